Context: an optimization exercise on an open-source flow, tuned for small area, a short achievable clock period and few clock cycles per item. The choices shown serve that exercise and are no tape-out recipe. Where RTL was checked, it was by simulation tests only, not by an equivalence proof against the original. The runs stand in the order in which they began. Some may have run side by side, so a run need not build on the results above it, and the first need not be the original design. The series may have gaps, and a smaller design here may also do less where the tests do not look. For runs 4 to 7 and 9, only the layout was checked, not whether the RTL still works.

`config.mk`:
```
export PLATFORM = sky130hd
export DESIGN_NAME = priority_ordered_ready_ring_top
export DESIGN_NICKNAME = priority_ordered_ready_ring_top
export VERILOG_FILES = /design/flow/design.v
export SDC_FILE = /design/flow/constraint.sdc
export NUM_CORES = 4
export LEC_CHECK = 0
export CAP_MARGIN = 20
export CORE_MARGIN = 2
export CORE_UTILIZATION = 40
export SLEW_MARGIN = 20
```
`constraint.sdc`:
```
create_clock -name core_clock -period 6.0 [get_ports {clk}]
set_input_delay 1.2000 -clock core_clock [delete_from_list [all_inputs] [get_ports {clk}]]
set_output_delay 1.2000 -clock core_clock [all_outputs]
set_load 0.01 [all_outputs]
```
`design.v`:
```
package orr_pkg;
  localparam int MAX_THREADS = 16;
  localparam int ID_BITS     = 8;
  localparam int PRIO_BITS   = 8;
  localparam int IDX_W       = $clog2(MAX_THREADS);
  localparam int CNT_W       = $clog2(MAX_THREADS + 1);
  localparam logic [1:0] CMD_ADD    = 2'd0;
  localparam logic [1:0] CMD_REMOVE = 2'd1;
  localparam logic [1:0] CMD_SCHED  = 2'd2;
  localparam logic [1:0] ST_OK        = 2'd0;
  localparam logic [1:0] ST_NOT_FOUND = 2'd1;
  localparam logic [1:0] ST_FULL      = 2'd2;
  localparam logic [1:0] ST_PRESENT   = 2'd3;
  typedef struct packed {
    logic load;      
    logic compare;   
    logic locate;    
    logic execute;   
  } dp_cmd_t;
  typedef struct packed {
    logic out_hold;   
  } dp_stat_t;
endpackage
module orr_ctrl (
  input  logic              clk,
  input  logic              rst,
  input  logic              in_valid,
  output logic              in_stall,
  input  orr_pkg::dp_stat_t dp_stat,
  output orr_pkg::dp_cmd_t  dp_cmd
);
  localparam logic [1:0] S_IDLE = 2'd0;
  localparam logic [1:0] S_CMP  = 2'd1;
  localparam logic [1:0] S_POS  = 2'd2;
  localparam logic [1:0] S_EXEC = 2'd3;
  logic [1:0] state;
  logic [1:0] state_next;
  assign in_stall = (state != S_IDLE);
  always_comb begin
    state_next = state;
    dp_cmd     = '0;
    case (state)
      S_IDLE: begin
        if (in_valid) begin
          dp_cmd.load = 1'b1;
          state_next  = S_CMP;
        end
      end
      S_CMP: begin
        dp_cmd.compare = 1'b1;
        state_next     = S_POS;
      end
      S_POS: begin
        dp_cmd.locate = 1'b1;
        state_next    = S_EXEC;
      end
      S_EXEC: begin
        if (!dp_stat.out_hold) begin
          dp_cmd.execute = 1'b1;
          state_next     = S_IDLE;
        end
      end
      default: state_next = S_IDLE;
    endcase
  end
  always_ff @(posedge clk) begin
    if (rst) begin
      state <= S_IDLE;
    end else begin
      state <= state_next;
    end
  end
endmodule
module orr_datapath (
  input  logic                          clk,
  input  logic                          rst,
  input  orr_pkg::dp_cmd_t              dp_cmd,
  output orr_pkg::dp_stat_t             dp_stat,
  input  logic [1:0]                    command,
  input  logic [orr_pkg::ID_BITS-1:0]   thread_id,
  input  logic [orr_pkg::PRIO_BITS-1:0] priority_req,
  output logic                          out_valid,
  input  logic                          out_stall,
  output logic [1:0]                    status,
  output logic [orr_pkg::ID_BITS-1:0]   current_id,
  output logic                          current_valid
);
  localparam int N = orr_pkg::MAX_THREADS;
  logic [N-1:0][orr_pkg::ID_BITS-1:0]   slot_thread;
  logic [N-1:0][orr_pkg::PRIO_BITS-1:0] slot_priority;
  logic [N-1:0][orr_pkg::ID_BITS-1:0]   slot_thread_next;
  logic [N-1:0][orr_pkg::PRIO_BITS-1:0] slot_priority_next;
  logic [orr_pkg::CNT_W-1:0]     entry_count, entry_count_next;
  logic [orr_pkg::IDX_W-1:0]     cursor_position, cursor_position_next;
  logic                          cursor_valid, cursor_valid_next;
  logic [orr_pkg::ID_BITS-1:0]   current_thread, current_thread_next;
  logic                          current_present, current_present_next;
  logic [1:0]                    status_next;
  logic [1:0]                    cmd_q;
  logic [orr_pkg::ID_BITS-1:0]   id_q;
  logic [orr_pkg::PRIO_BITS-1:0] prio_q;
  logic [N-1:0]                  hit_vec, le_vec;
  logic [N-1:0]                  hit_vec_next, le_vec_next;
  logic                          found;
  logic [orr_pkg::IDX_W-1:0]     find_pos, find_pos_next;
  logic [orr_pkg::CNT_W-1:0]     ins_pos, ins_pos_next;
  logic [orr_pkg::CNT_W-1:0]     cnt_dec;
  logic [orr_pkg::IDX_W-1:0]     sched_next;
  assign dp_stat.out_hold = out_valid & out_stall;
  always_comb begin
    for (int i = 0; i < N; i++) begin
      hit_vec_next[i] = (orr_pkg::CNT_W'(i) < entry_count) && (slot_thread[i] == id_q);
      le_vec_next[i]  = (orr_pkg::CNT_W'(i) < entry_count) && (slot_priority[i] <= prio_q);
    end
  end
  always_comb begin
    find_pos_next = '0;
    ins_pos_next  = '0;
    for (int i = 0; i < N; i++) begin
      if (hit_vec[i]) find_pos_next = find_pos_next | orr_pkg::IDX_W'(i);
      ins_pos_next = ins_pos_next + orr_pkg::CNT_W'(le_vec[i]);
    end
  end
  assign cnt_dec = entry_count - orr_pkg::CNT_W'(1);
  always_comb begin
    if ((orr_pkg::CNT_W'(cursor_position) + orr_pkg::CNT_W'(1)) >= entry_count) begin
      sched_next = '0;
    end else begin
      sched_next = cursor_position + orr_pkg::IDX_W'(1);
    end
  end
  always_comb begin
    slot_thread_next     = slot_thread;
    slot_priority_next   = slot_priority;
    entry_count_next     = entry_count;
    cursor_position_next = cursor_position;
    cursor_valid_next    = cursor_valid;
    current_thread_next  = current_thread;
    current_present_next = current_present;
    status_next          = orr_pkg::ST_OK;
    case (cmd_q)
      orr_pkg::CMD_ADD: begin
        if (found) begin
          status_next = orr_pkg::ST_PRESENT;
        end else if (entry_count == orr_pkg::CNT_W'(N)) begin
          status_next = orr_pkg::ST_FULL;
        end else begin
          for (int i = 1; i < N; i++) begin
            if (orr_pkg::CNT_W'(i) > ins_pos) begin
              slot_thread_next[i]   = slot_thread[i-1];
              slot_priority_next[i] = slot_priority[i-1];
            end
          end
          slot_thread_next[ins_pos[orr_pkg::IDX_W-1:0]]   = id_q;
          slot_priority_next[ins_pos[orr_pkg::IDX_W-1:0]] = prio_q;
          entry_count_next = entry_count + orr_pkg::CNT_W'(1);
          if (cursor_valid && (ins_pos <= orr_pkg::CNT_W'(cursor_position))) begin
            cursor_position_next = cursor_position + orr_pkg::IDX_W'(1);
          end
        end
      end
      orr_pkg::CMD_REMOVE: begin
        if (!found) begin
          status_next = orr_pkg::ST_NOT_FOUND;
        end else begin
          for (int i = 0; i < N - 1; i++) begin
            if (orr_pkg::IDX_W'(i) >= find_pos) begin
              slot_thread_next[i]   = slot_thread[i+1];
              slot_priority_next[i] = slot_priority[i+1];
            end
          end
          entry_count_next = cnt_dec;
          if (current_present && (current_thread == id_q)) begin
            current_present_next = 1'b0;
            current_thread_next  = '0;
          end
          if (cnt_dec == '0) begin
            cursor_valid_next    = 1'b0;
            cursor_position_next = '0;
          end else if (cursor_valid) begin
            if (find_pos < cursor_position) begin
              cursor_position_next = cursor_position - orr_pkg::IDX_W'(1);
            end else if (find_pos == cursor_position) begin
              cursor_position_next = (find_pos == '0) ?
                  (cnt_dec[orr_pkg::IDX_W-1:0] - orr_pkg::IDX_W'(1)) :
                  (find_pos - orr_pkg::IDX_W'(1));
            end
          end
        end
      end
      orr_pkg::CMD_SCHED: begin
        if (entry_count == '0) begin
          cursor_valid_next    = 1'b0;
          cursor_position_next = '0;
          current_present_next = 1'b0;
          current_thread_next  = '0;
        end else if (!cursor_valid ||
                     (orr_pkg::CNT_W'(cursor_position) >= entry_count)) begin
          cursor_position_next = '0;
          cursor_valid_next    = 1'b1;
          current_thread_next  = slot_thread[0];
          current_present_next = 1'b1;
        end else begin
          cursor_position_next = sched_next;
          current_thread_next  = slot_thread[sched_next];
          current_present_next = 1'b1;
        end
      end
      default: status_next = orr_pkg::ST_OK;
    endcase
  end
  always_ff @(posedge clk) begin
    if (rst) begin
      entry_count     <= '0;
      cursor_position <= '0;
      cursor_valid    <= 1'b0;
      current_thread  <= '0;
      current_present <= 1'b0;
      out_valid       <= 1'b0;
    end else begin
      if (dp_cmd.execute) begin
        entry_count     <= entry_count_next;
        cursor_position <= cursor_position_next;
        cursor_valid    <= cursor_valid_next;
        current_thread  <= current_thread_next;
        current_present <= current_present_next;
      end
      out_valid <= dp_cmd.execute | (out_valid & out_stall);
    end
  end
  always_ff @(posedge clk) begin
    if (dp_cmd.load) begin
      cmd_q  <= command;
      id_q   <= thread_id;
      prio_q <= priority_req;
    end
    if (dp_cmd.compare) begin
      hit_vec <= hit_vec_next;
      le_vec  <= le_vec_next;
    end
    if (dp_cmd.locate) begin
      found    <= |hit_vec;
      find_pos <= find_pos_next;
      ins_pos  <= ins_pos_next;
    end
    if (dp_cmd.execute) begin
      slot_thread   <= slot_thread_next;
      slot_priority <= slot_priority_next;
      status        <= status_next;
      current_id    <= current_present_next ? current_thread_next : '0;
      current_valid <= current_present_next;
    end
  end
endmodule
module priority_ordered_ready_ring_top (
  input  logic                          clk,
  input  logic                          rst,
  input  logic                          in_valid,
  output logic                          in_stall,
  input  logic [1:0]                    command,
  input  logic [orr_pkg::ID_BITS-1:0]   thread_id,
  input  logic [orr_pkg::PRIO_BITS-1:0] priority_req,
  output logic                          out_valid,
  input  logic                          out_stall,
  output logic [1:0]                    status,
  output logic [orr_pkg::ID_BITS-1:0]   current_id,
  output logic                          current_valid
);
  orr_pkg::dp_cmd_t  dp_cmd;
  orr_pkg::dp_stat_t dp_stat;
  orr_ctrl u_ctrl (
    .clk      (clk),
    .rst      (rst),
    .in_valid (in_valid),
    .in_stall (in_stall),
    .dp_stat  (dp_stat),
    .dp_cmd   (dp_cmd)
  );
  orr_datapath u_datapath (
    .clk           (clk),
    .rst           (rst),
    .dp_cmd        (dp_cmd),
    .dp_stat       (dp_stat),
    .command       (command),
    .thread_id     (thread_id),
    .priority_req  (priority_req),
    .out_valid     (out_valid),
    .out_stall     (out_stall),
    .status        (status),
    .current_id    (current_id),
    .current_valid (current_valid)
  );
endmodule
```
`run.sh`:
```
#!/bin/bash
# synth_recipe.tcl (not shown) runs the flow's synth.tcl, then flattens the netlist and writes it again
# the make line also repeats each setting of config.mk as NAME=value (left out here)
make -C /OpenROAD-flow-scripts/flow DESIGN_CONFIG=/design/flow/config.mk WORK_HOME=/design/flow/orfs CLKGATE_MAP_FILE= SYNTH_SCRIPT=/design/flow/synth_recipe.tcl finish
```
==> results.json, run 1 <==
{
  "period_share_pct": 67.0,
  "post_cts_buffers": 0,
  "area_growth_pct": 10.4,
  "cts_resized": 0,
  "setup_viol": 0,
  "slew_viol_final": 0,
  "wl_mm": 95.1,
  "crit_path_start_kind": "register",
  "cts_sinks": 349,
  "cap_viol_max_count": 0,
  "ys_warn_count": 2,
  "final_cell_mix": "edfxtp_1, a21oi_1, nand2_1, nor2_1, ha_1",
  "synth_area_leader_cell": "edfxtp_1",
  "detail_route.vias_per_cell": 6.25,
  "grt_pass1_wl_mm": 141,
  "synth.distinct_cells": 74,
  "rsz0062_at_grt": "false",
  "path_clk_slew_ns": 0.07,
  "htreeDepth": 2,
  "final.min_clock_period_ns": 4.02,
  "cts_tree": "done",
  "async_flop_share_pct": 0,
  "first_pass_iters": 6,
  "critPathArrivalTime_ns": 4.37,
  "worstPathMaxFanout": 2,
  "max_freq_mhz": 249,
  "antenna_left": 0,
  "ys_ff_latch": 349,
  "synth_fp_nets": 2989,
  "wl_per_cell_um": 26.3,
  "clock_latency_ns": 0.60,
  "synthFlopType": "edfxtp_1",
  "worst_slew_pin_slew_ns": 1.10,
  "outcome": "timing/DRC/antenna clean",
  "hold_viol_final": 0,
  "drcViolationCount": 0,
  "hp-class": "register to register",
  "place_area_um2": 27500,
  "port_buffers": 34,
  "initial_utilization_pct": 40.6,
  "cts_max_path_buffers": 3,
  "drt_iter0_markers": 2721,
  "finalNetCount": 2943,
  "fp.coreArea_um2": 64600,
  "synth_area_leaders": "edfxtp_1, ha_1, mux2i_1",
  "antenna_found_initial": 1,
  "vias": 22700,
  "critical_path_class": "register to register",
  "drive_above_1_share_pct": 9.07,
  "dp_hpwl_mm": 65.7,
  "synth_edf_count": 327,
  "design_area_um2": 28900,
  "grt_max_degree": 105,
  "grt_pass1_vias": 21700,
  "cts_root_buffer": "clkbuf_16",
  "die_area_um2": 67600,
  "mostFrequentLayoutCell": "edfxtp_1",
  "required_ns": 6.35,
  "synth.top_cell.area_share_pct": 37.5,
  "global_route.overflow_total": 0,
  "die_x_um": 260,
  "syn_area_per_cell_um2": 9.43,
  "cts_inserted_buffers": 44,
  "rows": 93,
  "io_pins": 35,
  "gp_congestion": 0.941,
  "syn_inst": 2777,
  "tns_ns": 0,
  "grtUsageTotal_pct": 27.7,
  "synthesis.area_um2": 26200,
  "slew_headroom_pct": 26.5,
  "end_kind": "register",
  "fin_skew_ns": 0.0294,
  "ys_seq_area_share_pct": 39.2,
  "ctsHoldBuffers": 0,
  "fp.dieH_um": 260
}
critical path, cell delays in order, from the launching register on:
cell	delay, ns
edfxtp_1	0.39
ha_1	0.30
inv_1	0.05
fa_1	0.47
fa_1	0.55
fa_1	0.44
fa_1	0.50
inv_1	0.05
fa_1	0.39
fa_1	0.41
a21oi_1	0.15
nor2b_1	0.07
registers in the layout, summed over array words and instances (netlist names), 2 cells and up:
name and cells:
u_datapath.slot_priority 128, u_datapath.slot_thread 128, u_datapath.hit_vec 16, u_datapath.le_vec 16, u_datapath.current_id 8, u_datapath.current_thread 8, u_datapath.id_q 8, u_datapath.prio_q 8
u_datapath.entry_count 5, u_datapath.ins_pos 5, u_datapath.cursor_position 4, u_datapath.find_pos 4, u_ctrl.state 2, u_datapath.cmd_q 2, u_datapath.status 2
routing by layer:
metal	vias to the layer above	global-route usage, %	wire length (um)
met5	-	0	9
met4	2	11.6	3890
met1	11100	38.3	40600
li1	10200	-	-
met3	224	4.71	8470
met2	1136	42.8	42200
final cells by class:
type,count,area [um2]
diodes,1,2.50
clock buffers,61,1240
clock inverters,21,185
fillers,6163,35600
inverters,135,507
multi-input cells,2105,14900
flip-flops and latches,349,10300
well taps,855,1070
repair buffers,96,813
cell usage after synthesis (5+ instances only):
| library cell | n |
|---|---|
| a21o_1 | 35 |
| buf_1 | 26 |
| mux2i_1 | 165 |
| edfxtp_1 | 327 |
| nor3_1 | 23 |
| nand3_1 | 39 |
| a221oi_1 | 66 |
| o21ai_0 | 84 |
| o221ai_1 | 45 |
| xor2_1 | 34 |
| o21a_1 | 62 |
| xnor2_1 | 115 |
| dfxtp_1 | 22 |
| nand2_1 | 269 |
| clkbuf_1 | 130 |
| nor4_1 | 20 |
| a21oi_1 | 288 |
| nor2b_1 | 19 |
| inv_2 | 11 |
| o211ai_1 | 8 |
| fa_1 | 10 |
| inv_1 | 124 |
| a211o_1 | 9 |
| nand2b_1 | 26 |
| or3_1 | 8 |
| nand4_1 | 39 |
| buf_2 | 31 |
| and3_1 | 5 |
| o21ai_1 | 148 |
| or2_2 | 7 |
| mux4_2 | 6 |
| a31oi_1 | 20 |
| and2_1 | 7 |
| a2bb2oi_1 | 6 |
| nor2_1 | 189 |
| o22ai_1 | 34 |
| a211oi_1 | 13 |
| mux2_1 | 15 |
| ha_1 | 180 |
| mux2_2 | 52 |
| or4_1 | 5 |
path summary, 6_finish.rpt:
path                                                    from                            to  slack [ns]  cells past startpoint
worst max-delay path                    u_datapath.le_vec[1]         u_datapath.ins_pos[4]        1.98                     11
worst min-delay path            u_datapath.current_thread[0]  u_datapath.current_thread[0]        0.54                      2
worst max register to register          u_datapath.le_vec[1]         u_datapath.ins_pos[4]        1.98                     11
worst min register to register  u_datapath.current_thread[0]  u_datapath.current_thread[0]        0.54                      2
cells by family after synthesis:
logic type,synth area share (%)
AND/OR/NAND/NOR,11.7
AO/OA/AOI/OAI,20.1
XOR/XNOR,5.04
flip-flops,39.2
multiplexers,9.90
adder cells (fa/ha/maj),9.36
buffers and inverters,4.79
stage by stage:
step / instances / setup slack, ns / util (%) / hold slack [ns]
3_3_place_gp: 3538 / 1.84 / 42.5 / 0.513
2_1_floorplan: 2777 / 2.18 / - / 0.474
5_1_grt: 3622 / 1.81 / 44.8 / 0.562
4_1_cts: 3621 / 1.96 / 44.7 / 0.534
6_report: 3623 / 1.98 / 44.8 / 0.538
3_5_place_dp: 3539 / 1.79 / 42.5 / 0.523
Testbench counts, summed over its fixed seeds: cycles 96,008, items 24,000.
Power of run 1 is not shown: the default activity estimate is doubtful for this run.
==> inputs of run 2 (changes only) <==
==> design.v (replaced) <==
package orr_pkg;
  localparam int MAX_THREADS = 16;
  localparam int ID_BITS     = 8;
  localparam int PRIO_BITS   = 8;
  localparam int IDX_W       = $clog2(MAX_THREADS);
  localparam int CNT_W       = $clog2(MAX_THREADS + 1);
  localparam logic [1:0] CMD_ADD    = 2'd0;
  localparam logic [1:0] CMD_REMOVE = 2'd1;
  localparam logic [1:0] CMD_SCHED  = 2'd2;
  localparam logic [1:0] ST_OK        = 2'd0;
  localparam logic [1:0] ST_NOT_FOUND = 2'd1;
  localparam logic [1:0] ST_FULL      = 2'd2;
  localparam logic [1:0] ST_PRESENT   = 2'd3;
  typedef struct packed {
    logic load;      
    logic compare;   
    logic locate;    
    logic execute;   
  } dp_cmd_t;
  typedef struct packed {
    logic out_hold;   
  } dp_stat_t;
endpackage
module orr_ctrl (
  input  logic                          clk,
  input  logic                          rst,
  input  logic                          in_valid,
  output logic                          in_stall,
  input  logic [1:0]                    command,
  input  logic [orr_pkg::ID_BITS-1:0]   thread_id,
  input  logic [orr_pkg::PRIO_BITS-1:0] priority_req,
  output logic                          out_valid,
  input  logic                          out_stall,
  output logic [1:0]                    status,
  output logic [orr_pkg::ID_BITS-1:0]   current_id,
  output logic                          current_valid,
  output logic                          exec,
  output logic [1:0]                    cmd_q,
  output logic [orr_pkg::ID_BITS-1:0]   id_q,
  output logic [orr_pkg::PRIO_BITS-1:0] prio_q,
  input  logic [1:0]                    res_status,
  input  logic [orr_pkg::ID_BITS-1:0]   res_id,
  input  logic                          res_valid
);
  logic                        in_full;    
  logic                        q_one;      
  logic                        q_two;      
  logic [1:0]                  old_status;
  logic [orr_pkg::ID_BITS-1:0] old_id;
  logic                        old_valid;
  logic                        accept, pop;
  assign exec      = in_full & ~q_two;
  assign in_stall  = in_full & q_two;
  assign accept    = in_valid & ~in_stall;
  assign out_valid = q_one;
  assign pop       = q_one & ~out_stall;
  assign status        = q_two ? old_status : res_status;
  assign current_id    = q_two ? old_id     : res_id;
  assign current_valid = q_two ? old_valid  : res_valid;
  always_ff @(posedge clk) begin
    if (rst) begin
      in_full <= 1'b0;
      q_one   <= 1'b0;
      q_two   <= 1'b0;
    end else begin
      in_full <= accept | (in_full & ~exec);
      if (exec & ~pop) begin
        q_one <= 1'b1;
        q_two <= q_one;
      end else if (pop & ~exec) begin
        q_one <= q_two;
        q_two <= 1'b0;
      end
    end
  end
  always_ff @(posedge clk) begin
    if (~in_stall) begin
      cmd_q  <= command;
      id_q   <= thread_id;
      prio_q <= priority_req;
    end
    if (~q_two) begin
      old_status <= res_status;
      old_id     <= res_id;
      old_valid  <= res_valid;
    end
  end
endmodule
module orr_datapath (
  input  logic                          clk,
  input  logic                          rst,
  input  logic                          exec,
  input  logic [1:0]                    cmd_q,
  input  logic [orr_pkg::ID_BITS-1:0]   id_q,
  input  logic [orr_pkg::PRIO_BITS-1:0] prio_q,
  output logic [1:0]                    res_status,
  output logic [orr_pkg::ID_BITS-1:0]   res_id,
  output logic                          res_valid
);
  localparam int N  = orr_pkg::MAX_THREADS;
  localparam int IW = orr_pkg::ID_BITS;
  localparam int PW = orr_pkg::PRIO_BITS;
  logic [N-1:0][IW-1:0] slot_id;
  logic [N-1:0][PW-1:0] slot_prio;
  logic [N-1:0]         slot_valid;
  logic [N-1:0]         slot_mark;
  logic [N-1:0]         hit, le, hit_pre;
  logic                 found, full, mark_hit, mark_last, any_mark;
  logic                 do_add, do_rem, do_sched;
  logic [N-1:0]         sel_new, sel_up, sel_dn;
  logic [N-1:0]         mark_sched;
  logic [IW-1:0]        sched_id;
  always_comb begin
    for (int i = 0; i < N; i++) begin
      hit[i] = slot_valid[i] && (slot_id[i] == id_q);
      le[i]  = slot_valid[i] && (slot_prio[i] <= prio_q);
    end
  end
  always_comb begin
    hit_pre[0] = hit[0];
    for (int i = 1; i < N; i++) hit_pre[i] = hit_pre[i-1] | hit[i];
  end
  assign found     = |hit;
  assign full      = slot_valid[N-1];
  assign mark_hit  = |(hit & slot_mark);
  assign any_mark  = |slot_mark;
  assign mark_last = |(slot_mark & ~{1'b0, slot_valid[N-1:1]});
  assign do_add   = exec && (cmd_q == orr_pkg::CMD_ADD) && !found && !full;
  assign do_rem   = exec && (cmd_q == orr_pkg::CMD_REMOVE);
  assign do_sched = exec && (cmd_q == orr_pkg::CMD_SCHED);
  always_comb begin
    for (int i = 0; i < N; i++) begin
      sel_new[i] = do_add && !le[i] && ((i == 0) || le[(i == 0) ? 0 : i-1]);
      sel_up[i]  = do_add && (i != 0) && !le[(i == 0) ? 0 : i-1];
      sel_dn[i]  = do_rem && hit_pre[i];
    end
  end
  always_comb begin
    mark_sched[0] = !any_mark || mark_last;
    for (int i = 1; i < N; i++) mark_sched[i] = slot_mark[i-1] && slot_valid[i];
  end
  always_comb begin
    sched_id = '0;
    for (int i = 0; i < N; i++) sched_id = sched_id | ({IW{mark_sched[i]}} & slot_id[i]);
  end
  always_ff @(posedge clk) begin
    for (int i = 0; i < N; i++) begin
      if (sel_new[i]) begin
        slot_id[i]   <= id_q;
        slot_prio[i] <= prio_q;
      end else if (sel_up[i]) begin
        slot_id[i]   <= slot_id[(i == 0) ? 0 : i-1];
        slot_prio[i] <= slot_prio[(i == 0) ? 0 : i-1];
      end else if (sel_dn[i] && (i != N-1)) begin
        slot_id[i]   <= slot_id[(i == N-1) ? N-1 : i+1];
        slot_prio[i] <= slot_prio[(i == N-1) ? N-1 : i+1];
      end
    end
  end
  always_ff @(posedge clk) begin
    if (rst) begin
      slot_valid <= '0;
      slot_mark  <= '0;
    end else begin
      for (int i = 0; i < N; i++) begin
        if (sel_new[i]) begin
          slot_valid[i] <= 1'b1;
          slot_mark[i]  <= 1'b0;
        end else if (sel_up[i]) begin
          slot_valid[i] <= slot_valid[(i == 0) ? 0 : i-1];
          slot_mark[i]  <= slot_mark[(i == 0) ? 0 : i-1];
        end else if (sel_dn[i]) begin
          slot_valid[i] <= (i == N-1) ? 1'b0 : slot_valid[(i == N-1) ? N-1 : i+1];
          slot_mark[i]  <= ((i == N-1) ? 1'b0 : slot_mark[(i == N-1) ? N-1 : i+1]) ||
                           (mark_hit && (i != N-1) && hit[(i == N-1) ? N-1 : i+1]) ||
                           (mark_hit && hit[0] && (i < N-1) &&
                            slot_valid[(i >= N-1) ? N-1 : i+1] &&
                            ((i >= N-2) ? 1'b1 : !slot_valid[(i >= N-2) ? N-1 : i+2]));
        end else if (do_rem) begin
          slot_mark[i]  <= slot_mark[i] ||
                           (mark_hit && (i != N-1) && hit[(i == N-1) ? N-1 : i+1]);
        end else if (do_sched) begin
          slot_mark[i]  <= mark_sched[i] && slot_valid[0];
        end
      end
    end
  end
  always_ff @(posedge clk) begin
    if (rst) begin
      res_valid <= 1'b0;
      res_id    <= '0;
    end else if (do_rem && mark_hit) begin
      res_valid <= 1'b0;
      res_id    <= '0;
    end else if (do_sched) begin
      res_valid <= slot_valid[0];
      res_id    <= slot_valid[0] ? sched_id : '0;
    end
  end
  always_ff @(posedge clk) begin
    if (exec) begin
      case (cmd_q)
        orr_pkg::CMD_ADD:    res_status <= found ? orr_pkg::ST_PRESENT :
                                           full  ? orr_pkg::ST_FULL : orr_pkg::ST_OK;
        orr_pkg::CMD_REMOVE: res_status <= found ? orr_pkg::ST_OK : orr_pkg::ST_NOT_FOUND;
        default:             res_status <= orr_pkg::ST_OK;
      endcase
    end
  end
endmodule
module priority_ordered_ready_ring_top (
  input  logic                          clk,
  input  logic                          rst,
  input  logic                          in_valid,
  output logic                          in_stall,
  input  logic [1:0]                    command,
  input  logic [orr_pkg::ID_BITS-1:0]   thread_id,
  input  logic [orr_pkg::PRIO_BITS-1:0] priority_req,
  output logic                          out_valid,
  input  logic                          out_stall,
  output logic [1:0]                    status,
  output logic [orr_pkg::ID_BITS-1:0]   current_id,
  output logic                          current_valid
);
  logic                          exec;
  logic [1:0]                    cmd_q;
  logic [orr_pkg::ID_BITS-1:0]   id_q;
  logic [orr_pkg::PRIO_BITS-1:0] prio_q;
  logic [1:0]                    res_status;
  logic [orr_pkg::ID_BITS-1:0]   res_id;
  logic                          res_valid;
  orr_ctrl u_ctrl (
    .clk           (clk),
    .rst           (rst),
    .in_valid      (in_valid),
    .in_stall      (in_stall),
    .command       (command),
    .thread_id     (thread_id),
    .priority_req  (priority_req),
    .out_valid     (out_valid),
    .out_stall     (out_stall),
    .status        (status),
    .current_id    (current_id),
    .current_valid (current_valid),
    .exec          (exec),
    .cmd_q         (cmd_q),
    .id_q          (id_q),
    .prio_q        (prio_q),
    .res_status    (res_status),
    .res_id        (res_id),
    .res_valid     (res_valid)
  );
  orr_datapath u_datapath (
    .clk        (clk),
    .rst        (rst),
    .exec       (exec),
    .cmd_q      (cmd_q),
    .id_q       (id_q),
    .prio_q     (prio_q),
    .res_status (res_status),
    .res_id     (res_id),
    .res_valid  (res_valid)
  );
endmodule
==> results.json, run 2 <==
{
  "critical_path_class": "register to register",
  "ys_seq_area_share_pct": 42.8,
  "required_ns": 6.29,
  "cts_root_buffer": "clkbuf_16",
  "cts_tree": "done",
  "post_cts_buffers": 0,
  "top_regs": "u_datapath.slot_id (128), u_datapath.slot_prio (128)",
  "end_kind": "register",
  "crit_buf_inv": 2,
  "hp-class": "register to register",
  "yosysMostFrequentCell": "edfxtp_1",
  "port_buffers": 34,
  "multi_input_area_um2": 11600,
  "final.min_clock_period_ns": 4.84,
  "outcome": "timing/DRC/antenna clean",
  "clock_latency_ns": 0.61,
  "cap_viol_max_count": 0,
  "place_area_um2": 23100,
  "detail_route.vias_per_cell": 6.59,
  "final_cell_mix": "edfxtp_1, nand2_1, o21ai_0, a21oi_1, ha_1",
  "gp_congestion": 1.02,
  "cts_resized": 0,
  "max_freq_mhz": 206,
  "ctsHoldBuffers": 0,
  "io_pins": 35,
  "die_area_um2": 56700,
  "syn_inst": 2250,
  "path_clk_slew_ns": 0.06,
  "area_growth_pct": 11.6,
  "placedCellCount": 2915,
  "setup_viol": 0,
  "die_x_um": 238,
  "worst_slack_ns": 1.16,
  "mostFrequentLayoutCell": "edfxtp_1",
  "finalNetCount": 2408,
  "drive_above_1_share_pct": 9.54,
  "slew_headroom_pct": 18.9,
  "fp.coreArea_um2": 54000,
  "cts_sinks": 331,
  "synth_area_leaders": "edfxtp_1, ha_1, dfxtp_1",
  "global_route.overflow_total": 0,
  "crit_chain": "buf_4 -> xor2_1 -> nor3_1 -> and3_1 -> nor3_1 -> nand3_1 -> a211o_1 -> o21ai_1 -> buf_4",
  "crit_family": "simple AND/OR/NAND/NOR gates",
  "synth_top_cells_by_count": "edfxtp_1, nand2_1, o21ai_0",
  "final-seq-area_um2": 9390,
  "worstPathMaxFanout": 12,
  "grtUsageTotal_pct": 31.3,
  "critPathArrivalTime_ns": 5.13,
  "period_share_pct": 80.7,
  "synth.top_cell.area_share_pct": 37.8,
  "stdcell_count": 2992,
  "syn_area_per_cell_um2": 9.74,
  "design_area_um2": 24500,
  "fin_skew_ns": 0.0331,
  "slew_viol_final": 0,
  "antenna_left": 0,
  "antenna_found_initial": 3,
  "wl_mm": 89.9,
  "ys_warn_count": 2,
  "synth.distinct_cells": 77,
  "max_stage_delay_ns": 0.83,
  "rows": 85,
  "initial_utilization_pct": 40.6,
  "cts_max_path_buffers": 3,
  "synthFlopType": "edfxtp_1",
  "vias": 19700,
  "grt_pass1_vias": 19200,
  "synth_edf_count": 276,
  "htreeDepth": 2,
  "wl_per_cell_um": 30.0,
  "grt_pass1_wl_mm": 131,
  "crit_path_start_kind": "register",
  "fp.dieH_um": 238,
  "grt_max_degree": 83,
  "dp_hpwl_mm": 65.6,
  "tns_ns": 0,
  "cts_inserted_buffers": 42,
  "ys_ff_latch": 331,
  "critPathSlowestCell": "edfxtp_1",
  "place_ws_ns": 1.35,
  "drt_iter0_markers": 2335,
  "async_flop_share_pct": 0,
  "hold_viol_final": 0,
  "synth_fp_nets": 2393,
  "rsz0062_at_grt": "false",
  "first_pass_iters": 6,
  "synth_area_leader_cell": "edfxtp_1",
  "diodes": 0,
  "synthesis.area_um2": 21900,
  "drcViolationCount": 0,
  "worst_slew_pin_slew_ns": 1.21,
  "fillers": 5146
}
[run 2: logic make-up (layout without fill, tap and decap cells)]
group	Yosys count	count (layout)	share of synthesized area, %
adders and majority gates	121	121	6.91
and+or+nand+nor	631	631	14.1
AOI/OAI and AO/OA	697	697	20.2
buffers and inverters	208	254	4.53
muxes	133	133	6.27
DFF	331	331	42.8
xor gates and xnor gates	129	129	5.16
[run 2: worst paths after layout]
check / end / slack [ns] / cells after the start / start
setup / recovery: u_datapath.slot_prio[101] / 1.16 / 9 / u_ctrl.id_q[1]
hold / removal: u_datapath.res_id[3] / 0.45 / 2 / u_datapath.res_id[3]
setup reg to reg: u_datapath.slot_prio[101] / 1.16 / 9 / u_ctrl.id_q[1]
hold reg to reg: u_datapath.res_id[3] / 0.45 / 2 / u_datapath.res_id[3]
[run 2: worst reg2reg max path, delay by kind of cell, from the launching register on]
family,cells,cell delay (ns)
AND/OR/NAND/NOR,4,1.55
AO/OA/AOI/OAI,2,1.25
flip-flops,1,0.83
buffers and inverters,2,0.71
XOR/XNOR,1,0.18
[run 2: layout make-up]
cell class,count,share of cell area (%)
Inverter,58,0.895
Timing Repair Buffer,121,4.21
Tap cell,696,3.56
Multi-Input combinational cell,1711,47.3
Clock buffer,60,4.78
Clock inverter,15,0.829
Sequential cell,331,38.4
[run 2: metrics by stage]
step	utilization [%]	hold WS [ns]
4_1_cts	45.2	0.455
3_5_place_dp	42.7	0.448
5_1_grt	45.3	0.480
6_report	45.3	0.453
3_3_place_gp	42.7	0.450
2_1_floorplan	-	0.434
[run 2: per-layer routing]
metal	up-vias	wire length (um)	global-route usage, %
li1	8533	-	-
met1	9588	35800	41.3
met2	1275	39500	48.8
met3	317	9010	5.92
met4	4	5450	16.8
met5	-	23	0
Testbench counts for the RTL of run 2, summed over its fixed seeds: cycles 24,016, items 24,000.
Power of run 2 is not shown: the default activity estimate is doubtful for this run.
==> inputs of run 3 (changes only) <==
--- a/config.mk
+++ b/config.mk
@@ -8,4 +8,5 @@
 export CAP_MARGIN = 20
 export CORE_MARGIN = 2
 export CORE_UTILIZATION = 40
+export SETUP_SLACK_MARGIN = 2.5
 export SLEW_MARGIN = 20
==> results.json, run 3 <==
{
  "area_growth_pct": 20.0,
  "htreeDepth": 2,
  "rows": 85,
  "fp.dieH_um": 238,
  "synthMuxAreaShare_pct": 6.27,
  "drt_iter0_markers": 2538,
  "wl_per_cell_um": 29.9,
  "clock_latency_ns": 0.61,
  "wl_mm": 92.8,
  "required_ns": 6.32,
  "worst_slew_pin_slew_ns": 1.10,
  "fillers": 4971,
  "mostFrequentLayoutCell": "edfxtp_1",
  "multi_input_area_um2": 12200,
  "cts_sinks": 331,
  "initial_utilization_pct": 40.6,
  "synth_edf_count": 276,
  "final_cell_mix": "edfxtp_1, nand2_1, o21ai_0, buf_4, a21oi_1",
  "cap_viol_max_count": 0,
  "global_route.overflow_total": 0,
  "max_freq_mhz": 289,
  "place_area_um2": 23100,
  "critPathSlowestCell": "nor2_4",
  "yosysMostFrequentCell": "edfxtp_1",
  "grt_pass1_vias": 19600,
  "final.min_clock_period_ns": 3.46,
  "synth_fp_nets": 2393,
  "drcViolationCount": 0,
  "tns_ns": 0,
  "synthFlopType": "edfxtp_1",
  "top_regs": "u_datapath.slot_id (128), u_datapath.slot_prio (128)",
  "port_buffers": 34,
  "fp.coreArea_um2": 54000,
  "max_stage_delay_ns": 0.45,
  "path_clk_slew_ns": 0.06,
  "worstPathMaxFanout": 17,
  "ys_seq_area_share_pct": 42.8,
  "hold_path_depth": 2,
  "synth.top_cell.area_share_pct": 37.8,
  "slew_headroom_pct": 26.1,
  "detail_route.vias_per_cell": 6.56,
  "syn_area_per_cell_um2": 9.74,
  "grt_max_degree": 34,
  "die_x_um": 238,
  "path_common_cell": "buf_4",
  "outcome": "timing/DRC/antenna clean",
  "ys_warn_count": 2,
  "gp_congestion": 1.02,
  "synthAdderAreaFrac_pct": 6.91,
  "rsz0062_at_grt": "true",
  "crit_chain": "buf_12 -> buf_4 -> xor2_1 -> nor4_2 -> and4_2 -> nor4_4 -> and3_4 -> nand2_8 -> buf_4 -> nor2_4 -> mux2_2",
  "ctsHoldBuffers": 0,
  "hp-class": "register to register",
  "cts_root_buffer": "clkbuf_16",
  "yosys.area_share.simple_pct": 14.1,
  "worst-r2r-cell-count": 11,
  "slew_viol_final": 0,
  "critical_path_class": "register to register",
  "fin_skew_ns": 0.0368,
  "synth_top_cells_by_count": "edfxtp_1, nand2_1, o21ai_0",
  "ys_ff_latch": 331,
  "critPathArrivalTime_ns": 3.78,
  "synth_area_leader_cell": "edfxtp_1",
  "grtUsageTotal_pct": 32.0,
  "vias": 20400,
  "final-seq-area_um2": 9390,
  "synth.distinct_cells": 77,
  "synth-compound-area-share_pct": 20.2,
  "setup_viol": 0,
  "syn_inst": 2250,
  "cts_tree": "done",
  "cts_inserted_buffers": 42,
  "synth_comb_area_leader": "compound AO/OA/AOI/OAI gates",
  "design_area_um2": 26300,
  "finalNetCount": 2519,
  "synth_area_leaders": "edfxtp_1, ha_1, dfxtp_1",
  "async_flop_share_pct": 0,
  "diodes": 0,
  "dp_hpwl_mm": 65.9,
  "antenna_left": 0,
  "cts_max_path_buffers": 3,
  "period_share_pct": 57.7,
  "io_pins": 35,
  "drive_above_1_share_pct": 17.6,
  "end_kind": "register",
  "die_area_um2": 56700,
  "first_pass_iters": 6,
  "hold_viol_final": 0,
  "synth_xor_xnor_area_share_pct": 5.16,
  "crit_path_start_kind": "register",
  "antenna_found_initial": 0,
  "grt_pass1_wl_mm": 133,
  "synthesis.area_um2": 21900
}
[run 3: metrics by stage]
step / utilization (%) / worst slack (ns) / cells / hold slack, ns
global route: 48.7 / 2.42 / 3105 / 0.475
finish: 48.7 / 2.54 / 3105 / 0.455
CTS: 47.3 / 2.42 / 3053 / 0.458
global placement: 42.7 / 1.03 / 2915 / 0.443
detailed placement: 42.8 / 0.949 / 2916 / 0.448
floorplan: - / 2.53 / 2250 / 0.434
[run 3: cells by family after synthesis]
family | count (synthesis)
xor+xnor | 129
buf+inv | 208
flops | 331
compound gates | 697
simple gates | 631
mux | 133
fa+ha+maj | 121
[run 3: layout make-up]
cell class              count  area share [%]
flip-flops and latches    331            35.7
clock inverters            25           0.914
inverters                  58           0.937
multi-input cells        1716            46.3
repair buffers            227            8.33
clock buffers              52            4.45
well taps                 696            3.31
[run 3: critical path, delay by kind of cell, from the launching register on]
family,cells,cell delay [ns]
XOR/XNOR,1,0.26
buffers and inverters,3,0.51
flip-flops,1,0.43
multiplexers,1,0.43
AND/OR/NAND/NOR,6,1.51
[run 3: per-layer routing]
| layer | GRT usage, % | part of all wire [%] | vias up |
|---|---|---|---|
| met3 | 6.20 | 10 | 363 |
| met2 | 50.3 | 44 | 1298 |
| met1 | 41.5 | 39 | 9940 |
| met4 | 17.4 | 6.5 | 0 |
| li1 | - | - | 8770 |
| met5 | 0 | 0 | - |
[run 3: timing repair]
| item | 4_1_cts | 5_1_grt |
|---|---|---|
| resized for setup | 100 | 67 |
| setup buffers | 53 | 48 |
| setup endpoints to repair | 565 | 443 |
| hold endpoints to repair | 0 | 0 |
| pin swaps | 8 | 20 |
| gates cloned | 7 | 4 |
[run 3: final timing paths]
kind / startpoint / slack, ns / end
worst min-delay path: u_datapath.res_id[4] / 0.46 / u_datapath.res_id[4]
worst max register to register: u_ctrl.id_q[3] / 2.54 / u_datapath.slot_id[120]
worst max-delay path: u_ctrl.id_q[3] / 2.54 / u_datapath.slot_id[120]
worst min register to register: u_datapath.res_id[4] / 0.46 / u_datapath.res_id[4]
Power of run 3 is not shown: the default activity estimate is doubtful for this run.
==> inputs of run 4 (changes only) <==
--- a/design.v
+++ b/design.v
@@ -143,19 +143,25 @@
     sched_id = '0;
     for (int i = 0; i < N; i++) sched_id = sched_id | ({IW{mark_sched[i]}} & slot_id[i]);
   end
-  always_ff @(posedge clk) begin
+  logic [N-1:0] sel_hold;
+  logic [N-1:0][IW-1:0] id_up, id_dn, id_nx;
+  logic [N-1:0][PW-1:0] pr_up, pr_dn, pr_nx;
+  always_comb begin
     for (int i = 0; i < N; i++) begin
-      if (sel_new[i]) begin
-        slot_id[i]   <= id_q;
-        slot_prio[i] <= prio_q;
-      end else if (sel_up[i]) begin
-        slot_id[i]   <= slot_id[(i == 0) ? 0 : i-1];
-        slot_prio[i] <= slot_prio[(i == 0) ? 0 : i-1];
-      end else if (sel_dn[i] && (i != N-1)) begin
-        slot_id[i]   <= slot_id[(i == N-1) ? N-1 : i+1];
-        slot_prio[i] <= slot_prio[(i == N-1) ? N-1 : i+1];
-      end
-    end
+      sel_hold[i] = !(sel_new[i] || sel_up[i] || (sel_dn[i] && (i != N-1)));
+      id_up[i] = (i == 0)   ? '0 : slot_id[(i == 0) ? 0 : i-1];
+      pr_up[i] = (i == 0)   ? '0 : slot_prio[(i == 0) ? 0 : i-1];
+      id_dn[i] = (i == N-1) ? '0 : slot_id[(i == N-1) ? N-1 : i+1];
+      pr_dn[i] = (i == N-1) ? '0 : slot_prio[(i == N-1) ? N-1 : i+1];
+      id_nx[i] = ({IW{sel_hold[i]}} & slot_id[i]) | ({IW{sel_new[i]}} & id_q) |
+                 ({IW{sel_up[i]}} & id_up[i]) | ({IW{sel_dn[i]}} & id_dn[i]);
+      pr_nx[i] = ({PW{sel_hold[i]}} & slot_prio[i]) | ({PW{sel_new[i]}} & prio_q) |
+                 ({PW{sel_up[i]}} & pr_up[i]) | ({PW{sel_dn[i]}} & pr_dn[i]);
+    end
+  end
+  always_ff @(posedge clk) begin
+    slot_id   <= id_nx;
+    slot_prio <= pr_nx;
   end
   always_ff @(posedge clk) begin
     if (rst) begin
==> results.json, run 4 <==
{
  "rows": 82,
  "final.min_clock_period_ns": 3.52,
  "cts_max_path_buffers": 3,
  "synth_area_leader_cell": "dfxtp_1",
  "ys_warn_count": 2,
  "synthMuxAreaShare_pct": 1.61,
  "fin_skew_ns": 0.0268,
  "outcome": "timing/DRC/antenna clean",
  "syn_inst": 2114,
  "end_kind": "register",
  "synthAdderAreaFrac_pct": 7.51,
  "yosysMostFrequentCell": "dfxtp_1",
  "cts_root_buffer": "clkbuf_16",
  "htreeDepth": 2,
  "worstPathMaxFanout": 12,
  "hold_viol_final": 0,
  "die_area_um2": 52200,
  "path_clk_slew_ns": 0.06,
  "grtUsageTotal_pct": 29.5,
  "area_growth_pct": 16.4,
  "drt_iter0_markers": 2751,
  "synth_comb_area_leader": "compound AO/OA/AOI/OAI gates",
  "worst-r2r-cell-count": 13,
  "synth_fp_nets": 2257,
  "max_stage_delay_ns": 0.42,
  "max_freq_mhz": 284,
  "detail_route.vias_per_cell": 6.71,
  "dp_hpwl_mm": 56.9,
  "port_buffers": 34,
  "die_x_um": 229,
  "cts_sinks": 331,
  "initial_utilization_pct": 40.4,
  "antenna_found_initial": 0,
  "grt_max_degree": 37,
  "wl_mm": 80.7,
  "drcViolationCount": 0,
  "gp_congestion": 1.01,
  "crit_path_start_kind": "register",
  "wl_per_cell_um": 28.1,
  "async_flop_share_pct": 0,
  "worst_slew_pin_slew_ns": 1.14,
  "synthFlopType": "dfxtp_1",
  "synth_edf_count": 20,
  "r2r-end": "u_datapath.slot_prio[41]",
  "finalNetCount": 2317,
  "syn_area_per_cell_um2": 9.54,
  "grt_pass1_vias": 18500,
  "critical_path_class": "register to register",
  "synth_top_cells_by_count": "dfxtp_1, a22o_1, a221o_1",
  "ff2ff_setup_slack_ns": 2.48,
  "synth.distinct_cells": 88,
  "ctsHoldBuffers": 0,
  "tns_ns": 0,
  "slew_headroom_pct": 24.0,
  "slew_viol_final": 0,
  "yosys.area_share.simple_pct": 12.8,
  "period_share_pct": 58.6,
  "global_route.overflow_total": 0,
  "first_pass_iters": 6,
  "setup_viol": 0,
  "critPathSlowestCell": "edfxtp_1",
  "cts_inserted_buffers": 40,
  "crit_buf_inv": 4,
  "crit_family": "simple AND/OR/NAND/NOR gates",
  "synth_area_leaders": "dfxtp_1, a221o_1, a22o_1",
  "top_regs": "u_datapath.slot_id (128), u_datapath.slot_prio (128)",
  "antenna_left": 0,
  "cts_tree": "done",
  "synthesis.area_um2": 20200,
  "fillers": 4708,
  "ys_seq_area_share_pct": 33.9,
  "critPathArrivalTime_ns": 3.98,
  "synth.top_cell.area_share_pct": 30.9,
  "hp-class": "register to register",
  "grt_pass1_wl_mm": 119,
  "io_pins": 35,
  "min_to": "u_datapath.slot_prio[123]",
  "synth-compound-area-share_pct": 32.4,
  "drive_above_1_share_pct": 15.4,
  "final_cell_mix": "dfxtp_1, a22o_1, a221o_1, nand2_1, buf_4",
  "cap_viol_max_count": 0,
  "crit_chain": "buf_12 -> buf_4 -> xor2_1 -> nor4_2 -> and4_2 -> and4bb_4 -> and3_4 -> buf_4 -> and3_4 -> and3_4 -> nor3_4 -> buf_4 -> a221o_1",
  "min_from": "u_datapath.slot_prio[123]",
  "mostFrequentLayoutCell": "dfxtp_1",
  "rsz0062_at_grt": "true",
  "ys_ff_latch": 331,
  "vias": 19300,
  "clock_latency_ns": 0.59,
  "synth_xor_xnor_area_share_pct": 5.60,
  "timing.rr.start": "u_ctrl.id_q[6]",
  "required_ns": 6.47,
  "diodes": 0,
  "hold_path_depth": 2,
  "fp.dieH_um": 229,
  "fp.coreArea_um2": 50000
}
run 4: cell types whose count changed after synthesis, moves of 24 or more:
cell      delta
o22ai_1     -54
nor2_1      -52
a22o_1     +167
o21ai_0    -128
a222oi_1    +63
edfxtp_1   -256
mux2i_1     -79
nor3_1      -24
a21oi_1     -81
dfxtp_1    +256
nand2_1     -71
a221o_1    +157
a22oi_1     -57
nand3_1     -24
run 4: what timing repair did:
item | CTS | global route
setup buffers | 65 | 25
cloned | 2 | 5
pin swaps | 19 | 12
resized for setup | 46 | 43
setup endpoints to repair | 278 | 259
run 4: layout make-up:
cell class / instances / area (um2) / area share (%)
Sequential cell: 331 / 6830 / 29.1
Clock inverter: 12 / 148 / 0.629
Inverter: 71 / 285 / 1.22
Timing Repair Buffer: 194 / 1790 / 7.61
Multi-Input combinational cell: 1536 / 12500 / 53.0
Tap cell: 672 / 841 / 3.58
Clock buffer: 57 / 1140 / 4.84
run 4: stage by stage:
step / area [um2] / worst slack, ns / std cells / hold slack [ns] / utilization, %
finish: 23500 / 2.48 / 2873 / 0.456 / 47.0
detailed placement: 20900 / 1.41 / 2707 / 0.446 / 41.8
global placement: 20900 / 1.47 / 2707 / 0.439 / 41.8
floorplan: 20200 / 2.51 / 2114 / 0.426 / -
CTS: 23000 / 2.50 / 2843 / 0.459 / 46.1
global route: 23500 / 2.44 / 2873 / 0.479 / 47.0
run 4: worst max-delay path by stage:
stage | startpoint | to | slack [ns] | cells past startpoint
finish | u_ctrl.id_q[6] | u_datapath.slot_prio[41] | 2.48 | 13
global route | u_ctrl.id_q[6] | u_datapath.slot_prio[43] | 2.44 | 13
CTS | u_ctrl.prio_q[6] | u_datapath.slot_prio[57] | 2.50 | 12
detailed placement | u_ctrl.prio_q[5] | u_datapath.slot_prio[41] | 1.41 | 10
global placement | u_ctrl.prio_q[5] | u_datapath.slot_id[42] | 1.47 | 10
floorplan | u_ctrl.prio_q[1] | u_datapath.slot_prio[21] | 2.51 | 14
run 4: cells by family (layout without fill, tap and decap cells):
group                      count (synthesis)  count (layout)
AOI/OAI and AO/OA                        785             786
and+or+nand+nor                          464             469
DFF                                      331             331
buffers and inverters                    253             334
xor gates and xnor gates                 129             129
adders and majority gates                121             121
muxes                                     31              31
run 4: worst min-delay path, delay by kind of cell (launching register included):
family | cells | cell delay [ns]
flops | 1 | 0.32
compound gates | 1 | 0.06
simple gates | 1 | 0.04
run 4: layer usage:
metal	global-route usage, %	share of wire (%)
met1	39.3	41
met2	45.2	44
met3	5.74	9.0
met4	15.4	5.2
met5	0	0
Power of run 4 is not shown: the default activity estimate is doubtful for this run.
==> inputs of run 5 (changes only) <==
--- a/config.mk
+++ b/config.mk
@@ -8,5 +8,5 @@
 export CAP_MARGIN = 20
 export CORE_MARGIN = 2
 export CORE_UTILIZATION = 40
-export SETUP_SLACK_MARGIN = 2.5
+export SETUP_SLACK_MARGIN = 3.2
 export SLEW_MARGIN = 20
==> results.json, run 5 <==
{
  "outcome": "timing/DRC/antenna clean",
  "max_freq_mhz": 292,
  "multi_input_area_um2": 13400,
  "cts_root_buffer": "clkbuf_16",
  "synth_fp_nets": 2257,
  "synth_edf_count": 20,
  "grtUsageTotal_pct": 34.2,
  "cts_sinks": 331,
  "drt_iter0_markers": 3218,
  "drive_above_1_share_pct": 28.2,
  "setup_viol": 0,
  "htreeDepth": 2,
  "synth_top_cells_by_count": "dfxtp_1, a22o_1, a221o_1",
  "final.min_clock_period_ns": 3.43,
  "fin_skew_ns": 0.0301,
  "async_flop_share_pct": 0,
  "ys_ff_latch": 331,
  "synth.top_cell.area_share_pct": 30.9,
  "cts_tree": "done",
  "top_regs": "u_datapath.slot_id (128), u_datapath.slot_prio (128)",
  "antenna_found_initial": 1,
  "worst_slew_pin_slew_ns": 1.22,
  "cts_inserted_buffers": 39,
  "synth_area_leaders": "dfxtp_1, a221o_1, a22o_1",
  "syn_area_per_cell_um2": 9.54,
  "critPathArrivalTime_ns": 3.89,
  "crit_path_start_kind": "register",
  "fillers": 4275,
  "diodes": 0,
  "grt_pass1_vias": 20000,
  "io_pins": 35,
  "die_x_um": 229,
  "dp_hpwl_mm": 57.9,
  "path_clk_slew_ns": 0.06,
  "hp-class": "register to register",
  "area_growth_pct": 36.2,
  "post-route-util_pct": 55.0,
  "detail_route.vias_per_cell": 6.91,
  "wl_per_cell_um": 30.8,
  "required_ns": 6.46,
  "worstPathMaxFanout": 8,
  "clock_latency_ns": 0.59,
  "tns_ns": 0,
  "slew_viol_final": 0,
  "rsz0062_at_grt": "true",
  "finalNetCount": 2532,
  "ys_seq_area_share_pct": 33.9,
  "ctsHoldBuffers": 0,
  "port_buffers": 34,
  "period_share_pct": 57.2,
  "slew_headroom_pct": 18.7,
  "initial_utilization_pct": 40.4,
  "synth.distinct_cells": 88,
  "grt_max_degree": 38,
  "cts_max_path_buffers": 3,
  "synthesis.area_um2": 20200,
  "gp_congestion": 1.03,
  "first_pass_iters": 9,
  "critical_path_class": "register to register",
  "yosysMostFrequentCell": "dfxtp_1",
  "synth_area_leader_cell": "dfxtp_1",
  "hold-worst-slack_ns": 0.453,
  "die_area_um2": 52200,
  "ys_warn_count": 2,
  "final-seq-area_um2": 6830,
  "syn_inst": 2114,
  "hold_viol_final": 0,
  "global_route.overflow_total": 0,
  "final_cell_mix": "dfxtp_1, a22o_1, a221o_1, buf_4, nand2_1",
  "mostFrequentLayoutCell": "dfxtp_1",
  "wl_mm": 95.1,
  "fp.coreArea_um2": 50000,
  "rows": 82,
  "grt_pass1_wl_mm": 136,
  "fp.dieH_um": 229,
  "cap_viol_max_count": 0,
  "synthFlopType": "dfxtp_1",
  "vias": 21400,
  "design_area_um2": 27500,
  "antenna_left": 0,
  "place_area_um2": 20900,
  "end_kind": "register",
  "drcViolationCount": 0
}
run 5: cell counts after synthesis:
Identical to the previous run, type by type.
run 5: what timing repair did:
item                       CTS  global route
cloned                      45            12
setup endpoints to repair  311           308
pin swaps                  101           125
resized for setup          349           171
hold endpoints to repair     0             0
setup buffers              202            64
run 5: cells by family (layout without fill, tap and decap cells):
logic type | Yosys count | count (layout) | share of synthesized area (%)
flip-flops | 331 | 331 | 33.9
AO/OA/AOI/OAI | 785 | 787 | 32.4
multiplexers | 31 | 31 | 1.61
buffers and inverters | 253 | 542 | 6.22
adder cells (fa/ha/maj) | 121 | 121 | 7.51
AND/OR/NAND/NOR | 464 | 478 | 12.8
XOR/XNOR | 129 | 129 | 5.60
run 5: metrics by stage:
stage                     setup slack, ns  std cells
after floorplan                      3.12       2114
after global placement               1.15       2696
after detailed placement             1.07       2696
after CTS                            2.77       3014
after global routing                 2.54       3091
final                                2.57       3091
run 5: worst paths after layout:
check | from | slack [ns] | endpoint | depth (start not counted)
worst max-delay path | u_ctrl.id_q[5] | 2.57 | u_datapath.slot_prio[42] | 14
worst min register to register | u_datapath.slot_prio[127] | 0.45 | u_datapath.slot_prio[127] | 2
worst min-delay path | u_datapath.slot_prio[127] | 0.45 | u_datapath.slot_prio[127] | 2
worst max register to register | u_ctrl.id_q[5] | 2.57 | u_datapath.slot_prio[42] | 14
run 5: cell type report:
class / count / area share, %
flip-flops and latches: 331 / 24.9
multi-input cells: 1546 / 48.8
clock inverters: 16 / 0.642
clock buffers: 55 / 4.22
well taps: 672 / 3.06
inverters: 71 / 1.08
repair buffers: 400 / 17.3
run 5: per-layer routing:
layer	GRT usage (%)	vias to the layer above	share of wire, %
met1	45.0	10400	38
met5	0	-	0.0084
li1	-	8944	-
met3	7.50	374	11
met4	19.5	2	7.0
met2	51.5	1637	43
run 5: critical path, cell delays in order (launching register included):
cell      delay (ns)
edfxtp_1        0.39
buf_6           0.18
buf_12          0.16
xor2_4          0.18
nor4_4          0.35
nand4_1         0.24
and4bb_4        0.35
and3_4          0.25
buf_4           0.16
buf_6           0.12
and3_4          0.15
and3_4          0.21
buf_6           0.15
a22o_1          0.17
a221o_1         0.26
Power of run 5 is not shown: the default activity estimate is doubtful for this run.
==> inputs of run 6 (changes only) <==
--- a/design.v
+++ b/design.v
@@ -34,6 +34,7 @@
   output logic [1:0]                    status,
   output logic [orr_pkg::ID_BITS-1:0]   current_id,
   output logic                          current_valid,
+  output logic                          move,
   output logic                          exec,
   output logic [1:0]                    cmd_q,
   output logic [orr_pkg::ID_BITS-1:0]   id_q,
@@ -42,15 +43,17 @@
   input  logic [orr_pkg::ID_BITS-1:0]   res_id,
   input  logic                          res_valid
 );
-  logic                        in_full;    
+  logic                        r_full;     
+  logic                        e_full;     
   logic                        q_one;      
   logic                        q_two;      
   logic [1:0]                  old_status;
   logic [orr_pkg::ID_BITS-1:0] old_id;
   logic                        old_valid;
   logic                        accept, pop;
-  assign exec      = in_full & ~q_two;
-  assign in_stall  = in_full & q_two;
+  assign exec      = e_full & ~q_two;
+  assign move      = r_full & (~e_full | ~q_two);
+  assign in_stall  = r_full & e_full & q_two;
   assign accept    = in_valid & ~in_stall;
   assign out_valid = q_one;
   assign pop       = q_one & ~out_stall;
@@ -59,11 +62,13 @@
   assign current_valid = q_two ? old_valid  : res_valid;
   always_ff @(posedge clk) begin
     if (rst) begin
-      in_full <= 1'b0;
-      q_one   <= 1'b0;
-      q_two   <= 1'b0;
+      r_full <= 1'b0;
+      e_full <= 1'b0;
+      q_one  <= 1'b0;
+      q_two  <= 1'b0;
     end else begin
-      in_full <= accept | (in_full & ~exec);
+      r_full <= accept | (r_full & ~move);
+      e_full <= move | (e_full & ~exec);
       if (exec & ~pop) begin
         q_one <= 1'b1;
         q_two <= q_one;
@@ -89,6 +94,7 @@
 module orr_datapath (
   input  logic                          clk,
   input  logic                          rst,
+  input  logic                          move,
   input  logic                          exec,
   input  logic [1:0]                    cmd_q,
   input  logic [orr_pkg::ID_BITS-1:0]   id_q,
@@ -104,35 +110,66 @@
   logic [N-1:0][PW-1:0] slot_prio;
   logic [N-1:0]         slot_valid;
   logic [N-1:0]         slot_mark;
-  logic [N-1:0]         hit, le, hit_pre;
-  logic                 found, full, mark_hit, mark_last, any_mark;
+  logic [1:0]           cmd_e;
+  logic [IW-1:0]        id_e;
+  logic [PW-1:0]        prio_e;
+  logic [N-1:0]         hit_e, le_e;
+  logic                 found_e;
+  logic [N-1:0]         hit_r, le_r, hit_f, le_f;
+  logic                 found_r, found_f, same_id, same_le;
+  logic [N-1:0]         hit_pre;
+  logic                 full, mark_hit, mark_last, any_mark;
   logic                 do_add, do_rem, do_sched;
-  logic [N-1:0]         sel_new, sel_up, sel_dn;
+  logic [N-1:0]         sel_new, sel_up, sel_dn, sel_hold;
   logic [N-1:0]         mark_sched;
   logic [IW-1:0]        sched_id;
   always_comb begin
     for (int i = 0; i < N; i++) begin
-      hit[i] = slot_valid[i] && (slot_id[i] == id_q);
-      le[i]  = slot_valid[i] && (slot_prio[i] <= prio_q);
-    end
-  end
-  always_comb begin
-    hit_pre[0] = hit[0];
-    for (int i = 1; i < N; i++) hit_pre[i] = hit_pre[i-1] | hit[i];
-  end
-  assign found     = |hit;
+      hit_r[i] = slot_valid[i] && (slot_id[i] == id_q);
+      le_r[i]  = slot_valid[i] && (slot_prio[i] <= prio_q);
+    end
+  end
+  assign found_r = |hit_r;
+  assign same_id = (id_e == id_q);
+  assign same_le = (prio_e <= prio_q);
+  always_comb begin
+    for (int i = 0; i < N; i++) begin
+      hit_f[i] = (sel_hold[i] && hit_r[i]) || (sel_new[i] && same_id) ||
+                 (sel_up[i] && hit_r[(i == 0) ? 0 : i-1]) ||
+                 (sel_dn[i] && (i != N-1) && hit_r[(i == N-1) ? N-1 : i+1]);
+      le_f[i]  = (sel_hold[i] && le_r[i]) || (sel_new[i] && same_le) ||
+                 (sel_up[i] && le_r[(i == 0) ? 0 : i-1]) ||
+                 (sel_dn[i] && (i != N-1) && le_r[(i == N-1) ? N-1 : i+1]);
+    end
+  end
+  assign found_f = (do_add && same_id) || (found_r && !(do_rem && same_id));
+  always_ff @(posedge clk) begin
+    if (move) begin
+      cmd_e   <= cmd_q;
+      id_e    <= id_q;
+      prio_e  <= prio_q;
+      hit_e   <= hit_f;
+      le_e    <= le_f;
+      found_e <= found_f;
+    end
+  end
+  always_comb begin
+    hit_pre[0] = hit_e[0];
+    for (int i = 1; i < N; i++) hit_pre[i] = hit_pre[i-1] | hit_e[i];
+  end
   assign full      = slot_valid[N-1];
-  assign mark_hit  = |(hit & slot_mark);
+  assign mark_hit  = |(hit_e & slot_mark);
   assign any_mark  = |slot_mark;
   assign mark_last = |(slot_mark & ~{1'b0, slot_valid[N-1:1]});
-  assign do_add   = exec && (cmd_q == orr_pkg::CMD_ADD) && !found && !full;
-  assign do_rem   = exec && (cmd_q == orr_pkg::CMD_REMOVE);
-  assign do_sched = exec && (cmd_q == orr_pkg::CMD_SCHED);
+  assign do_add   = exec && (cmd_e == orr_pkg::CMD_ADD) && !found_e && !full;
+  assign do_rem   = exec && (cmd_e == orr_pkg::CMD_REMOVE) && found_e;
+  assign do_sched = exec && (cmd_e == orr_pkg::CMD_SCHED);
   always_comb begin
     for (int i = 0; i < N; i++) begin
-      sel_new[i] = do_add && !le[i] && ((i == 0) || le[(i == 0) ? 0 : i-1]);
-      sel_up[i]  = do_add && (i != 0) && !le[(i == 0) ? 0 : i-1];
-      sel_dn[i]  = do_rem && hit_pre[i];
+      sel_new[i]  = do_add && !le_e[i] && ((i == 0) || le_e[(i == 0) ? 0 : i-1]);
+      sel_up[i]   = do_add && (i != 0) && !le_e[(i == 0) ? 0 : i-1];
+      sel_dn[i]   = do_rem && hit_pre[i];
+      sel_hold[i] = !(sel_new[i] || sel_up[i] || sel_dn[i]);
     end
   end
   always_comb begin
@@ -143,20 +180,16 @@
     sched_id = '0;
     for (int i = 0; i < N; i++) sched_id = sched_id | ({IW{mark_sched[i]}} & slot_id[i]);
   end
-  logic [N-1:0] sel_hold;
-  logic [N-1:0][IW-1:0] id_up, id_dn, id_nx;
-  logic [N-1:0][PW-1:0] pr_up, pr_dn, pr_nx;
+  logic [N-1:0][IW-1:0] id_nx;
+  logic [N-1:0][PW-1:0] pr_nx;
   always_comb begin
     for (int i = 0; i < N; i++) begin
-      sel_hold[i] = !(sel_new[i] || sel_up[i] || (sel_dn[i] && (i != N-1)));
-      id_up[i] = (i == 0)   ? '0 : slot_id[(i == 0) ? 0 : i-1];
-      pr_up[i] = (i == 0)   ? '0 : slot_prio[(i == 0) ? 0 : i-1];
-      id_dn[i] = (i == N-1) ? '0 : slot_id[(i == N-1) ? N-1 : i+1];
-      pr_dn[i] = (i == N-1) ? '0 : slot_prio[(i == N-1) ? N-1 : i+1];
-      id_nx[i] = ({IW{sel_hold[i]}} & slot_id[i]) | ({IW{sel_new[i]}} & id_q) |
-                 ({IW{sel_up[i]}} & id_up[i]) | ({IW{sel_dn[i]}} & id_dn[i]);
-      pr_nx[i] = ({PW{sel_hold[i]}} & slot_prio[i]) | ({PW{sel_new[i]}} & prio_q) |
-                 ({PW{sel_up[i]}} & pr_up[i]) | ({PW{sel_dn[i]}} & pr_dn[i]);
+      id_nx[i] = ({IW{sel_hold[i]}} & slot_id[i]) | ({IW{sel_new[i]}} & id_e) |
+                 ({IW{sel_up[i]}} & ((i == 0) ? '0 : slot_id[(i == 0) ? 0 : i-1])) |
+                 ({IW{sel_dn[i]}} & ((i == N-1) ? '0 : slot_id[(i == N-1) ? N-1 : i+1]));
+      pr_nx[i] = ({PW{sel_hold[i]}} & slot_prio[i]) | ({PW{sel_new[i]}} & prio_e) |
+                 ({PW{sel_up[i]}} & ((i == 0) ? '0 : slot_prio[(i == 0) ? 0 : i-1])) |
+                 ({PW{sel_dn[i]}} & ((i == N-1) ? '0 : slot_prio[(i == N-1) ? N-1 : i+1]));
     end
   end
   always_ff @(posedge clk) begin
@@ -178,13 +211,12 @@
         end else if (sel_dn[i]) begin
           slot_valid[i] <= (i == N-1) ? 1'b0 : slot_valid[(i == N-1) ? N-1 : i+1];
           slot_mark[i]  <= ((i == N-1) ? 1'b0 : slot_mark[(i == N-1) ? N-1 : i+1]) ||
-                           (mark_hit && (i != N-1) && hit[(i == N-1) ? N-1 : i+1]) ||
-                           (mark_hit && hit[0] && (i < N-1) &&
+                           (mark_hit && hit_e[0] && (i < N-1) &&
                             slot_valid[(i >= N-1) ? N-1 : i+1] &&
                             ((i >= N-2) ? 1'b1 : !slot_valid[(i >= N-2) ? N-1 : i+2]));
         end else if (do_rem) begin
           slot_mark[i]  <= slot_mark[i] ||
-                           (mark_hit && (i != N-1) && hit[(i == N-1) ? N-1 : i+1]);
+                           (mark_hit && (i != N-1) && hit_e[(i == N-1) ? N-1 : i+1]);
         end else if (do_sched) begin
           slot_mark[i]  <= mark_sched[i] && slot_valid[0];
         end
@@ -205,10 +237,10 @@
   end
   always_ff @(posedge clk) begin
     if (exec) begin
-      case (cmd_q)
-        orr_pkg::CMD_ADD:    res_status <= found ? orr_pkg::ST_PRESENT :
-                                           full  ? orr_pkg::ST_FULL : orr_pkg::ST_OK;
-        orr_pkg::CMD_REMOVE: res_status <= found ? orr_pkg::ST_OK : orr_pkg::ST_NOT_FOUND;
+      case (cmd_e)
+        orr_pkg::CMD_ADD:    res_status <= found_e ? orr_pkg::ST_PRESENT :
+                                           full    ? orr_pkg::ST_FULL : orr_pkg::ST_OK;
+        orr_pkg::CMD_REMOVE: res_status <= found_e ? orr_pkg::ST_OK : orr_pkg::ST_NOT_FOUND;
         default:             res_status <= orr_pkg::ST_OK;
       endcase
     end
@@ -228,6 +260,7 @@
   output logic [orr_pkg::ID_BITS-1:0]   current_id,
   output logic                          current_valid
 );
+  logic                          move;
   logic                          exec;
   logic [1:0]                    cmd_q;
   logic [orr_pkg::ID_BITS-1:0]   id_q;
@@ -248,6 +281,7 @@
     .status        (status),
     .current_id    (current_id),
     .current_valid (current_valid),
+    .move          (move),
     .exec          (exec),
     .cmd_q         (cmd_q),
     .id_q          (id_q),
@@ -259,6 +293,7 @@
   orr_datapath u_datapath (
     .clk        (clk),
     .rst        (rst),
+    .move       (move),
     .exec       (exec),
     .cmd_q      (cmd_q),
     .id_q       (id_q),
--- a/config.mk
+++ b/config.mk
@@ -8,5 +8,5 @@
 export CAP_MARGIN = 20
 export CORE_MARGIN = 2
 export CORE_UTILIZATION = 40
-export SETUP_SLACK_MARGIN = 3.2
+export SETUP_SLACK_MARGIN = 3.5
 export SLEW_MARGIN = 20
==> results.json, run 6 <==
{
  "crit_path_start_kind": "register",
  "hp-class": "register to register",
  "synth_top_cells_by_count": "nand2_1, dfxtp_1, a222oi_1",
  "fp.coreArea_um2": 54800,
  "cts_sinks": 383,
  "gp_congestion": 0.996,
  "slew_viol_final": 0,
  "outcome": "timing/DRC/antenna clean",
  "initial_utilization_pct": 40.2,
  "synth.top_cell.area_share_pct": 28.4,
  "fillers": 4920,
  "mostFrequentLayoutCell": "nand2_1",
  "global_route.overflow_total": 0,
  "antenna_found_initial": 3,
  "die_x_um": 239,
  "setup_viol": 0,
  "final_cell_mix": "nand2_1, dfxtp_1, a222oi_1, ha_1, buf_4",
  "first_pass_iters": 13,
  "cts_root_buffer": "clkbuf_16",
  "synthesis.area_um2": 22000,
  "critPathArrivalTime_ns": 3.43,
  "synth_area_leader_cell": "dfxtp_1",
  "finalNetCount": 2812,
  "synth_edf_count": 71,
  "required_ns": 6.51,
  "slew_headroom_pct": 26.3,
  "port_buffers": 34,
  "cts_tree": "done",
  "detail_route.vias_per_cell": 6.94,
  "cts_inserted_buffers": 45,
  "synth.distinct_cells": 68,
  "grt_pass1_wl_mm": 148,
  "rows": 86,
  "cap_viol_max_count": 0,
  "ys_ff_latch": 383,
  "dp_hpwl_mm": 65.5,
  "rsz0062_at_grt": "true",
  "tns_ns": 0,
  "htreeDepth": 2,
  "synth_area_leaders": "dfxtp_1, edfxtp_1, nand2_1",
  "critical_path_class": "register to register",
  "period_share_pct": 48.6,
  "syn_area_per_cell_um2": 8.74,
  "antenna_left": 0,
  "drt_iter0_markers": 4380,
  "yosysMostFrequentCell": "nand2_1",
  "wl_per_cell_um": 30.4,
  "final.min_clock_period_ns": 2.92,
  "grtUsageTotal_pct": 34.7,
  "worst-r2r-cell-count": 11,
  "end_kind": "register",
  "wl_mm": 103,
  "worstPathMaxFanout": 8,
  "synth_fp_nets": 2680,
  "vias": 23500,
  "ys_warn_count": 2,
  "max_freq_mhz": 343,
  "die_area_um2": 57000,
  "io_pins": 35,
  "drive_above_1_share_pct": 23.1,
  "drcViolationCount": 0,
  "fin_skew_ns": 0.0168,
  "syn_inst": 2521,
  "top_regs": "u_datapath.slot_id (128), u_datapath.slot_prio (128)",
  "ys_seq_area_share_pct": 38.0,
  "area_growth_pct": 28.2,
  "fp.dieH_um": 239,
  "path_clk_slew_ns": 0.06,
  "async_flop_share_pct": 0,
  "cts_max_path_buffers": 3,
  "grt_pass1_vias": 22200,
  "worst_slew_pin_slew_ns": 1.11,
  "synthFlopType": "dfxtp_1",
  "grt_max_degree": 38,
  "hold_viol_final": 0,
  "clock_latency_ns": 0.59,
  "hold_path_depth": 0
}
==> run 6: logic make-up (layout without fill, tap and decap cells) <==
group                    Yosys count  after routing  synth area share [%]
AO/OA/AOI/OAI                    681            689                  24.9
other                              0              1                     0
multiplexers                      14             14                 0.699
AND/OR/NAND/NOR                  907            911                  18.6
adder cells (fa/ha/maj)          137            137                  7.78
flip-flops                       383            383                  38.0
XOR/XNOR                         137            137                  5.45
buffers and inverters            262            417                  4.53
==> run 6: critical path: stages (launching register included) <==
cell and delay, ns:
edfxtp_1 0.39, or4_4 0.63, or4_4 0.49, nor4_4 0.24, buf_6 0.17, buf_6 0.10
a21oi_4 0.05, buf_6 0.15, nor3_4 0.26, buf_6 0.18, nand2_2 0.05, a21oi_1 0.11
==> run 6: final timing paths <==
kind | from | slack (ns) | endpoint
hold / removal | u_ctrl.cmd_q[1] | 0.42 | u_datapath.cmd_e[1]
hold reg to reg | u_ctrl.cmd_q[1] | 0.42 | u_datapath.cmd_e[1]
setup reg to reg | u_datapath.hit_e[1] | 3.08 | u_datapath.slot_valid[11]
setup / recovery | u_datapath.hit_e[1] | 3.08 | u_datapath.slot_valid[11]
==> run 6: what timing repair did <==
action	4_1_cts	5_1_grt
cloned	20	11
endpoints found under the setup margin	371	299
gates resized for setup	343	221
pin swaps	63	83
setup buffers	117	43
hold buffers	0	0
endpoints found under the hold margin	0	0
==> run 6: area by class of cell <==
class | instances | area, um2 | area share (%)
clock inverter | 21 | 131 | 0.465
tap | 704 | 881 | 3.12
multi-input combinational | 1888 | 14200 | 50.1
timing repair buffer | 282 | 3110 | 11.0
antenna | 1 | 2.50 | 0.00886
sequential | 383 | 8390 | 29.7
clock buffer | 61 | 1360 | 4.82
inverter | 53 | 208 | 0.735
==> run 6: per-stage QoR <==
step                cells  hold slack [ns]  instance area, um2  util (%)  setup WS (ns)
finish               3393            0.425               28200      51.6           3.08
global route         3393            0.426               28200      51.6           3.03
CTS                  3338            0.423               26900      49.0           3.10
detailed placement   3119            0.417               23000      42.1           2.02
global placement     3119            0.412               23000      42.1           2.10
floorplan            2521            0.400               22200         -           3.20
==> run 6: per-layer routing <==
metal / vias up / GRT usage, % / wire length, um / share of wire, %
li1: 9944 / - / - / -
met1: 11400 / 42.2 / 37400 / 36
met2: 1719 / 55.0 / 46200 / 45
met3: 515 / 8.04 / 11600 / 11
met4: 2 / 22.8 / 8060 / 7.8
met5: - / 0 / 18 / 0.017
Power of run 6 is not shown: the default activity estimate is doubtful for this run.
==> inputs of run 7 (changes only) <==
--- a/design.v
+++ b/design.v
@@ -39,17 +39,17 @@
   output logic [1:0]                    cmd_q,
   output logic [orr_pkg::ID_BITS-1:0]   id_q,
   output logic [orr_pkg::PRIO_BITS-1:0] prio_q,
-  input  logic [1:0]                    res_status,
-  input  logic [orr_pkg::ID_BITS-1:0]   res_id,
+  input  logic [1:0]                    res_status,    
+  input  logic [orr_pkg::ID_BITS-1:0]   res_id,        
   input  logic                          res_valid
 );
   logic                        r_full;     
   logic                        e_full;     
   logic                        q_one;      
   logic                        q_two;      
-  logic [1:0]                  old_status;
-  logic [orr_pkg::ID_BITS-1:0] old_id;
-  logic                        old_valid;
+  logic [1:0]                  skid_status;
+  logic [orr_pkg::ID_BITS-1:0] skid_id;
+  logic                        skid_valid;
   logic                        accept, pop;
   assign exec      = e_full & ~q_two;
   assign move      = r_full & (~e_full | ~q_two);
@@ -57,9 +57,6 @@
   assign accept    = in_valid & ~in_stall;
   assign out_valid = q_one;
   assign pop       = q_one & ~out_stall;
-  assign status        = q_two ? old_status : res_status;
-  assign current_id    = q_two ? old_id     : res_id;
-  assign current_valid = q_two ? old_valid  : res_valid;
   always_ff @(posedge clk) begin
     if (rst) begin
       r_full <= 1'b0;
@@ -84,10 +81,15 @@
       id_q   <= thread_id;
       prio_q <= priority_req;
     end
+    if (~q_one | pop) begin
+      status        <= q_two ? skid_status : res_status;
+      current_id    <= q_two ? skid_id     : res_id;
+      current_valid <= q_two ? skid_valid  : res_valid;
+    end
     if (~q_two) begin
-      old_status <= res_status;
-      old_id     <= res_id;
-      old_valid  <= res_valid;
+      skid_status <= res_status;
+      skid_id     <= res_id;
+      skid_valid  <= res_valid;
     end
   end
 endmodule
@@ -110,66 +112,93 @@
   logic [N-1:0][PW-1:0] slot_prio;
   logic [N-1:0]         slot_valid;
   logic [N-1:0]         slot_mark;
-  logic [1:0]           cmd_e;
+  logic                 add_e;       
+  logic                 rem_e;       
+  logic                 sched_e;     
+  logic [1:0]           status_e;
   logic [IW-1:0]        id_e;
   logic [PW-1:0]        prio_e;
-  logic [N-1:0]         hit_e, le_e;
-  logic                 found_e;
-  logic [N-1:0]         hit_r, le_r, hit_f, le_f;
-  logic                 found_r, found_f, same_id, same_le;
-  logic [N-1:0]         hit_pre;
-  logic                 full, mark_hit, mark_last, any_mark;
+  logic [N-1:0]         hp_e, le_e;    
+  logic [N-1:0]         hit_r, le_r, hp_r, hp_f, le_f;
+  logic                 same_id, same_le;
+  logic                 found_f, full_f, add_f, rem_f;
+  logic [1:0]           status_f;
+  logic [N-1:0]         valid_nx, mark_nx;
+  logic [N-1:0]         hit_e;
+  logic                 mark_hit, mark_last, any_mark;
   logic                 do_add, do_rem, do_sched;
   logic [N-1:0]         sel_new, sel_up, sel_dn, sel_hold;
   logic [N-1:0]         mark_sched;
   logic [IW-1:0]        sched_id;
+  logic [IW-1:0]        cur_id;      
+  logic                 cur_valid;   
   always_comb begin
     for (int i = 0; i < N; i++) begin
       hit_r[i] = slot_valid[i] && (slot_id[i] == id_q);
       le_r[i]  = slot_valid[i] && (slot_prio[i] <= prio_q);
     end
   end
-  assign found_r = |hit_r;
+  logic [N-1:0] hp1, hp2, hp3;
+  always_comb begin
+    for (int i = 0; i < N; i++) begin
+      hp1[i]  = hit_r[i] | ((i >= 1) ? hit_r[(i >= 1) ? i-1 : 0] : 1'b0);
+      hp2[i]  = hp1[i]   | ((i >= 2) ? hp1[(i >= 2) ? i-2 : 0]   : 1'b0);
+      hp3[i]  = hp2[i]   | ((i >= 4) ? hp2[(i >= 4) ? i-4 : 0]   : 1'b0);
+      hp_r[i] = hp3[i]   | ((i >= 8) ? hp3[(i >= 8) ? i-8 : 0]   : 1'b0);
+    end
+  end
   assign same_id = (id_e == id_q);
   assign same_le = (prio_e <= prio_q);
   always_comb begin
     for (int i = 0; i < N; i++) begin
-      hit_f[i] = (sel_hold[i] && hit_r[i]) || (sel_new[i] && same_id) ||
-                 (sel_up[i] && hit_r[(i == 0) ? 0 : i-1]) ||
-                 (sel_dn[i] && (i != N-1) && hit_r[(i == N-1) ? N-1 : i+1]);
-      le_f[i]  = (sel_hold[i] && le_r[i]) || (sel_new[i] && same_le) ||
-                 (sel_up[i] && le_r[(i == 0) ? 0 : i-1]) ||
-                 (sel_dn[i] && (i != N-1) && le_r[(i == N-1) ? N-1 : i+1]);
-    end
+      hp_f[i] = !(do_rem && same_id) &&
+                ((sel_hold[i] && hp_r[i]) ||
+                 ((sel_new[i] || sel_up[i]) && (same_id || ((i != 0) && hp_r[(i == 0) ? 0 : i-1]))) ||
+                 (sel_dn[i] && hp_r[(i == N-1) ? N-1 : i+1]));
+      le_f[i] = (sel_hold[i] && le_r[i]) || (sel_new[i] && same_le) ||
+                (sel_up[i] && le_r[(i == 0) ? 0 : i-1]) ||
+                (sel_dn[i] && (i != N-1) && le_r[(i == N-1) ? N-1 : i+1]);
+    end
+  end
+  assign found_f = (do_add && same_id) || (hp_r[N-1] && !(do_rem && same_id));
+  assign full_f  = valid_nx[N-1];
+  assign add_f   = (cmd_q == orr_pkg::CMD_ADD) && !found_f && !full_f;
+  assign rem_f   = (cmd_q == orr_pkg::CMD_REMOVE) && found_f;
+  always_comb begin
+    case (cmd_q)
+      orr_pkg::CMD_ADD:    status_f = found_f ? orr_pkg::ST_PRESENT :
+                                      full_f  ? orr_pkg::ST_FULL : orr_pkg::ST_OK;
+      orr_pkg::CMD_REMOVE: status_f = found_f ? orr_pkg::ST_OK : orr_pkg::ST_NOT_FOUND;
+      default:             status_f = orr_pkg::ST_OK;
+    endcase
   end
-  assign found_f = (do_add && same_id) || (found_r && !(do_rem && same_id));
   always_ff @(posedge clk) begin
     if (move) begin
-      cmd_e   <= cmd_q;
+      add_e    <= add_f;
+      rem_e    <= rem_f;
+      sched_e  <= (cmd_q == orr_pkg::CMD_SCHED);
+      status_e <= status_f;
       id_e    <= id_q;
       prio_e  <= prio_q;
-      hit_e   <= hit_f;
+      hp_e    <= hp_f;
       le_e    <= le_f;
-      found_e <= found_f;
     end
   end
   always_comb begin
-    hit_pre[0] = hit_e[0];
-    for (int i = 1; i < N; i++) hit_pre[i] = hit_pre[i-1] | hit_e[i];
+    for (int i = 0; i < N; i++) hit_e[i] = hp_e[i] && ((i == 0) || !hp_e[(i == 0) ? 0 : i-1]);
   end
-  assign full      = slot_valid[N-1];
   assign mark_hit  = |(hit_e & slot_mark);
   assign any_mark  = |slot_mark;
   assign mark_last = |(slot_mark & ~{1'b0, slot_valid[N-1:1]});
-  assign do_add   = exec && (cmd_e == orr_pkg::CMD_ADD) && !found_e && !full;
-  assign do_rem   = exec && (cmd_e == orr_pkg::CMD_REMOVE) && found_e;
-  assign do_sched = exec && (cmd_e == orr_pkg::CMD_SCHED);
+  assign do_add   = exec && add_e;
+  assign do_rem   = exec && rem_e;
+  assign do_sched = exec && sched_e;
   always_comb begin
     for (int i = 0; i < N; i++) begin
       sel_new[i]  = do_add && !le_e[i] && ((i == 0) || le_e[(i == 0) ? 0 : i-1]);
       sel_up[i]   = do_add && (i != 0) && !le_e[(i == 0) ? 0 : i-1];
-      sel_dn[i]   = do_rem && hit_pre[i];
-      sel_hold[i] = !(sel_new[i] || sel_up[i] || sel_dn[i]);
+      sel_dn[i]   = do_rem && hp_e[i];
+      sel_hold[i] = !(do_add && !le_e[i]) && !sel_dn[i];
     end
   end
   always_comb begin
@@ -196,53 +225,58 @@
     slot_id   <= id_nx;
     slot_prio <= pr_nx;
   end
+  always_comb begin
+    for (int i = 0; i < N; i++) begin
+      valid_nx[i] = slot_valid[i];
+      mark_nx[i]  = slot_mark[i];
+      if (sel_new[i]) begin
+        valid_nx[i] = 1'b1;
+        mark_nx[i]  = 1'b0;
+      end else if (sel_up[i]) begin
+        valid_nx[i] = slot_valid[(i == 0) ? 0 : i-1];
+        mark_nx[i]  = slot_mark[(i == 0) ? 0 : i-1];
+      end else if (sel_dn[i]) begin
+        valid_nx[i] = (i == N-1) ? 1'b0 : slot_valid[(i == N-1) ? N-1 : i+1];
+        mark_nx[i]  = ((i == N-1) ? 1'b0 : slot_mark[(i == N-1) ? N-1 : i+1]) ||
+                      (mark_hit && hit_e[0] && (i < N-1) &&
+                       slot_valid[(i >= N-1) ? N-1 : i+1] &&
+                       ((i >= N-2) ? 1'b1 : !slot_valid[(i >= N-2) ? N-1 : i+2]));
+      end else if (do_rem) begin
+        mark_nx[i]  = slot_mark[i] ||
+                      (mark_hit && (i != N-1) && hit_e[(i == N-1) ? N-1 : i+1]);
+      end else if (do_sched) begin
+        mark_nx[i]  = mark_sched[i] && slot_valid[0];
+      end
+    end
+  end
   always_ff @(posedge clk) begin
     if (rst) begin
       slot_valid <= '0;
       slot_mark  <= '0;
     end else begin
-      for (int i = 0; i < N; i++) begin
-        if (sel_new[i]) begin
-          slot_valid[i] <= 1'b1;
-          slot_mark[i]  <= 1'b0;
-        end else if (sel_up[i]) begin
-          slot_valid[i] <= slot_valid[(i == 0) ? 0 : i-1];
-          slot_mark[i]  <= slot_mark[(i == 0) ? 0 : i-1];
-        end else if (sel_dn[i]) begin
-          slot_valid[i] <= (i == N-1) ? 1'b0 : slot_valid[(i == N-1) ? N-1 : i+1];
-          slot_mark[i]  <= ((i == N-1) ? 1'b0 : slot_mark[(i == N-1) ? N-1 : i+1]) ||
-                           (mark_hit && hit_e[0] && (i < N-1) &&
-                            slot_valid[(i >= N-1) ? N-1 : i+1] &&
-                            ((i >= N-2) ? 1'b1 : !slot_valid[(i >= N-2) ? N-1 : i+2]));
-        end else if (do_rem) begin
-          slot_mark[i]  <= slot_mark[i] ||
-                           (mark_hit && (i != N-1) && hit_e[(i == N-1) ? N-1 : i+1]);
-        end else if (do_sched) begin
-          slot_mark[i]  <= mark_sched[i] && slot_valid[0];
-        end
-      end
+      slot_valid <= valid_nx;
+      slot_mark  <= mark_nx;
     end
   end
-  always_ff @(posedge clk) begin
-    if (rst) begin
-      res_valid <= 1'b0;
-      res_id    <= '0;
-    end else if (do_rem && mark_hit) begin
-      res_valid <= 1'b0;
-      res_id    <= '0;
+  always_comb begin
+    res_valid = cur_valid;
+    res_id    = cur_id;
+    if (do_rem && mark_hit) begin
+      res_valid = 1'b0;
+      res_id    = '0;
     end else if (do_sched) begin
-      res_valid <= slot_valid[0];
-      res_id    <= slot_valid[0] ? sched_id : '0;
+      res_valid = slot_valid[0];
+      res_id    = slot_valid[0] ? sched_id : '0;
     end
+    res_status = status_e;
   end
   always_ff @(posedge clk) begin
-    if (exec) begin
-      case (cmd_e)
-        orr_pkg::CMD_ADD:    res_status <= found_e ? orr_pkg::ST_PRESENT :
-                                           full    ? orr_pkg::ST_FULL : orr_pkg::ST_OK;
-        orr_pkg::CMD_REMOVE: res_status <= found_e ? orr_pkg::ST_OK : orr_pkg::ST_NOT_FOUND;
-        default:             res_status <= orr_pkg::ST_OK;
-      endcase
+    if (rst) begin
+      cur_valid <= 1'b0;
+      cur_id    <= '0;
+    end else begin
+      cur_valid <= res_valid;
+      cur_id    <= res_id;
     end
   end
 endmodule
--- a/config.mk
+++ b/config.mk
@@ -7,6 +7,7 @@
 export LEC_CHECK = 0
 export CAP_MARGIN = 20
 export CORE_MARGIN = 2
-export CORE_UTILIZATION = 40
-export SETUP_SLACK_MARGIN = 3.5
+export CORE_UTILIZATION = 45
+export CTS_BUF_LIST = sky130_fd_sc_hd__clkbuf_4 sky130_fd_sc_hd__clkbuf_8
+export SETUP_SLACK_MARGIN = 3.2
 export SLEW_MARGIN = 20
==> results.json, run 7 <==
{
  "outcome": "timing/DRC/antenna clean",
  "slew_headroom_pct": 35.8,
  "cp.depth": 7,
  "clock_latency_ns": 0.69,
  "critical_path_class": "register to register",
  "grtUsageTotal_pct": 34.6,
  "wl_per_cell_um": 28.3,
  "syn_area_per_cell_um2": 8.93,
  "cts_inserted_buffers": 73,
  "synth.top_cell.area_share_pct": 27.3,
  "die_x_um": 229,
  "top_regs": "u_datapath.slot_id (128), u_datapath.slot_prio (128)",
  "worstPathMaxFanout": 8,
  "max_stage_delay_ns": 0.47,
  "end_kind": "register",
  "rows": 82,
  "ff2ff_setup_slack_ns": 3.21,
  "io_pins": 35,
  "dp_hpwl_mm": 65.2,
  "hp-class": "register to register",
  "ys_seq_area_share_pct": 38.1,
  "final_cell_mix": "nand2_1, a22oi_1, dfxtp_1, ha_1, xnor2_1",
  "crit_family": "compound AO/OA/AOI/OAI gates",
  "async_flop_share_pct": 0,
  "required_ns": 6.41,
  "vias": 22600,
  "synth_area_leaders": "dfxtp_1, a22oi_1, edfxtp_1",
  "yosysMostFrequentCell": "nand2_1",
  "synth_edf_count": 82,
  "first_pass_iters": 11,
  "cap_viol_max_count": 0,
  "hold_viol_final": 0,
  "critPathSlowestCell": "and4_1",
  "area_growth_pct": 14.2,
  "max_freq_mhz": 359,
  "fin_skew_ns": 0.0388,
  "syn_inst": 2558,
  "final.min_clock_period_ns": 2.79,
  "detail_route.vias_per_cell": 6.83,
  "fp.dieH_um": 229,
  "cts_tree": "done",
  "gp_congestion": 1.03,
  "crit_chain": "clkinvlp_4 -> ha_1 -> and4_1 -> a221oi_4 -> buf_4 -> a31o_4 -> a221o_1",
  "mostFrequentLayoutCell": "nand2_1",
  "synth.distinct_cells": 77,
  "cts_max_path_buffers": 3,
  "crit_path_start_kind": "register",
  "worst-r2r-cell-count": 7,
  "synth_area_leader_cell": "dfxtp_1",
  "global_route.overflow_total": 0,
  "grt_pass1_wl_mm": 139,
  "hold_path_depth": 0,
  "diodes": 0,
  "fillers": 4633,
  "slew_viol_final": 0,
  "r2r-end": "u_datapath.le_e[11]",
  "drive_above_1_share_pct": 13.1,
  "cts_sinks": 394,
  "port_buffers": 34,
  "grt_max_degree": 39,
  "synth_fp_nets": 2717,
  "finalNetCount": 2738,
  "drt_iter0_markers": 3540,
  "antenna_found_initial": 0,
  "initial_utilization_pct": 45.5,
  "die_area_um2": 52600,
  "grt_pass1_vias": 21800,
  "path_clk_slew_ns": 0.06,
  "cts_root_buffer": "clkbuf_8",
  "min_from": "u_ctrl.prio_q[4]",
  "tns_ns": 0,
  "min_to": "u_datapath.prio_e[4]",
  "crit_path_start": "u_ctrl.prio_q[7]",
  "synth_top_cells_by_count": "nand2_1, a22oi_1, dfxtp_1",
  "ctsHoldBuffers": 0,
  "synthFlopType": "dfxtp_1",
  "critPathArrivalTime_ns": 3.19,
  "antenna_left": 0,
  "crit_buf_inv": 2,
  "period_share_pct": 46.4,
  "rsz0062_at_grt": "true",
  "setup_viol": 0,
  "fp.coreArea_um2": 50200,
  "worst_slew_pin_slew_ns": 0.962,
  "timing.rr.start": "u_ctrl.prio_q[7]",
  "synthesis.area_um2": 22800,
  "wl_mm": 93.6,
  "ys_warn_count": 2,
  "drcViolationCount": 0,
  "htreeDepth": 3,
  "hold-worst-slack_ns": 0.452,
  "ys_ff_latch": 394
}
==> run 7: changes by cell type after synthesis, moves of 14 or more <==
cell and change:
a211oi_1 +14, a221o_1 -34, a222oi_1 -85, a22o_1 -18, a22oi_1 +242, clkbuf_1 -34
inv_1 +23, nand2_1 -103, nand3_1 -41, nor2_1 -15, nor3_1 -23
==> run 7: cell type report <==
type / count / area [um2] / share of cell area [%]
Multi-Input combinational cell: 1885 / 13200 / 50.7
Sequential cell: 394 / 8720 / 33.5
Clock buffer: 117 / 1440 / 5.50
Timing Repair Buffer: 150 / 1420 / 5.45
Tap cell: 672 / 841 / 3.22
Inverter: 75 / 297 / 1.14
Clock inverter: 15 / 129 / 0.494
==> run 7: per-layer routing <==
metal  part of all wire, %  vias to the layer above  GRT usage (%)
met5                     0                        -              0
met3                    12                      289           8.76
met1                    40                    10900           45.8
met4                   4.4                        0           15.7
li1                      -                     9847              -
met2                    44                     1589           53.2
==> run 7: worst max path at each step <==
stage | endpoint | slack [ns]
2_1_floorplan | u_datapath.add_e | 3.33
4_1_cts | in_stall | 3.07
3_5_place_dp | u_datapath.le_e[13] | 2.45
5_1_grt | u_datapath.le_e[10] | 3.16
3_3_place_gp | u_datapath.le_e[13] | 2.49
6_report | u_datapath.le_e[11] | 3.21
==> run 7: repair_timing <==
item                                    4_1_cts  5_1_grt
cloned                                        0        1
pin swaps                                     2        2
setup buffers                                40       15
endpoints found under the setup margin      265       95
gates resized for setup                      47       37
==> run 7: kinds of logic (layout without fill, tap and decap cells) <==
family	Yosys count	count (layout)	share of synthesized area, %
AO/OA/AOI/OAI	834	835	27.7
XOR/XNOR	136	136	5.21
adder cells (fa/ha/maj)	137	137	7.50
buffers and inverters	280	357	5.18
flip-flops	394	394	38.1
multiplexers	3	3	0.142
AND/OR/NAND/NOR	774	774	16.1
==> run 7: per-stage QoR <==
stage | cells | utilization, % | area (um2) | setup slack [ns]
floorplan | 2558 | - | 22800 | 3.33
finish | 3308 | 52.0 | 26100 | 3.21
global placement | 3119 | 47.0 | 23600 | 2.49
CTS | 3292 | 51.3 | 25800 | 3.07
global route | 3308 | 52.0 | 26100 | 3.16
detailed placement | 3120 | 47.1 | 23600 | 2.45
Power of run 7 is not shown: the default activity estimate is doubtful for this run.
==> inputs of run 8 (changes only) <==
--- a/design.v
+++ b/design.v
@@ -39,17 +39,17 @@
   output logic [1:0]                    cmd_q,
   output logic [orr_pkg::ID_BITS-1:0]   id_q,
   output logic [orr_pkg::PRIO_BITS-1:0] prio_q,
-  input  logic [1:0]                    res_status,    
-  input  logic [orr_pkg::ID_BITS-1:0]   res_id,        
+  input  logic [1:0]                    res_status,
+  input  logic [orr_pkg::ID_BITS-1:0]   res_id,
   input  logic                          res_valid
 );
   logic                        r_full;     
   logic                        e_full;     
   logic                        q_one;      
   logic                        q_two;      
-  logic [1:0]                  skid_status;
-  logic [orr_pkg::ID_BITS-1:0] skid_id;
-  logic                        skid_valid;
+  logic [1:0]                  old_status;
+  logic [orr_pkg::ID_BITS-1:0] old_id;
+  logic                        old_valid;
   logic                        accept, pop;
   assign exec      = e_full & ~q_two;
   assign move      = r_full & (~e_full | ~q_two);
@@ -57,6 +57,9 @@
   assign accept    = in_valid & ~in_stall;
   assign out_valid = q_one;
   assign pop       = q_one & ~out_stall;
+  assign status        = q_two ? old_status : res_status;
+  assign current_id    = q_two ? old_id     : res_id;
+  assign current_valid = q_two ? old_valid  : res_valid;
   always_ff @(posedge clk) begin
     if (rst) begin
       r_full <= 1'b0;
@@ -81,15 +84,10 @@
       id_q   <= thread_id;
       prio_q <= priority_req;
     end
-    if (~q_one | pop) begin
-      status        <= q_two ? skid_status : res_status;
-      current_id    <= q_two ? skid_id     : res_id;
-      current_valid <= q_two ? skid_valid  : res_valid;
-    end
     if (~q_two) begin
-      skid_status <= res_status;
-      skid_id     <= res_id;
-      skid_valid  <= res_valid;
+      old_status <= res_status;
+      old_id     <= res_id;
+      old_valid  <= res_valid;
     end
   end
 endmodule
@@ -112,26 +110,18 @@
   logic [N-1:0][PW-1:0] slot_prio;
   logic [N-1:0]         slot_valid;
   logic [N-1:0]         slot_mark;
-  logic                 add_e;       
-  logic                 rem_e;       
-  logic                 sched_e;     
-  logic [1:0]           status_e;
+  logic [1:0]           cmd_e;
   logic [IW-1:0]        id_e;
   logic [PW-1:0]        prio_e;
   logic [N-1:0]         hp_e, le_e;    
   logic [N-1:0]         hit_r, le_r, hp_r, hp_f, le_f;
   logic                 same_id, same_le;
-  logic                 found_f, full_f, add_f, rem_f;
-  logic [1:0]           status_f;
-  logic [N-1:0]         valid_nx, mark_nx;
   logic [N-1:0]         hit_e;
-  logic                 mark_hit, mark_last, any_mark;
+  logic                 found_e, full, mark_hit, mark_last, any_mark;
   logic                 do_add, do_rem, do_sched;
   logic [N-1:0]         sel_new, sel_up, sel_dn, sel_hold;
   logic [N-1:0]         mark_sched;
   logic [IW-1:0]        sched_id;
-  logic [IW-1:0]        cur_id;      
-  logic                 cur_valid;   
   always_comb begin
     for (int i = 0; i < N; i++) begin
       hit_r[i] = slot_valid[i] && (slot_id[i] == id_q);
@@ -160,45 +150,32 @@
                 (sel_dn[i] && (i != N-1) && le_r[(i == N-1) ? N-1 : i+1]);
     end
   end
-  assign found_f = (do_add && same_id) || (hp_r[N-1] && !(do_rem && same_id));
-  assign full_f  = valid_nx[N-1];
-  assign add_f   = (cmd_q == orr_pkg::CMD_ADD) && !found_f && !full_f;
-  assign rem_f   = (cmd_q == orr_pkg::CMD_REMOVE) && found_f;
-  always_comb begin
-    case (cmd_q)
-      orr_pkg::CMD_ADD:    status_f = found_f ? orr_pkg::ST_PRESENT :
-                                      full_f  ? orr_pkg::ST_FULL : orr_pkg::ST_OK;
-      orr_pkg::CMD_REMOVE: status_f = found_f ? orr_pkg::ST_OK : orr_pkg::ST_NOT_FOUND;
-      default:             status_f = orr_pkg::ST_OK;
-    endcase
-  end
   always_ff @(posedge clk) begin
     if (move) begin
-      add_e    <= add_f;
-      rem_e    <= rem_f;
-      sched_e  <= (cmd_q == orr_pkg::CMD_SCHED);
-      status_e <= status_f;
+      cmd_e   <= cmd_q;
       id_e    <= id_q;
       prio_e  <= prio_q;
       hp_e    <= hp_f;
       le_e    <= le_f;
     end
   end
+  assign found_e = hp_e[N-1];
   always_comb begin
     for (int i = 0; i < N; i++) hit_e[i] = hp_e[i] && ((i == 0) || !hp_e[(i == 0) ? 0 : i-1]);
   end
+  assign full      = slot_valid[N-1];
   assign mark_hit  = |(hit_e & slot_mark);
   assign any_mark  = |slot_mark;
   assign mark_last = |(slot_mark & ~{1'b0, slot_valid[N-1:1]});
-  assign do_add   = exec && add_e;
-  assign do_rem   = exec && rem_e;
-  assign do_sched = exec && sched_e;
+  assign do_add   = exec && (cmd_e == orr_pkg::CMD_ADD) && !found_e && !full;
+  assign do_rem   = exec && (cmd_e == orr_pkg::CMD_REMOVE) && found_e;
+  assign do_sched = exec && (cmd_e == orr_pkg::CMD_SCHED);
   always_comb begin
     for (int i = 0; i < N; i++) begin
       sel_new[i]  = do_add && !le_e[i] && ((i == 0) || le_e[(i == 0) ? 0 : i-1]);
       sel_up[i]   = do_add && (i != 0) && !le_e[(i == 0) ? 0 : i-1];
       sel_dn[i]   = do_rem && hp_e[i];
-      sel_hold[i] = !(do_add && !le_e[i]) && !sel_dn[i];
+      sel_hold[i] = !(sel_new[i] || sel_up[i] || sel_dn[i]);
     end
   end
   always_comb begin
@@ -225,58 +202,53 @@
     slot_id   <= id_nx;
     slot_prio <= pr_nx;
   end
-  always_comb begin
-    for (int i = 0; i < N; i++) begin
-      valid_nx[i] = slot_valid[i];
-      mark_nx[i]  = slot_mark[i];
-      if (sel_new[i]) begin
-        valid_nx[i] = 1'b1;
-        mark_nx[i]  = 1'b0;
-      end else if (sel_up[i]) begin
-        valid_nx[i] = slot_valid[(i == 0) ? 0 : i-1];
-        mark_nx[i]  = slot_mark[(i == 0) ? 0 : i-1];
-      end else if (sel_dn[i]) begin
-        valid_nx[i] = (i == N-1) ? 1'b0 : slot_valid[(i == N-1) ? N-1 : i+1];
-        mark_nx[i]  = ((i == N-1) ? 1'b0 : slot_mark[(i == N-1) ? N-1 : i+1]) ||
-                      (mark_hit && hit_e[0] && (i < N-1) &&
-                       slot_valid[(i >= N-1) ? N-1 : i+1] &&
-                       ((i >= N-2) ? 1'b1 : !slot_valid[(i >= N-2) ? N-1 : i+2]));
-      end else if (do_rem) begin
-        mark_nx[i]  = slot_mark[i] ||
-                      (mark_hit && (i != N-1) && hit_e[(i == N-1) ? N-1 : i+1]);
-      end else if (do_sched) begin
-        mark_nx[i]  = mark_sched[i] && slot_valid[0];
-      end
-    end
-  end
   always_ff @(posedge clk) begin
     if (rst) begin
       slot_valid <= '0;
       slot_mark  <= '0;
     end else begin
-      slot_valid <= valid_nx;
-      slot_mark  <= mark_nx;
+      for (int i = 0; i < N; i++) begin
+        if (sel_new[i]) begin
+          slot_valid[i] <= 1'b1;
+          slot_mark[i]  <= 1'b0;
+        end else if (sel_up[i]) begin
+          slot_valid[i] <= slot_valid[(i == 0) ? 0 : i-1];
+          slot_mark[i]  <= slot_mark[(i == 0) ? 0 : i-1];
+        end else if (sel_dn[i]) begin
+          slot_valid[i] <= (i == N-1) ? 1'b0 : slot_valid[(i == N-1) ? N-1 : i+1];
+          slot_mark[i]  <= ((i == N-1) ? 1'b0 : slot_mark[(i == N-1) ? N-1 : i+1]) ||
+                           (mark_hit && hit_e[0] && (i < N-1) &&
+                            slot_valid[(i >= N-1) ? N-1 : i+1] &&
+                            ((i >= N-2) ? 1'b1 : !slot_valid[(i >= N-2) ? N-1 : i+2]));
+        end else if (do_rem) begin
+          slot_mark[i]  <= slot_mark[i] ||
+                           (mark_hit && (i != N-1) && hit_e[(i == N-1) ? N-1 : i+1]);
+        end else if (do_sched) begin
+          slot_mark[i]  <= mark_sched[i] && slot_valid[0];
+        end
+      end
     end
   end
-  always_comb begin
-    res_valid = cur_valid;
-    res_id    = cur_id;
-    if (do_rem && mark_hit) begin
-      res_valid = 1'b0;
-      res_id    = '0;
+  always_ff @(posedge clk) begin
+    if (rst) begin
+      res_valid <= 1'b0;
+      res_id    <= '0;
+    end else if (do_rem && mark_hit) begin
+      res_valid <= 1'b0;
+      res_id    <= '0;
     end else if (do_sched) begin
-      res_valid = slot_valid[0];
-      res_id    = slot_valid[0] ? sched_id : '0;
+      res_valid <= slot_valid[0];
+      res_id    <= slot_valid[0] ? sched_id : '0;
     end
-    res_status = status_e;
   end
   always_ff @(posedge clk) begin
-    if (rst) begin
-      cur_valid <= 1'b0;
-      cur_id    <= '0;
-    end else begin
-      cur_valid <= res_valid;
-      cur_id    <= res_id;
+    if (exec) begin
+      case (cmd_e)
+        orr_pkg::CMD_ADD:    res_status <= found_e ? orr_pkg::ST_PRESENT :
+                                           full    ? orr_pkg::ST_FULL : orr_pkg::ST_OK;
+        orr_pkg::CMD_REMOVE: res_status <= found_e ? orr_pkg::ST_OK : orr_pkg::ST_NOT_FOUND;
+        default:             res_status <= orr_pkg::ST_OK;
+      endcase
     end
   end
 endmodule
--- a/config.mk
+++ b/config.mk
@@ -7,7 +7,7 @@
 export LEC_CHECK = 0
 export CAP_MARGIN = 20
 export CORE_MARGIN = 2
-export CORE_UTILIZATION = 45
+export CORE_UTILIZATION = 60
 export CTS_BUF_LIST = sky130_fd_sc_hd__clkbuf_4 sky130_fd_sc_hd__clkbuf_8
 export SETUP_SLACK_MARGIN = 3.2
 export SLEW_MARGIN = 20
==> results.json, run 8 <==
{
  "outcome": "timing/DRC/antenna clean",
  "min_to": "u_datapath.cmd_e[0]",
  "cts_tree": "done",
  "global_route.overflow_total": 0,
  "cts_inserted_buffers": 67,
  "synthesis.area_um2": 21800,
  "crit_path_start_kind": "register",
  "path_clk_slew_ns": 0.06,
  "top_regs": "u_datapath.slot_id (128), u_datapath.slot_prio (128)",
  "hold_viol_final": 0,
  "final_cell_mix": "nand2_1, dfxtp_1, a222oi_1, ha_1, buf_4",
  "dp_hpwl_mm": 58.8,
  "htreeDepth": 3,
  "grtUsageTotal_pct": 43.8,
  "worst_slew_pin_slew_ns": 1.15,
  "setup_viol": 0,
  "crit_chain": "clkbuf_16 -> mux2_2 -> buf_6",
  "fillers": 2801,
  "max_stage_delay_ns": 0.41,
  "grt_pass1_wl_mm": 128,
  "synthFlopType": "dfxtp_1",
  "first_pass_iters": 17,
  "yosysMostFrequentCell": "nand2_1",
  "rsz0062_at_grt": "true",
  "cts_sinks": 382,
  "die_x_um": 195,
  "critical_path_class": "register to output port",
  "tns_ns": 0,
  "ff2ff_setup_slack_ns": 3.17,
  "wl_per_cell_um": 28.5,
  "die_area_um2": 37900,
  "synth_area_leaders": "dfxtp_1, a222oi_1, edfxtp_1",
  "drcViolationCount": 0,
  "synth.top_cell.area_share_pct": 28.7,
  "port_buffers": 34,
  "hp-class": "register to register",
  "rows": 69,
  "syn_inst": 2496,
  "synth.distinct_cells": 68,
  "finalNetCount": 2668,
  "ys_ff_latch": 382,
  "min_from": "u_ctrl.cmd_q[0]",
  "ys_seq_area_share_pct": 38.3,
  "vias": 22400,
  "clock_latency_ns": 0.65,
  "required_ns": 4.80,
  "period_share_pct": 48.2,
  "cts_root_buffer": "clkbuf_8",
  "io_pins": 35,
  "critPathArrivalTime_ns": 1.69,
  "end_kind": "output port",
  "synth_top_cells_by_count": "nand2_1, dfxtp_1, a222oi_1",
  "mostFrequentLayoutCell": "nand2_1",
  "hold_path_depth": 0,
  "synth_area_leader_cell": "dfxtp_1",
  "final.min_clock_period_ns": 2.89,
  "max_freq_mhz": 345,
  "initial_utilization_pct": 61.1,
  "drive_above_1_share_pct": 12.7,
  "antenna_left": 0,
  "slew_viol_final": 0,
  "detail_route.vias_per_cell": 7.41,
  "drt_iter0_markers": 5487,
  "antenna_found_initial": 1,
  "async_flop_share_pct": 0,
  "r2r-end": "u_datapath.hp_e[15]",
  "fp.coreArea_um2": 35700,
  "area_growth_pct": 12.9,
  "syn_area_per_cell_um2": 8.73,
  "worst-r2r-cell-count": 6,
  "wl_mm": 86.2,
  "grt_max_degree": 51,
  "cts_max_path_buffers": 3,
  "ys_warn_count": 2,
  "ctsHoldBuffers": 0,
  "synth_fp_nets": 2655,
  "slew_headroom_pct": 23.3,
  "critPathSlowestCell": "dfxtp_4",
  "fp.dieH_um": 195,
  "gp_congestion": 1.02,
  "fin_skew_ns": 0.0227,
  "timing.rr.start": "u_datapath.id_e[6]",
  "worstPathMaxFanout": 5,
  "cap_viol_max_count": 0,
  "diodes": 0,
  "synth_edf_count": 70,
  "grt_pass1_vias": 21100
}
-- run 8: cell types whose count changed after synthesis, moves of 12 or more --
| cell | previous run | this run |
|---|---|---|
| a311oi_1 | 16 | 4 |
| nand2_1 | 419 | 547 |
| nor3_1 | 13 | 43 |
| xor2_1 | 28 | 66 |
| edfxtp_1 | 82 | 70 |
| nor2_1 | 63 | 81 |
| or4_1 | 16 | 1 |
| xnor2_1 | 108 | 71 |
| a22oi_1 | 349 | 65 |
| a222oi_1 | 105 | 248 |
| a211o_1 | 4 | 18 |
-- run 8: routing by layer --
layer / vias to the layer above / wire length [um] / share of wire [%] / global-route usage (%)
met3: 377 / 13100 / 15 / 12.5
li1: 9533 / - / - / -
met4: 4 / 4310 / 5.0 / 20.9
met2: 1920 / 37400 / 43 / 67.1
met5: - / 70 / 0.081 / 1.15
met1: 10500 / 31400 / 36 / 56.8
-- run 8: cell type report --
type | instances | area (um2) | share of cell area, %
multi-input combinational | 1839 | 12600 | 51.3
sequential | 382 | 8350 | 34.0
clock inverter | 22 | 220 | 0.895
clock buffer | 98 | 1230 | 5.00
timing repair buffer | 138 | 1280 | 5.20
inverter | 81 | 327 | 1.33
tap | 461 | 577 | 2.34
-- run 8: cells by family after synthesis --
| kind of cell | Yosys count | synth area share [%] |
|---|---|---|
| adder cells (fa/ha/maj) | 137 | 7.87 |
| multiplexers | 13 | 0.660 |
| flip-flops | 382 | 38.3 |
| XOR/XNOR | 137 | 5.51 |
| AND/OR/NAND/NOR | 906 | 18.6 |
| buffers and inverters | 276 | 5.08 |
| AO/OA/AOI/OAI | 645 | 24.0 |
-- run 8: worst max path at each step --
stage / from / to / slack (ns) / cells after the start
floorplan: u_ctrl.q_two / in_stall / 3.17 / 4
global placement: u_ctrl.q_two / u_datapath.le_e[10] / 2.37 / 7
detailed placement: u_ctrl.q_two / u_datapath.le_e[10] / 2.23 / 7
CTS: u_ctrl.q_two / current_id[2] / 3.03 / 3
global route: u_ctrl.q_two / current_id[2] / 3.08 / 3
finish: u_ctrl.q_two / current_id[2] / 3.11 / 3
-- run 8: timing repair --
| item | 4_1_cts | 5_1_grt |
|---|---|---|
| resized for setup | 82 | 64 |
| gates cloned | 0 | 3 |
| setup buffers | 34 | 24 |
| pin swaps | 3 | 8 |
| setup endpoints to repair | 330 | 134 |
-- run 8: worst max-delay path, delay by kind of cell (launching register included) --
kind / cells / cell delay, ns
DFF: 1 / 0.41
buffers and inverters: 2 / 0.29
muxes: 1 / 0.35
-- run 8: per-stage QoR --
step	area (um2)	worst slack, ns	std cells	utilization, %	hold slack, ns
finish	24600	3.11	3021	69.0	0.429
detailed placement	22300	2.23	2840	62.5	0.412
global placement	22300	2.37	2839	62.5	0.401
CTS	24200	3.03	2994	67.9	0.425
global route	24600	3.08	3021	69.0	0.453
floorplan	21800	3.17	2496	-	0.400
Testbench counts for the RTL of run 8, summed over its fixed seeds: cycles 24,024, items 24,000.
Power of run 8 is not shown: the default activity estimate is doubtful for this run.
==> inputs of run 9 (changes only) <==
--- a/design.v
+++ b/design.v
@@ -39,17 +39,17 @@
   output logic [1:0]                    cmd_q,
   output logic [orr_pkg::ID_BITS-1:0]   id_q,
   output logic [orr_pkg::PRIO_BITS-1:0] prio_q,
-  input  logic [1:0]                    res_status,
-  input  logic [orr_pkg::ID_BITS-1:0]   res_id,
+  input  logic [1:0]                    res_status,    
+  input  logic [orr_pkg::ID_BITS-1:0]   res_id,        
   input  logic                          res_valid
 );
   logic                        r_full;     
   logic                        e_full;     
   logic                        q_one;      
   logic                        q_two;      
-  logic [1:0]                  old_status;
-  logic [orr_pkg::ID_BITS-1:0] old_id;
-  logic                        old_valid;
+  logic [1:0]                  skid_status;
+  logic [orr_pkg::ID_BITS-1:0] skid_id;
+  logic                        skid_valid;
   logic                        accept, pop;
   assign exec      = e_full & ~q_two;
   assign move      = r_full & (~e_full | ~q_two);
@@ -57,9 +57,6 @@
   assign accept    = in_valid & ~in_stall;
   assign out_valid = q_one;
   assign pop       = q_one & ~out_stall;
-  assign status        = q_two ? old_status : res_status;
-  assign current_id    = q_two ? old_id     : res_id;
-  assign current_valid = q_two ? old_valid  : res_valid;
   always_ff @(posedge clk) begin
     if (rst) begin
       r_full <= 1'b0;
@@ -84,10 +81,15 @@
       id_q   <= thread_id;
       prio_q <= priority_req;
     end
+    if (~q_one | pop) begin
+      status        <= q_two ? skid_status : res_status;
+      current_id    <= q_two ? skid_id     : res_id;
+      current_valid <= q_two ? skid_valid  : res_valid;
+    end
     if (~q_two) begin
-      old_status <= res_status;
-      old_id     <= res_id;
-      old_valid  <= res_valid;
+      skid_status <= res_status;
+      skid_id     <= res_id;
+      skid_valid  <= res_valid;
     end
   end
 endmodule
@@ -110,18 +112,26 @@
   logic [N-1:0][PW-1:0] slot_prio;
   logic [N-1:0]         slot_valid;
   logic [N-1:0]         slot_mark;
-  logic [1:0]           cmd_e;
+  logic                 add_e;       
+  logic                 rem_e;       
+  logic                 sched_e;     
+  logic [1:0]           status_e;
   logic [IW-1:0]        id_e;
   logic [PW-1:0]        prio_e;
   logic [N-1:0]         hp_e, le_e;    
   logic [N-1:0]         hit_r, le_r, hp_r, hp_f, le_f;
   logic                 same_id, same_le;
+  logic                 found_f, full_f, add_f, rem_f;
+  logic [1:0]           status_f;
+  logic [N-1:0]         valid_nx, mark_nx;
   logic [N-1:0]         hit_e;
-  logic                 found_e, full, mark_hit, mark_last, any_mark;
+  logic                 mark_hit, mark_last, any_mark;
   logic                 do_add, do_rem, do_sched;
   logic [N-1:0]         sel_new, sel_up, sel_dn, sel_hold;
   logic [N-1:0]         mark_sched;
   logic [IW-1:0]        sched_id;
+  logic [IW-1:0]        cur_id;      
+  logic                 cur_valid;   
   always_comb begin
     for (int i = 0; i < N; i++) begin
       hit_r[i] = slot_valid[i] && (slot_id[i] == id_q);
@@ -150,32 +160,45 @@
                 (sel_dn[i] && (i != N-1) && le_r[(i == N-1) ? N-1 : i+1]);
     end
   end
+  assign found_f = (do_add && same_id) || (hp_r[N-1] && !(do_rem && same_id));
+  assign full_f  = valid_nx[N-1];
+  assign add_f   = (cmd_q == orr_pkg::CMD_ADD) && !found_f && !full_f;
+  assign rem_f   = (cmd_q == orr_pkg::CMD_REMOVE) && found_f;
+  always_comb begin
+    case (cmd_q)
+      orr_pkg::CMD_ADD:    status_f = found_f ? orr_pkg::ST_PRESENT :
+                                      full_f  ? orr_pkg::ST_FULL : orr_pkg::ST_OK;
+      orr_pkg::CMD_REMOVE: status_f = found_f ? orr_pkg::ST_OK : orr_pkg::ST_NOT_FOUND;
+      default:             status_f = orr_pkg::ST_OK;
+    endcase
+  end
   always_ff @(posedge clk) begin
     if (move) begin
-      cmd_e   <= cmd_q;
+      add_e    <= add_f;
+      rem_e    <= rem_f;
+      sched_e  <= (cmd_q == orr_pkg::CMD_SCHED);
+      status_e <= status_f;
       id_e    <= id_q;
       prio_e  <= prio_q;
       hp_e    <= hp_f;
       le_e    <= le_f;
     end
   end
-  assign found_e = hp_e[N-1];
   always_comb begin
     for (int i = 0; i < N; i++) hit_e[i] = hp_e[i] && ((i == 0) || !hp_e[(i == 0) ? 0 : i-1]);
   end
-  assign full      = slot_valid[N-1];
   assign mark_hit  = |(hit_e & slot_mark);
   assign any_mark  = |slot_mark;
   assign mark_last = |(slot_mark & ~{1'b0, slot_valid[N-1:1]});
-  assign do_add   = exec && (cmd_e == orr_pkg::CMD_ADD) && !found_e && !full;
-  assign do_rem   = exec && (cmd_e == orr_pkg::CMD_REMOVE) && found_e;
-  assign do_sched = exec && (cmd_e == orr_pkg::CMD_SCHED);
+  assign do_add   = exec && add_e;
+  assign do_rem   = exec && rem_e;
+  assign do_sched = exec && sched_e;
   always_comb begin
     for (int i = 0; i < N; i++) begin
       sel_new[i]  = do_add && !le_e[i] && ((i == 0) || le_e[(i == 0) ? 0 : i-1]);
       sel_up[i]   = do_add && (i != 0) && !le_e[(i == 0) ? 0 : i-1];
       sel_dn[i]   = do_rem && hp_e[i];
-      sel_hold[i] = !(sel_new[i] || sel_up[i] || sel_dn[i]);
+      sel_hold[i] = !(do_add && !le_e[i]) && !sel_dn[i];
     end
   end
   always_comb begin
@@ -202,53 +225,59 @@
     slot_id   <= id_nx;
     slot_prio <= pr_nx;
   end
+  always_comb begin
+    for (int i = 0; i < N; i++) begin
+      valid_nx[i] = slot_valid[i];
+      mark_nx[i]  = slot_mark[i];
+      if (sel_new[i]) begin
+        valid_nx[i] = 1'b1;
+        mark_nx[i]  = 1'b0;
+      end else if (sel_up[i]) begin
+        valid_nx[i] = slot_valid[(i == 0) ? 0 : i-1];
+        mark_nx[i]  = slot_mark[(i == 0) ? 0 : i-1];
+      end else if (sel_dn[i]) begin
+        valid_nx[i] = (i == N-1) ? 1'b0 : slot_valid[(i == N-1) ? N-1 : i+1];
+        mark_nx[i]  = ((i == N-1) ? 1'b0 : slot_mark[(i == N-1) ? N-1 : i+1]) ||
+                      (slot_mark[0] && hit_e[0] && (i < N-1) &&
+                       slot_valid[(i >= N-1) ? N-1 : i+1] &&
+                       ((i >= N-2) ? 1'b1 : !slot_valid[(i >= N-2) ? N-1 : i+2]));
+      end else if (do_rem) begin
+        mark_nx[i]  = slot_mark[i] ||
+                      ((i != N-1) && slot_mark[(i == N-1) ? N-1 : i+1] &&
+                       hit_e[(i == N-1) ? N-1 : i+1]);
+      end else if (do_sched) begin
+        mark_nx[i]  = mark_sched[i] && slot_valid[0];
+      end
+    end
+  end
   always_ff @(posedge clk) begin
     if (rst) begin
       slot_valid <= '0;
       slot_mark  <= '0;
     end else begin
-      for (int i = 0; i < N; i++) begin
-        if (sel_new[i]) begin
-          slot_valid[i] <= 1'b1;
-          slot_mark[i]  <= 1'b0;
-        end else if (sel_up[i]) begin
-          slot_valid[i] <= slot_valid[(i == 0) ? 0 : i-1];
-          slot_mark[i]  <= slot_mark[(i == 0) ? 0 : i-1];
-        end else if (sel_dn[i]) begin
-          slot_valid[i] <= (i == N-1) ? 1'b0 : slot_valid[(i == N-1) ? N-1 : i+1];
-          slot_mark[i]  <= ((i == N-1) ? 1'b0 : slot_mark[(i == N-1) ? N-1 : i+1]) ||
-                           (mark_hit && hit_e[0] && (i < N-1) &&
-                            slot_valid[(i >= N-1) ? N-1 : i+1] &&
-                            ((i >= N-2) ? 1'b1 : !slot_valid[(i >= N-2) ? N-1 : i+2]));
-        end else if (do_rem) begin
-          slot_mark[i]  <= slot_mark[i] ||
-                           (mark_hit && (i != N-1) && hit_e[(i == N-1) ? N-1 : i+1]);
-        end else if (do_sched) begin
-          slot_mark[i]  <= mark_sched[i] && slot_valid[0];
-        end
-      end
+      slot_valid <= valid_nx;
+      slot_mark  <= mark_nx;
     end
   end
-  always_ff @(posedge clk) begin
-    if (rst) begin
-      res_valid <= 1'b0;
-      res_id    <= '0;
-    end else if (do_rem && mark_hit) begin
-      res_valid <= 1'b0;
-      res_id    <= '0;
+  always_comb begin
+    res_valid = cur_valid;
+    res_id    = cur_id;
+    if (do_rem && mark_hit) begin
+      res_valid = 1'b0;
+      res_id    = '0;
     end else if (do_sched) begin
-      res_valid <= slot_valid[0];
-      res_id    <= slot_valid[0] ? sched_id : '0;
+      res_valid = slot_valid[0];
+      res_id    = slot_valid[0] ? sched_id : '0;
     end
+    res_status = status_e;
   end
   always_ff @(posedge clk) begin
-    if (exec) begin
-      case (cmd_e)
-        orr_pkg::CMD_ADD:    res_status <= found_e ? orr_pkg::ST_PRESENT :
-                                           full    ? orr_pkg::ST_FULL : orr_pkg::ST_OK;
-        orr_pkg::CMD_REMOVE: res_status <= found_e ? orr_pkg::ST_OK : orr_pkg::ST_NOT_FOUND;
-        default:             res_status <= orr_pkg::ST_OK;
-      endcase
+    if (rst) begin
+      cur_valid <= 1'b0;
+      cur_id    <= '0;
+    end else begin
+      cur_valid <= res_valid;
+      cur_id    <= res_id;
     end
   end
 endmodule
--- a/config.mk
+++ b/config.mk
@@ -7,7 +7,7 @@
 export LEC_CHECK = 0
 export CAP_MARGIN = 20
 export CORE_MARGIN = 2
-export CORE_UTILIZATION = 60
+export CORE_UTILIZATION = 50
 export CTS_BUF_LIST = sky130_fd_sc_hd__clkbuf_4 sky130_fd_sc_hd__clkbuf_8
-export SETUP_SLACK_MARGIN = 3.2
+export SETUP_SLACK_MARGIN = 3.3
 export SLEW_MARGIN = 20
==> results.json, run 9 <==
{
  "synthFlopType": "dfxtp_1",
  "synth.top_cell.area_share_pct": 27.4,
  "worstPathMaxFanout": 20,
  "grt_pass1_vias": 21200,
  "async_flop_share_pct": 0,
  "wl_per_cell_um": 27.5,
  "die_x_um": 218,
  "rsz0062_at_grt": "true",
  "synth_fp_nets": 2758,
  "path_clk_slew_ns": 0.06,
  "hp-class": "register to register",
  "ff2ff_setup_slack_ns": 3.27,
  "antenna_left": 0,
  "global_route.overflow_total": 0,
  "max_freq_mhz": 366,
  "crit_path_start_kind": "register",
  "grt_pass1_wl_mm": 136,
  "critPathSlowestCell": "dfxtp_4",
  "required_ns": 6.41,
  "path_common_cell": "buf_4",
  "critPathArrivalTime_ns": 3.14,
  "vias": 22500,
  "design_area_um2": 25900,
  "ys_ff_latch": 394,
  "synth.distinct_cells": 72,
  "hold-worst-slack_ns": 0.459,
  "gp_congestion": 0.983,
  "cts_root_buffer": "clkbuf_8",
  "dp_hpwl_mm": 63.0,
  "die_area_um2": 47400,
  "outcome": "timing/DRC/antenna clean",
  "max_stage_delay_ns": 0.36,
  "end_kind": "register",
  "synth_area_leader_cell": "dfxtp_1",
  "cts_inserted_buffers": 72,
  "slew_headroom_pct": 28.8,
  "ys_seq_area_share_pct": 38.2,
  "final.min_clock_period_ns": 2.73,
  "first_pass_iters": 10,
  "top_regs": "u_datapath.slot_id (128), u_datapath.slot_prio (128)",
  "synth_edf_count": 82,
  "worst_slew_pin_slew_ns": 1.06,
  "cts_sinks": 394,
  "io_pins": 35,
  "syn_inst": 2599,
  "antenna_found_initial": 1,
  "fp.coreArea_um2": 45200,
  "grtUsageTotal_pct": 37.6,
  "period_share_pct": 45.5,
  "syn_area_per_cell_um2": 8.78,
  "fillers": 4045,
  "diodes": 0,
  "area_growth_pct": 13.6,
  "wl_mm": 90.2,
  "mostFrequentLayoutCell": "nand2_1",
  "drt_iter0_markers": 3378,
  "tns_ns": 0,
  "place_area_um2": 23500,
  "rows": 78,
  "synthesis.area_um2": 22800,
  "fin_skew_ns": 0.0273,
  "synth_area_leaders": "dfxtp_1, a22oi_1, edfxtp_1",
  "ys_warn_count": 2,
  "cts_tree": "done",
  "cts_max_path_buffers": 3,
  "drcViolationCount": 0,
  "hold_viol_final": 0,
  "drive_above_1_share_pct": 13.9,
  "port_buffers": 34,
  "finalNetCount": 2783,
  "crit_chain": "buf_4 -> nor2b_4 -> nand2_2 -> buf_4 -> nor2_1 -> buf_6 -> nor2_1 -> buf_4 -> and3b_1 -> a211o_1",
  "fp.dieH_um": 218,
  "grt_max_degree": 49,
  "htreeDepth": 3,
  "detail_route.vias_per_cell": 6.87,
  "synth_top_cells_by_count": "nand2_1, a22oi_1, dfxtp_1",
  "critical_path_class": "register to register",
  "setup_viol": 0,
  "yosysMostFrequentCell": "nand2_1",
  "slew_viol_final": 0,
  "cap_viol_max_count": 0,
  "clock_latency_ns": 0.67,
  "final_cell_mix": "nand2_1, a22oi_1, dfxtp_1, ha_1, xnor2_1",
  "initial_utilization_pct": 50.5
}
-- run 9: cell families (layout without fill, tap and decap cells) --
kind of cell	Yosys count	after routing	synth area share (%)
AND/OR/NAND/NOR	839	839	17.0
adder cells (fa/ha/maj)	137	137	7.51
flip-flops	394	394	38.2
buffers and inverters	273	353	5.17
AO/OA/AOI/OAI	808	808	26.4
XOR/XNOR	136	136	5.22
multiplexers	12	12	0.570
-- run 9: worst max-delay path: cells and delay by family (launching register included) --
family | cells | cell delay [ns]
DFF | 1 | 0.36
AOI/OAI and AO/OA | 1 | 0.26
and+or+nand+nor | 5 | 0.94
buffers and inverters | 4 | 0.90
-- run 9: per-layer routing --
| layer | wire [um] | global-route usage [%] | vias up | part of all wire [%] |
|---|---|---|---|---|
| li1 | - | - | 9885 | - |
| met1 | 36700 | 50.5 | 11000 | 41 |
| met2 | 40600 | 58.8 | 1429 | 45 |
| met3 | 9350 | 8.26 | 248 | 10 |
| met4 | 3550 | 14.9 | 0 | 3.9 |
| met5 | 0 | 0 | - | 0 |
-- run 9: metrics by stage --
| stage | setup WS [ns] | std cells | util [%] |
|---|---|---|---|
| 4_1_cts | 3.18 | 3262 | 56.6 |
| 2_1_floorplan | 3.23 | 2599 | - |
| 3_5_place_dp | 2.14 | 3096 | 52.0 |
| 3_3_place_gp | 2.27 | 3094 | 52.0 |
| 5_1_grt | 3.18 | 3279 | 57.4 |
| 6_report | 3.27 | 3279 | 57.4 |
-- run 9: final cells by class --
type                            count  area [um2]  share of cell area (%)
Timing Repair Buffer              153        1330                    5.13
Sequential cell                   394        8740                    33.7
Inverter                           71         278                    1.07
Clock inverter                     18         161                   0.623
Clock buffer                      111        1380                    5.34
Multi-Input combinational cell   1932       13300                    51.2
Tap cell                          600         751                    2.90
-- run 9: path summary, 6_finish.rpt --
path                     startpoint            endpoint  cells after the start
setup / recovery       u_ctrl.q_two  u_datapath.le_e[4]                     10
hold / removal    u_ctrl.skid_id[5]   u_ctrl.skid_id[5]                      2
setup reg to reg       u_ctrl.q_two  u_datapath.le_e[4]                     10
hold reg to reg   u_ctrl.skid_id[5]   u_ctrl.skid_id[5]                      2
-- run 9: what timing repair did --
action / CTS / global route
pin swaps: 5 / 19
setup buffers: 37 / 17
gates resized for setup: 83 / 55
hold buffers: 0 / 0
setup endpoints to repair: 353 / 136
Power of run 9 is not shown: the default activity estimate is doubtful for this run.
==> inputs of run 10 (changes only) <==
--- a/design.v
+++ b/design.v
@@ -41,38 +41,48 @@
   output logic [orr_pkg::PRIO_BITS-1:0] prio_q,
   input  logic [1:0]                    res_status,    
   input  logic [orr_pkg::ID_BITS-1:0]   res_id,        
-  input  logic                          res_valid
+  input  logic                          res_valid,
+  input  logic [orr_pkg::ID_BITS-1:0]   cur_id,        
+  input  logic                          cur_valid
 );
   logic                        r_full;     
   logic                        e_full;     
   logic                        q_one;      
   logic                        q_two;      
   logic [1:0]                  skid_status;
-  logic [orr_pkg::ID_BITS-1:0] skid_id;
-  logic                        skid_valid;
   logic                        accept, pop;
+  logic                        r_full_nx, e_full_nx, q_one_nx, q_two_nx;
   assign exec      = e_full & ~q_two;
   assign move      = r_full & (~e_full | ~q_two);
-  assign in_stall  = r_full & e_full & q_two;
   assign accept    = in_valid & ~in_stall;
   assign out_valid = q_one;
   assign pop       = q_one & ~out_stall;
+  always_comb begin
+    r_full_nx = accept | (r_full & ~move);
+    e_full_nx = move | (e_full & ~exec);
+    q_one_nx  = q_one;
+    q_two_nx  = q_two;
+    if (exec & ~pop) begin
+      q_one_nx = 1'b1;
+      q_two_nx = q_one;
+    end else if (pop & ~exec) begin
+      q_one_nx = q_two;
+      q_two_nx = 1'b0;
+    end
+  end
   always_ff @(posedge clk) begin
     if (rst) begin
-      r_full <= 1'b0;
-      e_full <= 1'b0;
-      q_one  <= 1'b0;
-      q_two  <= 1'b0;
+      r_full   <= 1'b0;
+      e_full   <= 1'b0;
+      q_one    <= 1'b0;
+      q_two    <= 1'b0;
+      in_stall <= 1'b0;
     end else begin
-      r_full <= accept | (r_full & ~move);
-      e_full <= move | (e_full & ~exec);
-      if (exec & ~pop) begin
-        q_one <= 1'b1;
-        q_two <= q_one;
-      end else if (pop & ~exec) begin
-        q_one <= q_two;
-        q_two <= 1'b0;
-      end
+      r_full   <= r_full_nx;
+      e_full   <= e_full_nx;
+      q_one    <= q_one_nx;
+      q_two    <= q_two_nx;
+      in_stall <= r_full_nx & e_full_nx & q_two_nx;
     end
   end
   always_ff @(posedge clk) begin
@@ -83,13 +93,11 @@
     end
     if (~q_one | pop) begin
       status        <= q_two ? skid_status : res_status;
-      current_id    <= q_two ? skid_id     : res_id;
-      current_valid <= q_two ? skid_valid  : res_valid;
+      current_id    <= q_two ? cur_id      : res_id;
+      current_valid <= q_two ? cur_valid   : res_valid;
     end
     if (~q_two) begin
       skid_status <= res_status;
-      skid_id     <= res_id;
-      skid_valid  <= res_valid;
     end
   end
 endmodule
@@ -103,7 +111,9 @@
   input  logic [orr_pkg::PRIO_BITS-1:0] prio_q,
   output logic [1:0]                    res_status,
   output logic [orr_pkg::ID_BITS-1:0]   res_id,
-  output logic                          res_valid
+  output logic                          res_valid,
+  output logic [orr_pkg::ID_BITS-1:0]   cur_id,      
+  output logic                          cur_valid    
 );
   localparam int N  = orr_pkg::MAX_THREADS;
   localparam int IW = orr_pkg::ID_BITS;
@@ -130,8 +140,6 @@
   logic [N-1:0]         sel_new, sel_up, sel_dn, sel_hold;
   logic [N-1:0]         mark_sched;
   logic [IW-1:0]        sched_id;
-  logic [IW-1:0]        cur_id;      
-  logic                 cur_valid;   
   always_comb begin
     for (int i = 0; i < N; i++) begin
       hit_r[i] = slot_valid[i] && (slot_id[i] == id_q);
@@ -303,6 +311,8 @@
   logic [1:0]                    res_status;
   logic [orr_pkg::ID_BITS-1:0]   res_id;
   logic                          res_valid;
+  logic [orr_pkg::ID_BITS-1:0]   cur_id;
+  logic                          cur_valid;
   orr_ctrl u_ctrl (
     .clk           (clk),
     .rst           (rst),
@@ -323,7 +333,9 @@
     .prio_q        (prio_q),
     .res_status    (res_status),
     .res_id        (res_id),
-    .res_valid     (res_valid)
+    .res_valid     (res_valid),
+    .cur_id        (cur_id),
+    .cur_valid     (cur_valid)
   );
   orr_datapath u_datapath (
     .clk        (clk),
@@ -335,6 +347,8 @@
     .prio_q     (prio_q),
     .res_status (res_status),
     .res_id     (res_id),
-    .res_valid  (res_valid)
+    .res_valid  (res_valid),
+    .cur_id     (cur_id),
+    .cur_valid  (cur_valid)
   );
 endmodule
--- a/config.mk
+++ b/config.mk
@@ -7,7 +7,9 @@
 export LEC_CHECK = 0
 export CAP_MARGIN = 20
 export CORE_MARGIN = 2
-export CORE_UTILIZATION = 50
+export CORE_UTILIZATION = 55
 export CTS_BUF_LIST = sky130_fd_sc_hd__clkbuf_4 sky130_fd_sc_hd__clkbuf_8
-export SETUP_SLACK_MARGIN = 3.3
+export CTS_CLUSTER_DIAMETER = 60
+export CTS_CLUSTER_SIZE = 14
+export SETUP_SLACK_MARGIN = 3.4
 export SLEW_MARGIN = 20
==> results.json, run 10 <==
{
  "rsz0062_at_grt": "true",
  "grtUsageMet3_pct": 11.6,
  "wl_mm": 93.1,
  "die_area_um2": 43000,
  "met1_usage_pct": 57.7,
  "cap_viol_max_count": 0,
  "cts_max_path_buffers": 3,
  "synth-compound-area-share_pct": 27.2,
  "required_ns": 6.52,
  "finalNetCount": 2727,
  "wl_per_cell_um": 29.7,
  "die_x_um": 207,
  "synth_top_cells_by_count": "nand2_1, a22oi_1, dfxtp_1",
  "port_buffers": 34,
  "clock_latency_ns": 0.69,
  "worst_slack_ns": 3.42,
  "vias": 22700,
  "synthFlopType": "dfxtp_1",
  "synth_fp_nets": 2742,
  "synth_area_leader_cell": "dfxtp_1",
  "gp_congestion": 1.04,
  "synth_xor_xnor_area_share_pct": 5.24,
  "ys_warn_count": 2,
  "post-route-util_pct": 61.6,
  "synth.distinct_cells": 77,
  "synthMuxAreaShare_pct": 0.143,
  "syn_area_per_cell_um2": 8.80,
  "initial_utilization_pct": 55.6,
  "slew_viol_final": 0,
  "async_flop_share_pct": 0,
  "grt_pass1_vias": 21400,
  "ys_ff_latch": 386,
  "tns_ns": 0,
  "synth.top_cell.area_share_pct": 26.8,
  "final_cell_mix": "nand2_1, a22oi_1, dfxtp_1, ha_1, xnor2_1",
  "rows": 74,
  "place_ws_ns": 2.59,
  "fp.coreArea_um2": 40800,
  "synth_comb_area_leader": "compound AO/OA/AOI/OAI gates",
  "ctsHoldBuffers": 0,
  "ff2ff_setup_slack_ns": 3.42,
  "max_freq_mhz": 387,
  "grt_pass1_wl_mm": 138,
  "setup_viol": 0,
  "global_route.overflow_total": 0,
  "end_kind": "register",
  "period_share_pct": 43.0,
  "yosysMostFrequentCell": "nand2_1",
  "critPathArrivalTime_ns": 3.10,
  "cts_root_buffer": "clkbuf_8",
  "area_growth_pct": 10.7,
  "cts_inserted_buffers": 38,
  "path_clk_slew_ns": 0.10,
  "multi_input_area_um2": 13200,
  "htreeDepth": 2,
  "worst_slew_pin_slew_ns": 1.11,
  "worstPathMaxFanout": 15,
  "synth_edf_count": 82,
  "grtUsageTotal_pct": 41.9,
  "hold_viol_final": 0,
  "hold_path_depth": 0,
  "grt_max_degree": 47,
  "worst-r2r-cell-count": 6,
  "synthAdderAreaFrac_pct": 7.64,
  "slew_headroom_pct": 26.1,
  "io_pins": 35,
  "fp.dieH_um": 207,
  "syn_inst": 2582,
  "synth_area_leaders": "dfxtp_1, a22oi_1, edfxtp_1",
  "gr-max-usage-layer": "met2",
  "drt_iter0_markers": 3917,
  "cts_sinks": 386,
  "final-seq-area_um2": 8570,
  "outcome": "timing/DRC/antenna clean",
  "drcViolationCount": 0,
  "antenna_found_initial": 2,
  "ys_seq_area_share_pct": 37.6,
  "fillers": 3610,
  "dp_hpwl_mm": 65.3,
  "top_regs": "u_datapath.slot_id (128), u_datapath.slot_prio (128)",
  "hp-class": "register to register",
  "antenna_left": 0,
  "synthesis.area_um2": 22700,
  "met2_usage_pct": 59.8,
  "cts_tree": "done",
  "first_pass_iters": 10,
  "detail_route.vias_per_cell": 7.25,
  "drive_above_1_share_pct": 12.3,
  "fin_skew_ns": 0.0414,
  "critical_path_class": "register to register",
  "final.min_clock_period_ns": 2.58,
  "mostFrequentLayoutCell": "nand2_1",
  "yosys.area_share.simple_pct": 16.2,
  "crit_path_start_kind": "register"
}
run 10: kinds of logic (layout without fill, tap and decap cells):
logic type / after synthesis / after routing
buffers and inverters: 296 / 310
and+or+nand+nor: 794 / 795
adders and majority gates: 139 / 139
xor gates and xnor gates: 136 / 136
muxes: 3 / 3
AOI/OAI and AO/OA: 828 / 828
DFF: 386 / 386
other: 0 / 1
run 10: final cells by class:
class | instances | share of cell area (%)
tap | 532 | 2.65
clock inverter | 17 | 0.915
antenna | 1 | 0.00995
multi-input combinational | 1901 | 52.5
inverter | 80 | 1.30
clock buffer | 53 | 2.68
timing repair buffer | 160 | 5.93
sequential | 386 | 34.1
run 10: repair_timing:
| action | 4_1_cts | 5_1_grt |
|---|---|---|
| setup buffers | 52 | 16 |
| endpoints found under the setup margin | 277 | 214 |
| pin swaps | 4 | 10 |
| gates cloned | 1 | 1 |
| gates resized for setup | 63 | 56 |
run 10: final timing paths:
kind	end	from
worst min register to register	u_datapath.prio_e[3]	u_ctrl.prio_q[3]
worst min-delay path	u_datapath.prio_e[3]	u_ctrl.prio_q[3]
worst max-delay path	u_datapath.cur_id[1]	u_datapath.slot_mark[3]
worst max register to register	u_datapath.cur_id[1]	u_datapath.slot_mark[3]
run 10: critical path, stage by stage, from the launching register on:
cell and delay (ns):
dfxtp_1 0.51, nand2_1 0.11, o21ai_1 0.63, nor4_1 0.25
a21oi_2 0.65, a21oi_1 0.11, nor2b_1 0.17
run 10: metrics by stage:
step | cells | hold WS [ns] | instance area (um2)
global route | 3129 | 0.487 | 25100
global placement | 2989 | 0.429 | 23100
detailed placement | 2989 | 0.433 | 23100
floorplan | 2582 | 0.426 | 22700
finish | 3130 | 0.465 | 25200
CTS | 3112 | 0.469 | 24700
run 10: layer usage:
| layer | vias up | part of all wire (%) | wire length [um] |
|---|---|---|---|
| met5 | - | 0.011 | 10 |
| met4 | 2 | 6.4 | 5960 |
| met3 | 386 | 14 | 12900 |
| li1 | 9728 | - | - |
| met1 | 10900 | 39 | 36300 |
| met2 | 1705 | 41 | 37900 |
Testbench counts for the RTL of run 10, summed over its fixed seeds: cycles 24,024, items 24,000.
Power of run 10 is not shown: the default activity estimate is doubtful for this run.
==> inputs of run 11 (changes only) <==
--- a/config.mk
+++ b/config.mk
@@ -9,7 +9,5 @@
 export CORE_MARGIN = 2
 export CORE_UTILIZATION = 55
 export CTS_BUF_LIST = sky130_fd_sc_hd__clkbuf_4 sky130_fd_sc_hd__clkbuf_8
-export CTS_CLUSTER_DIAMETER = 60
-export CTS_CLUSTER_SIZE = 14
 export SETUP_SLACK_MARGIN = 3.4
 export SLEW_MARGIN = 20
==> results.json, run 11 <==
{
  "worst_slew_pin_slew_ns": 1.22,
  "grt_pass1_vias": 21700,
  "cts_inserted_buffers": 71,
  "drcViolationCount": 0,
  "hold_viol_final": 0,
  "fp.coreArea_um2": 40800,
  "synth.distinct_cells": 77,
  "synth_top_cells_by_count": "nand2_1, a22oi_1, dfxtp_1",
  "rsz0062_at_grt": "true",
  "synth_area_leaders": "dfxtp_1, a22oi_1, edfxtp_1",
  "grtUsageTotal_pct": 42.1,
  "critPathSlowestCell": "a21oi_2",
  "synth_edf_count": 82,
  "drive_above_1_share_pct": 13.8,
  "dp_hpwl_mm": 65.3,
  "hp-class": "register to register",
  "crit_family": "compound AO/OA/AOI/OAI gates",
  "slew_viol_final": 0,
  "cp.depth": 6,
  "syn_inst": 2582,
  "max_freq_mhz": 388,
  "final.min_clock_period_ns": 2.58,
  "critPathArrivalTime_ns": 3.09,
  "end_kind": "register",
  "drt_iter0_markers": 3919,
  "grt_max_degree": 47,
  "first_pass_iters": 13,
  "antenna_left": 0,
  "fin_skew_ns": 0.0508,
  "rows": 74,
  "cts_root_buffer": "clkbuf_8",
  "setup_viol": 0,
  "min_to": "u_datapath.prio_e[3]",
  "cap_viol_max_count": 0,
  "gp_congestion": 1.04,
  "crit_chain": "nand2_1 -> o21ai_0 -> nor4_1 -> a21oi_2 -> a21oi_1 -> nor2b_1",
  "fillers": 3561,
  "worst_slack_ns": 3.42,
  "yosysMostFrequentCell": "nand2_1",
  "tns_ns": 0,
  "top_regs": "u_datapath.slot_id (128), u_datapath.slot_prio (128)",
  "min_from": "u_ctrl.prio_q[3]",
  "critical_path_class": "register to register",
  "worstPathMaxFanout": 15,
  "timing.rr.start": "u_datapath.slot_mark[3]",
  "syn_area_per_cell_um2": 8.80,
  "crit_path_start_kind": "register",
  "finalNetCount": 2754,
  "ff2ff_setup_slack_ns": 3.42,
  "cts_max_path_buffers": 3,
  "clock_latency_ns": 0.69,
  "detail_route.vias_per_cell": 7.23,
  "vias": 23000,
  "synth.top_cell.area_share_pct": 26.8,
  "ys_warn_count": 2,
  "worst-r2r-cell-count": 6,
  "ys_seq_area_share_pct": 37.6,
  "r2r-end": "u_datapath.cur_id[1]",
  "required_ns": 6.51,
  "fp.dieH_um": 207,
  "cts_tree": "done",
  "die_x_um": 207,
  "cts_sinks": 386,
  "wl_mm": 93.3,
  "ys_ff_latch": 386,
  "diodes": 0,
  "period_share_pct": 43.0,
  "synth_fp_nets": 2742,
  "wl_per_cell_um": 29.3,
  "htreeDepth": 3,
  "grt_pass1_wl_mm": 138,
  "synthesis.area_um2": 22700,
  "place_ws_ns": 2.59,
  "slew_headroom_pct": 18.9,
  "mostFrequentLayoutCell": "nand2_1",
  "crit_buf_inv": 0,
  "die_area_um2": 43000,
  "synthFlopType": "dfxtp_1",
  "async_flop_share_pct": 0,
  "antenna_found_initial": 0,
  "synth_area_leader_cell": "dfxtp_1",
  "port_buffers": 34,
  "outcome": "timing/DRC/antenna clean",
  "path_clk_slew_ns": 0.06,
  "hold_path_depth": 0,
  "global_route.overflow_total": 0,
  "initial_utilization_pct": 55.6,
  "max_stage_delay_ns": 0.64,
  "area_growth_pct": 12.8,
  "final_cell_mix": "nand2_1, a22oi_1, dfxtp_1, ha_1, xnor2_1",
  "io_pins": 35
}
==> run 11: cell type report <==
type                            count  area, um2  share of cell area (%)
Clock buffer                      106       1300                    5.08
Clock inverter                     23        153                   0.596
Inverter                           80        325                    1.27
Multi-Input combinational cell   1901      13200                    51.5
Sequential cell                   386       8570                    33.4
Tap cell                          532        666                    2.60
Timing Repair Buffer              154       1420                    5.53
==> run 11: worst max-delay path by stage <==
stage                            start                       end  slack, ns
5_1_grt               u_ctrl.prio_q[1]        u_datapath.le_e[1]       3.34
4_1_cts                  u_ctrl.e_full  u_datapath.slot_prio[96]       3.33
3_5_place_dp             u_ctrl.e_full       u_datapath.hp_e[11]       2.59
3_3_place_gp             u_ctrl.e_full       u_datapath.hp_e[11]       2.67
2_1_floorplan     u_datapath.prio_e[0]        u_datapath.le_e[5]       3.45
6_report       u_datapath.slot_mark[3]      u_datapath.cur_id[1]       3.42
==> run 11: cell families after synthesis <==
family	count (synthesis)	share of synthesized area (%)
buffers and inverters	296	5.86
adder cells (fa/ha/maj)	139	7.64
multiplexers	3	0.143
AND/OR/NAND/NOR	794	16.2
XOR/XNOR	136	5.24
flip-flops	386	37.6
AO/OA/AOI/OAI	828	27.2
==> run 11: what timing repair did <==
| action | CTS | global route |
|---|---|---|
| pin swaps | 4 | 13 |
| hold buffers | 0 | 0 |
| gates cloned | 1 | 0 |
| gates resized for setup | 64 | 57 |
| endpoints found under the setup margin | 276 | 200 |
| setup buffers | 52 | 11 |
==> run 11: routing by layer <==
layer  GRT usage (%)  routed length (um)  up-vias
met4            23.5                5940        0
li1                -                   -     9811
met2            59.6               38200     1798
met1            57.7               36100    11000
met5               0                   0        -
met3            11.8               13100      401
==> run 11: through the flow <==
stage	hold slack (ns)	instances	area (um2)	util (%)
6_report	0.468	3182	25600	62.8
5_1_grt	0.494	3182	25600	62.8
4_1_cts	0.460	3171	25300	61.9
3_5_place_dp	0.433	2989	23100	56.7
3_3_place_gp	0.429	2989	23100	56.7
2_1_floorplan	0.426	2582	22700	-
Power of run 11 is not shown: the default activity estimate is doubtful for this run.
==> inputs of run 12 (changes only) <==
--- a/config.mk
+++ b/config.mk
@@ -9,5 +9,7 @@
 export CORE_MARGIN = 2
 export CORE_UTILIZATION = 55
 export CTS_BUF_LIST = sky130_fd_sc_hd__clkbuf_4 sky130_fd_sc_hd__clkbuf_8
-export SETUP_SLACK_MARGIN = 3.4
+export CTS_CLUSTER_DIAMETER = 60
+export CTS_CLUSTER_SIZE = 14
+export SETUP_SLACK_MARGIN = 3.6
 export SLEW_MARGIN = 20
==> results.json, run 12 <==
{
  "hold_viol_final": 0,
  "place_ws_ns": 2.40,
  "antenna_left": 0,
  "ctsHoldBuffers": 0,
  "end_kind": "register",
  "worst_slew_pin_slew_ns": 1.07,
  "timing.rr.start": "u_ctrl.prio_q[1]",
  "die_x_um": 207,
  "ys_ff_latch": 386,
  "synth_edf_count": 82,
  "synthAdderAreaFrac_pct": 7.64,
  "synth_fp_nets": 2742,
  "critical_path_class": "register to register",
  "vias": 23100,
  "max_freq_mhz": 399,
  "fp.dieH_um": 207,
  "die_area_um2": 43000,
  "area_growth_pct": 14.1,
  "cts_max_path_buffers": 3,
  "dp_hpwl_mm": 67.4,
  "rows": 74,
  "port_buffers": 34,
  "syn_area_per_cell_um2": 8.80,
  "synthFlopType": "dfxtp_1",
  "max_stage_delay_ns": 0.39,
  "path_clk_slew_ns": 0.09,
  "hp-class": "register to register",
  "initial_utilization_pct": 55.6,
  "synth.distinct_cells": 77,
  "io_pins": 35,
  "synth.top_cell.area_share_pct": 26.8,
  "async_flop_share_pct": 0,
  "hold-worst-slack_ns": 0.456,
  "grt_pass1_wl_mm": 141,
  "r2r-end": "u_datapath.le_e[14]",
  "outcome": "timing/DRC/antenna clean",
  "antenna_found_initial": 2,
  "min_to": "u_datapath.prio_e[2]",
  "cts_root_buffer": "clkbuf_8",
  "crit_buf_inv": 5,
  "fp.coreArea_um2": 40800,
  "first_pass_iters": 11,
  "required_ns": 6.47,
  "cap_viol_max_count": 0,
  "drcViolationCount": 0,
  "worstPathMaxFanout": 10,
  "crit_family": "compound AO/OA/AOI/OAI gates",
  "worst-r2r-cell-count": 12,
  "critPathSlowestCell": "edfxtp_1",
  "setup_viol": 0,
  "hold_path_depth": 0,
  "fin_skew_ns": 0.0415,
  "gp_congestion": 1.09,
  "synth_xor_xnor_area_share_pct": 5.24,
  "ff2ff_setup_slack_ns": 3.50,
  "clock_latency_ns": 0.66,
  "yosysMostFrequentCell": "nand2_1",
  "wl_per_cell_um": 30.9,
  "synth_area_leader_cell": "dfxtp_1",
  "ys_warn_count": 2,
  "top_regs": "u_datapath.slot_id (128), u_datapath.slot_prio (128)",
  "critPathArrivalTime_ns": 2.98,
  "cts_sinks": 386,
  "grt_pass1_vias": 21300,
  "synth_top_cells_by_count": "nand2_1, a22oi_1, dfxtp_1",
  "synth_area_leaders": "dfxtp_1, a22oi_1, edfxtp_1",
  "mostFrequentLayoutCell": "nand2_1",
  "crit_chain": "inv_1 -> buf_12 -> ha_1 -> nor2b_1 -> o21a_1 -> o21a_1 -> o21ai_2 -> a21oi_4 -> buf_6 -> buf_8 -> buf_4 -> o221ai_1",
  "synthMuxAreaShare_pct": 0.143,
  "tns_ns": 0,
  "wl_mm": 98.2,
  "grt_max_degree": 54,
  "crit_path_start_kind": "register",
  "diodes": 0,
  "worst_slack_ns": 3.50,
  "synthesis.area_um2": 22700,
  "min_from": "u_ctrl.prio_q[2]",
  "period_share_pct": 41.7,
  "slew_headroom_pct": 28.4,
  "rsz0062_at_grt": "true",
  "finalNetCount": 2772,
  "cts_tree": "done",
  "yosys.area_share.simple_pct": 16.2,
  "final_cell_mix": "nand2_1, a22oi_1, dfxtp_1, ha_1, buf_4",
  "drive_above_1_share_pct": 16.3,
  "ys_seq_area_share_pct": 37.6,
  "synth_comb_area_leader": "compound AO/OA/AOI/OAI gates",
  "htreeDepth": 2,
  "grtUsageTotal_pct": 43.6,
  "drt_iter0_markers": 3990,
  "slew_viol_final": 0,
  "cts_inserted_buffers": 38,
  "synth-compound-area-share_pct": 27.2,
  "syn_inst": 2582,
  "path_common_cell": "o21a_1",
  "final.min_clock_period_ns": 2.50,
  "global_route.overflow_total": 0,
  "detail_route.vias_per_cell": 7.29
}
[run 12: how the worst max path moves through the flow]
| stage | slack, ns | endpoint | from | depth (start not counted) |
|---|---|---|---|---|
| floorplan | 3.63 | u_datapath.le_e[5] | u_datapath.prio_e[0] | 10 |
| global placement | 2.45 | u_datapath.le_e[1] | u_datapath.prio_e[1] | 8 |
| detailed placement | 2.40 | u_datapath.le_e[1] | u_datapath.prio_e[1] | 9 |
| CTS | 3.51 | u_datapath.le_e[1] | u_ctrl.prio_q[4] | 9 |
| global route | 3.42 | u_datapath.le_e[1] | u_ctrl.prio_q[1] | 11 |
| finish | 3.50 | u_datapath.le_e[14] | u_ctrl.prio_q[1] | 12 |
[run 12: through the flow]
stage / instances / area [um2] / utilization (%)
after floorplan: 2582 / 22700 / -
after global placement: 2996 / 23200 / 56.8
after detailed placement: 2996 / 23200 / 56.8
after CTS: 3124 / 25000 / 61.2
after global routing: 3173 / 25900 / 63.5
final: 3173 / 25900 / 63.5
[run 12: metal layers]
layer / part of all wire (%) / track usage, %
met1: 38 / 60.6
met2: 40 / 60.3
met3: 16 / 16.0
met4: 5.2 / 18.7
met5: 0.010 / 0
[run 12: layout make-up]
class                           instances  area, um2
Clock buffer                           56        696
Multi-Input combinational cell       1901      13500
Sequential cell                       386       8580
Timing Repair Buffer                  205       1970
Clock inverter                         13        163
Fill cell                            3501      14900
Inverter                               80        310
Tap cell                              532        666
[run 12: repair_timing]
item / in CTS / in global routing
setup buffers: 58 / 46
pin swaps: 10 / 39
cloned: 1 / 3
endpoints found under the setup margin: 342 / 145
gates resized for setup: 178 / 100
[run 12: logic make-up (layout without fill, tap and decap cells)]
family | Yosys count | in the layout
flops | 386 | 386
compound gates | 828 | 828
simple gates | 794 | 795
fa+ha+maj | 139 | 139
buf+inv | 296 | 354
xor+xnor | 136 | 136
mux | 3 | 3
Power of run 12 is not shown: the default activity estimate is doubtful for this run.
==> inputs of run 13 (changes only) <==
--- a/design.v
+++ b/design.v
@@ -140,10 +140,23 @@
   logic [N-1:0]         sel_new, sel_up, sel_dn, sel_hold;
   logic [N-1:0]         mark_sched;
   logic [IW-1:0]        sched_id;
+  logic [N:0][PW-1:0] le_a, le_d, le_hi;
+  logic [N:0]         le_any;
+  always_comb begin
+    for (int i = 0; i <= N; i++) begin
+      le_a[i] = (i == N) ? prio_e : slot_prio[(i == N) ? 0 : i];
+      le_d[i] = le_a[i] ^ prio_q;
+      for (int k = 0; k < PW; k++) begin
+        le_hi[i][k] = 1'b1;
+        for (int j = k + 1; j < PW; j++) le_hi[i][k] = le_hi[i][k] & !le_d[i][j];
+      end
+      le_any[i] = |(le_a[i] & ~prio_q & le_hi[i]);
+    end
+  end
   always_comb begin
     for (int i = 0; i < N; i++) begin
       hit_r[i] = slot_valid[i] && (slot_id[i] == id_q);
-      le_r[i]  = slot_valid[i] && (slot_prio[i] <= prio_q);
+      le_r[i]  = slot_valid[i] && !le_any[i];
     end
   end
   logic [N-1:0] hp1, hp2, hp3;
@@ -156,7 +169,7 @@
     end
   end
   assign same_id = (id_e == id_q);
-  assign same_le = (prio_e <= prio_q);
+  assign same_le = !le_any[N];
   always_comb begin
     for (int i = 0; i < N; i++) begin
       hp_f[i] = !(do_rem && same_id) &&
--- a/config.mk
+++ b/config.mk
@@ -9,7 +9,5 @@
 export CORE_MARGIN = 2
 export CORE_UTILIZATION = 55
 export CTS_BUF_LIST = sky130_fd_sc_hd__clkbuf_4 sky130_fd_sc_hd__clkbuf_8
-export CTS_CLUSTER_DIAMETER = 60
-export CTS_CLUSTER_SIZE = 14
-export SETUP_SLACK_MARGIN = 3.6
+export SETUP_SLACK_MARGIN = 3.4
 export SLEW_MARGIN = 20
==> results.json, run 13 <==
{
  "outcome": "timing/DRC/antenna clean",
  "drive_above_1_share_pct": 15.1,
  "io_pins": 35,
  "fp.coreArea_um2": 39800,
  "grt_pass1_wl_mm": 129,
  "slew_viol_final": 0,
  "grtUsageTotal_pct": 39.9,
  "place_ws_ns": 2.39,
  "synth.distinct_cells": 82,
  "syn_inst": 2518,
  "critPathSlowestCell": "nor4_4",
  "path_common_cell": "a311o_1",
  "slew_headroom_pct": 33.2,
  "cap_viol_max_count": 0,
  "crit_family": "simple AND/OR/NAND/NOR gates",
  "hold_viol_final": 0,
  "vias": 21900,
  "die_area_um2": 42100,
  "grt_max_degree": 54,
  "fin_skew_ns": 0.0292,
  "ys_seq_area_share_pct": 38.4,
  "mostFrequentLayoutCell": "nand2_1",
  "final.min_clock_period_ns": 2.73,
  "gp_congestion": 0.996,
  "worst_slack_ns": 3.27,
  "dp_hpwl_mm": 60.7,
  "cts_max_path_buffers": 3,
  "area_growth_pct": 14.0,
  "wl_per_cell_um": 27.5,
  "end_kind": "register",
  "max_freq_mhz": 367,
  "drcViolationCount": 0,
  "finalNetCount": 2678,
  "antenna_left": 0,
  "syn_area_per_cell_um2": 8.84,
  "fp.dieH_um": 205,
  "first_pass_iters": 9,
  "initial_utilization_pct": 55.9,
  "final_cell_mix": "nand2_1, a22oi_1, dfxtp_1, ha_1",
  "crit_chain": "buf_4 -> xor2_1 -> nor4_4 -> and2_4 -> nand3_1 -> nor3b_1 -> a311o_1 -> a311o_1",
  "yosysMostFrequentCell": "nand2_1",
  "cts_sinks": 386,
  "max_stage_delay_ns": 0.46,
  "grt_pass1_vias": 21000,
  "wl_mm": 85.6,
  "die_x_um": 205,
  "synthesis.area_um2": 22300,
  "hp-class": "register to register",
  "synth_area_leader_cell": "dfxtp_1",
  "required_ns": 6.38,
  "path_clk_slew_ns": 0.06,
  "top_regs": "u_datapath.slot_id (128), u_datapath.slot_prio (128)",
  "synth_fp_nets": 2661,
  "rsz0062_at_grt": "true",
  "clock_latency_ns": 0.65,
  "port_buffers": 34,
  "htreeDepth": 3,
  "tns_ns": 0,
  "cts_tree": "done",
  "async_flop_share_pct": 0,
  "worst_slew_pin_slew_ns": 1.00,
  "synth_area_leaders": "dfxtp_1, a22oi_1, edfxtp_1",
  "critical_path_class": "register to register",
  "cts_root_buffer": "clkbuf_8",
  "worstPathMaxFanout": 18,
  "rows": 73,
  "crit_buf_inv": 1,
  "antenna_found_initial": 2,
  "synth_top_cells_by_count": "nand2_1, a22oi_1, dfxtp_1",
  "period_share_pct": 45.4,
  "global_route.overflow_total": 0,
  "hold-worst-slack_ns": 0.446,
  "drt_iter0_markers": 3404,
  "crit_path_start_kind": "register",
  "synth.top_cell.area_share_pct": 27.3,
  "synthFlopType": "dfxtp_1",
  "synth_edf_count": 82,
  "cts_inserted_buffers": 70,
  "ys_ff_latch": 386,
  "setup_viol": 0,
  "ys_warn_count": 2,
  "detail_route.vias_per_cell": 7.01,
  "critPathArrivalTime_ns": 3.11,
  "fillers": 3438
}
## run 13: per-layer routing
| layer | GRT usage [%] | vias to the layer above | share of wire, % | routed length [um] |
|---|---|---|---|---|
| met3 | 8.79 | 279 | 10 | 8790 |
| met5 | 0 | - | 0.028 | 24 |
| met2 | 63.5 | 1439 | 45 | 38800 |
| li1 | - | 9551 | - | - |
| met1 | 52.1 | 10600 | 40 | 33900 |
| met4 | 17.7 | 4 | 4.8 | 4140 |
## run 13: logic make-up (layout without fill, tap and decap cells)
group	after synthesis	after routing	synth area share [%]
AO/OA/AOI/OAI	781	781	26.3
multiplexers	12	12	0.551
AND/OR/NAND/NOR	817	818	17.2
other	0	1	0
buffers and inverters	264	338	5.44
flip-flops	386	386	38.4
XOR/XNOR	136	136	5.35
adder cells (fa/ha/maj)	122	122	6.84
## run 13: final timing paths
path,slack (ns),endpoint,cells past startpoint,startpoint
max,3.27,u_datapath.status_e[0],8,u_ctrl.id_q[6]
min,0.45,u_datapath.prio_e[5],0,u_ctrl.prio_q[5]
min reg2reg,0.45,u_datapath.prio_e[5],0,u_ctrl.prio_q[5]
max reg2reg,3.27,u_datapath.status_e[0],8,u_ctrl.id_q[6]
## run 13: final cells by class
class | count | area (um2) | share of cell area, %
clock buffers | 111 | 1380 | 5.43
diodes | 1 | 2.50 | 0.00986
flip-flops and latches | 386 | 8560 | 33.7
inverters | 48 | 203 | 0.799
well taps | 525 | 657 | 2.59
clock inverters | 19 | 176 | 0.695
multi-input cells | 1869 | 13000 | 51.2
repair buffers | 160 | 1410 | 5.55
## run 13: per-stage QoR
stage,instance area [um2],utilization (%),std cells
finish,25400,63.7,3119
global route,25400,63.7,3118
CTS,24700,62.1,3088
detailed placement,22700,57.0,2919
global placement,22700,57.0,2918
floorplan,22300,-,2518
## run 13: timing repair
item	CTS	global route
gates resized for setup	46	111
endpoints found under the setup margin	325	176
cloned	0	3
setup buffers	39	27
hold buffers	0	0
pin swaps	6	30
Testbench counts for the RTL of run 13, summed over its fixed seeds: cycles 24,024, items 24,000.
Power of run 13 is not shown: the default activity estimate is doubtful for this run.
==> inputs of run 14 (changes only) <==
--- a/config.mk
+++ b/config.mk
@@ -9,5 +9,7 @@
 export CORE_MARGIN = 2
 export CORE_UTILIZATION = 55
 export CTS_BUF_LIST = sky130_fd_sc_hd__clkbuf_4 sky130_fd_sc_hd__clkbuf_8
-export SETUP_SLACK_MARGIN = 3.4
+export CTS_CLUSTER_DIAMETER = 60
+export CTS_CLUSTER_SIZE = 14
+export SETUP_SLACK_MARGIN = 3.6
 export SLEW_MARGIN = 20
==> results.json, run 14 <==
{
  "outcome": "timing/DRC/antenna clean",
  "fp.dieH_um": 205,
  "synth_edf_count": 82,
  "cap_viol_max_count": 0,
  "grt_pass1_vias": 21100,
  "required_ns": 6.42,
  "cts_root_buffer": "clkbuf_8",
  "synth_top_cells_by_count": "nand2_1, a22oi_1, dfxtp_1",
  "worstPathMaxFanout": 7,
  "crit_chain": "buf_6 -> buf_16 -> buf_4 -> xnor2_2 -> nand2_1 -> nor4b_2 -> a31oi_1 -> nand4_2 -> a311o_1 -> a311o_1",
  "clock_latency_ns": 0.67,
  "die_x_um": 205,
  "global_route.overflow_total": 0,
  "syn_inst": 2518,
  "diodes": 0,
  "ys_seq_area_share_pct": 38.4,
  "path_common_cell": "a311o_1",
  "finalNetCount": 2689,
  "first_pass_iters": 7,
  "final.min_clock_period_ns": 2.64,
  "antenna_found_initial": 2,
  "period_share_pct": 43.9,
  "crit_path_start_kind": "register",
  "synth_area_leader_cell": "dfxtp_1",
  "hold_viol_final": 0,
  "area_growth_pct": 15.3,
  "htreeDepth": 2,
  "yosysMostFrequentCell": "nand2_1",
  "fp.coreArea_um2": 39800,
  "detail_route.vias_per_cell": 7.18,
  "tns_ns": 0,
  "max_stage_delay_ns": 0.52,
  "slew_headroom_pct": 26.7,
  "ctsHoldBuffers": 0,
  "critical_path_class": "register to register",
  "antenna_left": 0,
  "setup_viol": 0,
  "synth_area_leaders": "dfxtp_1, a22oi_1, edfxtp_1",
  "cts_inserted_buffers": 39,
  "critPathSlowestCell": "edfxtp_1",
  "cts_sinks": 386,
  "drive_above_1_share_pct": 17.6,
  "io_pins": 35,
  "synthesis.area_um2": 22300,
  "fin_skew_ns": 0.0325,
  "end_kind": "register",
  "synth.distinct_cells": 82,
  "initial_utilization_pct": 55.9,
  "wl_per_cell_um": 28.7,
  "max_freq_mhz": 379,
  "drt_iter0_markers": 3825,
  "top_regs": "u_datapath.slot_id (128), u_datapath.slot_prio (128)",
  "synthFlopType": "dfxtp_1",
  "ff2ff_setup_slack_ns": 3.36,
  "slew_viol_final": 0,
  "grtUsageTotal_pct": 41.1,
  "vias": 22300,
  "mostFrequentLayoutCell": "nand2_1",
  "path_clk_slew_ns": 0.10,
  "dp_hpwl_mm": 60.1,
  "gp_congestion": 1.03,
  "drcViolationCount": 0,
  "critPathArrivalTime_ns": 3.05,
  "ys_warn_count": 2,
  "cts_max_path_buffers": 3,
  "wl_mm": 88.9,
  "grt_max_degree": 54,
  "worst_slew_pin_slew_ns": 1.10,
  "async_flop_share_pct": 0,
  "ys_ff_latch": 386,
  "crit_family": "compound AO/OA/AOI/OAI gates",
  "grt_pass1_wl_mm": 132,
  "syn_area_per_cell_um2": 8.84,
  "final_cell_mix": "nand2_1, a22oi_1, dfxtp_1, ha_1, a222oi_1",
  "synth_fp_nets": 2661,
  "hp-class": "register to register",
  "cts_tree": "done",
  "port_buffers": 34,
  "synth.top_cell.area_share_pct": 27.3,
  "rsz0062_at_grt": "true",
  "die_area_um2": 42100,
  "crit_buf_inv": 3,
  "rows": 73
}
==> run 14: kinds of logic after synthesis <==
kind of cell,count (synthesis),share of synthesized area [%]
buf+inv,264,5.44
xor+xnor,136,5.35
flops,386,38.4
fa+ha+maj,122,6.84
simple gates,817,17.2
mux,12,0.551
compound gates,781,26.3
==> run 14: path summary, 6_finish.rpt <==
kind | end | cells past startpoint | from
setup / recovery | u_datapath.status_e[0] | 10 | u_ctrl.id_q[2]
hold / removal | u_datapath.prio_e[6] | 0 | u_ctrl.prio_q[6]
setup reg to reg | u_datapath.status_e[0] | 10 | u_ctrl.id_q[2]
hold reg to reg | u_datapath.prio_e[6] | 0 | u_ctrl.prio_q[6]
==> run 14: metal layers <==
metal / track usage, % / vias up / wire length, um
met5: 0 / - / 0
met4: 16.6 / 0 / 4470
met3: 8.33 / 327 / 10100
met2: 65.6 / 1556 / 39800
met1: 54.6 / 10800 / 34500
li1: - / 9533 / -
==> run 14: layout make-up <==
| cell class | count | area [um2] |
|---|---|---|
| clock buffer | 51 | 652 |
| timing repair buffer | 200 | 1930 |
| fill | 3399 | 14200 |
| sequential | 386 | 8580 |
| inverter | 48 | 203 |
| clock inverter | 18 | 156 |
| multi-input combinational | 1871 | 13500 |
| tap | 525 | 657 |
==> run 14: repair_timing <==
item,in CTS,in global routing
resized for setup,216,130
pin swaps,69,58
cloned,7,5
setup buffers,83,19
setup endpoints to repair,264,223
==> run 14: worst register-to-register path: stages, from the launching register on <==
cell,delay (ns)
edfxtp_1,0.52
buf_6,0.18
buf_16,0.15
buf_4,0.16
xnor2_2,0.14
nand2_1,0.10
nor4b_2,0.05
a31oi_1,0.22
nand4_2,0.22
a311o_1,0.38
a311o_1,0.29
==> run 14: through the flow <==
| stage | hold slack (ns) | area, um2 | worst slack [ns] | utilization, % | cells |
|---|---|---|---|---|---|
| CTS | 0.457 | 24900 | 3.34 | 62.5 | 3075 |
| global placement | 0.433 | 22700 | 2.32 | 56.9 | 2915 |
| detailed placement | 0.434 | 22700 | 2.26 | 56.9 | 2916 |
| floorplan | 0.426 | 22300 | 3.53 | - | 2518 |
| finish | 0.445 | 25700 | 3.36 | 64.5 | 3099 |
| global route | 0.452 | 25700 | 3.26 | 64.5 | 3099 |
Power of run 14 is not shown: the default activity estimate is doubtful for this run.
==> inputs of run 15 (changes only) <==
--- a/design.v
+++ b/design.v
@@ -140,23 +140,10 @@
   logic [N-1:0]         sel_new, sel_up, sel_dn, sel_hold;
   logic [N-1:0]         mark_sched;
   logic [IW-1:0]        sched_id;
-  logic [N:0][PW-1:0] le_a, le_d, le_hi;
-  logic [N:0]         le_any;
-  always_comb begin
-    for (int i = 0; i <= N; i++) begin
-      le_a[i] = (i == N) ? prio_e : slot_prio[(i == N) ? 0 : i];
-      le_d[i] = le_a[i] ^ prio_q;
-      for (int k = 0; k < PW; k++) begin
-        le_hi[i][k] = 1'b1;
-        for (int j = k + 1; j < PW; j++) le_hi[i][k] = le_hi[i][k] & !le_d[i][j];
-      end
-      le_any[i] = |(le_a[i] & ~prio_q & le_hi[i]);
-    end
-  end
   always_comb begin
     for (int i = 0; i < N; i++) begin
       hit_r[i] = slot_valid[i] && (slot_id[i] == id_q);
-      le_r[i]  = slot_valid[i] && !le_any[i];
+      le_r[i]  = slot_valid[i] && (slot_prio[i] <= prio_q);
     end
   end
   logic [N-1:0] hp1, hp2, hp3;
@@ -169,7 +156,7 @@
     end
   end
   assign same_id = (id_e == id_q);
-  assign same_le = !le_any[N];
+  assign same_le = (prio_e <= prio_q);
   always_comb begin
     for (int i = 0; i < N; i++) begin
       hp_f[i] = !(do_rem && same_id) &&
--- a/config.mk
+++ b/config.mk
@@ -7,9 +7,9 @@
 export LEC_CHECK = 0
 export CAP_MARGIN = 20
 export CORE_MARGIN = 2
-export CORE_UTILIZATION = 55
+export CORE_UTILIZATION = 60
 export CTS_BUF_LIST = sky130_fd_sc_hd__clkbuf_4 sky130_fd_sc_hd__clkbuf_8
 export CTS_CLUSTER_DIAMETER = 60
 export CTS_CLUSTER_SIZE = 14
-export SETUP_SLACK_MARGIN = 3.6
+export SETUP_SLACK_MARGIN = 3.5
 export SLEW_MARGIN = 20
==> results.json, run 15 <==
{
  "grt_pass1_vias": 21400,
  "setup_viol": 0,
  "final_cell_mix": "nand2_1, a22oi_1, dfxtp_1, ha_1, xnor2_1",
  "tns_ns": 0,
  "synth_edf_count": 82,
  "clock_latency_ns": 0.65,
  "vias": 22700,
  "synth_top_cells_by_count": "nand2_1, a22oi_1, dfxtp_1",
  "detail_route.vias_per_cell": 7.26,
  "post-route-util_pct": 67.9,
  "gr-max-usage-layer": "met2",
  "mostFrequentLayoutCell": "nand2_1",
  "synth_fp_nets": 2742,
  "max_freq_mhz": 390,
  "syn_inst": 2582,
  "first_pass_iters": 13,
  "fillers": 3124,
  "critical_path_class": "register to register",
  "synth.top_cell.area_share_pct": 26.8,
  "synth_area_leader_cell": "dfxtp_1",
  "antenna_left": 0,
  "cts_tree": "done",
  "cts_sinks": 386,
  "cts_max_path_buffers": 3,
  "synthFlopType": "dfxtp_1",
  "rows": 71,
  "fp.coreArea_um2": 37500,
  "met1_usage_pct": 55.3,
  "hold_viol_final": 0,
  "drive_above_1_share_pct": 14.3,
  "top_regs": "u_datapath.slot_id (128), u_datapath.slot_prio (128)",
  "fin_skew_ns": 0.0293,
  "drt_iter0_markers": 4129,
  "worst_slew_pin_slew_ns": 0.988,
  "rsz0062_at_grt": "true",
  "synth.distinct_cells": 77,
  "cts_root_buffer": "clkbuf_8",
  "port_buffers": 34,
  "cts_inserted_buffers": 40,
  "grt_pass1_wl_mm": 130,
  "dp_hpwl_mm": 60.1,
  "design_area_um2": 25400,
  "place_ws_ns": 2.50,
  "required_ns": 6.44,
  "drcViolationCount": 0,
  "antenna_found_initial": 2,
  "crit_path_start_kind": "register",
  "worst_slack_ns": 3.44,
  "cap_viol_max_count": 0,
  "die_area_um2": 39400,
  "place_area_um2": 23100,
  "slew_viol_final": 0,
  "period_share_pct": 42.7,
  "async_flop_share_pct": 0,
  "synthesis.area_um2": 22700,
  "met2_usage_pct": 67.3,
  "syn_area_per_cell_um2": 8.80,
  "gp_congestion": 1.06,
  "ys_seq_area_share_pct": 37.6,
  "fp.dieH_um": 199,
  "worstPathMaxFanout": 7,
  "io_pins": 35,
  "ys_warn_count": 2,
  "finalNetCount": 2740,
  "global_route.overflow_total": 0,
  "grt_max_degree": 54,
  "final.min_clock_period_ns": 2.56,
  "diodes": 0,
  "path_clk_slew_ns": 0.10,
  "end_kind": "register",
  "yosysMostFrequentCell": "nand2_1",
  "slew_headroom_pct": 34.1,
  "critPathArrivalTime_ns": 3.01,
  "die_x_um": 199,
  "synth_area_leaders": "dfxtp_1, a22oi_1, edfxtp_1",
  "htreeDepth": 2,
  "wl_per_cell_um": 27.8,
  "grtUsageTotal_pct": 43.4,
  "ys_ff_latch": 386,
  "hp-class": "register to register",
  "grtUsageMet3_pct": 11.5,
  "outcome": "timing/DRC/antenna clean",
  "area_growth_pct": 12.0,
  "initial_utilization_pct": 60.6,
  "wl_mm": 86.8,
  "ctsHoldBuffers": 0
}
==> run 15: final cells by class <==
class                           count  area (um2)  share of cell area, %
Multi-Input combinational cell   1901       13400                   52.9
Sequential cell                   386        8570                   33.7
Timing Repair Buffer              171        1560                   6.15
Clock buffer                       55         694                   2.73
Tap cell                          511         639                   2.51
Inverter                           80         327                   1.28
Clock inverter                     16         193                  0.758
==> run 15: path summary, 6_finish.rpt <==
| check | startpoint | endpoint | slack [ns] | cells past startpoint |
|---|---|---|---|---|
| setup / recovery | u_ctrl.id_q[4] | u_datapath.status_e[0] | 3.44 | 10 |
| setup reg to reg | u_ctrl.id_q[4] | u_datapath.status_e[0] | 3.44 | 10 |
| hold reg to reg | u_ctrl.prio_q[7] | u_datapath.prio_e[7] | 0.45 | 0 |
| hold / removal | u_ctrl.prio_q[7] | u_datapath.prio_e[7] | 0.45 | 0 |
==> run 15: logic make-up (layout without fill, tap and decap cells) <==
| kind of cell | Yosys count | after routing | synth area share, % |
|---|---|---|---|
| AOI/OAI and AO/OA | 828 | 828 | 27.2 |
| xor gates and xnor gates | 136 | 136 | 5.24 |
| adders and majority gates | 139 | 139 | 7.64 |
| DFF | 386 | 386 | 37.6 |
| and+or+nand+nor | 794 | 795 | 16.2 |
| buffers and inverters | 296 | 322 | 5.86 |
| muxes | 3 | 3 | 0.143 |
==> run 15: timing repair <==
action / in CTS / in global routing
resized for setup: 124 / 88
endpoints found under the setup margin: 339 / 214
pin swaps: 17 / 43
setup buffers: 49 / 31
cloned: 2 / 1
==> run 15: critical path: stages (launching register included) <==
cell and delay (ns):
edfxtp_1 0.39, buf_6 0.16, buf_8 0.14, xnor2_2 0.13, nand4_1 0.25, nor4_4 0.09
nor4_4 0.27, buf_4 0.18, o311ai_4 0.15, or3_1 0.40, o211ai_1 0.17
==> run 15: stage by stage <==
stage / hold slack [ns] / instances
after global routing: 0.478 / 3120
final: 0.455 / 3120
after CTS: 0.456 / 3087
after floorplan: 0.426 / 2582
after detailed placement: 0.432 / 2965
after global placement: 0.429 / 2965
==> run 15: layer usage <==
metal	up-vias	wire, um
met5	-	0
met4	0	5300
met3	398	11300
met2	1761	38100
met1	10800	32100
li1	9753	-
Testbench counts for the RTL of run 15, summed over its fixed seeds: cycles 24,024, items 24,000.
Power of run 15 is not shown: the default activity estimate is doubtful for this run.
==> inputs of run 16 (changes only) <==
--- a/config.mk
+++ b/config.mk
@@ -7,9 +7,10 @@
 export LEC_CHECK = 0
 export CAP_MARGIN = 20
 export CORE_MARGIN = 2
-export CORE_UTILIZATION = 60
+export CORE_UTILIZATION = 55
 export CTS_BUF_LIST = sky130_fd_sc_hd__clkbuf_4 sky130_fd_sc_hd__clkbuf_8
 export CTS_CLUSTER_DIAMETER = 60
 export CTS_CLUSTER_SIZE = 14
-export SETUP_SLACK_MARGIN = 3.5
+export PLACE_DENSITY = 0.7
+export SETUP_SLACK_MARGIN = 3.6
 export SLEW_MARGIN = 20
==> results.json, run 16 <==
{
  "final_cell_mix": "nand2_1, a22oi_1, dfxtp_1, ha_1, xnor2_1",
  "dp_hpwl_mm": 61.5,
  "first_pass_iters": 9,
  "outcome": "timing/DRC/antenna clean",
  "critPathArrivalTime_ns": 3.08,
  "hold_viol_final": 0,
  "synth.top_cell.area_share_pct": 26.8,
  "wl_mm": 88.4,
  "drive_above_1_share_pct": 16.4,
  "hp-class": "register to register",
  "antenna_left": 0,
  "fp.dieH_um": 207,
  "synth_area_leaders": "dfxtp_1, a22oi_1, edfxtp_1",
  "worst_slew_pin_slew_ns": 1.02,
  "fin_skew_ns": 0.0482,
  "synth_edf_count": 82,
  "tns_ns": 0,
  "die_x_um": 207,
  "synth_top_cells_by_count": "nand2_1, a22oi_1, dfxtp_1",
  "async_flop_share_pct": 0,
  "cts_max_path_buffers": 3,
  "fillers": 3481,
  "final.min_clock_period_ns": 2.54,
  "cts_tree": "done",
  "required_ns": 6.54,
  "crit_path_end": "u_datapath.le_e[4]",
  "yosysMostFrequentCell": "nand2_1",
  "cap_viol_max_count": 0,
  "worst-r2r-cell-count": 11,
  "detail_route.vias_per_cell": 7.15,
  "rows": 74,
  "antenna_found_initial": 1,
  "end_kind": "register",
  "wl_per_cell_um": 28.2,
  "synth_fp_nets": 2742,
  "stdcell_count": 3134,
  "post-route-util_pct": 63.4,
  "synth.distinct_cells": 77,
  "crit_path_start": "u_ctrl.prio_q[1]",
  "r2r-end": "u_datapath.le_e[4]",
  "slew_viol_final": 0,
  "synthesis.area_um2": 22700,
  "vias": 22400,
  "mostFrequentLayoutCell": "nand2_1",
  "initial_utilization_pct": 55.6,
  "synthFlopType": "dfxtp_1",
  "max_freq_mhz": 393,
  "global_route.overflow_total": 0,
  "cts_sinks": 386,
  "cts_root_buffer": "clkbuf_8",
  "path_clk_slew_ns": 0.09,
  "synth_area_leader_cell": "dfxtp_1",
  "area_growth_pct": 13.9,
  "fp.coreArea_um2": 40800,
  "htreeDepth": 2,
  "top_regs": "u_datapath.slot_id (128), u_datapath.slot_prio (128)",
  "ff2ff_setup_slack_ns": 3.46,
  "cts_inserted_buffers": 40,
  "drcViolationCount": 0,
  "syn_inst": 2582,
  "clock_latency_ns": 0.68,
  "io_pins": 35,
  "grt_pass1_wl_mm": 132,
  "ys_seq_area_share_pct": 37.6,
  "diodes": 0,
  "timing.rr.start": "u_ctrl.prio_q[1]",
  "ys_warn_count": 2,
  "grtUsageTotal_pct": 39.4,
  "critical_path_class": "register to register",
  "die_area_um2": 43000,
  "period_share_pct": 42.4,
  "grt_max_degree": 54,
  "worstPathMaxFanout": 6,
  "syn_area_per_cell_um2": 8.80,
  "placedCellCount": 2989,
  "setup_viol": 0,
  "finalNetCount": 2731,
  "drt_iter0_markers": 3884,
  "grt_pass1_vias": 21400,
  "ys_ff_latch": 386,
  "port_buffers": 34,
  "rsz0062_at_grt": "true",
  "ctsHoldBuffers": 0,
  "slew_headroom_pct": 31.3,
  "gp_congestion": 1.00,
  "crit_path_start_kind": "register"
}
## run 16: cell types whose count changed in the layout (fill, tap and decap cells not counted), sizes merged
cell,before,now
clkdlybuf4s15,8,0
clkinv,5,10
clkinvlp,11,8
clkbuf,58,56
inv,77,79
buf,139,140
bufinv,3,2
dlygate4sd2,1,0
## run 16: worst min path at each step
stage,slack [ns],from,end,depth (start not counted)
detailed placement,0.43,u_ctrl.prio_q[2],u_datapath.prio_e[2],0
floorplan,0.43,u_ctrl.prio_q[1],u_datapath.prio_e[1],0
finish,0.46,u_ctrl.prio_q[7],u_datapath.prio_e[7],0
CTS,0.46,u_ctrl.prio_q[3],u_datapath.prio_e[3],0
global placement,0.43,u_ctrl.prio_q[5],u_datapath.prio_e[5],0
global route,0.48,u_ctrl.prio_q[7],u_datapath.prio_e[7],0
## run 16: through the flow
step	hold WS [ns]	setup slack [ns]	area, um2
after floorplan	0.426	3.63	22700
after global placement	0.429	2.78	23100
after detailed placement	0.432	2.70	23100
after CTS	0.458	3.46	25000
after global routing	0.476	3.35	25900
final	0.455	3.46	25900
## run 16: what timing repair did
action | in CTS | in global routing
gates resized for setup | 189 | 132
setup buffers | 41 | 26
hold endpoints to repair | 0 | 0
setup endpoints to repair | 343 | 109
cloned | 3 | 2
pin swaps | 25 | 72
## run 16: final cells by class
class | count | area, um2 | share of cell area [%]
well taps | 532 | 666 | 2.57
repair buffers | 162 | 1560 | 6.01
flip-flops and latches | 386 | 8580 | 33.2
clock inverters | 19 | 199 | 0.769
multi-input cells | 1901 | 13900 | 53.6
inverters | 80 | 323 | 1.25
clock buffers | 54 | 674 | 2.61
## run 16: layer usage
metal	share of wire, %	vias up	GRT usage [%]	wire, um
li1	-	9739	-	-
met1	39	10800	51.6	34300
met2	45	1564	62.0	40100
met3	11	291	9.77	10100
met4	4.3	0	16.7	3790
met5	0	-	0	0
## run 16: cells by family (layout without fill, tap and decap cells)
kind of cell	after synthesis	in the layout	share of synthesized area, %
AO/OA/AOI/OAI	828	828	27.2
XOR/XNOR	136	136	5.24
adder cells (fa/ha/maj)	139	139	7.64
buffers and inverters	296	315	5.86
flip-flops	386	386	37.6
multiplexers	3	3	0.143
AND/OR/NAND/NOR	794	795	16.2
## run 16: critical path, cell delays in order (launching register included)
cell	delay [ns]
edfxtp_1	0.40
clkinvlp_4	0.18
buf_12	0.17
buf_16	0.15
ha_1	0.31
nor2b_2	0.16
o21a_1	0.16
o21ai_0	0.18
a21oi_1	0.09
o22a_2	0.28
o32ai_2	0.22
a211o_1	0.13
Power of run 16 is not shown: the default activity estimate is doubtful for this run.

==> port drivers added, routing unchanged <==
The flow's constraints put no driver on any port. The routed layouts listed below were extracted and timed again, unchanged, in two steps. Step 1 sets driving cells, clkbuf_16 on the clock port and buf_2 on the other inputs (assumed; they add their load-dependent delay and slew). Step 2, shift: input delay + t, output delay - t, t = (earliest + latest rising clock arrival at the registers) / 2. This alone moves slack from input paths to output paths. Slacks: no drivers / after step 1 / after step 2; pairs: no drivers / after step 1.
| run | shift t [ns] | slack for setup (ns) | clock arrival spread, ns |
|---|---|---|---|
| run 1 | 0.643 | 1.979 / 1.979 / 1.811 | 0.030 / 0.030 |
| run 2 | 0.653 | 1.157 / 1.157 / 1.157 | 0.033 / 0.033 |
| run 3 | 0.649 | 2.538 / 2.538 / 2.538 | 0.037 / 0.037 |
| run 4 | 0.637 | 2.484 / 2.484 / 2.484 | 0.027 / 0.027 |
| run 5 | 0.624 | 2.570 / 2.570 / 2.570 | 0.030 / 0.030 |
| run 6 | 0.643 | 3.082 / 3.082 / 2.999 | 0.018 / 0.018 |
| run 7 | 0.728 | 3.213 / 3.205 / 3.213 | 0.040 / 0.040 |
| run 8 | 0.692 | 3.105 / 3.050 / 3.174 | 0.027 / 0.027 |
| run 9 | 0.708 | 3.271 / 3.271 / 3.271 | 0.033 / 0.033 |
| run 10 | 0.726 | 3.419 / 3.416 / 3.408 | 0.041 / 0.041 |
| run 11 | 0.720 | 3.423 / 3.423 / 3.423 | 0.050 / 0.050 |
| run 12 | 0.692 | 3.496 / 3.496 / 3.395 | 0.043 / 0.042 |
| run 13 | 0.690 | 3.274 / 3.274 / 3.274 | 0.029 / 0.030 |
| run 14 | 0.712 | 3.365 / 3.365 / 3.365 | 0.033 / 0.033 |
| run 15 | 0.696 | 3.438 / 3.438 / 3.343 | 0.031 / 0.032 |
| run 16 | 0.712 | 3.457 / 3.457 / 3.353 | 0.049 / 0.048 |
After both steps every run listed still meets setup and hold. For run 1, which loses most, drivers alone change the setup slack by 0.000 ns; drivers and shift together by -0.168 ns.
